Source: an optimization exercise on an open RTL-to-GDS flow (aim: small area). Production flows keep margins and buffers that such runs may drop. RTL that was checked went through simulation tests only; none was proved equivalent to the original. The runs stand in the order in which they began. Some may have run side by side, so a run need not build on the results above it, and the first need not be the original design. Not every run is shown, and edits may drop behaviour that the tests do not exercise. Only the layout flow was run in runs 4 and 5; the RTL was not checked for function there. Power figures rest on the tool's default switching activity, not on a simulated workload. No driver is modelled on the clock port, so clocking that relies on it looks cheaper here than on a real chip.

<file path="design/flow/config.mk">
export PLATFORM = sky130hd
export DESIGN_NAME = proc_top
export DESIGN_NICKNAME = proc_top
export VERILOG_FILES = /design/flow/design.v
export SDC_FILE = /design/flow/constraint.sdc
export NUM_CORES = 4
export LEC_CHECK = 0
export CAP_MARGIN = 20
export CORE_MARGIN = 2
export CORE_UTILIZATION = 40
export SLEW_MARGIN = 20
</file>
<file path="design/flow/run.sh">
#!/bin/bash
# synth_recipe.tcl (not shown) runs the flow's synth.tcl, then flattens the netlist and writes it again
# the make line also repeats each setting of config.mk as NAME=value (left out here)
make -C /OpenROAD-flow-scripts/flow DESIGN_CONFIG=/design/flow/config.mk WORK_HOME=/design/flow/orfs CLKGATE_MAP_FILE= SYNTH_SCRIPT=/design/flow/synth_recipe.tcl finish
</file>
<file path="design/flow/constraint.sdc">
create_clock -name core_clock -period 10.0 [get_ports {clk}]
set_input_delay 2.0000 -clock core_clock [delete_from_list [all_inputs] [get_ports {clk}]]
set_output_delay 2.0000 -clock core_clock [all_outputs]
set_load 0.01 [all_outputs]
</file>
<file path="design/flow/design.v">
`timescale 1ns/1ps
module proc_top (
  input  logic        clk,
  input  logic        reset,
  output logic [31:0] imem_addr_o,
  input  logic [31:0] imem_data_i,
  input  logic [31:0] mngr2proc_data_i,
  input  logic        mngr2proc_val_i,
  output logic        mngr2proc_rdy_o,
  output logic [31:0] proc2mngr_data_o,
  output logic        proc2mngr_val_o,
  input  logic        proc2mngr_rdy_i
);
  logic [4:0]  ph;
  logic        st_init;    
  logic        st_br;      
  logic        run_q;      
  logic [31:0] ir;
  logic [31:0] pc;
  logic        c_q;        
  logic        cp_q;       
  logic        ne_q;       
  logic [31:0] out_q;
  logic        out_v;
  wire ph0  = (ph == 5'd0);
  wire ph31 = (ph == 5'd31);
  wire exec = !st_init && !st_br;
  wire is_alu  = !ir[6];
  wire is_r    = !ir[6] &&  ir[5];
  wire is_i    = !ir[6] && !ir[5];
  wire is_b    =  ir[6] && !ir[4] && !ir[2];
  wire is_j    =  ir[6] &&  ir[2];
  wire is_csr  =  ir[6] &&  ir[4] && !ir[2];
  wire is_csrr =  is_csr &&  ir[13];
  wire is_csrw =  is_csr && !ir[13];
  wire is_sub  =  is_r && ir[30];
  wire [4:0] rd  = ir[11:7];
  wire [4:0] rs1 = ir[19:15];
  wire [4:0] rs2 = ir[24:20];
  logic immb;
  always_comb begin
    if (ph == 5'd0)       immb = is_i && ir[20];
    else if (ph <= 5'd4)  immb = is_b ? ir[5'd7 + ph] : ir[5'd20 + ph];
    else if (ph <= 5'd10) immb = ir[5'd20 + ph];
    else if (ph == 5'd11) immb = is_i ? ir[31] : (is_b ? ir[7] : ir[20]);
    else if (ph <= 5'd19) immb = is_j ? ir[ph] : ir[31];
    else                  immb = ir[31];
  end
  logic [31:0] rf0;
  logic        res;
  logic        wen;
  assign rf0[0] = 1'b0;
  genvar gi;
  generate
    for (gi = 1; gi < 32; gi = gi + 1) begin : g_rf
      logic [31:0] r;
      always_ff @(posedge clk) begin
        r <= {(wen && rd == gi) ? res : r[0], r[31:1]};
      end
      assign rf0[gi] = r[0];
    end
  endgenerate
  wire a    = rf0[rs1];
  wire b2   = rf0[rs2];
  wire inb  = mngr2proc_data_i[ph];
  wire pcb  = pc[0];
  wire four = (ph == 5'd2);
  wire cond = !(is_csrr && !mngr2proc_val_i) && !(is_csrw && out_v && !proc2mngr_rdy_i);
  wire run  = ph0 ? cond : run_q;
  wire opa  = is_j ? pcb : a;
  wire opb  = is_r ? b2 : (is_i ? immb : four);
  wire opbx = opb ^ is_sub;
  wire cin  = ph0 ? is_sub : c_q;
  wire sum  = opa ^ opbx ^ cin;
  wire cout = (opa & opbx) | (cin & (opa ^ opbx));
  always_comb begin
    if (is_csr)                res = inb;
    else if (is_alu && ir[14]) res = ir[13] ? (ir[12] ? (opa & opb) : (opa | opb)) : (opa ^ opb);
    else                       res = sum;
  end
  assign wen = exec && run && (is_alu || is_j || is_csrr);
  wire pupd  = (exec && run && !is_b) || st_br;
  wire pop   = (exec ? is_j : ne_q) ? immb : four;
  wire cpin  = !ph0 && cp_q;
  wire pc_in = st_init ? (ph == 5'd9) : (pupd ? (pcb ^ pop ^ cpin) : pcb);
  wire cpout = (pcb & pop) | (cpin & (pcb ^ pop));
  assign imem_addr_o = {pc_in, pc[31:1]};
  wire ir_ld = ph31 && (st_init || st_br || (exec && run && !is_b));
  always_ff @(posedge clk) begin
    pc   <= {pc_in, pc[31:1]};
    c_q  <= cout;
    cp_q <= cpout;
    if (!st_br) ne_q <= (!ph0 && ne_q) | (a ^ b2);
    run_q <= run;
    if (ir_ld) ir <= imem_data_i;
  end
  always_ff @(posedge clk) begin
    if (reset) begin
      ph      <= 5'd0;
      st_init <= 1'b1;
      st_br   <= 1'b0;
    end else begin
      ph <= ph + 5'd1;
      if (ph31) begin
        st_init <= 1'b0;
        st_br   <= exec && is_b;
      end
    end
  end
  wire out_sh = exec && run && is_csrw;
  always_ff @(posedge clk) begin
    if (out_sh) out_q <= {a, out_q[31:1]};
  end
  always_ff @(posedge clk) begin
    if (reset) out_v <= 1'b0;
    else       out_v <= (out_sh && ph31) || (out_v && !proc2mngr_rdy_i);
  end
  assign proc2mngr_data_o = out_q;
  assign proc2mngr_val_o  = out_v;
  assign mngr2proc_rdy_o  = exec && is_csrr && run_q && ph31;
endmodule
</file>
==> results of run 1 <==
[state kept, by name, indices dropped and copies added (netlist names)]
| signal | cells |
|---|---|
| g_rf.r | 992 |
| ir | 32 |
| out_q | 32 |
| pc | 32 |
| ph | 5 |
| c_q | 1 |
| cp_q | 1 |
| ne_q | 1 |
| out_v | 1 |
| run_q | 1 |
| st_br | 1 |
| st_init | 1 |
[power groups by stage]
stage,combinational (mW),sequential [mW],clock (mW)
after floorplan,0.0682,4.52,0
after global placement,0.110,4.52,0
after detailed placement,0.109,4.52,0
after CTS,0.110,4.43,3.82
after global routing,0.118,4.42,4.01
final,0.109,4.43,3.70
[placed cells by master, fill, tap and decap left out, drive strengths merged, types with 3 or more instances in the layout]
master and count:
a211oi 3, clkinv 32, buf 5, dfxtp 1035
a221oi 3, edfxtp 65, mux2i 6, nand3b 5
o21ai 6, or2 3, nand2 29, ha 12
nor2 39, a31oi 4, mux4 38, mux2 50
and2 4, o211ai 7, xnor2 5, a21o 3
nor2b 9, nor4 3, nand2b 4, inv 15
nand3 7, o22ai 4, bufinv 5, a21oi 12
clkdlybuf4s50 133, clkbuf 141, and3 6, nor3 14
[worst register-to-register path, stage by stage, from the launching register on]
cell	delay [ps]
sky130_fd_sc_hd__dfxtp_1	990
sky130_fd_sc_hd__clkinv_1	630
sky130_fd_sc_hd__ha_1	760
sky130_fd_sc_hd__mux4_2	560
sky130_fd_sc_hd__and3_1	200
sky130_fd_sc_hd__a2111oi_0	370
sky130_fd_sc_hd__o21a_1	210
sky130_fd_sc_hd__a211oi_2	60
sky130_fd_sc_hd__o221ai_2	240
sky130_fd_sc_hd__o211a_1	230
sky130_fd_sc_hd__fa_1	410
sky130_fd_sc_hd__a21o_1	170
sky130_fd_sc_hd__a31oi_2	150
sky130_fd_sc_hd__buf_4	300
sky130_fd_sc_hd__mux2_2	290
[layer usage]
metal  vias up  GRT usage (%)
met5         -              0
met4         0          5.299
met3        63          3.180
met2       269          17.16
met1      5204          16.16
li1       5269              -
[final cells by class]
class,instances,area share (%)
Sequential cell,1100,72.24
Clock buffer,141,9.281
Multi-Input combinational cell,309,9.185
Timing Repair Buffer,138,4.361
Tap cell,855,3.409
Clock inverter,39,1.347
Inverter,14,0.1674
Antenna cell,1,0.007973
[worst max-delay path by stage]
stage | depth (start not counted) | slack, ps | start | endpoint
finish | 13 | 1810 | ph[1]$_SDFF_PP0_ | imem_addr_o[31]
global route | 13 | 1270 | ph[1]$_SDFF_PP0_ | imem_addr_o[31]
CTS | 13 | 1700 | ph[1]$_SDFF_PP0_ | imem_addr_o[31]
detailed placement | 13 | 2450 | ph[1]$_SDFF_PP0_ | imem_addr_o[31]
global placement | 13 | 2310 | ph[1]$_SDFF_PP0_ | imem_addr_o[31]
floorplan | 4 | 3570 | proc2mngr_rdy_i | out_q[0]$_DFFE_PP_
[logic make-up (layout without fill, tap and decap cells)]
logic type / count (synthesis) / after routing / share of synthesized area [%]
fa+ha+maj: 14 / 14 / 0.7367
compound gates: 65 / 65 / 1.900
flops: 1100 / 1100 / 87.82
xor+xnor: 6 / 6 / 0.2036
mux: 94 / 94 / 5.831
simple gates: 130 / 130 / 2.462
other cells: 0 / 1 / 0
buf+inv: 47 / 332 / 1.042
==> qor.yml, run 1 <==
timing.final.max_slew_violations: 0
slew_headroom_pct: 31.90
final_design_area_no_fill_um2: 31390
cpLargestDelayFamily: "adder cells"
synth_ff_type: "sky130_fd_sc_hd__dfxtp_1"
post_cts_hold_buffer_count: 0
finalSetupViolCount: 0
power_leakage_nw: 12.17
setup_tns_ps: 0
drtIter0Drc: 598
kind_of_critical_path: "flop to primary output"
htree_num_levels: 3
grt_pass1_wl_um: 60260
postSynthCellCount: 1456
holdCritStartpoint: "g_rf[12].r[4]$_DFF_P_"
fp.dieArea_um2: 66580
dpl_cell_area_um2: 28050
yosysMostFrequentCell: "sky130_fd_sc_hd__dfxtp_1"
worst-path-max-fanout: 24
final_hold_viol_count: 0
m1WireLength_um: 18660
r2r_slack_ps: 4320
fp.dieW_um: 258.0
multi_input_comb_area_um2: 2883
whs_ps: 307.8
fillers: 5306
outcome: "no timing/DRC/antenna violations"
initial_antenna_violation_count: 1
grt_start_max_net_pins: 43
worst_reg2reg_startpoint: "ph[1]$_SDFF_PP0_"
clockRootBuffer: "sky130_fd_sc_hd__clkbuf_16"
mappedNetlistArea_um2: 25810
timing.critical_path.slowest_stage_cell: "sky130_fd_sc_hd__dfxtp_1"
maximum_vdd_drop_uv: 148.5
yosysTopAreaCellShare_pct: 80.26
layout_stage_area_growth_over_the_synthesis_result_pct: 21.58
layout.core_utilization_pct: 48.95
initial_core_util_pct: 40.26
clk_sinks: 1100
proportion_of_synthesized_chip_area_in_sequential_cells_pct: 87.82
cts_made_buffers: 98
placedCellCount: 2416
ctsLongestPathBuffers: 3
groute.usage.overall_pct: 11.69
worst_r2r_path_depth: 14
vias_in_the_first_global_route: 10790
final_cells: 2597
p_per_area_nw_per_um2: 262.5
seq_power_share_pct: 53.7
area.sequential_um2: 22670
num_vias: 10810
cp.required_ps: 8000
setup.worst_path.start_class: "flop"
crit_chain: "clkinv_1 > ha_1 > mux4_2 > and3_1 > a2111oi_0 > o21a_1 > a211oi_2 > nor2_1 > o31ai_1 > fa_1 > mux2i_1 > o21ai_0 > clkdlybuf4s50_1"
worstSkewPairLatency_ps: 650
postSynthAreaPerCell_um2: 17.73
dp_worst_setup_slack_ps: 2448
tightest_slew_ps: 1020
globalplace.congestion: 0.7752
design.portCount: 134
switching_share_pct: 19.22
drtAntennaViolNets: 0
timing.rr.end: "g_rf[11].r[31]$_DFF_P_"
path_clk_slew_ps: 70
whs_path_depth: 0
clock_power_share_pct: 45.0
drc_errors: 0
total_power_mw: 8.239
hold_ep: "g_rf[12].r[3]$_DFF_P_"
async_flop_share_pct: 0
synth_fp_nets: 1538
row_count: 93
timing.max_cap.violations: 0
dp_hpwl_um: 23280
vias_per_cell: 4.161
grt.overflow.total: 0
crit_path_max_incr_delay_ps: 990
post_synth_edffs: 65
routed.top_layer: "met4"
postSynthRegisterBits: 1100
dr_wl_met2_um: 16620
fin_skew_ps: 25.75
synth.distinct_cells: 66
timing.final.crit_period_ps: 8187
ys_warn_count: 1
critPathBufInv: 2
die_h_um: 258.0
post-cts-setup-buffer-count: 0
endpoint_kind: "primary output"
share_of_post_route_cells_with_drive_strength_above_1_pct: 15.05
detail_route.wl_per_cell_um: 14.81
grt_setup_unrepaired: "false"
switchingPower_mw: 1.583
cts_tree: "built"
synth_area_leaders: "sky130_fd_sc_hd__dfxtp_1, sky130_fd_sc_hd__edfxtp_1, sky130_fd_sc_hd__mux4_2"
cts-resized-gates: 0
total_nets_final: 1743
drt_first_pass_iters: 5
comb_power_share_pct: 1.3
drt-total-wl_um: 38470
internal_power_mw: 6.656
timing.hold.worst.class: "flop to flop"
fmaxAchievable_ghz: 0.1221
finalWorstSetupSlack_ps: 1813
worst_ep_arrival_time_ps: 6190
port_buffers: 133
coreArea_um2: 64120
commonest_cells_in_the_netlist: "sky130_fd_sc_hd__dfxtp_1, sky130_fd_sc_hd__edfxtp_1, sky130_fd_sc_hd__mux2_2, sky130_fd_sc_hd__nor2_1, sky130_fd_sc_hd__mux4_2"
metal3_wl_um: 2247
synth_top_cell_by_area: "sky130_fd_sc_hd__dfxtp_1"
layout_worst_path_cycle_share_pct: 81.87
==> inputs of run 2 (changes only) <==
--- a/design/flow/config.mk
+++ b/design/flow/config.mk
@@ -7,5 +7,7 @@
 export LEC_CHECK = 0
 export CAP_MARGIN = 20
 export CORE_MARGIN = 2
-export CORE_UTILIZATION = 40
+export CORE_UTILIZATION = 70
+export CTS_BUF_LIST = sky130_fd_sc_hd__clkbuf_8
+export PLACE_DENSITY = 0.8
 export SLEW_MARGIN = 20
==> qor.yml, run 2 <==
outcome: "no timing/DRC/antenna violations"
synth.distinct_cells: 66  # unchanged
grt.overflow.total: 0  # unchanged
tightest_slew_ps: 956.1  # -63.95 ps
cts-resized-gates: 0  # unchanged
final_hold_viol_count: 0  # unchanged
p_per_area_nw_per_um2: 258.3  # -1.6%
postSynthAreaPerCell_um2: 17.73  # unchanged
postSynthCellCount: 1456  # unchanged
holdCritStartpoint: "g_rf[7].r[19]$_DFF_P_"
synth_fp_nets: 1538  # unchanged
post_synth_edffs: 65  # unchanged
groute.usage.overall_pct: 25.83  # +14 points
finalSetupViolCount: 0  # unchanged
proportion_of_synthesized_chip_area_in_sequential_cells_pct: 87.82  # unchanged
worst-path-max-fanout: 24  # unchanged
drc_errors: 0  # unchanged
dp_hpwl_um: 26950  # +16%
coreArea_um2: 36430  # -43%
drt_first_pass_iters: 5  # unchanged
maximum_vdd_drop_uv: 213.6  # +44%
htree_num_levels: 4  # +1
path_clk_slew_ps: 110  # +40 ps
clk_sinks: 1100  # unchanged
r2r_slack_ps: 4910  # +590 ps
drtAntennaViolNets: 0  # unchanged
fp.dieArea_um2: 38430  # -42%
mappedNetlistArea_um2: 25810  # unchanged
fin_skew_ps: 36.93  # +11.18 ps
timing.max_cap.violations: 0  # unchanged
share_of_post_route_cells_with_drive_strength_above_1_pct: 17.52  # +2.5 points
cts_tree: "built"
hold_ep: "g_rf[7].r[18]$_DFF_P_"
post-cts-setup-buffer-count: 0  # unchanged
ctsLongestPathBuffers: 3  # unchanged
layout_stage_area_growth_over_the_synthesis_result_pct: 18.56
worst_r2r_path_depth: 15  # +1
cts_made_buffers: 148  # +51%
commonest_cells_in_the_netlist: "sky130_fd_sc_hd__dfxtp_1, sky130_fd_sc_hd__edfxtp_1, sky130_fd_sc_hd__mux2_2, sky130_fd_sc_hd__nor2_1, sky130_fd_sc_hd__mux4_2"
layout_worst_path_cycle_share_pct: 76.48  # -5.4 points
detail_route.wl_per_cell_um: 20.74  # +40%
cp.required_ps: 8000  # about the same
async_flop_share_pct: 0  # unchanged
worst_ep_arrival_time_ps: 5650  # -540 ps
row_count: 70  # -25%
worst_reg2reg_startpoint: "ph[1]$_SDFF_PP0_"
placedCellCount: 2030  # -16%
post_cts_hold_buffer_count: 0  # unchanged
total_nets_final: 1794  # +2.9%
yosysTopAreaCellShare_pct: 80.26  # unchanged
fillers: 1380  # -74%
synth_top_cell_by_area: "sky130_fd_sc_hd__dfxtp_1"
drtIter0Drc: 845  # +41%
endpoint_kind: "primary output"
number_of_flip_flops_in_the_largest_register: 992  # unchanged
timing.rr.end: "g_rf[27].r[31]$_DFF_P_"
initial_antenna_violation_count: 2  # +1
drt-total-wl_um: 47590  # +24%
ys_warn_count: 1  # unchanged
yosysMostFrequentCell: "sky130_fd_sc_hd__dfxtp_1"
die_h_um: 196.0  # -24%
port_buffers: 133  # unchanged
setup.worst_path.start_class: "flop"
slew_headroom_pct: 36.19  # +4.3 points
grt_pass1_wl_um: 73380  # +22%
kind_of_critical_path: "flop to primary output"
postSynthRegisterBits: 1100  # unchanged
fp.dieW_um: 196.0  # -24%
num_vias: 11630  # +7.7%
design.portCount: 134  # unchanged
clockRootBuffer: "sky130_fd_sc_hd__clkbuf_8"
fmaxAchievable_ghz: 0.1308  # +7.0%
power_leakage_nw: 12.26  # +0.74%
max_flop_register: "g_rf.r"
grt_start_max_net_pins: 43  # unchanged
whs_path_depth: 0  # unchanged
timing.final.crit_period_ps: 7648  # -539.1 ps
timing.final.max_slew_violations: 0  # unchanged
layout.cells.most_common: "sky130_fd_sc_hd__dfxtp_1"
initial_core_util_pct: 70.85  # +31 points
synth_ff_type: "sky130_fd_sc_hd__dfxtp_1"
final_cells: 2295  # -12%
worstSkewPairLatency_ps: 740  # +90 ps
layout.cells.most_common_list: "sky130_fd_sc_hd__dfxtp_1, sky130_fd_sc_hd__clkbuf_8, sky130_fd_sc_hd__clkdlybuf4s50_1, sky130_fd_sc_hd__edfxtp_1, sky130_fd_sc_hd__inv_1"
synth_area_leaders: "sky130_fd_sc_hd__dfxtp_1, sky130_fd_sc_hd__edfxtp_1, sky130_fd_sc_hd__mux4_2"
setup_tns_ps: 0  # unchanged
vias_in_the_first_global_route: 12760  # +18%
globalplace.congestion: 0.7927  # +2.3%
timing.hold.worst.class: "flop to flop"
grt_setup_unrepaired: "false"
vias_per_cell: 5.069  # +22%
-- run 2: cell counts after synthesis --
No cell type changed its count.
-- run 2: how the worst max path moves through the flow --
stage / slack (ps) / end / from / cells past startpoint
floorplan: 3570 / out_q[0]$_DFFE_PP_ / proc2mngr_rdy_i / 4
global placement: 3100 / imem_addr_o[31] / ph[1]$_SDFF_PP0_ / 14
detailed placement: 3000 / imem_addr_o[31] / ph[1]$_SDFF_PP0_ / 14
CTS: 2210 / imem_addr_o[31] / ph[1]$_SDFF_PP0_ / 14
global route: 1990 / imem_addr_o[31] / ph[1]$_SDFF_PP0_ / 14
finish: 2350 / imem_addr_o[31] / ph[1]$_SDFF_PP0_ / 14
-- run 2: kinds of logic (layout without fill, tap and decap cells) --
kind of cell / after synthesis / in the layout / share of synthesized area (%)
other: 0 / 1 / 0
adders and majority gates: 14 / 14 / 0.7367
AOI/OAI and AO/OA: 65 / 65 / 1.900
muxes: 94 / 94 / 5.831
xor gates and xnor gates: 6 / 6 / 0.2036
buffers and inverters: 47 / 417 / 1.042
and+or+nand+nor: 130 / 130 / 2.462
DFF: 1100 / 1100 / 87.82
-- run 2: layer usage --
metal / vias up / part of all wire (%) / global-route usage (%)
met2: 478 / 48 / 41.76
li1: 5376 / - / -
met5: - / 0 / 0
met1: 5643 / 42 / 32.60
met3: 136 / 6.2 / 6.670
met4: 0 / 3.8 / 13.24
-- run 2: worst max-delay path: stages, from the launching register on --
cell	delay [ps]
sky130_fd_sc_hd__dfxtp_1	320
sky130_fd_sc_hd__buf_4	300
sky130_fd_sc_hd__clkinv_1	370
sky130_fd_sc_hd__ha_1	710
sky130_fd_sc_hd__mux4_2	550
sky130_fd_sc_hd__and3_1	180
sky130_fd_sc_hd__a2111oi_0	440
sky130_fd_sc_hd__o21a_1	210
sky130_fd_sc_hd__a211oi_2	50
sky130_fd_sc_hd__nor2_1	160
sky130_fd_sc_hd__o31ai_1	120
sky130_fd_sc_hd__fa_1	510
sky130_fd_sc_hd__mux2i_1	70
sky130_fd_sc_hd__o21ai_0	340
sky130_fd_sc_hd__clkdlybuf4s50_1	620
-- run 2: area by class of cell --
class | instances | area (µm²) | area share [%]
tap | 468 | 585.6 | 1.913
clock inverter | 76 | 446.7 | 1.459
inverter | 14 | 52.55 | 0.1717
clock buffer | 188 | 2587 | 8.454
antenna | 1 | 2.502 | 0.008176
multi-input combinational | 309 | 2883 | 9.419
sequential | 1100 | 22670 | 74.08
timing repair buffer | 139 | 1376 | 4.497
-- run 2: power by group --
part	total, mW	internal [mW]	switching (mW)
Sequential	4.42	4.42	0.00103
Clock	3.37	1.76	1.61
Combinational	0.113	0.0618	0.0507
Total	7.91	6.24	1.67
-- run 2: through the flow --
stage / cell area, µm² / power, mW / hold WS [ps] / util [%] / worst slack [ps]
floorplan: 25810 / 4.589 / 309.6 / - / 3565
finish: 30610 / 7.907 / 303.9 / 84.00 / 2352
global route: 30600 / 8.134 / 303.7 / 84.00 / 1992
CTS: 30600 / 7.972 / 307.9 / 84.00 / 2213
global placement: 27570 / 4.631 / 310.0 / 75.67 / 3097
detailed placement: 27570 / 4.631 / 312.1 / 75.67 / 3003
==> inputs of run 3 (changes only) <==
--- a/design/flow/config.mk
+++ b/design/flow/config.mk
@@ -8,6 +8,6 @@
 export CAP_MARGIN = 20
 export CORE_MARGIN = 2
 export CORE_UTILIZATION = 70
-export CTS_BUF_LIST = sky130_fd_sc_hd__clkbuf_8
+export CTS_BUF_LIST = sky130_fd_sc_hd__clkbuf_4
 export PLACE_DENSITY = 0.8
 export SLEW_MARGIN = 20
==> qor.yml, run 3 <==
outcome: "no timing/DRC/antenna violations"
die_h_um: 196.0  # unchanged
postSynthRegisterBits: 1100  # unchanged
worstSkewPairLatency_ps: 950  # +210 ps
timing.final.max_slew_violations: 0  # unchanged
postSynthCellCount: 1456  # unchanged
layout.core_utilization_pct: 83.77  # -0.23 points
number_of_flip_flops_in_the_largest_register: 992  # unchanged
drtIter0Drc: 793  # -6.2%
dp_hpwl_um: 26950  # unchanged
timing.max_cap.violations: 0  # unchanged
drt_first_pass_iters: 5  # unchanged
grt_pass1_wl_um: 77430  # +5.5%
worst-path-max-fanout: 24  # unchanged
worst_reg2reg_startpoint: "ph[1]$_SDFF_PP0_"
total_nets_final: 1873  # +4.4%
synth.distinct_cells: 66  # unchanged
p_per_area_nw_per_um2: 257.4  # -0.37%
synth_adder_area_share_pct: 0.7367  # unchanged
ys_warn_count: 1  # unchanged
fp.dieArea_um2: 38430  # unchanged
proportion_of_synthesized_chip_area_in_sequential_cells_pct: 87.82  # unchanged
timing.final.crit_period_ps: 7901  # +253.4 ps
timing.hold.worst.class: "flop to flop"
drt-total-wl_um: 50200  # +5.5%
layout_worst_path_cycle_share_pct: 79.01  # +2.5 points
mappedNetlistArea_um2: 25810  # unchanged
finalWorstSetupSlack_ps: 2099  # -253.4 ps
endpoint_kind: "primary output"
drc_errors: 0  # unchanged
clk_sinks: 1100  # unchanged
tightest_slew_ps: 938.7  # -17.46 ps
holdCritStartpoint: "g_rf[23].r[18]$_DFF_P_"
coreArea_um2: 36430  # unchanged
drtAntennaViolNets: 0  # unchanged
synth_area_leaders: "sky130_fd_sc_hd__dfxtp_1, sky130_fd_sc_hd__edfxtp_1, sky130_fd_sc_hd__mux4_2"
setup_tns_ps: 0  # unchanged
groute.usage.overall_pct: 27.17  # +1.3 points
timing.rr.end: "g_rf[13].r[31]$_DFF_P_"
post-cts-setup-buffer-count: 0  # unchanged
clockRootBuffer: "sky130_fd_sc_hd__clkbuf_4"
whs_path_depth: 0  # unchanged
postSynthAreaPerCell_um2: 17.73  # unchanged
multiplexer_share_of_the_synthesized_area_pct: 5.831  # unchanged
kind_of_critical_path: "flop to primary output"
row_count: 70  # unchanged
num_vias: 12310  # +5.8%
grt_setup_unrepaired: "false"
placedCellCount: 2030  # unchanged
cts_tree: "built"
worst_ep_arrival_time_ps: 5900  # +250 ps
max_flop_register: "g_rf.r"
fp.dieW_um: 196.0  # unchanged
fmaxAchievable_ghz: 0.1266  # -3.2%
design.portCount: 134  # unchanged
synth_top_cell_by_area: "sky130_fd_sc_hd__dfxtp_1"
final_hold_viol_count: 0  # unchanged
globalplace.congestion: 0.7927  # unchanged
maximum_vdd_drop_uv: 235.8  # +10%
ctsLongestPathBuffers: 3  # unchanged
cp.required_ps: 8000  # about the same
initial_core_util_pct: 70.85  # unchanged
yosysTopAreaCellShare_pct: 80.26  # unchanged
power_leakage_nw: 12.25  # about the same
htree_num_levels: 4  # unchanged
synthesized_area_fraction_occupied_by_ao_oa_aoi_and_oai_cells_pct: 1.900  # unchanged
hold_ep: "g_rf[23].r[17]$_DFF_P_"
dp_worst_setup_slack_ps: 3003  # unchanged
async_flop_share_pct: 0  # unchanged
grt.overflow.total: 0  # unchanged
share_of_post_route_cells_with_drive_strength_above_1_pct: 23.06  # +5.5 points
r2r_slack_ps: 4750  # -160 ps
initial_antenna_violation_count: 4  # +2
detail_route.wl_per_cell_um: 20.66  # -0.37%
path_clk_slew_ps: 80  # -30 ps
commonest_cells_in_the_netlist: "sky130_fd_sc_hd__dfxtp_1, sky130_fd_sc_hd__edfxtp_1, sky130_fd_sc_hd__mux2_2, sky130_fd_sc_hd__nor2_1, sky130_fd_sc_hd__mux4_2"
cts-resized-gates: 0  # unchanged
fin_skew_ps: 75.26  # +38.33 ps
synth_ff_type: "sky130_fd_sc_hd__dfxtp_1"
fillers: 1558  # +13%
vias_in_the_first_global_route: 13790  # +8.1%
worst_r2r_path_depth: 15  # unchanged
cts_made_buffers: 227  # +53%
setup.worst_path.start_class: "flop"
synth_comb_area_leader: "multiplexers"
port_buffers: 133  # unchanged
layout.cells.most_common_list: "sky130_fd_sc_hd__dfxtp_1, sky130_fd_sc_hd__clkbuf_4, sky130_fd_sc_hd__clkdlybuf4s50_1, sky130_fd_sc_hd__edfxtp_1, sky130_fd_sc_hd__clkinv_1"
finalSetupViolCount: 0  # unchanged
final_cells: 2430  # +5.9%
slew_headroom_pct: 37.35  # +1.2 points
vias_per_cell: 5.064  # about the same
grt_start_max_net_pins: 43  # unchanged
post_cts_hold_buffer_count: 0  # unchanged
synth_fp_nets: 1538  # unchanged
yosysMostFrequentCell: "sky130_fd_sc_hd__dfxtp_1"
synthesized_area_fraction_occupied_by_xor_and_xnor_cells_pct: 0.2036  # unchanged
synth_simple_gate_area_share_pct: 2.462  # unchanged
layout_stage_area_growth_over_the_synthesis_result_pct: 18.24
layout.cells.most_common: "sky130_fd_sc_hd__dfxtp_1"
post_synth_edffs: 65  # unchanged
==> run 3: through the flow <==
step	hold slack (ps)	cell area, µm²	total power, mW
detailed placement	312.1	27570	4.631
global route	267.5	30520	8.133
global placement	310.0	27570	4.631
finish	260.1	30520	7.856
CTS	259.5	30520	7.943
floorplan	309.6	25810	4.589
==> run 3: worst max-delay path: stages (launching register included) <==
cell and delay [ps]:
sky130_fd_sc_hd__dfxtp_1 310, sky130_fd_sc_hd__buf_4 290, sky130_fd_sc_hd__clkinv_1 380, sky130_fd_sc_hd__ha_1 710
sky130_fd_sc_hd__mux4_2 560, sky130_fd_sc_hd__and3_1 180, sky130_fd_sc_hd__a2111oi_0 470, sky130_fd_sc_hd__o21a_1 210
sky130_fd_sc_hd__a211oi_2 50, sky130_fd_sc_hd__nor2_1 160, sky130_fd_sc_hd__o31ai_1 120, sky130_fd_sc_hd__fa_1 510
sky130_fd_sc_hd__mux2i_1 70, sky130_fd_sc_hd__o21ai_0 320, sky130_fd_sc_hd__clkdlybuf4s50_1 610
==> run 3: worst max-delay path by stage <==
stage	startpoint	endpoint	slack [ps]	depth (start not counted)
CTS	ph[1]$_SDFF_PP0_	imem_addr_o[31]	2010	14
finish	ph[1]$_SDFF_PP0_	imem_addr_o[31]	2100	14
floorplan	proc2mngr_rdy_i	out_q[0]$_DFFE_PP_	3570	4
global placement	ph[1]$_SDFF_PP0_	imem_addr_o[31]	3100	14
global route	ph[1]$_SDFF_PP0_	imem_addr_o[31]	1760	14
detailed placement	ph[1]$_SDFF_PP0_	imem_addr_o[31]	3000	14
==> run 3: power by group <==
group	internal, mW	leakage [nW]	total, mW	switching [mW]
combinational	0.0617	1.60	0.113	0.0510
clock	1.67	1.74	3.33	1.66
sequential	4.42	8.92	4.42	0.000986
==> run 3: kinds of logic after synthesis <==
group                    after synthesis
flip-flops                          1100
AND/OR/NAND/NOR                      130
multiplexers                          94
AO/OA/AOI/OAI                         65
buffers and inverters                 47
adder cells (fa/ha/maj)               14
XOR/XNOR                               6
==> run 3: per-layer routing <==
layer	GRT usage, %	vias up	wire length (µm)
met5	0	-	0
li1	-	5633	-
met3	8.681	152	3689
met1	32.71	5949	20070
met2	44.47	571	24560
met4	13.69	0	1884
==> run 3: area by class of cell <==
class                      count  area [µm²]  share of cell area (%)
clock buffer                 327        2455                   8.043
timing repair buffer         139        1376                   4.509
inverter                      14       52.55                  0.1722
multi-input combinational    309        2883                   9.445
sequential                  1100       22670                   74.28
clock inverter                71       493.0                   1.615
tap                          468       585.6                   1.918
antenna                        2       5.005                 0.01640
==> inputs of run 4 (changes only) <==
==> design/flow/design.v (replaced) <==
`timescale 1ns/1ps
module proc_top (
  input  logic        clk,
  input  logic        reset,
  output logic [31:0] imem_addr_o,
  input  logic [31:0] imem_data_i,
  input  logic [31:0] mngr2proc_data_i,
  input  logic        mngr2proc_val_i,
  output logic        mngr2proc_rdy_o,
  output logic [31:0] proc2mngr_data_o,
  output logic        proc2mngr_val_o,
  input  logic        proc2mngr_rdy_i
);
  logic [4:0]  ph;
  logic        st_init;    
  logic        st_br;      
  logic        st_w;       
  logic        run_q;      
  logic        cw_q;       
  logic [31:0] x;
  logic [4:0]  s1;
  logic [31:0] pc;
  logic        c_q;        
  logic        cp_q;       
  logic        ne_q;       
  logic        out_v;
  wire ph0  = (ph == 5'd0);
  wire ph31 = (ph == 5'd31);
  wire exec = !st_init && !st_br && !st_w;
  wire is_alu  = !x[6];
  wire is_r    = !x[6] &&  x[5];
  wire is_i    = !x[6] && !x[5];
  wire is_b    =  x[6] && !x[4] && !x[2];
  wire is_j    =  x[6] &&  x[2];
  wire is_csr  =  x[6] &&  x[4] && !x[2];
  wire is_csrr =  is_csr &&  x[13];
  wire is_csrw =  is_csr && !x[13];
  wire is_sub  =  is_r && x[30];
  wire [4:0] rd  = x[11:7];
  wire [4:0] rs2 = x[24:20];
  logic immb;
  always_comb begin
    if (ph == 5'd0)       immb = is_i && x[20];
    else if (ph <= 5'd4)  immb = is_b ? x[5'd7 + ph] : x[5'd20 + ph];
    else if (ph <= 5'd10) immb = x[5'd20 + ph];
    else if (ph == 5'd11) immb = is_i ? x[31] : (is_b ? x[7] : x[20]);
    else if (ph <= 5'd19) immb = is_j ? x[ph] : x[31];
    else                  immb = x[31];
  end
  wire cw  = ph0 ? (exec && is_csrw) : cw_q;
  wire dec = exec && !cw;
  wire run = ph0 ? !(is_csrr && !mngr2proc_val_i) : run_q;
  logic [31:0] rf0;
  logic        res;
  logic        wen;
  assign rf0[0] = 1'b0;
  genvar gi;
  generate
    for (gi = 1; gi < 32; gi = gi + 1) begin : g_rf
      logic [31:0] r;
      always_ff @(posedge clk) begin
        r <= {(wen && rd == gi) ? res : r[0], r[31:1]};
      end
      assign rf0[gi] = r[0];
    end
  endgenerate
  wire a    = rf0[s1];
  wire b2   = rf0[rs2];
  wire inb  = mngr2proc_data_i[ph];
  wire pcb  = pc[0];
  wire four = (ph == 5'd2);
  wire opa  = is_j ? pcb : a;
  wire opb  = is_r ? b2 : (is_i ? immb : four);
  wire opbx = opb ^ is_sub;
  wire cin  = ph0 ? is_sub : c_q;
  wire sum  = opa ^ opbx ^ cin;
  wire cout = (opa & opbx) | (cin & (opa ^ opbx));
  always_comb begin
    if (is_csr)               res = inb;
    else if (is_alu && x[14]) res = x[13] ? (x[12] ? (opa & opb) : (opa | opb)) : (opa ^ opb);
    else                      res = sum;
  end
  assign wen = dec && run && (is_alu || is_j || is_csrr);
  wire pupd  = (dec && run && !is_b) || st_br || cw;
  wire pop   = ((dec && is_j) || (st_br && ne_q)) ? immb : four;
  wire cpin  = !ph0 && cp_q;
  wire pc_in = st_init ? (ph == 5'd9) : (pupd ? (pcb ^ pop ^ cpin) : pcb);
  wire cpout = (pcb & pop) | (cpin & (pcb ^ pop));
  assign imem_addr_o = {pc_in, pc[31:1]};
  wire ld = ph31 && (st_init || st_br || (dec && run && !is_b) ||
                     (st_w && (!out_v || proc2mngr_rdy_i)));
  localparam logic [31:0] XLD = 32'hFFFF_FFF4;
  wire [31:0] x_sh = {a, x[31:1]};
  wire [31:0] x_ld = (imem_data_i & XLD) | (x_sh & ~XLD);
  always_ff @(posedge clk) begin
    pc   <= {pc_in, pc[31:1]};
    c_q  <= cout;
    cp_q <= cpout;
    if (!st_br) ne_q <= (!ph0 && ne_q) | (a ^ b2);
    run_q <= run;
    cw_q  <= cw;
    if (ld) begin
      x  <= x_ld;
      s1 <= imem_data_i[19:15];
    end else if (cw) begin
      x  <= x_sh;
    end
  end
  always_ff @(posedge clk) begin
    if (reset) begin
      ph      <= 5'd0;
      st_init <= 1'b1;
      st_br   <= 1'b0;
      st_w    <= 1'b0;
    end else begin
      ph <= ph + 5'd1;
      if (ph31) begin
        st_init <= 1'b0;
        st_br   <= dec && is_b;
        st_w    <= cw || (st_w && !ld);
      end
    end
  end
  always_ff @(posedge clk) begin
    if (reset) out_v <= 1'b0;
    else       out_v <= (cw && ph31) || (out_v && !proc2mngr_rdy_i);
  end
  assign proc2mngr_data_o = x;
  assign proc2mngr_val_o  = out_v;
  assign mngr2proc_rdy_o  = dec && is_csrr && run_q && ph31;
endmodule
--- a/design/flow/config.mk
+++ b/design/flow/config.mk
@@ -8,6 +8,8 @@
 export CAP_MARGIN = 20
 export CORE_MARGIN = 2
 export CORE_UTILIZATION = 70
-export CTS_BUF_LIST = sky130_fd_sc_hd__clkbuf_4
+export CTS_BUF_LIST = sky130_fd_sc_hd__clkbuf_16
+export CTS_CLUSTER_DIAMETER = 80
+export CTS_CLUSTER_SIZE = 25
 export PLACE_DENSITY = 0.8
 export SLEW_MARGIN = 20
==> qor.yml, run 4 <==
grt_start_max_net_pins: 42  # -2.3%
final_hold_viol_count: 0  # unchanged
clockRootBuffer: "sky130_fd_sc_hd__clkbuf_16"
critPathBufInv: 2  # -1
timing.final.crit_period_ps: 7363  # -538.4 ps
timing.final.max_slew_violations: 0  # unchanged
layout.cells.most_common_list: "sky130_fd_sc_hd__dfxtp_1, sky130_fd_sc_hd__clkdlybuf4s50_1, sky130_fd_sc_hd__nand2_1, sky130_fd_sc_hd__clkbuf_16, sky130_fd_sc_hd__edfxtp_1"
m1WireLength_um: 21080  # +5.0%
drt_first_pass_iters: 5  # unchanged
post_cts_hold_buffer_count: 0  # unchanged
die_h_um: 194.5  # -0.79%
port_buffers: 130  # -2.3%
clk_sinks: 1075  # -2.3%
cp.required_ps: 8000  # about the same
cts-resized-gates: 0  # unchanged
mappedNetlistArea_um2: 25400  # -1.6%
tightest_slew_ps: 1247  # +308.7 ps
timing.critical_path.slowest_stage_cell: "sky130_fd_sc_hd__dfxtp_1"
timing.max_cap.violations: 0  # unchanged
maximum_vdd_drop_uv: 201.8  # -14%
slew_headroom_pct: 16.07  # -21 points
setup.worst_path.start_class: "flop"
worstSkewPairLatency_ps: 630  # -320 ps
vias_per_cell: 5.416  # +6.9%
path_common_cell: "sky130_fd_sc_hd__o21ai_0"
worst-path-max-fanout: 11  # -54%
drc_errors: 0  # unchanged
fin_skew_ps: 35.02  # -40.23 ps
globalplace.congestion: 0.8359  # +5.4%
detail_route.wl_per_cell_um: 24.05  # +16%
dp_worst_setup_slack_ps: 3393  # +389.9 ps
worst_ep_arrival_time_ps: 5360  # -540 ps
postSynthCellCount: 1494  # +2.6%
outcome: "no timing/DRC/antenna violations"
synth_top_cell_by_area: "sky130_fd_sc_hd__dfxtp_1"
grt_setup_unrepaired: "false"
num_vias: 11470  # -6.8%
synth.distinct_cells: 59  # -11%
fmaxAchievable_ghz: 0.1358  # +7.3%
routed.top_layer: "met4"
grt_pass1_wl_um: 77140  # -0.38%
dpl_cell_area_um2: 27070  # -1.8%
layout_stage_area_growth_over_the_synthesis_result_pct: 11.72
total_power_mw: 6.578  # -16%
number_of_flip_flops_in_the_largest_register: 992  # unchanged
max_flop_register: "g_rf.r"
yosysMostFrequentCell: "sky130_fd_sc_hd__dfxtp_1"
num_antenna_cells: 0  # -2
initial_core_util_pct: 71.24  # +0.39 points
async_flop_share_pct: 0  # unchanged
cpLargestDelayFamily: "compound AO/OA/AOI/OAI gates"
dp_hpwl_um: 28410  # +5.4%
design.portCount: 134  # unchanged
path_clk_slew_ps: 120  # +40 ps
fillers: 1657  # +6.4%
post_synth_edffs: 38  # -42%
timing.hold.worst.class: "flop to flop"
finalSetupViolCount: 0  # unchanged
metal3_wl_um: 3808  # +3.2%
endpoint_kind: "primary output"
fp.dieW_um: 194.5  # -0.79%
total_nets_final: 1729  # -7.7%
p_per_area_nw_per_um2: 231.8  # -9.9%
groute.usage.overall_pct: 27.67  # +0.49 points
power_leakage_nw: 11.19  # -8.7%
cts_made_buffers: 49  # -78%
postSynthRegisterBits: 1075  # -2.3%
synth_fp_nets: 1576  # +2.5%
top_regs: "g_rf.r x992, pc x32, x x32"
crit_chain: "clkinv_1 > ha_1 > a311oi_1 > o211ai_1 > nand3_1 > a31oi_1 > o21ai_0 > a32oi_2 > a22oi_1 > fa_1 > mux2i_1 > o21ai_0 > clkdlybuf4s50_1"
ctsLongestPathBuffers: 3  # unchanged
fp.dieArea_um2: 37830  # -1.6%
cts_tree: "built"
yosysTopAreaCellShare_pct: 81.73  # +1.5 points
htree_num_levels: 2  # -2
kind_of_critical_path: "flop to primary output"
share_of_post_route_cells_with_drive_strength_above_1_pct: 8.454  # -15 points
commonest_cells_in_the_netlist: "sky130_fd_sc_hd__dfxtp_1, sky130_fd_sc_hd__nand2_1, sky130_fd_sc_hd__edfxtp_1, sky130_fd_sc_hd__mux4_2, sky130_fd_sc_hd__mux2_2"
layout.cells.most_common: "sky130_fd_sc_hd__dfxtp_1"
final_design_area_no_fill_um2: 28380  # -7.0%
layout_worst_path_cycle_share_pct: 73.63  # -5.4 points
dr_wl_met2_um: 24070  # -2.0%
grt.overflow.total: 0  # unchanged
vias_in_the_first_global_route: 12260  # -11%
finalWorstSetupSlack_ps: 2637  # +538.4 ps
synth_ff_type: "sky130_fd_sc_hd__dfxtp_1"
initial_antenna_violation_count: 3  # -1
synth_area_leaders: "sky130_fd_sc_hd__dfxtp_1, sky130_fd_sc_hd__edfxtp_1, sky130_fd_sc_hd__mux4_2"
proportion_of_synthesized_chip_area_in_sequential_cells_pct: 86.22  # -1.6 points
drt-total-wl_um: 50910  # +1.4%
post-cts-setup-buffer-count: 0  # unchanged
setup_tns_ps: 0  # unchanged
row_count: 69  # -1.4%
postSynthAreaPerCell_um2: 17.00  # -4.1%
ys_warn_count: 1  # unchanged
drtAntennaViolNets: 0  # unchanged
crit_path_max_incr_delay_ps: 720  # about the same
drtIter0Drc: 999  # +26%
coreArea_um2: 35660  # -2.1%
## run 4: changes by cell type in the layout (fill, tap and decap cells not counted), moves of 7 or more
| cell | previous run | this run |
|---|---|---|
| sky130_fd_sc_hd__nand2_1 | 29 | 112 |
| sky130_fd_sc_hd__clkbuf_4 | 327 | 0 |
| sky130_fd_sc_hd__mux4_1 | 2 | 13 |
| sky130_fd_sc_hd__nor2_1 | 38 | 27 |
| sky130_fd_sc_hd__mux2i_1 | 6 | 13 |
| sky130_fd_sc_hd__o21ai_0 | 6 | 13 |
| sky130_fd_sc_hd__mux2_2 | 44 | 34 |
| sky130_fd_sc_hd__clkinv_1 | 52 | 3 |
| sky130_fd_sc_hd__clkbuf_16 | 0 | 49 |
| sky130_fd_sc_hd__edfxtp_1 | 65 | 38 |
## run 4: path summary, 6_finish.rpt
check,start,cells past startpoint,slack (ps),end
worst max-delay path,ph[3]$_SDFF_PP0_,13,2640,imem_addr_o[31]
worst min register to register,g_rf[22].r[20]$_DFF_P_,0,310,g_rf[22].r[19]$_DFF_P_
worst max register to register,ph[3]$_SDFF_PP0_,14,5080,g_rf[30].r[31]$_DFF_P_
worst min-delay path,g_rf[22].r[20]$_DFF_P_,0,310,g_rf[22].r[19]$_DFF_P_
## run 4: per-layer routing
layer / vias to the layer above / track usage (%)
li1: 5175 / -
met1: 5564 / 36.91
met2: 578 / 45.21
met3: 148 / 6.125
met4: 0 / 9.943
met5: - / 0
## run 4: area by class of cell
cell class	instances	area, µm²	area share (%)
clock buffer	49	1226	4.321
clock inverter	11	86.33	0.3042
inverter	15	56.30	0.1984
multi-input combinational	369	3178	11.20
sequential	1075	21900	77.18
tap	461	576.8	2.032
timing repair buffer	137	1354	4.770
## run 4: through the flow
| step | hold WS [ps] | utilization, % | cells |
|---|---|---|---|
| final | 313.9 | 79.59 | 2117 |
| after global routing | 325.1 | 79.59 | 2117 |
| after CTS | 320.7 | 79.59 | 2117 |
| after detailed placement | 312.1 | 75.91 | 2057 |
| after global placement | 309.7 | 75.91 | 2057 |
| after floorplan | 309.6 | - | 1494 |
## run 4: logic make-up after synthesis
| kind of cell | share of synthesized area [%] |
|---|---|
| AOI/OAI and AO/OA | 1.586 |
| xor gates and xnor gates | 0.2758 |
| adders and majority gates | 0.7487 |
| buffers and inverters | 1.286 |
| DFF | 86.22 |
| muxes | 6.556 |
| and+or+nand+nor | 3.330 |
## run 4: where the power goes
group | internal, mW | leakage, nW | total [mW] | switching, mW
clock | 0.898 | 0.665 | 2.17 | 1.27
combinational | 0.0580 | 1.83 | 0.104 | 0.0464
sequential | 4.30 | 8.70 | 4.30 | 0.000889
## run 4: worst register-to-register path, stage by stage (launching register included)
cell                       delay (ps)
sky130_fd_sc_hd__dfxtp_1          720
sky130_fd_sc_hd__clkinv_1         530
sky130_fd_sc_hd__ha_1             610
sky130_fd_sc_hd__a311oi_1         190
sky130_fd_sc_hd__o211ai_1         130
sky130_fd_sc_hd__nand3_1           90
sky130_fd_sc_hd__a31oi_1          340
sky130_fd_sc_hd__o21ai_0          190
sky130_fd_sc_hd__a32oi_2          350
sky130_fd_sc_hd__a31o_1           210
sky130_fd_sc_hd__fa_1             430
sky130_fd_sc_hd__a21o_1           180
sky130_fd_sc_hd__a31oi_2          170
sky130_fd_sc_hd__buf_4            350
sky130_fd_sc_hd__mux2_2           320
==> inputs of run 5 (changes only) <==
--- a/design/flow/config.mk
+++ b/design/flow/config.mk
@@ -8,8 +8,8 @@
 export CAP_MARGIN = 20
 export CORE_MARGIN = 2
 export CORE_UTILIZATION = 70
-export CTS_BUF_LIST = sky130_fd_sc_hd__clkbuf_16
-export CTS_CLUSTER_DIAMETER = 80
-export CTS_CLUSTER_SIZE = 25
+export CTS_BUF_LIST = sky130_fd_sc_hd__clkbuf_8
+export CTS_CLUSTER_DIAMETER = 60
+export CTS_CLUSTER_SIZE = 14
 export PLACE_DENSITY = 0.8
 export SLEW_MARGIN = 20
==> qor.yml, run 5 <==
worst-path-max-fanout: 11  # unchanged
total_nets_final: 1767  # +2.2%
fp.dieW_um: 194.5  # unchanged
vias_per_cell: 5.099  # -5.8%
final_cells: 2162  # +2.1%
timing.final.crit_period_ps: 7314  # -49.53 ps
yosysTopAreaCellShare_pct: 81.73  # unchanged
postSynthRegisterBits: 1075  # unchanged
seq_power_share_pct: 66.7  # +1.3 points
layout_stage_area_growth_over_the_synthesis_result_pct: 11.86
proportion_of_synthesized_chip_area_in_sequential_cells_pct: 86.22  # unchanged
fp.dieArea_um2: 37830  # unchanged
switching_share_pct: 19.57  # -0.52 points
share_of_post_route_cells_with_drive_strength_above_1_pct: 10.70  # +2.2 points
grt.overflow.total: 0  # unchanged
coreArea_um2: 35660  # unchanged
fmaxAchievable_ghz: 0.1367  # +0.68%
grt_setup_unrepaired: "false"
switchingPower_mw: 1.262  # -4.5%
synth_adder_area_share_pct: 0.7487  # unchanged
synthesized_area_fraction_occupied_by_xor_and_xnor_cells_pct: 0.2758  # unchanged
synthesized_area_fraction_occupied_by_ao_oa_aoi_and_oai_cells_pct: 1.586  # unchanged
postSynthCellCount: 1494  # unchanged
mappedNetlistArea_um2: 25400  # unchanged
grt_start_max_net_pins: 42  # unchanged
final_hold_viol_count: 0  # unchanged
cts_made_buffers: 87  # +78%
setup.worst_path.start_class: "flop"
clock_power_share_pct: 31.7  # -1.3 points
max_flop_register: "g_rf.r"
drt-total-wl_um: 41950  # -18%
worst_setup_path_endpoint: "imem_addr_o[31]"
postSynthAreaPerCell_um2: 17.00  # unchanged
row_count: 69  # unchanged
ctsLongestPathBuffers: 3  # unchanged
layout.cells.most_common_list: "sky130_fd_sc_hd__dfxtp_1, sky130_fd_sc_hd__clkdlybuf4s50_1, sky130_fd_sc_hd__nand2_1, sky130_fd_sc_hd__clkbuf_8, sky130_fd_sc_hd__edfxtp_1"
whs_path_depth: 0  # unchanged
internal_power_mw: 5.186  # -1.4%
initial_core_util_pct: 71.24  # unchanged
maximum_vdd_drop_uv: 238.7  # +18%
worst_ep_arrival_time_ps: 5310  # -50 ps
htree_num_levels: 3  # +1
yosysMostFrequentCell: "sky130_fd_sc_hd__dfxtp_1"
die_h_um: 194.5  # unchanged
timing.critical_path.slowest_stage_cell: "sky130_fd_sc_hd__dfxtp_1"
path_clk_slew_ps: 80  # -40 ps
comb_power_share_pct: 1.6  # about the same
clk_sinks: 1075  # unchanged
number_of_flip_flops_in_the_largest_register: 992  # unchanged
detail_route.wl_per_cell_um: 19.40  # -19%
drtIter0Drc: 503  # -50%
grt_pass1_wl_um: 65270  # -15%
synth_fp_nets: 1576  # unchanged
vias_in_the_first_global_route: 11490  # -6.3%
globalplace.congestion: 0.8359  # unchanged
num_antenna_cells: 0  # unchanged
top_regs: "g_rf.r x992, pc x32, x x32"
initial_antenna_violation_count: 3  # unchanged
crit_chain: "clkinv_1 > ha_1 > mux2_2 > a31oi_1 > o21ai_0 > a32oi_2 > a22oi_1 > fa_1 > mux2i_1 > o21ai_0 > clkdlybuf4s50_1"
cp.required_ps: 8000  # about the same
multiplexer_share_of_the_synthesized_area_pct: 6.556  # unchanged
drc_errors: 0  # unchanged
layout_worst_path_cycle_share_pct: 73.14  # -0.50 points
groute.usage.overall_pct: 23.05  # -4.6 points
synth_ff_type: "sky130_fd_sc_hd__dfxtp_1"
drtAntennaViolNets: 0  # unchanged
worstSkewPairLatency_ps: 680  # +50 ps
timing.final.max_slew_violations: 0  # unchanged
finalSetupViolCount: 0  # unchanged
port_buffers: 130  # unchanged
async_flop_share_pct: 0  # unchanged
slew_headroom_pct: 21.23  # +5.2 points
drt_first_pass_iters: 4  # -1
commonest_cells_in_the_netlist: "sky130_fd_sc_hd__dfxtp_1, sky130_fd_sc_hd__nand2_1, sky130_fd_sc_hd__edfxtp_1, sky130_fd_sc_hd__mux4_2, sky130_fd_sc_hd__mux2_2"
layout.cells.most_common: "sky130_fd_sc_hd__dfxtp_1"
endpoint_kind: "primary output"
post-cts-setup-buffer-count: 0  # unchanged
worst_reg2reg_startpoint: "ph[3]$_SDFF_PP0_"
fillers: 1679  # +1.3%
worst_r2r_path_depth: 12  # -2
path_common_cell: "sky130_fd_sc_hd__o21ai_0"
synth_comb_area_leader: "multiplexers"
cts-resized-gates: 0  # unchanged
post_synth_edffs: 38  # unchanged
ys_warn_count: 1  # unchanged
placedCellCount: 2057  # unchanged
design.portCount: 134  # unchanged
setup_tns_ps: 0  # unchanged
kind_of_critical_path: "flop to primary output"
post_cts_hold_buffer_count: 0  # unchanged
timing.hold.worst.class: "flop to flop"
timing.max_cap.violations: 0  # unchanged
fin_skew_ps: 35.39  # +0.3644 ps
cp-startpoint: "ph[3]$_SDFF_PP0_"
r2r_slack_ps: 5220  # +140 ps
dp_hpwl_um: 28410  # unchanged
synth.distinct_cells: 59  # unchanged
crit_path_max_incr_delay_ps: 700  # -20 ps
clockRootBuffer: "sky130_fd_sc_hd__clkbuf_8"
synth_top_cell_by_area: "sky130_fd_sc_hd__dfxtp_1"
num_vias: 11020  # -3.8%
p_per_area_nw_per_um2: 226.9  # -2.1%
synth_simple_gate_area_share_pct: 3.330  # unchanged
power_leakage_nw: 11.25  # +0.53%
synth_area_leaders: "sky130_fd_sc_hd__dfxtp_1, sky130_fd_sc_hd__edfxtp_1, sky130_fd_sc_hd__mux4_2"
tightest_slew_ps: 1171  # -76.67 ps
timing.rr.end: "g_rf[31].r[31]$_DFF_P_"
cts_tree: "built"
outcome: "no timing/DRC/antenna violations"
run 5: cell counts after synthesis:
Identical to the previous run, type by type.
run 5: critical path: cells and delay by family (launching register included):
family / cells / cell delay, ps
flops: 1 / 700
fa+ha+maj: 2 / 1110
mux: 2 / 450
compound gates: 5 / 1270
buf+inv: 2 / 1130
run 5: logic make-up after synthesis:
group / count (synthesis)
and+or+nand+nor: 194
DFF: 1075
buffers and inverters: 50
xor gates and xnor gates: 8
AOI/OAI and AO/OA: 57
muxes: 96
adders and majority gates: 14
run 5: area by class of cell:
class                   count  area [µm²]  area share, %
inverters                  15       56.30         0.1982
multi-input cells         369        3178          11.19
flip-flops and latches   1075       21900          77.08
clock buffers              91        1252          4.408
well taps                 461       576.8          2.030
clock inverters            14       93.84         0.3303
repair buffers            137        1354          4.765
run 5: per-stage QoR:
stage	setup WS, ps	util (%)	instance area [µm²]	power (mW)	hold slack (ps)
floorplan	3931	-	25400	4.465	309.6
global placement	3341	75.91	27070	4.503	309.7
detailed placement	3393	75.91	27070	4.504	312.1
CTS	2631	79.69	28410	6.494	301.6
global route	2467	79.69	28410	6.642	313.2
finish	2686	79.69	28410	6.447	308.6
run 5: worst min path at each step:
stage                                       from                      to  slack, ps
after global placement     g_rf[23].r[1]$_DFF_P_   g_rf[23].r[0]$_DFF_P_        310
after global routing       g_rf[1].r[28]$_DFF_P_   g_rf[1].r[27]$_DFF_P_        310
final                      g_rf[25].r[6]$_DFF_P_   g_rf[25].r[5]$_DFF_P_        310
after detailed placement  g_rf[12].r[29]$_DFF_P_  g_rf[12].r[28]$_DFF_P_        310
after floorplan            g_rf[10].r[1]$_DFF_P_   g_rf[10].r[0]$_DFF_P_        310
after CTS                 g_rf[16].r[21]$_DFF_P_  g_rf[16].r[20]$_DFF_P_        300
run 5: power groups by stage:
stage / Clock (mW) / Sequential [mW] / Combinational (mW)
2_1_floorplan: 0 / 4.40 / 0.0630
3_3_place_gp: 0 / 4.40 / 0.102
3_5_place_dp: 0 / 4.40 / 0.102
4_1_cts: 2.09 / 4.30 / 0.103
5_1_grt: 2.23 / 4.30 / 0.109
6_report: 2.05 / 4.30 / 0.102
run 5: routing by layer:
metal | GRT usage, % | wire length, µm | vias to the layer above
li1 | - | - | 5249
met1 | 30.35 | 18300 | 5254
met3 | 5.813 | 2618 | 115
met4 | 10.09 | 1380 | 4
met5 | 0 | 23 | -
met2 | 36.74 | 19630 | 402
==> inputs of run 6 (changes only) <==
--- a/design/flow/design.v
+++ b/design/flow/design.v
@@ -39,14 +39,16 @@
   wire [4:0] rd  = x[11:7];
   wire [4:0] rs2 = x[24:20];
   logic immb;
+  logic [31:0] itab;
   always_comb begin
-    if (ph == 5'd0)       immb = is_i && x[20];
-    else if (ph <= 5'd4)  immb = is_b ? x[5'd7 + ph] : x[5'd20 + ph];
-    else if (ph <= 5'd10) immb = x[5'd20 + ph];
-    else if (ph == 5'd11) immb = is_i ? x[31] : (is_b ? x[7] : x[20]);
-    else if (ph <= 5'd19) immb = is_j ? x[ph] : x[31];
-    else                  immb = x[31];
+    itab[0] = is_i && x[20];
+    for (int t = 1; t <= 4; t++)   itab[t] = is_b ? x[7 + t] : x[20 + t];
+    for (int t = 5; t <= 10; t++)  itab[t] = x[20 + t];
+    itab[11] = is_i ? x[31] : (is_b ? x[7] : x[20]);
+    for (int t = 12; t <= 19; t++) itab[t] = is_j ? x[t] : x[31];
+    for (int t = 20; t <= 31; t++) itab[t] = x[31];
   end
+  assign immb = itab[ph];
   wire cw  = ph0 ? (exec && is_csrw) : cw_q;
   wire dec = exec && !cw;
   wire run = ph0 ? !(is_csrr && !mngr2proc_val_i) : run_q;
==> design/flow/flow/run.sh (new file) <==
#!/bin/bash
# The standard layout (standard.sh, unchanged synthesis), with two settings passed to ORFS:
# the port buffers are sky130_fd_sc_hd__buf_1 cells, and the clock tree uses clkbuf_16 leaf
# buffers on clusters of at most 25 flip-flops, without dummy loads.
set -euo pipefail
export BUFFER_PORTS_ARGS="-buffer_cell sky130_fd_sc_hd__buf_1"
export CTS_ARGS="-sink_clustering_enable -repair_clock_nets -sink_clustering_size 25 -sink_clustering_max_diameter 80 -buf_list sky130_fd_sc_hd__clkbuf_16 -dont_use_dummy_load"
bash standard.sh > make_finish.log 2>&1
==> design/flow/standard.sh (new file) <==
#!/bin/bash
# synth_recipe.tcl (not shown) runs the flow's synth.tcl, then flattens the netlist and writes it again
# the make line also repeats each setting of config.mk as NAME=value (left out here)
make -C /OpenROAD-flow-scripts/flow DESIGN_CONFIG=/design/flow/config.mk WORK_HOME=/design/flow/orfs CLKGATE_MAP_FILE= SYNTH_SCRIPT=/design/flow/synth_recipe.tcl "${@:-finish}"
--- a/design/flow/config.mk
+++ b/design/flow/config.mk
@@ -8,8 +8,5 @@
 export CAP_MARGIN = 20
 export CORE_MARGIN = 2
 export CORE_UTILIZATION = 70
-export CTS_BUF_LIST = sky130_fd_sc_hd__clkbuf_8
-export CTS_CLUSTER_DIAMETER = 60
-export CTS_CLUSTER_SIZE = 14
 export PLACE_DENSITY = 0.8
 export SLEW_MARGIN = 20
removed: design/flow/run.sh
==> qor.yml, run 6 <==
worstSkewPairLatency_ps: 600  # -80 ps
mappedNetlistArea_um2: 24940  # -1.8%
synth_ff_type: "sky130_fd_sc_hd__dfxtp_1"
cpLargestDelayFamily: "simple AND/OR/NAND/NOR gates"
drc_errors: 0  # unchanged
grt_start_max_net_pins: 32  # -24%
fmaxAchievable_ghz: 0.1392  # +1.8%
fp.dieW_um: 192.7  # -0.90%
ys_warn_count: 1  # unchanged
postSynthCellCount: 1469  # -1.7%
drtIter0Drc: 673  # +34%
timing.hold.worst.class: "flop to flop"
groute.layer.met3.usage_pct: 3.873  # -1.9 points
finalSetupViolCount: 0  # unchanged
kind_of_critical_path: "flop to primary output"
layout_worst_path_cycle_share_pct: 71.83  # -1.3 points
share_of_post_route_cells_with_drive_strength_above_1_pct: 6.087  # -4.6 points
vias_per_cell: 5.174  # +1.5%
final_cells: 2071  # -4.2%
timing.final.max_slew_violations: 0  # unchanged
groute.usage.overall_pct: 22.78  # -0.27 points
worst-path-max-fanout: 22  # +11
crit_chain: "inv_1 > ha_1 > or4b_1 > or3_1 > nand3_1 > nor2_1 > a21oi_1 > mux2i_1 > fa_1 > mux2_1 > o21ai_1 > buf_1"
cts_made_buffers: 49  # -44%
ctsLongestPathBuffers: 3  # unchanged
row_count: 69  # unchanged
postSynthRegisterBits: 1075  # unchanged
num_antenna_cells: 0  # unchanged
layout.cells.most_common: "sky130_fd_sc_hd__dfxtp_1"
finalWorstSetupSlack_ps: 2817  # +130.3 ps
dp_hpwl_um: 24420  # -14%
drt-total-wl_um: 41390  # -1.3%
cts-resized-gates: 0  # unchanged
commonest_cells_in_the_netlist: "sky130_fd_sc_hd__dfxtp_1, sky130_fd_sc_hd__a21oi_1, sky130_fd_sc_hd__edfxtp_1, sky130_fd_sc_hd__nor3_1, sky130_fd_sc_hd__a31oi_1"
max_flop_register: "g_rf.r"
drtAntennaViolNets: 0  # unchanged
synth_fp_nets: 1545  # -2.0%
r2r_slack_ps: 5090  # -130 ps
cp.required_ps: 8000  # about the same
post_synth_edffs: 38  # unchanged
drt_first_pass_iters: 5  # +1
global_route.usage.met2_pct: 38.54  # +1.8 points
worst_ep_arrival_time_ps: 5180  # -130 ps
path_clk_slew_ps: 90  # about the same
htree_num_levels: 2  # -1
timing.critical_path.slowest_stage_cell: "sky130_fd_sc_hd__or4b_1"
synth_area_leaders: "sky130_fd_sc_hd__dfxtp_1, sky130_fd_sc_hd__edfxtp_1, sky130_fd_sc_hd__mux4_2"
setup.worst_path.start_class: "flop"
grt.overflow.total: 0  # unchanged
layout.cells.most_common_list: "sky130_fd_sc_hd__dfxtp_1, sky130_fd_sc_hd__buf_1, sky130_fd_sc_hd__clkbuf_16, sky130_fd_sc_hd__a21oi_1"
layout.core_utilization_pct: 76.56  # -3.1 points
endpoint_kind: "primary output"
timing.final.crit_period_ps: 7183  # -130.3 ps
critPathBufInv: 2  # unchanged
port_buffers: 130  # unchanged
dp_worst_setup_slack_ps: 3541  # +148.2 ps
placedCellCount: 2022  # -1.7%
synth_top_cell_by_area: "sky130_fd_sc_hd__dfxtp_1"
synth.distinct_cells: 67  # +14%
proportion_of_synthesized_chip_area_in_sequential_cells_pct: 87.82  # +1.6 points
whs_path_depth: 0  # unchanged
clk_sinks: 1075  # unchanged
die_h_um: 192.7  # -0.90%
post-cts-setup-buffer-count: 0  # unchanged
yosysMostFrequentCell: "sky130_fd_sc_hd__dfxtp_1"
crit_path_max_incr_delay_ps: 650  # -50 ps
initial_antenna_violation_count: 0  # -3
final_hold_viol_count: 0  # unchanged
async_flop_share_pct: 0  # unchanged
cts_tree: "built"
maximum_vdd_drop_uv: 244.6  # +2.5%
grt_pass1_wl_um: 62090  # -4.9%
holdCritStartpoint: "g_rf[2].r[29]$_DFF_P_"
design.portCount: 134  # unchanged
p_per_area_nw_per_um2: 237.6  # +4.7%
detail_route.wl_per_cell_um: 19.99  # +3.0%
vias_in_the_first_global_route: 10870  # -5.4%
global_route_layer_with_the_greatest_usage: "met2"
timing.rr.end: "g_rf[15].r[31]$_DFF_P_"
globalplace.congestion: 0.8320  # -0.47%
number_of_flip_flops_in_the_largest_register: 992  # unchanged
tightest_slew_ps: 1037  # -133.8 ps
outcome: "no timing/DRC/antenna violations"
num_vias: 10720  # -2.8%
timing.max_cap.violations: 0  # unchanged
fin_skew_ps: 61.86  # +26.47 ps
fp.dieArea_um2: 37150  # -1.8%
top_regs: "g_rf.r x992, pc x32, x x32"
coreArea_um2: 35310  # -0.97%
hold_ep: "g_rf[2].r[28]$_DFF_P_"
grt_setup_unrepaired: "false"
total_nets_final: 1688  # -4.5%
layout_stage_area_growth_over_the_synthesis_result_pct: 8.404
slew_headroom_pct: 30.24  # +9.0 points
clockRootBuffer: "sky130_fd_sc_hd__clkbuf_16"
met1_usage_pct: 30.01  # -0.34 points
postSynthAreaPerCell_um2: 16.98  # -0.16%
power_leakage_nw: 10.38  # -7.8%
setup_tns_ps: 0  # unchanged
yosysTopAreaCellShare_pct: 83.25  # +1.5 points
initial_core_util_pct: 70.62  # -0.62 points
worst_reg2reg_startpoint: "x[6]$_DFFE_PP_"
post_cts_hold_buffer_count: 0  # unchanged
worst_r2r_path_depth: 13  # +1
-- run 6: layout make-up --
cell class	count	area, µm²
clock buffers	49	1226
fillers	1926	8277
inverters	15	56.30
multi-input cells	337	2755
flip-flops and latches	1075	21900
well taps	461	576.8
repair buffers	134	518.0
-- run 6: cell families (layout without fill, tap and decap cells) --
logic type      after synthesis  count (layout)  share of synthesized area [%]
flops                      1075            1075                          87.82
simple gates                144             144                          3.326
compound gates              113             113                          3.036
mux                          68              68                          4.069
buf+inv                      57             198                          1.144
fa+ha+maj                     8               8                         0.4616
xor+xnor                      4               4                         0.1405
-- run 6: power by group --
part | switching, mW | internal (mW) | leakage (nW) | total [mW]
Combinational | 0.0254 | 0.0239 | 1.08 | 0.0493
Sequential | 0.00567 | 4.30 | 8.69 | 4.31
Clock | 1.19 | 0.878 | 0.604 | 2.07
Total | 1.22 | 5.20 | 10.4 | 6.42
-- run 6: per-stage QoR --
stage / total power, mW / instance area, µm² / hold WS, ps
2_1_floorplan: 4.436 / 24940 / 309.6
3_3_place_gp: 4.454 / 25810 / 310.2
3_5_place_dp: 4.455 / 25810 / 312.1
4_1_cts: 6.467 / 27030 / 275.8
5_1_grt: 6.600 / 27030 / 270.0
6_report: 6.423 / 27030 / 278.8
-- run 6: worst max path at each step --
| stage | end | start | cells after the start | slack, ps |
|---|---|---|---|---|
| after global placement | imem_addr_o[31] | ph[1]$_SDFF_PP0_ | 12 | 3680 |
| after floorplan | imem_addr_o[31] | ph[0]$_SDFF_PP0_ | 15 | 4290 |
| after global routing | imem_addr_o[31] | ph[1]$_SDFF_PP0_ | 12 | 2520 |
| after CTS | imem_addr_o[31] | ph[1]$_SDFF_PP0_ | 12 | 2810 |
| after detailed placement | imem_addr_o[31] | ph[1]$_SDFF_PP0_ | 12 | 3540 |
| final | imem_addr_o[31] | ph[1]$_SDFF_PP0_ | 12 | 2820 |
-- run 6: per-layer routing --
layer / share of wire (%) / vias up
li1: - / 5127
met5: 0 / -
met2: 49 / 281
met3: 4.8 / 79
met1: 43 / 5229
met4: 2.6 / 0
==> inputs of run 7 (changes only) <==
==> design/flow/flow/run.sh (replaced) <==
#!/bin/bash
# The standard layout (standard.sh, unchanged synthesis), with two settings passed to ORFS:
# the port buffers are sky130_fd_sc_hd__buf_1 cells, and the clock tree uses clkbuf_16 leaf
# buffers on clusters of at most 25 flip-flops, without dummy loads.
set -euo pipefail
export BUFFER_PORTS_ARGS="-buffer_cell sky130_fd_sc_hd__buf_1"
export CTS_ARGS="-sink_clustering_enable -repair_clock_nets -sink_clustering_size 30 -sink_clustering_max_diameter 70 -buf_list sky130_fd_sc_hd__clkbuf_16 -dont_use_dummy_load"
bash standard.sh > make_finish.log 2>&1
==> qor.yml, run 7 <==
share_of_post_route_cells_with_drive_strength_above_1_pct: 5.794  # -0.29 points
drt_first_pass_iters: 4  # -1
synth_simple_gate_area_share_pct: 3.326  # unchanged
commonest_cells_in_the_netlist: "sky130_fd_sc_hd__dfxtp_1, sky130_fd_sc_hd__a21oi_1, sky130_fd_sc_hd__edfxtp_1, sky130_fd_sc_hd__nor3_1, sky130_fd_sc_hd__a31oi_1"
number_of_flip_flops_in_the_largest_register: 992  # unchanged
fmaxAchievable_ghz: 0.1405  # +0.96%
proportion_of_synthesized_chip_area_in_sequential_cells_pct: 87.82  # unchanged
worst_r2r_path_depth: 13  # unchanged
postSynthAreaPerCell_um2: 16.98  # unchanged
initial_core_util_pct: 70.62  # unchanged
design.portCount: 134  # unchanged
timing.final.crit_period_ps: 7115  # -68.15 ps
postSynthRegisterBits: 1075  # unchanged
tightest_slew_ps: 1037  # +0.4663 ps
seq_power_share_pct: 68.3  # +1.2 points
worst_reg2reg_startpoint: "x[6]$_DFFE_PP_"
row_count: 69  # unchanged
maximum_vdd_drop_uv: 214.4  # -12%
num_antenna_cells: 0  # unchanged
crit_path_max_incr_delay_ps: 650  # about the same
postSynthCellCount: 1469  # unchanged
detail_route.wl_per_cell_um: 19.47  # -2.6%
cp.required_ps: 8000  # about the same
r2r_slack_ps: 5110  # +20 ps
coreArea_um2: 35310  # unchanged
async_flop_share_pct: 0  # unchanged
layout.core_utilization_pct: 76.21  # -0.35 points
post_synth_edffs: 38  # unchanged
timing.critical_path.slowest_stage_cell: "sky130_fd_sc_hd__or4b_1"
yosysMostFrequentCell: "sky130_fd_sc_hd__dfxtp_1"
layout_stage_area_growth_over_the_synthesis_result_pct: 7.902
ys_warn_count: 1  # unchanged
grt.overflow.total: 0  # unchanged
layout_worst_path_cycle_share_pct: 71.15  # -0.68 points
grt_setup_unrepaired: "false"
whs_ps: 280.8  # +1.994 ps
switching_share_pct: 18.78  # -0.22 points
layout.cells.most_common_list: "sky130_fd_sc_hd__dfxtp_1, sky130_fd_sc_hd__buf_1, sky130_fd_sc_hd__clkbuf_16, sky130_fd_sc_hd__a21oi_1"
setup_tns_ps: 0  # unchanged
drtAntennaViolNets: 0  # unchanged
total_nets_final: 1683  # -0.30%
num_vias: 10580  # -1.3%
cts-resized-gates: 0  # unchanged
timing.final.max_slew_violations: 0  # unchanged
post-cts-setup-buffer-count: 0  # unchanged
whs_path_depth: 0  # unchanged
synth_adder_area_share_pct: 0.4616  # unchanged
kind_of_critical_path: "flop to primary output"
mappedNetlistArea_um2: 24940  # unchanged
post_cts_hold_buffer_count: 0  # unchanged
power_leakage_nw: 10.31  # -0.59%
layout.cells.most_common: "sky130_fd_sc_hd__dfxtp_1"
holdCritStartpoint: "g_rf[2].r[29]$_DFF_P_"
setup.worst_path.start_class: "flop"
endpoint_kind: "primary output"
synth_ff_type: "sky130_fd_sc_hd__dfxtp_1"
timing.rr.end: "g_rf[15].r[31]$_DFF_P_"
worst-path-max-fanout: 22  # unchanged
drtIter0Drc: 559  # -17%
synth_comb_area_leader: "multiplexers"
comb_power_share_pct: 0.8  # about the same
globalplace.congestion: 0.8320  # unchanged
max_flop_register: "g_rf.r"
crit_chain: "inv_1 > ha_1 > or4b_1 > or3_1 > nand3_1 > nor2_1 > a21oi_1 > mux2i_1 > fa_1 > mux2_1 > o21ai_1 > buf_1"
slew_headroom_pct: 30.20  # -0.031 points
synth_top_cell_by_area: "sky130_fd_sc_hd__dfxtp_1"
internal_power_mw: 5.120  # -1.6%
cts_made_buffers: 44  # -10%
initial_antenna_violation_count: 0  # unchanged
port_buffers: 130  # unchanged
vias_per_cell: 5.119  # -1.1%
drc_errors: 0  # unchanged
top_regs: "g_rf.r x992, pc x32, x x32"
synthesized_area_fraction_occupied_by_xor_and_xnor_cells_pct: 0.1405  # unchanged
final_hold_viol_count: 0  # unchanged
worst_ep_arrival_time_ps: 5120  # -60 ps
synth.distinct_cells: 67  # unchanged
fp.dieArea_um2: 37150  # unchanged
outcome: "no timing/DRC/antenna violations"
groute.usage.overall_pct: 21.89  # -0.90 points
fp.dieW_um: 192.7  # unchanged
total_power_mw: 6.304  # -1.8%
fin_skew_ps: 76.09  # +14.23 ps
finalSetupViolCount: 0  # unchanged
multiplexer_share_of_the_synthesized_area_pct: 4.069  # unchanged
placedCellCount: 2022  # unchanged
timing.hold.worst.class: "flop to flop"
ctsLongestPathBuffers: 3  # unchanged
switchingPower_mw: 1.184  # -3.0%
clk_sinks: 1075  # unchanged
htree_num_levels: 2  # unchanged
yosysTopAreaCellShare_pct: 83.25  # unchanged
final_cells: 2066  # -0.24%
grt_start_max_net_pins: 32  # unchanged
path_clk_slew_ps: 90  # about the same
synthesized_area_fraction_occupied_by_ao_oa_aoi_and_oai_cells_pct: 3.035  # unchanged
grt_pass1_wl_um: 60210  # -3.0%
worstSkewPairLatency_ps: 590  # about the same
hold_ep: "g_rf[2].r[28]$_DFF_P_"
synth_area_leaders: "sky130_fd_sc_hd__dfxtp_1, sky130_fd_sc_hd__edfxtp_1, sky130_fd_sc_hd__mux4_2"
vias_in_the_first_global_route: 10680  # -1.7%
clockRootBuffer: "sky130_fd_sc_hd__clkbuf_16"
p_per_area_nw_per_um2: 234.3  # -1.4%
drt-total-wl_um: 40220  # -2.8%
cts_tree: "built"
die_h_um: 192.7  # unchanged
clock_power_share_pct: 30.9  # -1.3 points
synth_fp_nets: 1545  # unchanged
timing.max_cap.violations: 0  # unchanged
dp_hpwl_um: 24420  # unchanged
[run 7: cell counts after synthesis]
Identical to the previous run, type by type.
[run 7: worst max path at each step]
stage | cells past startpoint | end | from | slack [ps]
floorplan | 15 | imem_addr_o[31] | ph[0]$_SDFF_PP0_ | 4290
global placement | 12 | imem_addr_o[31] | ph[1]$_SDFF_PP0_ | 3680
detailed placement | 12 | imem_addr_o[31] | ph[1]$_SDFF_PP0_ | 3540
CTS | 12 | imem_addr_o[31] | ph[1]$_SDFF_PP0_ | 2910
global route | 12 | imem_addr_o[31] | ph[1]$_SDFF_PP0_ | 2620
finish | 12 | imem_addr_o[31] | ph[1]$_SDFF_PP0_ | 2880
[run 7: power by group through the flow]
stage | combinational (mW) | clock (mW) | sequential [mW]
floorplan | 0.0333 | 0 | 4.40
global placement | 0.0476 | 0 | 4.41
detailed placement | 0.0485 | 0 | 4.41
CTS | 0.0492 | 1.98 | 4.31
global route | 0.0539 | 2.11 | 4.31
finish | 0.0495 | 1.95 | 4.31
[run 7: critical path: cells and delay by family, from the launching register on]
| kind | cells | cell delay (ps) |
|---|---|---|
| and+or+nand+nor | 4 | 1710 |
| adders and majority gates | 2 | 660 |
| DFF | 1 | 640 |
| muxes | 2 | 580 |
| buffers and inverters | 2 | 490 |
| AOI/OAI and AO/OA | 2 | 480 |
[run 7: final cells by class]
| class | count | area [µm²] |
|---|---|---|
| multi-input combinational | 337 | 2755 |
| fill | 1968 | 8402 |
| inverter | 15 | 56.30 |
| sequential | 1075 | 21900 |
| timing repair buffer | 134 | 518.0 |
| clock buffer | 44 | 1101 |
| tap | 461 | 576.8 |
[run 7: kinds of logic (layout without fill, tap and decap cells)]
family                   after synthesis  in the layout
flip-flops                          1075           1075
AND/OR/NAND/NOR                      144            144
AO/OA/AOI/OAI                        113            113
multiplexers                          68             68
buffers and inverters                 57            193
adder cells (fa/ha/maj)                8              8
XOR/XNOR                               4              4
[run 7: through the flow]
step / instance area, µm² / setup WS, ps
floorplan: 24940 / 4288
global placement: 25810 / 3681
detailed placement: 25810 / 3541
CTS: 26910 / 2908
global route: 26910 / 2618
finish: 26910 / 2885
[run 7: metal layers]
metal,track usage (%),part of all wire [%]
met5,0,0
met4,6.753,2.3
met3,3.746,4.8
met2,36.39,48
met1,29.70,45
==> inputs of run 8 (changes only) <==
==> design/flow/flow/run.sh (replaced) <==
#!/bin/bash
# The standard layout (standard.sh, unchanged synthesis), with two settings passed to ORFS:
# the port buffers are sky130_fd_sc_hd__buf_1 cells, and the clock tree uses clkbuf_16 leaf
# buffers on clusters of at most 25 flip-flops, without dummy loads.
set -euo pipefail
export BUFFER_PORTS_ARGS="-buffer_cell sky130_fd_sc_hd__buf_1"
export CTS_ARGS="-sink_clustering_enable -repair_clock_nets -sink_clustering_size 32 -sink_clustering_max_diameter 80 -buf_list sky130_fd_sc_hd__clkbuf_16 -dont_use_dummy_load"
bash standard.sh > make_finish.log 2>&1
==> qor.yml, run 8 <==
worst_reg2reg_startpoint: "x[6]$_DFFE_PP_"
vias_per_cell: 5.118  # about the same
drc_errors: 0  # unchanged
num_vias: 10550  # -0.26%
setup_tns_ps: 0  # unchanged
grt_setup_unrepaired: "false"
worst-path-max-fanout: 22  # unchanged
synth_fp_nets: 1545  # unchanged
worst_ep_arrival_time_ps: 5120  # about the same
post_cts_hold_buffer_count: 0  # unchanged
grt_pass1_wl_um: 60350  # +0.24%
synth.distinct_cells: 67  # unchanged
synth_top_cell_by_area: "sky130_fd_sc_hd__dfxtp_1"
vias_in_the_first_global_route: 10630  # -0.40%
path_clk_slew_ps: 110  # +20 ps
layout_worst_path_cycle_share_pct: 71.19  # about the same
drtIter0Drc: 643  # +15%
area.sequential_um2: 21900  # unchanged
htree_num_levels: 2  # unchanged
ctsLongestPathBuffers: 3  # unchanged
worstSkewPairLatency_ps: 580  # about the same
worst_setup_path_endpoint: "imem_addr_o[31]"
drt_first_pass_iters: 5  # +1
fmaxAchievable_ghz: 0.1405  # about the same
timing.final.crit_period_ps: 7119  # +3.880 ps
layout.cells.most_common: "sky130_fd_sc_hd__dfxtp_1"
dp_hpwl_um: 24420  # unchanged
timing.final.max_slew_violations: 0  # unchanged
layout.core_utilization_pct: 75.85  # -0.35 points
top_regs: "g_rf.r x992, pc x32, x x32"
kind_of_critical_path: "flop to primary output"
mappedNetlistArea_um2: 24940  # unchanged
multi_input_comb_area_um2: 2755  # unchanged
cts_made_buffers: 39  # -11%
fp.dieW_um: 192.7  # unchanged
tightest_slew_ps: 1072  # +34.37 ps
synth_ff_type: "sky130_fd_sc_hd__dfxtp_1"
die_h_um: 192.7  # unchanged
max_flop_register: "g_rf.r"
detail_route.wl_per_cell_um: 19.39  # -0.39%
maximum_vdd_drop_uv: 222.0  # +3.5%
fin_skew_ps: 53.56  # -22.53 ps
port_buffers: 130  # unchanged
postSynthCellCount: 1469  # unchanged
p_per_area_nw_per_um2: 231.7  # -1.1%
cp-startpoint: "ph[1]$_SDFF_PP0_"
final_cells: 2061  # -0.24%
ys_warn_count: 1  # unchanged
globalplace.congestion: 0.8320  # unchanged
endpoint_kind: "primary output"
final_hold_viol_count: 0  # unchanged
fp.dieArea_um2: 37150  # unchanged
post-cts-setup-buffer-count: 0  # unchanged
initial_antenna_violation_count: 0  # unchanged
timing.max_cap.violations: 0  # unchanged
share_of_post_route_cells_with_drive_strength_above_1_pct: 5.500  # -0.29 points
row_count: 69  # unchanged
grt_start_max_net_pins: 33  # +3.1%
cts_tree: "built"
timing.hold.worst.class: "flop to flop"
power_leakage_nw: 10.25  # -0.60%
worst_r2r_path_depth: 13  # unchanged
proportion_of_synthesized_chip_area_in_sequential_cells_pct: 87.82  # unchanged
clk_sinks: 1075  # unchanged
timing.rr.end: "g_rf[15].r[31]$_DFF_P_"
drtAntennaViolNets: 0  # unchanged
layout_stage_area_growth_over_the_synthesis_result_pct: 7.401
post_synth_edffs: 38  # unchanged
cp.required_ps: 8000  # about the same
slew_headroom_pct: 27.89  # -2.3 points
grt.overflow.total: 0  # unchanged
yosysMostFrequentCell: "sky130_fd_sc_hd__dfxtp_1"
r2r_slack_ps: 5160  # +50 ps
finalSetupViolCount: 0  # unchanged
synth_area_leaders: "sky130_fd_sc_hd__dfxtp_1, sky130_fd_sc_hd__edfxtp_1, sky130_fd_sc_hd__mux4_2"
num_antenna_cells: 0  # unchanged
groute.usage.overall_pct: 21.85  # -0.039 points
design.portCount: 134  # unchanged
postSynthAreaPerCell_um2: 16.98  # unchanged
async_flop_share_pct: 0  # unchanged
placedCellCount: 2022  # unchanged
initial_core_util_pct: 70.62  # unchanged
coreArea_um2: 35310  # unchanged
layout.cells.most_common_list: "sky130_fd_sc_hd__dfxtp_1, sky130_fd_sc_hd__buf_1, sky130_fd_sc_hd__a21oi_1, sky130_fd_sc_hd__clkbuf_16"
yosysTopAreaCellShare_pct: 83.25  # unchanged
total_nets_final: 1678  # -0.30%
fillers: 1976  # +0.41%
commonest_cells_in_the_netlist: "sky130_fd_sc_hd__dfxtp_1, sky130_fd_sc_hd__a21oi_1, sky130_fd_sc_hd__edfxtp_1, sky130_fd_sc_hd__nor3_1, sky130_fd_sc_hd__a31oi_1"
setup.worst_path.start_class: "flop"
outcome: "no timing/DRC/antenna violations"
postSynthRegisterBits: 1075  # unchanged
drt-total-wl_um: 39960  # -0.63%
cts-resized-gates: 0  # unchanged
clockRootBuffer: "sky130_fd_sc_hd__clkbuf_16"
number_of_flip_flops_in_the_largest_register: 992  # unchanged
run 8: changes by cell type in the layout (fill, tap and decap cells not counted), sizes merged:
cell	delta
clkbuf	-5
run 8: area by class of cell:
| class | count | share of cell area [%] |
|---|---|---|
| clock buffers | 39 | 3.644 |
| inverters | 15 | 0.2102 |
| multi-input cells | 337 | 10.29 |
| flip-flops and latches | 1075 | 81.77 |
| well taps | 461 | 2.154 |
| repair buffers | 134 | 1.934 |
run 8: critical path, stage by stage (launching register included):
cell	delay (ps)
sky130_fd_sc_hd__dfxtp_1	650
sky130_fd_sc_hd__inv_1	280
sky130_fd_sc_hd__ha_1	180
sky130_fd_sc_hd__or4b_1	650
sky130_fd_sc_hd__or3_1	490
sky130_fd_sc_hd__nand3_1	470
sky130_fd_sc_hd__nor2_1	110
sky130_fd_sc_hd__a21oi_1	180
sky130_fd_sc_hd__mux2i_1	280
sky130_fd_sc_hd__fa_1	470
sky130_fd_sc_hd__mux2_1	290
sky130_fd_sc_hd__o21ai_1	290
sky130_fd_sc_hd__buf_1	210
run 8: per-stage QoR:
stage                     area, µm²  power, mW  worst slack [ps]  hold slack, ps
after floorplan               24940      4.436              4288           309.6
after global placement        25810      4.454              3681           310.2
after detailed placement      25810      4.455              3541           312.1
after CTS                     26780      6.245              2874           291.3
after global routing          26780      6.380              2576           295.3
final                         26780      6.206              2881           290.2
run 8: where the power goes:
part	switching [mW]	internal [mW]	leakage [nW]	total (mW)
combinational	0.0255	0.0240	1.08	0.0495
clock	1.14	0.710	0.481	1.85
sequential	0.00575	4.30	8.69	4.31
total	1.17	5.04	10.3	6.21
run 8: worst min-delay path by stage:
stage                                start                endpoint  cells past startpoint
floorplan            g_rf[10].r[1]$_DFF_P_   g_rf[10].r[0]$_DFF_P_                      0
global placement    g_rf[17].r[28]$_DFF_P_  g_rf[17].r[27]$_DFF_P_                      0
detailed placement   g_rf[16].r[9]$_DFF_P_   g_rf[16].r[8]$_DFF_P_                      0
CTS                  g_rf[10].r[2]$_DFF_P_   g_rf[10].r[1]$_DFF_P_                      0
global route         g_rf[6].r[26]$_DFF_P_   g_rf[6].r[25]$_DFF_P_                      0
finish               g_rf[26].r[1]$_DFF_P_   g_rf[26].r[0]$_DFF_P_                      0
run 8: cell families (layout without fill, tap and decap cells):
family / Yosys count / in the layout / synth area share (%)
muxes: 68 / 68 / 4.069
xor gates and xnor gates: 4 / 4 / 0.1405
AOI/OAI and AO/OA: 113 / 113 / 3.036
DFF: 1075 / 1075 / 87.82
adders and majority gates: 8 / 8 / 0.4616
and+or+nand+nor: 144 / 144 / 3.326
buffers and inverters: 57 / 188 / 1.144
run 8: layer usage:
metal  vias to the layer above  GRT usage, %  wire [µm]
li1                       5117             -          -
met4                         0         6.048        867
met3                        65         3.783       1976
met5                         -             0          0
met2                       291         36.19      19210
met1                      5075         30.04      17910
==> inputs of run 9 (changes only) <==
==> design/flow/flow/run.sh (replaced) <==
#!/bin/bash
# The standard layout (standard.sh, unchanged synthesis), with two settings passed to ORFS:
# the port buffers are sky130_fd_sc_hd__buf_1 cells, and the clock tree uses clkbuf_16 leaf
# buffers on clusters of at most 25 flip-flops, without dummy loads.
set -euo pipefail
export BUFFER_PORTS_ARGS="-buffer_cell sky130_fd_sc_hd__buf_1"
export CTS_ARGS="-sink_clustering_enable -repair_clock_nets -sink_clustering_size 34 -sink_clustering_max_diameter 60 -buf_list sky130_fd_sc_hd__clkbuf_16 -dont_use_dummy_load"
bash standard.sh > make_finish.log 2>&1
==> qor.yml, run 9 <==
outcome: "no timing/DRC/antenna violations"
share_of_post_route_cells_with_drive_strength_above_1_pct: 5.736  # +0.24 points
setup_tns_ps: 0  # unchanged
num_vias: 10580  # +0.29%
coreArea_um2: 35310  # unchanged
grt_start_max_net_pins: 35  # +6.1%
whs_path_depth: 0  # unchanged
globalplace.congestion: 0.8320  # unchanged
clockRootBuffer: "sky130_fd_sc_hd__clkbuf_16"
mappedNetlistArea_um2: 24940  # unchanged
worst_ep_arrival_time_ps: 5050  # -70 ps
finalSetupViolCount: 0  # unchanged
switchingPower_mw: 1.183  # +1.3%
async_flop_share_pct: 0  # unchanged
kind_of_critical_path: "flop to primary output"
clk_sinks: 1075  # unchanged
grt_pass1_wl_um: 59860  # -0.81%
comb_power_share_pct: 0.8  # about the same
fin_skew_ps: 90.93  # +37.37 ps
max_flop_register: "g_rf.r"
grt_setup_unrepaired: "false"
switching_share_pct: 18.82  # about the same
postSynthRegisterBits: 1075  # unchanged
slew_headroom_pct: 25.64  # -2.2 points
yosysTopAreaCellShare_pct: 83.25  # unchanged
p_per_area_nw_per_um2: 233.9  # +0.94%
timing.critical_path.slowest_stage_cell: "sky130_fd_sc_hd__or4b_1"
endpoint_kind: "primary output"
setup.worst_path.start_class: "flop"
layout_stage_area_growth_over_the_synthesis_result_pct: 7.802
timing.final.max_slew_violations: 0  # unchanged
layout.cells.most_common: "sky130_fd_sc_hd__dfxtp_1"
layout_worst_path_cycle_share_pct: 70.49  # -0.70 points
design.portCount: 134  # unchanged
fillers: 1995  # +0.96%
drc_errors: 0  # unchanged
fp.dieW_um: 192.7  # unchanged
initial_core_util_pct: 70.62  # unchanged
detail_route.wl_per_cell_um: 19.25  # -0.71%
cts_tree: "built"
initial_antenna_violation_count: 0  # unchanged
worst-path-max-fanout: 22  # unchanged
timing.max_cap.violations: 0  # unchanged
tightest_slew_ps: 1105  # +33.42 ps
cpLargestDelayFamily: "simple AND/OR/NAND/NOR gates"
clock_power_share_pct: 30.7  # +0.9 points
postSynthAreaPerCell_um2: 16.98  # unchanged
layout.cells.most_common_list: "sky130_fd_sc_hd__dfxtp_1, sky130_fd_sc_hd__buf_1, sky130_fd_sc_hd__clkbuf_16, sky130_fd_sc_hd__a21oi_1"
timing.final.crit_period_ps: 7049  # -69.98 ps
internal_power_mw: 5.104  # +1.3%
post-cts-setup-buffer-count: 0  # unchanged
drtAntennaViolNets: 0  # unchanged
commonest_cells_in_the_netlist: "sky130_fd_sc_hd__dfxtp_1, sky130_fd_sc_hd__a21oi_1, sky130_fd_sc_hd__edfxtp_1, sky130_fd_sc_hd__nor3_1, sky130_fd_sc_hd__a31oi_1"
postSynthCellCount: 1469  # unchanged
htree_num_levels: 2  # unchanged
number_of_flip_flops_in_the_largest_register: 992  # unchanged
post_synth_edffs: 38  # unchanged
crit_chain: "inv_1 > ha_1 > or4b_1 > or3_1 > nand3_1 > nor2_1 > a21oi_1 > mux2i_1 > fa_1 > mux2_1 > o21ai_1 > buf_1"
worst-path-stages: 12  # unchanged
cts-resized-gates: 0  # unchanged
port_buffers: 130  # unchanged
vias_in_the_first_global_route: 10610  # -0.19%
row_count: 69  # unchanged
groute.usage.overall_pct: 21.68  # -0.17 points
grt.overflow.total: 0  # unchanged
cp.required_ps: 8000  # about the same
num_antenna_cells: 0  # unchanged
vias_per_cell: 5.123  # about the same
fmaxAchievable_ghz: 0.1419  # +0.99%
drtIter0Drc: 612  # -4.8%
synth_ff_type: "sky130_fd_sc_hd__dfxtp_1"
synth_top_cell_by_area: "sky130_fd_sc_hd__dfxtp_1"
layout.core_utilization_pct: 76.13  # +0.28 points
die_h_um: 192.7  # unchanged
maximum_vdd_drop_uv: 255.0  # +15%
synth.distinct_cells: 67  # unchanged
yosysMostFrequentCell: "sky130_fd_sc_hd__dfxtp_1"
post_cts_hold_buffer_count: 0  # unchanged
synth_area_leaders: "sky130_fd_sc_hd__dfxtp_1, sky130_fd_sc_hd__edfxtp_1, sky130_fd_sc_hd__mux4_2"
drt-total-wl_um: 39750  # -0.52%
critPathBufInv: 2  # unchanged
drt_first_pass_iters: 5  # unchanged
timing.hold.worst.class: "flop to flop"
worst_r2r_path_depth: 13  # unchanged
top_regs: "g_rf.r x992, pc x32, x x32"
fp.dieArea_um2: 37150  # unchanged
r2r_slack_ps: 5170  # about the same
finalWorstSetupSlack_ps: 2951  # +69.98 ps
proportion_of_synthesized_chip_area_in_sequential_cells_pct: 87.82  # unchanged
ctsLongestPathBuffers: 3  # unchanged
total_power_mw: 6.287  # +1.3%
cts_made_buffers: 43  # +10%
path_clk_slew_ps: 110  # about the same
dp_hpwl_um: 24420  # unchanged
ys_warn_count: 1  # unchanged
power_leakage_nw: 10.30  # +0.48%
crit_path_max_incr_delay_ps: 650  # about the same
dp_worst_setup_slack_ps: 3541  # unchanged
total_nets_final: 1682  # +0.24%
seq_power_share_pct: 68.5  # -0.9 points
final_hold_viol_count: 0  # unchanged
synth_fp_nets: 1545  # unchanged
worstSkewPairLatency_ps: 600  # +20 ps
[run 9: cell counts after synthesis]
Identical to the previous run, type by type.
[run 9: power groups by stage]
stage                     sequential (mW)  combinational (mW)  clock [mW]
after floorplan                      4.40              0.0333           0
after detailed placement             4.41              0.0485           0
after global routing                 4.31              0.0538        2.09
after global placement               4.41              0.0476           0
final                                4.31              0.0493        1.93
after CTS                            4.31              0.0489        1.96
[run 9: through the flow]
step / hold slack (ps) / instance area [µm²] / std cells
floorplan: 309.6 / 24940 / 1469
global placement: 310.2 / 25810 / 2022
detailed placement: 312.1 / 25810 / 2022
CTS: 279.6 / 26880 / 2065
global route: 277.9 / 26880 / 2065
finish: 277.5 / 26880 / 2065
[run 9: final timing paths]
path	from	end
hold / removal	g_rf[26].r[12]$_DFF_P_	g_rf[26].r[11]$_DFF_P_
setup / recovery	ph[1]$_SDFF_PP0_	imem_addr_o[31]
hold reg to reg	g_rf[26].r[12]$_DFF_P_	g_rf[26].r[11]$_DFF_P_
setup reg to reg	x[6]$_DFFE_PP_	g_rf[18].r[31]$_DFF_P_
[run 9: final cells by class]
type | instances | area, µm² | area share, %
well taps | 461 | 576.8 | 2.146
clock buffers | 43 | 1076 | 4.003
flip-flops and latches | 1075 | 21900 | 81.47
inverters | 15 | 56.30 | 0.2094
multi-input cells | 337 | 2755 | 10.25
repair buffers | 134 | 518.0 | 1.927
[run 9: kinds of logic after synthesis]
group	synth area share [%]
xor+xnor	0.1405
mux	4.069
fa+ha+maj	0.4616
flops	87.82
simple gates	3.326
buf+inv	1.144
compound gates	3.036
[run 9: layer usage]
| metal | routed length (µm) | part of all wire [%] | vias to the layer above | GRT usage (%) |
|---|---|---|---|---|
| met4 | 1009 | 2.5 | 0 | 6.577 |
| met3 | 2103 | 5.3 | 83 | 3.892 |
| met1 | 17580 | 44 | 5099 | 29.48 |
| met2 | 19060 | 48 | 285 | 35.88 |
| met5 | 0 | 0 | - | 0 |
| li1 | - | - | 5112 | - |
[run 9: worst reg2reg max path, delay by kind of cell, from the launching register on]
family                   cells  cell delay, ps
AO/OA/AOI/OAI                8            2330
adder cells (fa/ha/maj)      1             480
buffers and inverters        1             330
flip-flops                   1             700
AND/OR/NAND/NOR              3             880
==> inputs of run 10 (changes only) <==
--- a/design/flow/design.v
+++ b/design/flow/design.v
@@ -45,7 +45,8 @@
     for (int t = 1; t <= 4; t++)   itab[t] = is_b ? x[7 + t] : x[20 + t];
     for (int t = 5; t <= 10; t++)  itab[t] = x[20 + t];
     itab[11] = is_i ? x[31] : (is_b ? x[7] : x[20]);
-    for (int t = 12; t <= 19; t++) itab[t] = is_j ? x[t] : x[31];
+    for (int t = 12; t <= 14; t++) itab[t] = is_j ? x[t] : x[31];
+    for (int t = 15; t <= 19; t++) itab[t] = is_j ? s1[t - 15] : x[31];
     for (int t = 20; t <= 31; t++) itab[t] = x[31];
   end
   assign immb = itab[ph];
@@ -91,7 +92,7 @@
   assign imem_addr_o = {pc_in, pc[31:1]};
   wire ld = ph31 && (st_init || st_br || (dec && run && !is_b) ||
                      (st_w && (!out_v || proc2mngr_rdy_i)));
-  localparam logic [31:0] XLD = 32'hFFFF_FFF4;
+  localparam logic [31:0] XLD = 32'hFFF0_7FF4;
   wire [31:0] x_sh = {a, x[31:1]};
   wire [31:0] x_ld = (imem_data_i & XLD) | (x_sh & ~XLD);
   always_ff @(posedge clk) begin
==> design/flow/flow/run.sh (replaced) <==
#!/bin/bash
# The standard layout (standard.sh, unchanged synthesis), with two settings passed to ORFS:
# the port buffers are sky130_fd_sc_hd__buf_1 cells, and the clock tree uses clkbuf_16 leaf
# buffers on clusters of at most 32 flip-flops, without dummy loads.
set -euo pipefail
export BUFFER_PORTS_ARGS="-buffer_cell sky130_fd_sc_hd__buf_1"
export CTS_ARGS="-sink_clustering_enable -repair_clock_nets -sink_clustering_size 32 -sink_clustering_max_diameter 80 -buf_list sky130_fd_sc_hd__clkbuf_16 -dont_use_dummy_load"
bash standard.sh > make_finish.log 2>&1
==> qor.yml, run 10 <==
proportion_of_synthesized_chip_area_in_sequential_cells_pct: 88.29  # +0.47 points
postSynthRegisterBits: 1075  # unchanged
timing.hold.worst.class: "flop to flop"
hold_ep: "g_rf[20].r[30]$_DFF_P_"
layout.cells.most_common_list: "sky130_fd_sc_hd__dfxtp_1, sky130_fd_sc_hd__buf_1, sky130_fd_sc_hd__a21oi_1, sky130_fd_sc_hd__clkbuf_16, sky130_fd_sc_hd__edfxtp_1"
initial_core_util_pct: 71.46  # +0.83 points
timing.rr.end: "g_rf[14].r[31]$_DFF_P_"
tightest_slew_ps: 1043  # -62.54 ps
fp.dieArea_um2: 36960  # -0.52%
vias_per_cell: 5.108  # -0.29%
drtIter0Drc: 620  # +1.3%
synth_ff_type: "sky130_fd_sc_hd__dfxtp_1"
fin_skew_ps: 92.08  # +1.147 ps
holdCritStartpoint: "g_rf[20].r[31]$_DFF_P_"
final_cells: 2036  # -1.4%
coreArea_um2: 34710  # -1.7%
postSynthAreaPerCell_um2: 17.17  # +1.1%
dp_hpwl_um: 24550  # +0.52%
post-cts-setup-buffer-count: 0  # unchanged
commonest_cells_in_the_netlist: "sky130_fd_sc_hd__dfxtp_1, sky130_fd_sc_hd__a21oi_1, sky130_fd_sc_hd__edfxtp_1, sky130_fd_sc_hd__nor3_1, sky130_fd_sc_hd__a31oi_1"
die_h_um: 192.2  # -0.26%
area.sequential_um2: 21900  # unchanged
yosysTopAreaCellShare_pct: 83.69  # +0.45 points
clk_sinks: 1075  # unchanged
post_synth_edffs: 38  # unchanged
row_count: 68  # -1.4%
total_nets_final: 1657  # -1.5%
ctsLongestPathBuffers: 3  # unchanged
postSynthCellCount: 1445  # -1.6%
drtAntennaViolNets: 0  # unchanged
power_leakage_nw: 10.20  # -0.98%
cp.required_ps: 8000  # about the same
timing.max_cap.violations: 0  # unchanged
worst_r2r_path_depth: 12  # -1
port_buffers: 130  # unchanged
max_flop_register: "g_rf.r"
synth.distinct_cells: 58  # -13%
drt_first_pass_iters: 5  # unchanged
timing.final.crit_period_ps: 6719  # -330.1 ps
worst_reg2reg_startpoint: "x[20]$_DFFE_PP_"
detail_route.wl_per_cell_um: 19.76  # +2.6%
vias_in_the_first_global_route: 10620  # +0.094%
initial_antenna_violation_count: 3  # +3
globalplace.congestion: 0.8910  # +7.1%
final_design_area_no_fill_um2: 26660  # -0.81%
fillers: 1890  # -5.3%
synth_top_cell_by_area: "sky130_fd_sc_hd__dfxtp_1"
yosysMostFrequentCell: "sky130_fd_sc_hd__dfxtp_1"
slew_headroom_pct: 30.49  # +4.8 points
endpoint_kind: "primary output"
grt_pass1_wl_um: 60570  # +1.2%
kind_of_critical_path: "flop to primary output"
grt.overflow.total: 0  # unchanged
worst_ep_arrival_time_ps: 4720  # -330 ps
finalSetupViolCount: 0  # unchanged
total_power_mw: 6.222  # -1.0%
layout.cells.most_common: "sky130_fd_sc_hd__dfxtp_1"
post_cts_hold_buffer_count: 0  # unchanged
share_of_post_route_cells_with_drive_strength_above_1_pct: 6.840  # +1.1 points
worstSkewPairLatency_ps: 580  # -20 ps
groute.usage.overall_pct: 22.22  # +0.54 points
setup_tns_ps: 0  # unchanged
whs_ps: 291.5  # +14.00 ps
timing.final.max_slew_violations: 0  # unchanged
synth_area_leaders: "sky130_fd_sc_hd__dfxtp_1, sky130_fd_sc_hd__edfxtp_1, sky130_fd_sc_hd__mux4_2"
fp.dieW_um: 192.2  # -0.26%
dpl_cell_area_um2: 25660  # -0.58%
path_clk_slew_ps: 110  # about the same
drt-total-wl_um: 40230  # +1.2%
number_of_flip_flops_in_the_largest_register: 992  # unchanged
synth_fp_nets: 1521  # -1.6%
layout_stage_area_growth_over_the_synthesis_result_pct: 7.495
mappedNetlistArea_um2: 24810  # -0.53%
clockRootBuffer: "sky130_fd_sc_hd__clkbuf_16"
grt_start_max_net_pins: 33  # -5.7%
whs_path_depth: 0  # unchanged
outcome: "no timing/DRC/antenna violations"
maximum_vdd_drop_uv: 252.7  # -0.91%
cts-resized-gates: 0  # unchanged
cts_made_buffers: 40  # -7.0%
cts_tree: "built"
p_per_area_nw_per_um2: 233.3  # -0.23%
worst-path-max-fanout: 16  # -27%
fmaxAchievable_ghz: 0.1488  # +4.9%
layout_worst_path_cycle_share_pct: 67.19  # -3.3 points
final_hold_viol_count: 0  # unchanged
grt_setup_unrepaired: "false"
setup.worst_path.start_class: "flop"
r2r_slack_ps: 5010  # -160 ps
num_vias: 10400  # -1.7%
top_regs: "g_rf.r x992, pc x32, x x32"
async_flop_share_pct: 0  # unchanged
placedCellCount: 1994  # -1.4%
htree_num_levels: 2  # unchanged
design.portCount: 134  # unchanged
multi_input_comb_area_um2: 2618  # -5.0%
ys_warn_count: 1  # unchanged
drc_errors: 0  # unchanged
==> run 10: cell types whose count changed after synthesis, moves of 4 or more <==
| cell | delta |
|---|---|
| sky130_fd_sc_hd__mux2_1 | -24 |
| sky130_fd_sc_hd__mux2_2 | +20 |
| sky130_fd_sc_hd__mux2i_1 | +5 |
| sky130_fd_sc_hd__o21ai_0 | -4 |
==> run 10: report_power, final <==
| part | leakage [nW] | switching [mW] | total, mW | internal (mW) |
|---|---|---|---|---|
| registers | 8.69 | 0.00452 | 4.31 | 4.30 |
| logic | 1.02 | 0.0231 | 0.0461 | 0.0230 |
| clock network | 0.493 | 1.14 | 1.87 | 0.727 |
| total | 10.2 | 1.17 | 6.22 | 5.05 |
==> run 10: routing by layer <==
metal	vias up	wire length, µm	global-route usage [%]
li1	5028	-	-
met4	4	983	6.459
met5	-	26	0
met3	73	1576	3.673
met1	5064	17430	29.30
met2	231	20210	38.18
==> run 10: through the flow <==
stage | worst slack, ps | util (%)
finish | 3281 | 76.81
global route | 2971 | 76.80
CTS | 3295 | 76.80
detailed placement | 3990 | 73.92
global placement | 4084 | 73.92
floorplan | 4555 | -
==> run 10: worst max-delay path by stage <==
stage / cells past startpoint / start / slack [ps] / endpoint
after floorplan: 15 / ph[1]$_SDFF_PP0_ / 4550 / imem_addr_o[31]
after global placement: 12 / ph[1]$_SDFF_PP0_ / 4080 / imem_addr_o[31]
after detailed placement: 12 / ph[1]$_SDFF_PP0_ / 3990 / imem_addr_o[31]
after CTS: 12 / ph[1]$_SDFF_PP0_ / 3290 / imem_addr_o[31]
after global routing: 12 / ph[1]$_SDFF_PP0_ / 2970 / imem_addr_o[31]
final: 12 / ph[1]$_SDFF_PP0_ / 3280 / imem_addr_o[31]
==> run 10: cells by family after synthesis <==
kind of cell             share of synthesized area (%)
XOR/XNOR                                        0.1059
buffers and inverters                            1.155
flip-flops                                       88.29
multiplexers                                     4.323
AND/OR/NAND/NOR                                  3.132
AO/OA/AOI/OAI                                    2.527
adder cells (fa/ha/maj)                         0.4641
==> run 10: final cells by class <==
class                      instances  area share [%]
sequential                      1075           82.14
multi-input combinational        316           9.817
clock buffer                      40           3.754
tap                              455           2.135
timing repair buffer             134           1.943
inverter                          14          0.1971
antenna                            2         0.01877
==> run 10: worst max-delay path, stage by stage, from the launching register on <==
cell and delay, ps:
sky130_fd_sc_hd__dfxtp_1 540, sky130_fd_sc_hd__inv_1 280, sky130_fd_sc_hd__ha_1 200, sky130_fd_sc_hd__or4b_4 550
sky130_fd_sc_hd__or3_4 410, sky130_fd_sc_hd__nand3_1 490, sky130_fd_sc_hd__nor2_1 110, sky130_fd_sc_hd__a21oi_1 200
sky130_fd_sc_hd__mux2i_1 340, sky130_fd_sc_hd__fa_1 470, sky130_fd_sc_hd__mux2i_1 170, sky130_fd_sc_hd__mux2_2 250
sky130_fd_sc_hd__buf_1 170
==> inputs of run 11 (changes only) <==
==> design/flow/flow/run.sh (replaced) <==
#!/bin/bash
# The standard layout (standard.sh, unchanged synthesis), with two settings passed to ORFS:
# the port buffers are sky130_fd_sc_hd__buf_1 cells, and the clock tree uses clkbuf_16 leaf
# buffers on clusters of at most 32 flip-flops, without dummy loads.
set -euo pipefail
export BUFFER_PORTS_ARGS="-buffer_cell sky130_fd_sc_hd__buf_1"
export CTS_ARGS="-sink_clustering_enable -repair_clock_nets -sink_clustering_size 28 -sink_clustering_max_diameter 80 -buf_list sky130_fd_sc_hd__buf_12 -dont_use_dummy_load"
bash standard.sh > make_finish.log 2>&1
==> qor.yml, run 11 <==
grt_setup_unrepaired: "false"
drt-total-wl_um: 41420  # +2.9%
timing.final.crit_period_ps: 6728  # +8.810 ps
synth_area_leaders: "sky130_fd_sc_hd__dfxtp_1, sky130_fd_sc_hd__edfxtp_1, sky130_fd_sc_hd__mux4_2"
dp_hpwl_um: 24550  # unchanged
multi_input_comb_area_um2: 2618  # unchanged
postSynthAreaPerCell_um2: 17.17  # unchanged
share_of_post_route_cells_with_drive_strength_above_1_pct: 7.134  # +0.29 points
cts_tree: "built"
layout_stage_area_growth_over_the_synthesis_result_pct: 7.102
synth_ff_type: "sky130_fd_sc_hd__dfxtp_1"
setup_tns_ps: 0  # unchanged
grt_start_max_net_pins: 33  # unchanged
dp_worst_setup_slack_ps: 3990  # unchanged
synth_top_cell_by_area: "sky130_fd_sc_hd__dfxtp_1"
drtAntennaViolNets: 0  # unchanged
drc_errors: 0  # unchanged
vias_per_cell: 5.105  # about the same
power_leakage_nw: 10.13  # -0.69%
final_hold_viol_count: 0  # unchanged
commonest_cells_in_the_netlist: "sky130_fd_sc_hd__dfxtp_1, sky130_fd_sc_hd__a21oi_1, sky130_fd_sc_hd__edfxtp_1, sky130_fd_sc_hd__nor3_1, sky130_fd_sc_hd__a31oi_1"
internal_power_mw: 5.029  # -0.47%
grt.overflow.total: 0  # unchanged
area.sequential_um2: 21900  # unchanged
p_per_area_nw_per_um2: 235.4  # +0.89%
holdCritStartpoint: "g_rf[7].r[25]$_DFF_P_"
setup.worst_path.start_class: "flop"
die_h_um: 192.2  # unchanged
worst_ep_arrival_time_ps: 4730  # about the same
layout.cells.most_common_list: "sky130_fd_sc_hd__dfxtp_1, sky130_fd_sc_hd__buf_1, sky130_fd_sc_hd__buf_12, sky130_fd_sc_hd__a21oi_1, sky130_fd_sc_hd__edfxtp_1"
initial_antenna_violation_count: 6  # +3
number_of_flip_flops_in_the_largest_register: 992  # unchanged
postSynthCellCount: 1445  # unchanged
slew_headroom_pct: 29.71  # -0.78 points
path_clk_slew_ps: 100  # about the same
total_nets_final: 1662  # +0.30%
cts-resized-gates: 0  # unchanged
timing.max_cap.violations: 0  # unchanged
design.portCount: 134  # unchanged
timing.hold.worst.class: "flop to flop"
row_count: 68  # unchanged
synth.distinct_cells: 58  # unchanged
cts_made_buffers: 45  # +13%
coreArea_um2: 34710  # unchanged
clockRootBuffer: "sky130_fd_sc_hd__buf_12"
drtIter0Drc: 613  # -1.1%
num_vias: 10420  # +0.23%
cp.required_ps: 8000  # about the same
fin_skew_ps: 79.87  # -12.20 ps
globalplace.congestion: 0.8910  # unchanged
maximum_vdd_drop_uv: 230.2  # -8.9%
detail_route.wl_per_cell_um: 20.28  # +2.6%
groute.usage.overall_pct: 22.86  # +0.65 points
initial_core_util_pct: 71.46  # unchanged
kind_of_critical_path: "flop to primary output"
max_flop_register: "g_rf.r"
finalWorstSetupSlack_ps: 3272  # -8.810 ps
worst_reg2reg_startpoint: "x[20]$_DFFE_PP_"
layout.cells.most_common: "sky130_fd_sc_hd__dfxtp_1"
drt_first_pass_iters: 6  # +1
cp-startpoint: "ph[1]$_SDFF_PP0_"
clk_sinks: 1075  # unchanged
async_flop_share_pct: 0  # unchanged
synth_fp_nets: 1521  # unchanged
worstSkewPairLatency_ps: 550  # -30 ps
vias_in_the_first_global_route: 10690  # +0.66%
finalSetupViolCount: 0  # unchanged
switchingPower_mw: 1.225  # +4.8%
fillers: 1915  # +1.3%
mappedNetlistArea_um2: 24810  # unchanged
comb_power_share_pct: 0.7  # about the same
tightest_slew_ps: 1054  # +11.72 ps
layout_worst_path_cycle_share_pct: 67.28  # +0.088 points
outcome: "no timing/DRC/antenna violations"
worst-path-max-fanout: 16  # unchanged
timing.final.max_slew_violations: 0  # unchanged
htree_num_levels: 2  # unchanged
endpoint_kind: "primary output"
post_synth_edffs: 38  # unchanged
ys_warn_count: 1  # unchanged
grt_pass1_wl_um: 61610  # +1.7%
post_cts_hold_buffer_count: 0  # unchanged
top_regs: "g_rf.r x992, pc x32, x x32"
post-cts-setup-buffer-count: 0  # unchanged
yosysTopAreaCellShare_pct: 83.69  # unchanged
fp.dieW_um: 192.2  # unchanged
proportion_of_synthesized_chip_area_in_sequential_cells_pct: 88.29  # unchanged
clock_power_share_pct: 30.4  # +0.4 points
switching_share_pct: 19.59  # +0.80 points
ctsLongestPathBuffers: 3  # unchanged
fmaxAchievable_ghz: 0.1486  # -0.13%
yosysMostFrequentCell: "sky130_fd_sc_hd__dfxtp_1"
seq_power_share_pct: 68.9  # -0.3 points
port_buffers: 130  # unchanged
postSynthRegisterBits: 1075  # unchanged
fp.dieArea_um2: 36960  # unchanged
[run 11: cell types whose count changed in the layout (fill, tap and decap cells not counted)]
cell / change
sky130_fd_sc_hd__diode_2: +1
sky130_fd_sc_hd__buf_12: +45
sky130_fd_sc_hd__clkbuf_16: -40
[run 11: logic make-up after synthesis]
family                   Yosys count  share of synthesized area [%]
AND/OR/NAND/NOR                  132                          3.132
AO/OA/AOI/OAI                    102                          2.527
buffers and inverters             54                          1.155
XOR/XNOR                           3                         0.1059
flip-flops                      1075                          88.29
adder cells (fa/ha/maj)            8                         0.4641
multiplexers                      71                          4.323
[run 11: path summary, 6_finish.rpt]
path | slack, ps | endpoint | cells after the start
hold / removal | 290 | g_rf[7].r[24]$_DFF_P_ | 0
setup / recovery | 3270 | imem_addr_o[31] | 12
hold reg to reg | 290 | g_rf[7].r[24]$_DFF_P_ | 0
setup reg to reg | 5080 | g_rf[26].r[31]$_DFF_P_ | 12
[run 11: critical path, cell delays in order (launching register included)]
cell	delay [ps]
sky130_fd_sc_hd__dfxtp_1	540
sky130_fd_sc_hd__inv_1	290
sky130_fd_sc_hd__ha_1	210
sky130_fd_sc_hd__or4b_4	550
sky130_fd_sc_hd__or3_4	420
sky130_fd_sc_hd__nand3_1	490
sky130_fd_sc_hd__nor2_1	110
sky130_fd_sc_hd__a21oi_1	190
sky130_fd_sc_hd__mux2i_1	320
sky130_fd_sc_hd__fa_1	460
sky130_fd_sc_hd__mux2i_1	170
sky130_fd_sc_hd__mux2_2	260
sky130_fd_sc_hd__buf_1	200
[run 11: stage by stage]
stage	cells	cell area, µm²	power [mW]	hold slack (ps)	util [%]
after floorplan	1445	24810	4.436	309.6	-
after global placement	1994	25660	4.450	310.0	73.92
after detailed placement	1994	25660	4.451	312.1	73.92
after CTS	2039	26560	6.301	288.1	76.51
after global routing	2039	26560	6.425	292.9	76.51
final	2042	26570	6.254	285.4	76.53
[run 11: layout make-up]
| type | count | area share, % |
|---|---|---|
| flip-flops and latches | 1075 | 82.44 |
| multi-input cells | 316 | 9.853 |
| clock buffers | 45 | 3.391 |
| well taps | 455 | 2.143 |
| repair buffers | 134 | 1.950 |
| inverters | 14 | 0.1978 |
| diodes | 3 | 0.02826 |
[run 11: metal layers]
metal	vias to the layer above	global-route usage (%)	routed length (µm)
met5	-	0	34
met4	6	8.397	1221
met3	81	4.477	1831
met2	235	38.79	20480
met1	5061	29.38	17850
li1	5041	-	-
[run 11: power groups by stage]
stage	registers (mW)	clock network, mW	logic (mW)
floorplan	4.40	0	0.0336
global placement	4.41	0	0.0446
detailed placement	4.41	0	0.0455
CTS	4.31	1.95	0.0459
global route	4.31	2.07	0.0502
finish	4.31	1.90	0.0459
==> inputs of run 12 (changes only) <==
==> design/flow/flow/run.sh (replaced) <==
#!/bin/bash
# The standard layout (standard.sh, unchanged synthesis), with two settings passed to ORFS:
# the port buffers are sky130_fd_sc_hd__buf_1 cells, and the clock tree uses clkbuf_16 leaf
# buffers on clusters of at most 32 flip-flops, without dummy loads.
set -euo pipefail
export BUFFER_PORTS_ARGS="-buffer_cell sky130_fd_sc_hd__buf_1"
export CTS_ARGS="-sink_clustering_enable -repair_clock_nets -sink_clustering_size 22 -sink_clustering_max_diameter 80 -buf_list sky130_fd_sc_hd__buf_12 -dont_use_dummy_load"
bash standard.sh > make_finish.log 2>&1
==> qor.yml, run 12 <==
post-cts-setup-buffer-count: 0  # unchanged
commonest_cells_in_the_netlist: "sky130_fd_sc_hd__dfxtp_1, sky130_fd_sc_hd__a21oi_1, sky130_fd_sc_hd__edfxtp_1, sky130_fd_sc_hd__nor3_1, sky130_fd_sc_hd__a31oi_1"
share_of_post_route_cells_with_drive_strength_above_1_pct: 7.716  # +0.58 points
final_hold_viol_count: 0  # unchanged
endpoint_kind: "primary output"
max_flop_register: "g_rf.r"
worst_r2r_path_depth: 12  # unchanged
clk_sinks: 1075  # unchanged
coreArea_um2: 34710  # unchanged
postSynthCellCount: 1445  # unchanged
setup.worst_path.start_class: "flop"
timing.rr.end: "g_rf[14].r[31]$_DFF_P_"
timing.final.crit_period_ps: 6800  # +72.28 ps
finalSetupViolCount: 0  # unchanged
p_per_area_nw_per_um2: 241.2  # +2.5%
cts-resized-gates: 0  # unchanged
outcome: "no timing/DRC/antenna violations"
layout_worst_path_cycle_share_pct: 68.00  # +0.72 points
power_leakage_nw: 10.23  # +0.93%
groute.usage.overall_pct: 23.15  # +0.28 points
post_synth_edffs: 38  # unchanged
maximum_vdd_drop_uv: 215.0  # -6.6%
worst_reg2reg_startpoint: "x[20]$_DFFE_PP_"
worst-path-max-fanout: 16  # unchanged
ctsLongestPathBuffers: 3  # unchanged
grt.overflow.total: 0  # unchanged
detail_route.wl_per_cell_um: 20.44  # +0.76%
path_clk_slew_ps: 80  # -20 ps
worst_ep_arrival_time_ps: 4800  # +70 ps
vias_per_cell: 5.144  # +0.78%
mappedNetlistArea_um2: 24810  # unchanged
number_of_flip_flops_in_the_largest_register: 992  # unchanged
yosysTopAreaCellShare_pct: 83.69  # unchanged
initial_antenna_violation_count: 3  # -3
async_flop_share_pct: 0  # unchanged
grt_pass1_wl_um: 62820  # +2.0%
whs_ps: 291.8  # +6.365 ps
final_cells: 2050  # +0.39%
drtIter0Drc: 663  # +8.2%
htree_num_levels: 2  # unchanged
worstSkewPairLatency_ps: 570  # +20 ps
drc_errors: 0  # unchanged
num_vias: 10550  # +1.2%
hold_ep: "g_rf[21].r[23]$_DFF_P_"
met1_usage_pct: 29.95  # +0.57 points
fin_skew_ps: 81.19  # +1.315 ps
groute.layer.met3.usage_pct: 4.477  # unchanged
timing.max_cap.violations: 0  # unchanged
fillers: 1858  # -3.0%
yosysMostFrequentCell: "sky130_fd_sc_hd__dfxtp_1"
initial_core_util_pct: 71.46  # unchanged
kind_of_critical_path: "flop to primary output"
synth_top_cell_by_area: "sky130_fd_sc_hd__dfxtp_1"
drt_first_pass_iters: 5  # -1
layout_stage_area_growth_over_the_synthesis_result_pct: 7.889
placedCellCount: 1994  # unchanged
drt-total-wl_um: 41900  # +1.2%
cp.required_ps: 8000  # about the same
postSynthRegisterBits: 1075  # unchanged
die_h_um: 192.2  # unchanged
whs_path_depth: 0  # unchanged
proportion_of_synthesized_chip_area_in_sequential_cells_pct: 88.29  # unchanged
ys_warn_count: 1  # unchanged
design.portCount: 134  # unchanged
synth_fp_nets: 1521  # unchanged
synth_ff_type: "sky130_fd_sc_hd__dfxtp_1"
fmaxAchievable_ghz: 0.1471  # -1.1%
dp_hpwl_um: 24550  # unchanged
postSynthAreaPerCell_um2: 17.17  # unchanged
top_regs: "g_rf.r x992, pc x32, x x32"
clockRootBuffer: "sky130_fd_sc_hd__buf_12"
layout.cells.most_common: "sky130_fd_sc_hd__dfxtp_1"
grt_start_max_net_pins: 33  # unchanged
r2r_slack_ps: 5140  # +60 ps
fp.dieW_um: 192.2  # unchanged
grt_setup_unrepaired: "false"
total_nets_final: 1672  # +0.60%
port_buffers: 130  # unchanged
slew_headroom_pct: 31.26  # +1.6 points
timing.final.max_slew_violations: 0  # unchanged
synth_area_leaders: "sky130_fd_sc_hd__dfxtp_1, sky130_fd_sc_hd__edfxtp_1, sky130_fd_sc_hd__mux4_2"
synth.distinct_cells: 58  # unchanged
holdCritStartpoint: "g_rf[21].r[24]$_DFF_P_"
setup_tns_ps: 0  # unchanged
cts_tree: "built"
layout.cells.most_common_list: "sky130_fd_sc_hd__dfxtp_1, sky130_fd_sc_hd__buf_1, sky130_fd_sc_hd__buf_12, sky130_fd_sc_hd__a21oi_1, sky130_fd_sc_hd__edfxtp_1"
global_route_layer_with_the_greatest_usage: "met2"
cp-startpoint: "ph[1]$_SDFF_PP0_"
timing.hold.worst.class: "flop to flop"
globalplace.congestion: 0.8910  # unchanged
tightest_slew_ps: 1031  # -23.25 ps
fp.dieArea_um2: 36960  # unchanged
row_count: 68  # unchanged
vias_in_the_first_global_route: 10960  # +2.5%
global_route.usage.met2_pct: 39.61  # +0.82 points
post_cts_hold_buffer_count: 0  # unchanged
drtAntennaViolNets: 0  # unchanged
cts_made_buffers: 55  # +22%
[run 12: cell counts after synthesis]
Identical to the previous run, type by type.
[run 12: logic make-up (layout without fill, tap and decap cells)]
logic type,count (synthesis),after routing,synth area share [%]
flip-flops,1075,1075,88.29
AND/OR/NAND/NOR,132,132,3.132
AO/OA/AOI/OAI,102,102,2.527
multiplexers,71,71,4.323
buffers and inverters,54,203,1.155
adder cells (fa/ha/maj),8,8,0.4641
XOR/XNOR,3,3,0.1059
other,0,1,0
[run 12: how the worst max path moves through the flow]
stage | end | slack, ps | cells past startpoint
after floorplan | imem_addr_o[31] | 4550 | 15
after global placement | imem_addr_o[31] | 4080 | 12
after detailed placement | imem_addr_o[31] | 3990 | 12
after CTS | imem_addr_o[31] | 3210 | 12
after global routing | imem_addr_o[31] | 2910 | 12
final | imem_addr_o[31] | 3200 | 12
[run 12: final cells by class]
cell class,count,area (µm²),share of cell area (%)
Tap cell,455,569.3,2.127
Multi-Input combinational cell,316,2618,9.781
Clock buffer,55,1101,4.114
Sequential cell,1075,21900,81.84
Inverter,14,52.55,0.1964
Antenna cell,1,2.502,0.009351
Timing Repair Buffer,134,518.0,1.936
[run 12: critical path, cell delays in order, from the launching register on]
cell                      delay, ps
sky130_fd_sc_hd__dfxtp_1        550
sky130_fd_sc_hd__inv_1          300
sky130_fd_sc_hd__ha_1           210
sky130_fd_sc_hd__or4b_4         550
sky130_fd_sc_hd__or3_4          420
sky130_fd_sc_hd__nand3_1        470
sky130_fd_sc_hd__nor2_1         100
sky130_fd_sc_hd__a21oi_1        190
sky130_fd_sc_hd__mux2i_1        360
sky130_fd_sc_hd__fa_1           480
sky130_fd_sc_hd__mux2i_1        200
sky130_fd_sc_hd__mux2_2         270
sky130_fd_sc_hd__buf_1          170
[run 12: per-layer routing]
metal / vias up / wire length, µm
met3: 68 / 2003
met4: 4 / 903
li1: 5066 / -
met5: - / 28
met2: 263 / 21260
met1: 5145 / 17700
[run 12: report_power, final]
part	switching (mW)	internal (mW)	total (mW)
registers	0.00476	4.31	4.31
logic	0.0232	0.0230	0.0463
clock network	1.24	0.853	2.10
total	1.27	5.18	6.45
[run 12: stage by stage]
stage / total power [mW] / instance area (µm²) / util [%] / worst slack (ps)
after floorplan: 4.436 / 24810 / - / 4555
after global placement: 4.450 / 25660 / 73.92 / 4084
after detailed placement: 4.451 / 25660 / 73.92 / 3990
after CTS: 6.506 / 26760 / 77.09 / 3212
after global routing: 6.631 / 26760 / 77.09 / 2908
final: 6.455 / 26760 / 77.09 / 3200
==> inputs of run 13 (changes only) <==
==> design/flow/flow/run.sh (replaced) <==
#!/bin/bash
# The standard layout (standard.sh, unchanged synthesis), with two settings passed to ORFS:
# the port buffers are sky130_fd_sc_hd__buf_1 cells, and the clock tree uses clkbuf_16 leaf
# buffers on clusters of at most 32 flip-flops, without dummy loads.
set -euo pipefail
export BUFFER_PORTS_ARGS="-buffer_cell sky130_fd_sc_hd__buf_1"
export CTS_ARGS="-sink_clustering_enable -repair_clock_nets -sink_clustering_size 30 -sink_clustering_max_diameter 80 -buf_list sky130_fd_sc_hd__buf_12 -dont_use_dummy_load"
bash standard.sh > make_finish.log 2>&1
==> qor.yml, run 13 <==
clk_sinks: 1075  # unchanged
total_nets_final: 1659  # -0.78%
layout.cells.most_common: "sky130_fd_sc_hd__dfxtp_1"
setup_tns_ps: 0  # unchanged
number_of_flip_flops_in_the_largest_register: 992  # unchanged
synthesized_area_fraction_occupied_by_ao_oa_aoi_and_oai_cells_pct: 2.527  # unchanged
layout.cells.most_common_list: "sky130_fd_sc_hd__dfxtp_1, sky130_fd_sc_hd__buf_1, sky130_fd_sc_hd__buf_12, sky130_fd_sc_hd__a21oi_1, sky130_fd_sc_hd__edfxtp_1"
layout_worst_path_cycle_share_pct: 66.39  # -1.6 points
final_cells: 2038  # -0.59%
timing.final.max_slew_violations: 0  # unchanged
groute.layer.met3.usage_pct: 5.134  # +0.66 points
path_clk_slew_ps: 100  # +20 ps
grt_start_max_net_pins: 33  # unchanged
dp_hpwl_um: 24550  # unchanged
met1_usage_pct: 28.69  # -1.3 points
setup.worst_path.start_class: "flop"
clockRootBuffer: "sky130_fd_sc_hd__buf_12"
global_route.usage.met2_pct: 38.59  # -1.0 points
synth_adder_area_share_pct: 0.4641  # unchanged
fp.dieW_um: 192.2  # unchanged
cts-resized-gates: 0  # unchanged
coreArea_um2: 34710  # unchanged
worstSkewPairLatency_ps: 560  # about the same
postSynthAreaPerCell_um2: 17.17  # unchanged
detail_route.wl_per_cell_um: 19.97  # -2.3%
cts_tree: "built"
layout_stage_area_growth_over_the_synthesis_result_pct: 6.850
drtAntennaViolNets: 0  # unchanged
drtIter0Drc: 667  # +0.60%
synth_simple_gate_area_share_pct: 3.132  # unchanged
kind_of_critical_path: "flop to primary output"
synth_area_leaders: "sky130_fd_sc_hd__dfxtp_1, sky130_fd_sc_hd__edfxtp_1, sky130_fd_sc_hd__mux4_2"
postSynthCellCount: 1445  # unchanged
cts_made_buffers: 42  # -24%
vias_per_cell: 5.107  # -0.72%
synth_ff_type: "sky130_fd_sc_hd__dfxtp_1"
globalplace.congestion: 0.8910  # unchanged
multiplexer_share_of_the_synthesized_area_pct: 4.323  # unchanged
p_per_area_nw_per_um2: 233.4  # -3.2%
postSynthRegisterBits: 1075  # unchanged
row_count: 68  # unchanged
drt-total-wl_um: 40700  # -2.8%
fmaxAchievable_ghz: 0.1506  # +2.4%
outcome: "no timing/DRC/antenna violations"
fillers: 1931  # +3.9%
multi_input_comb_area_um2: 2618  # unchanged
htree_num_levels: 2  # unchanged
grt.overflow.total: 0  # unchanged
synth_top_cell_by_area: "sky130_fd_sc_hd__dfxtp_1"
drc_errors: 0  # unchanged
endpoint_kind: "primary output"
yosysTopAreaCellShare_pct: 83.69  # unchanged
worst_ep_arrival_time_ps: 4640  # -160 ps
yosysMostFrequentCell: "sky130_fd_sc_hd__dfxtp_1"
worst-path-max-fanout: 16  # unchanged
grt_pass1_wl_um: 60600  # -3.5%
fin_skew_ps: 111.1  # +29.95 ps
maximum_vdd_drop_uv: 231.1  # +7.5%
global_route_layer_with_the_greatest_usage: "met2"
initial_core_util_pct: 71.46  # unchanged
post_cts_hold_buffer_count: 0  # unchanged
placedCellCount: 1994  # unchanged
finalSetupViolCount: 0  # unchanged
vias_in_the_first_global_route: 10520  # -3.9%
synth.distinct_cells: 58  # unchanged
synth_fp_nets: 1521  # unchanged
grt_setup_unrepaired: "false"
max_flop_register: "g_rf.r"
synthesized_area_fraction_occupied_by_xor_and_xnor_cells_pct: 0.1059  # unchanged
ys_warn_count: 1  # unchanged
design.portCount: 134  # unchanged
port_buffers: 130  # unchanged
timing.final.crit_period_ps: 6639  # -161.1 ps
num_vias: 10410  # -1.3%
share_of_post_route_cells_with_drive_strength_above_1_pct: 6.958  # -0.76 points
power_leakage_nw: 10.10  # -1.2%
ctsLongestPathBuffers: 3  # unchanged
async_flop_share_pct: 0  # unchanged
timing.hold.worst.class: "flop to flop"
groute.usage.overall_pct: 22.42  # -0.72 points
tightest_slew_ps: 1031  # -0.2628 ps
top_regs: "g_rf.r x992, pc x32, x x32"
timing.max_cap.violations: 0  # unchanged
cp.required_ps: 8000  # about the same
slew_headroom_pct: 31.28  # about the same
fp.dieArea_um2: 36960  # unchanged
commonest_cells_in_the_netlist: "sky130_fd_sc_hd__dfxtp_1, sky130_fd_sc_hd__a21oi_1, sky130_fd_sc_hd__edfxtp_1, sky130_fd_sc_hd__nor3_1, sky130_fd_sc_hd__a31oi_1"
die_h_um: 192.2  # unchanged
final_hold_viol_count: 0  # unchanged
drt_first_pass_iters: 5  # unchanged
initial_antenna_violation_count: 5  # +2
proportion_of_synthesized_chip_area_in_sequential_cells_pct: 88.29  # unchanged
post_synth_edffs: 38  # unchanged
area.sequential_um2: 21900  # unchanged
mappedNetlistArea_um2: 24810  # unchanged
post-cts-setup-buffer-count: 0  # unchanged
synth_comb_area_leader: "multiplexers"
## run 13: cells by family after synthesis
logic type      Yosys count
mux                      71
fa+ha+maj                 8
flops                  1075
compound gates          102
xor+xnor                  3
buf+inv                  54
simple gates            132
## run 13: worst max-delay path, stage by stage, from the launching register on
cell and delay, ps:
sky130_fd_sc_hd__dfxtp_1 540, sky130_fd_sc_hd__inv_1 280, sky130_fd_sc_hd__ha_1 210, sky130_fd_sc_hd__or4b_4 550, sky130_fd_sc_hd__or3_4 410, sky130_fd_sc_hd__nand3_1 490
sky130_fd_sc_hd__nor2_1 100, sky130_fd_sc_hd__a21oi_1 190, sky130_fd_sc_hd__mux2i_1 310, sky130_fd_sc_hd__fa_1 460, sky130_fd_sc_hd__mux2i_1 180, sky130_fd_sc_hd__mux2_2 250
sky130_fd_sc_hd__buf_1 170
## run 13: metal layers
metal / vias up / routed length [µm]
met2: 221 / 20650
met3: 69 / 1962
li1: 5034 / -
met4: 8 / 853
met5: - / 55
met1: 5077 / 17180
## run 13: final cells by class
cell class	count	area share (%)
Sequential cell	1075	82.63
Multi-Input combinational cell	316	9.876
Clock buffer	42	3.172
Tap cell	455	2.148
Timing Repair Buffer	134	1.954
Inverter	14	0.1983
Antenna cell	2	0.01888
## run 13: worst paths after layout
path | slack, ps | cells after the start | end | startpoint
worst min register to register | 290 | 0 | g_rf[18].r[2]$_DFF_P_ | g_rf[18].r[3]$_DFF_P_
worst min-delay path | 290 | 0 | g_rf[18].r[2]$_DFF_P_ | g_rf[18].r[3]$_DFF_P_
worst max register to register | 5100 | 11 | g_rf[15].r[31]$_DFF_P_ | x[20]$_DFFE_PP_
worst max-delay path | 3360 | 12 | imem_addr_o[31] | ph[1]$_SDFF_PP0_
## run 13: power breakdown
| group | leakage (nW) | switching (mW) | internal [mW] |
|---|---|---|---|
| clock network | 0.395 | 1.18 | 0.659 |
| logic | 1.02 | 0.0230 | 0.0230 |
| registers | 8.69 | 0.00453 | 4.30 |
| total | 10.1 | 1.20 | 4.98 |
## run 13: per-stage QoR
step                      total power [mW]  instance area (µm²)  utilization, %  hold slack [ps]  setup slack, ps
after detailed placement             4.451                25660           73.92            312.1             3990
after CTS                            6.231                26500           76.34            286.0             3316
after global routing                 6.362                26500           76.34            285.3             2993
after global placement               4.450                25660           73.92            310.0             4084
final                                6.186                26500           76.35            292.7             3361
after floorplan                      4.436                24810               -            309.6             4555
==> inputs of run 14 (changes only) <==
==> design/flow/flow/run.sh (replaced) <==
#!/bin/bash
# The standard layout (standard.sh, unchanged synthesis), with two settings passed to ORFS:
# the port buffers are sky130_fd_sc_hd__buf_1 cells, and the clock tree uses clkbuf_16 leaf
# buffers on clusters of at most 32 flip-flops, without dummy loads.
set -euo pipefail
export BUFFER_PORTS_ARGS="-buffer_cell sky130_fd_sc_hd__buf_1"
export CTS_ARGS="-sink_clustering_enable -repair_clock_nets -sink_clustering_size 32 -sink_clustering_max_diameter 80 -buf_list sky130_fd_sc_hd__buf_12 -dont_use_dummy_load"
bash standard.sh > make_finish.log 2>&1
==> qor.yml, run 14 <==
synth_adder_area_share_pct: 0.4641  # unchanged
ys_warn_count: 1  # unchanged
postSynthAreaPerCell_um2: 17.17  # unchanged
fp.dieW_um: 192.2  # unchanged
synthesized_area_fraction_occupied_by_ao_oa_aoi_and_oai_cells_pct: 2.527  # unchanged
post-cts-setup-buffer-count: 0  # unchanged
kind_of_critical_path: "flop to primary output"
drtAntennaViolNets: 0  # unchanged
grt_start_max_net_pins: 33  # unchanged
drtIter0Drc: 575  # -14%
multiplexer_share_of_the_synthesized_area_pct: 4.323  # unchanged
synthesized_area_fraction_occupied_by_xor_and_xnor_cells_pct: 0.1059  # unchanged
commonest_cells_in_the_netlist: "sky130_fd_sc_hd__dfxtp_1, sky130_fd_sc_hd__a21oi_1, sky130_fd_sc_hd__edfxtp_1, sky130_fd_sc_hd__nor3_1, sky130_fd_sc_hd__a31oi_1"
worst_ep_arrival_time_ps: 4590  # -50 ps
number_of_flip_flops_in_the_largest_register: 992  # unchanged
final_hold_viol_count: 0  # unchanged
drt_first_pass_iters: 7  # +2
endpoint_kind: "primary output"
layout.core_utilization_pct: 76.24  # -0.12 points
mappedNetlistArea_um2: 24810  # unchanged
initial_antenna_violation_count: 4  # -1
post_synth_edffs: 38  # unchanged
cp-startpoint: "ph[1]$_SDFF_PP0_"
timing.max_cap.violations: 0  # unchanged
dp_hpwl_um: 24550  # unchanged
synth_simple_gate_area_share_pct: 3.132  # unchanged
worstSkewPairLatency_ps: 530  # -30 ps
timing.hold.worst.class: "flop to flop"
vias_per_cell: 5.098  # -0.19%
synth_ff_type: "sky130_fd_sc_hd__dfxtp_1"
cts_tree: "built"
slew_headroom_pct: 30.97  # -0.31 points
drc_errors: 0  # unchanged
grt_pass1_wl_um: 60390  # -0.34%
globalplace.congestion: 0.8910  # unchanged
timing.final.max_slew_violations: 0  # unchanged
total_nets_final: 1657  # -0.12%
die_h_um: 192.2  # unchanged
max_flop_register: "g_rf.r"
dpl_cell_area_um2: 25660  # unchanged
detail_route.wl_per_cell_um: 19.86  # -0.54%
row_count: 68  # unchanged
finalSetupViolCount: 0  # unchanged
holdCritStartpoint: "g_rf[20].r[31]$_DFF_P_"
num_vias: 10380  # -0.29%
setup.worst_path.start_class: "flop"
setup_tns_ps: 0  # unchanged
clockRootBuffer: "sky130_fd_sc_hd__buf_12"
share_of_post_route_cells_with_drive_strength_above_1_pct: 6.840  # -0.12 points
cts-resized-gates: 0  # unchanged
layout.cells.most_common_list: "sky130_fd_sc_hd__dfxtp_1, sky130_fd_sc_hd__buf_1, sky130_fd_sc_hd__a21oi_1, sky130_fd_sc_hd__buf_12, sky130_fd_sc_hd__edfxtp_1"
drt-total-wl_um: 40440  # -0.64%
vias_in_the_first_global_route: 10510  # -0.13%
timing.final.crit_period_ps: 6592  # -46.52 ps
grt_setup_unrepaired: "false"
p_per_area_nw_per_um2: 232.2  # -0.51%
synth_area_leaders: "sky130_fd_sc_hd__dfxtp_1, sky130_fd_sc_hd__edfxtp_1, sky130_fd_sc_hd__mux4_2"
layout_worst_path_cycle_share_pct: 65.92  # -0.47 points
coreArea_um2: 34710  # unchanged
port_buffers: 130  # unchanged
tightest_slew_ps: 1035  # +4.590 ps
yosysTopAreaCellShare_pct: 83.69  # unchanged
synth_comb_area_leader: "multiplexers"
cts_made_buffers: 40  # -4.8%
cp.required_ps: 8000  # about the same
htree_num_levels: 2  # unchanged
layout_stage_area_growth_over_the_synthesis_result_pct: 6.688
worst_reg2reg_startpoint: "x[20]$_DFFE_PP_"
post_cts_hold_buffer_count: 0  # unchanged
power_leakage_nw: 10.08  # -0.19%
synth_fp_nets: 1521  # unchanged
postSynthCellCount: 1445  # unchanged
top_regs: "g_rf.r x992, pc x32, x x32"
groute.usage.overall_pct: 22.20  # -0.22 points
fin_skew_ps: 102.0  # -9.142 ps
design.portCount: 134  # unchanged
initial_core_util_pct: 71.46  # unchanged
yosysMostFrequentCell: "sky130_fd_sc_hd__dfxtp_1"
proportion_of_synthesized_chip_area_in_sequential_cells_pct: 88.29  # unchanged
ctsLongestPathBuffers: 3  # unchanged
total_power_mw: 6.145  # -0.66%
outcome: "no timing/DRC/antenna violations"
grt.overflow.total: 0  # unchanged
fmaxAchievable_ghz: 0.1517  # +0.71%
clk_sinks: 1075  # unchanged
synth.distinct_cells: 58  # unchanged
worst-path-max-fanout: 16  # unchanged
layout.cells.most_common: "sky130_fd_sc_hd__dfxtp_1"
fp.dieArea_um2: 36960  # unchanged
path_clk_slew_ps: 120  # +20 ps
final_design_area_no_fill_um2: 26460  # -0.15%
postSynthRegisterBits: 1075  # unchanged
synth_top_cell_by_area: "sky130_fd_sc_hd__dfxtp_1"
maximum_vdd_drop_uv: 241.8  # +4.6%
async_flop_share_pct: 0  # unchanged
[run 14: layer usage]
layer  up-vias  part of all wire, %  GRT usage, %
met3        64                  4.2         4.056
met2       220                   51         38.68
met5         -                0.067             0
met4         4                  1.9         5.520
li1       5029                    -             -
met1      5062                   43         28.94
[run 14: critical path, stage by stage (launching register included)]
cell	delay (ps)
sky130_fd_sc_hd__dfxtp_1	550
sky130_fd_sc_hd__inv_1	280
sky130_fd_sc_hd__ha_1	210
sky130_fd_sc_hd__or4b_4	550
sky130_fd_sc_hd__or3_4	420
sky130_fd_sc_hd__nand3_1	470
sky130_fd_sc_hd__nor2_1	100
sky130_fd_sc_hd__a21oi_1	190
sky130_fd_sc_hd__mux2i_1	310
sky130_fd_sc_hd__fa_1	460
sky130_fd_sc_hd__mux2i_1	160
sky130_fd_sc_hd__mux2_2	250
sky130_fd_sc_hd__buf_1	170
[run 14: where the power goes]
part,internal (mW),switching (mW)
clock network,0.629,1.16
logic,0.0230,0.0232
registers,4.30,0.00457
[run 14: through the flow]
| step | hold WS, ps | worst slack [ps] | std cells |
|---|---|---|---|
| final | 279.6 | 3408 | 2036 |
| after global routing | 289.9 | 3085 | 2034 |
| after CTS | 279.3 | 3386 | 2034 |
| after detailed placement | 312.1 | 3990 | 1994 |
| after global placement | 310.0 | 4084 | 1994 |
| after floorplan | 309.6 | 4555 | 1445 |
[run 14: layout make-up]
cell class                 count  area (µm²)
sequential                  1075       21900
fill                        1933        8249
multi-input combinational    316        2618
clock buffer                  40       800.8
tap                          455       569.3
timing repair buffer         134       518.0
inverter                      14       52.55
antenna                        2       5.005
[run 14: final timing paths]
| check | end | slack, ps | depth (start not counted) |
|---|---|---|---|
| setup reg to reg | g_rf[15].r[31]$_DFF_P_ | 5080 | 12 |
| setup / recovery | imem_addr_o[31] | 3410 | 12 |
| hold / removal | g_rf[20].r[30]$_DFF_P_ | 280 | 0 |
| hold reg to reg | g_rf[20].r[30]$_DFF_P_ | 280 | 0 |
[run 14: cells by family after synthesis]
family	Yosys count
flip-flops	1075
multiplexers	71
adder cells (fa/ha/maj)	8
buffers and inverters	54
AND/OR/NAND/NOR	132
AO/OA/AOI/OAI	102
XOR/XNOR	3
==> inputs of run 15 (changes only) <==
==> design/flow/flow/run.sh (replaced) <==
#!/bin/bash
# The standard layout (standard.sh's make command) with these changes:
#  - synthesis runs flow/synth_area.tcl: the standard synthesis script with an area-oriented
#    ABC mapping script (flow/abc_map.script); registers are mapped before ABC and unchanged;
#  - the port buffers are sky130_fd_sc_hd__buf_1 cells;
#  - the clock tree uses clkbuf_16 leaf buffers on clusters of at most 32 flip-flops, without
#    dummy loads.
# All tool logs go to orfs/logs/ (ORFS's own per-step logs) and make_finish.log.
set -euo pipefail
here=$(pwd)
export FLOW_ABC_SCRIPT="$here/flow/abc_map.script"
export BUFFER_PORTS_ARGS="-buffer_cell sky130_fd_sc_hd__buf_1"
export CTS_ARGS="-sink_clustering_enable -repair_clock_nets -sink_clustering_size 32 -sink_clustering_max_diameter 80 -buf_list sky130_fd_sc_hd__clkbuf_16 -dont_use_dummy_load"
grep -q 'SYNTH_SCRIPT=[^ ]*synth_recipe.tcl' standard.sh
sed "s#SYNTH_SCRIPT=[^ ]*synth_recipe.tcl#SYNTH_SCRIPT=$here/flow/synth_area.tcl#" standard.sh > standard_area.sh
bash standard_area.sh > make_finish.log 2>&1
==> design/flow/flow/abc_map.script (new file) <==
strash
dch
amap
topo
==> design/flow/flow/synth_area.tcl (new file) <==
# synth_recipe.tcl (the standard synthesis) with one change: ABC maps the logic with an
# area-oriented script (flow/abc_map.script) instead of ORFS's speed script. Flip-flops are
# mapped before ABC runs, so the registers, their names and cells stay those of the standard
# synthesis.
proc synth {args} { yosys synth -nofsm -noshare {*}$args }
proc abc {args} {
  set i [lsearch -exact $args -script]
  if {$i >= 0} { set args [lreplace $args [expr {$i + 1}] [expr {$i + 1}] $::env(FLOW_ABC_SCRIPT)] }
  yosys abc {*}$args
}
source $::env(SCRIPTS_DIR)/synth.tcl
# left out here: clear keep_hierarchy, flatten, clean up, hide names made inside functions, write 1_2_yosys.v
==> qor.yml, run 15 <==
detail_route.wl_per_cell_um: 20.33  # +2.4%
final_cells: 2096  # +2.9%
timing.hold.worst.class: "flop to flop"
htree_num_levels: 2  # unchanged
timing.max_cap.violations: 0  # unchanged
drtAntennaViolNets: 0  # unchanged
synth_adder_area_share_pct: 0.4775  # +0.013 points
drt_first_pass_iters: 9  # +2
die_h_um: 189.6  # -1.4%
clk_sinks: 1075  # unchanged
post-cts-setup-buffer-count: 0  # unchanged
synth_comb_area_leader: "compound AO/OA/AOI/OAI gates"
cts_tree: "built"
num_vias: 10970  # +5.6%
path_clk_slew_ps: 110  # about the same
fillers: 1729  # -11%
design.portCount: 134  # unchanged
final_hold_viol_count: 0  # unchanged
synth_ff_type: "sky130_fd_sc_hd__dfxtp_1"
setup_tns_ps: 0  # unchanged
postSynthAreaPerCell_um2: 16.36  # -4.7%
dpl_cell_area_um2: 25210  # -1.7%
finalSetupViolCount: 0  # unchanged
total_nets_final: 1725  # +4.1%
placedCellCount: 2056  # +3.1%
timing.final.max_slew_violations: 0  # unchanged
power_leakage_nw: 9.972  # -1.1%
holdCritStartpoint: "g_rf[8].r[4]$_DFF_P_"
post_synth_edffs: 38  # unchanged
mappedNetlistArea_um2: 24110  # -2.8%
multiplexer_share_of_the_synthesized_area_pct: 0  # -4.3 points
coreArea_um2: 33700  # -2.9%
postSynthCellCount: 1474  # +2.0%
number_of_flip_flops_in_the_largest_register: 992  # unchanged
kind_of_critical_path: "flop to primary output"
async_flop_share_pct: 0  # unchanged
vias_in_the_first_global_route: 11050  # +5.2%
share_of_post_route_cells_with_drive_strength_above_1_pct: 2.793  # -4.0 points
cts_made_buffers: 39  # -2.5%
timing.final.crit_period_ps: 6921  # +329.1 ps
ctsLongestPathBuffers: 3  # unchanged
yosysTopAreaCellShare_pct: 86.11  # +2.4 points
layout.cells.most_common_list: "sky130_fd_sc_hd__dfxtp_1, sky130_fd_sc_hd__buf_1, sky130_fd_sc_hd__nor2_1, sky130_fd_sc_hd__o21ai_0, sky130_fd_sc_hd__clkinv_1"
max_flop_register: "g_rf.r"
worst_reg2reg_startpoint: "ph[1]$_SDFF_PP0_"
endpoint_kind: "primary output"
port_buffers: 130  # unchanged
worst_ep_arrival_time_ps: 4920  # +330 ps
synth_simple_gate_area_share_pct: 2.818  # -0.31 points
drt-total-wl_um: 42620  # +5.4%
synth_area_leaders: "sky130_fd_sc_hd__dfxtp_1, sky130_fd_sc_hd__edfxtp_1, sky130_fd_sc_hd__nor2_1"
tightest_slew_ps: 976.9  # -58.54 ps
yosysMostFrequentCell: "sky130_fd_sc_hd__dfxtp_1"
row_count: 67  # -1.5%
r2r_slack_ps: 4420  # -660 ps
synthesized_area_fraction_occupied_by_xor_and_xnor_cells_pct: 0  # -0.11 points
worst_r2r_path_depth: 13  # +1
grt_start_max_net_pins: 48  # +45%
worst-path-max-fanout: 18  # +2
timing.rr.end: "x[5]$_DFFE_PP_"
worstSkewPairLatency_ps: 580  # +50 ps
vias_per_cell: 5.231  # +2.6%
initial_antenna_violation_count: 2  # -2
fp.dieArea_um2: 35940  # -2.7%
layout.cells.most_common: "sky130_fd_sc_hd__dfxtp_1"
hold_ep: "g_rf[8].r[3]$_DFF_P_"
postSynthRegisterBits: 1075  # unchanged
groute.usage.overall_pct: 23.89  # +1.7 points
synth_top_cell_by_area: "sky130_fd_sc_hd__dfxtp_1"
initial_core_util_pct: 71.54  # +0.085 points
fmaxAchievable_ghz: 0.1445  # -4.8%
grt.overflow.total: 0  # unchanged
post_cts_hold_buffer_count: 0  # unchanged
setup.worst_path.start_class: "flop"
grt_setup_unrepaired: "false"
fin_skew_ps: 76.47  # -25.53 ps
cts-resized-gates: 0  # unchanged
outcome: "no timing/DRC/antenna violations"
layout_worst_path_cycle_share_pct: 69.21  # +3.3 points
drc_errors: 0  # unchanged
ys_warn_count: 1  # unchanged
globalplace.congestion: 0.8718  # -2.2%
drtIter0Drc: 1114  # +94%
maximum_vdd_drop_uv: 199.6  # -17%
fp.dieW_um: 189.6  # -1.4%
synth_fp_nets: 1550  # +1.9%
final_design_area_no_fill_um2: 26190  # -1.0%
synthesized_area_fraction_occupied_by_ao_oa_aoi_and_oai_cells_pct: 5.195  # +2.7 points
proportion_of_synthesized_chip_area_in_sequential_cells_pct: 90.84  # +2.5 points
slew_headroom_pct: 34.88  # +3.9 points
dp_hpwl_um: 24920  # +1.5%
grt_pass1_wl_um: 64380  # +6.6%
clockRootBuffer: "sky130_fd_sc_hd__clkbuf_16"
whs_path_depth: 0  # unchanged
total_power_mw: 6.233  # +1.4%
top_regs: "g_rf.r x992, pc x32, x x32"
p_per_area_nw_per_um2: 238.0  # +2.5%
layout_stage_area_growth_over_the_synthesis_result_pct: 8.636
cp.required_ps: 8000  # about the same
whs_ps: 274.2  # -5.383 ps
synth.distinct_cells: 33  # -43%
commonest_cells_in_the_netlist: "sky130_fd_sc_hd__dfxtp_1, sky130_fd_sc_hd__nor2_1, sky130_fd_sc_hd__o21ai_0, sky130_fd_sc_hd__a21oi_1, sky130_fd_sc_hd__clkinv_1"
[run 15: cell types whose count changed in the layout (fill, tap and decap cells not counted), sizes merged, moves of 29 or more]
| cell | previous run | this run |
|---|---|---|
| clkbuf | 0 | 39 |
| clkinv | 0 | 41 |
| a22oi | 0 | 33 |
| o21ai | 5 | 43 |
| buf | 174 | 135 |
| mux2 | 29 | 0 |
| nor2 | 15 | 82 |
[run 15: kinds of logic (layout without fill, tap and decap cells)]
logic type | after synthesis | after routing
flops | 1075 | 1075
buf+inv | 42 | 215
simple gates | 159 | 159
other cells | 0 | 1
fa+ha+maj | 8 | 8
compound gates | 190 | 190
[run 15: per-stage QoR]
stage / util [%] / setup slack (ps)
2_1_floorplan: - / 3560
3_3_place_gp: 74.79 / 3654
3_5_place_dp: 74.82 / 3621
4_1_cts: 77.71 / 3052
5_1_grt: 77.71 / 2592
6_report: 77.72 / 3079
[run 15: per-layer routing]
metal	part of all wire (%)	track usage, %	vias to the layer above	wire (µm)
met5	0	0	-	0
met4	3.3	6.679	0	1411
met3	7.0	4.519	111	2976
met2	48	40.50	474	20360
met1	42	31.95	5187	17870
li1	-	-	5193	-
[run 15: worst max-delay path by stage]
stage                     startpoint  slack, ps              end  cells after the start
floorplan           ph[0]$_SDFF_PP0_       3560   x[0]$_DFFE_PP_                     11
global placement    ph[1]$_SDFF_PP0_       3650  imem_addr_o[31]                     14
detailed placement  ph[1]$_SDFF_PP0_       3620  imem_addr_o[31]                     14
CTS                 ph[1]$_SDFF_PP0_       3050  imem_addr_o[31]                     14
global route        ph[1]$_SDFF_PP0_       2590  imem_addr_o[31]                     14
finish              ph[1]$_SDFF_PP0_       3080  imem_addr_o[31]                     14
[run 15: critical path: stages, from the launching register on]
cell	delay, ps
sky130_fd_sc_hd__dfxtp_1	780
sky130_fd_sc_hd__clkinv_1	630
sky130_fd_sc_hd__ha_1	390
sky130_fd_sc_hd__nand4_1	220
sky130_fd_sc_hd__clkinv_1	170
sky130_fd_sc_hd__a32oi_1	460
sky130_fd_sc_hd__nand3_1	250
sky130_fd_sc_hd__o22ai_1	260
sky130_fd_sc_hd__nor2_1	60
sky130_fd_sc_hd__a21oi_1	170
sky130_fd_sc_hd__fa_1	440
sky130_fd_sc_hd__a21oi_1	120
sky130_fd_sc_hd__o21ai_0	80
sky130_fd_sc_hd__o21ai_0	160
sky130_fd_sc_hd__buf_1	190
[run 15: power by group]
| part | leakage, nW | switching (mW) | total (mW) | internal (mW) |
|---|---|---|---|---|
| Combinational | 0.801 | 0.0362 | 0.0578 | 0.0215 |
| Sequential | 8.69 | 0.00388 | 4.31 | 4.30 |
| Clock | 0.481 | 1.16 | 1.87 | 0.710 |
| Total | 9.97 | 1.20 | 6.23 | 5.03 |
[run 15: cell type report]
cell class / count / area (µm²) / share of cell area [%]
timing repair buffer: 135 / 525.5 / 2.006
multi-input combinational: 357 / 2072 / 7.911
tap: 448 / 560.5 / 2.140
inverter: 41 / 153.9 / 0.5876
clock buffer: 39 / 975.9 / 3.726
antenna: 1 / 2.502 / 0.009554
sequential: 1075 / 21900 / 83.62
==> inputs of run 16 (changes only) <==
--- a/design/flow/flow/run.sh
+++ b/design/flow/flow/run.sh
@@ -10,7 +10,7 @@
 here=$(pwd)
 export FLOW_ABC_SCRIPT="$here/flow/abc_map.script"
 export BUFFER_PORTS_ARGS="-buffer_cell sky130_fd_sc_hd__buf_1"
-export CTS_ARGS="-sink_clustering_enable -repair_clock_nets -sink_clustering_size 32 -sink_clustering_max_diameter 80 -buf_list sky130_fd_sc_hd__clkbuf_16 -dont_use_dummy_load"
+export CTS_ARGS="-sink_clustering_enable -repair_clock_nets -sink_clustering_size 26 -sink_clustering_max_diameter 80 -buf_list sky130_fd_sc_hd__buf_12 -dont_use_dummy_load"
 grep -q 'SYNTH_SCRIPT=[^ ]*synth_recipe.tcl' standard.sh
 sed "s#SYNTH_SCRIPT=[^ ]*synth_recipe.tcl#SYNTH_SCRIPT=$here/flow/synth_area.tcl#" standard.sh > standard_area.sh
 bash standard_area.sh > make_finish.log 2>&1
==> qor.yml, run 16 <==
outcome: "no timing/DRC/antenna violations"
yosysTopAreaCellShare_pct: 86.11  # unchanged
endpoint_kind: "primary output"
yosysMostFrequentCell: "sky130_fd_sc_hd__dfxtp_1"
post-cts-setup-buffer-count: 0  # unchanged
synth_fp_nets: 1550  # unchanged
comb_power_share_pct: 0.9  # about the same
grt.overflow.total: 0  # unchanged
drtAntennaViolNets: 0  # unchanged
post_synth_edffs: 38  # unchanged
drt-total-wl_um: 44620  # +4.7%
tightest_slew_ps: 1000  # +23.19 ps
total_power_mw: 6.333  # +1.6%
switching_share_pct: 20.13  # +0.91 points
proportion_of_synthesized_chip_area_in_sequential_cells_pct: 90.84  # unchanged
crit_chain: "clkinv_1 > ha_1 > nand4_1 > clkinv_1 > a32oi_1 > nand3_1 > o22ai_1 > nor2_1 > a21oi_1 > fa_1 > a21oi_1 > o21ai_0 > o21ai_0 > buf_1"
finalWorstSetupSlack_ps: 3080  # +1.820 ps
commonest_cells_in_the_netlist: "sky130_fd_sc_hd__dfxtp_1, sky130_fd_sc_hd__nor2_1, sky130_fd_sc_hd__o21ai_0, sky130_fd_sc_hd__a21oi_1, sky130_fd_sc_hd__clkinv_1"
layout.cells.most_common: "sky130_fd_sc_hd__dfxtp_1"
mappedNetlistArea_um2: 24110  # unchanged
share_of_post_route_cells_with_drive_strength_above_1_pct: 3.263  # +0.47 points
final_cells: 2104  # +0.38%
num_vias: 11120  # +1.4%
grt_pass1_wl_um: 67850  # +5.4%
crit_path_max_incr_delay_ps: 780  # about the same
postSynthCellCount: 1474  # unchanged
final_design_area_no_fill_um2: 26160  # -0.13%
worstSkewPairLatency_ps: 570  # about the same
cpLargestDelayFamily: "compound AO/OA/AOI/OAI gates"
placedCellCount: 2056  # unchanged
seq_power_share_pct: 68.0  # -1.1 points
post_cts_hold_buffer_count: 0  # unchanged
fillers: 1714  # -0.87%
kind_of_critical_path: "flop to primary output"
layout_worst_path_cycle_share_pct: 69.20  # about the same
initial_core_util_pct: 71.54  # unchanged
fp.dieArea_um2: 35940  # unchanged
worst-path-max-fanout: 18  # unchanged
critPathBufInv: 3  # unchanged
dp_hpwl_um: 24920  # unchanged
fin_skew_ps: 68.92  # -7.554 ps
synth_top_cell_by_area: "sky130_fd_sc_hd__dfxtp_1"
maximum_vdd_drop_uv: 217.1  # +8.8%
ctsLongestPathBuffers: 3  # unchanged
timing.critical_path.slowest_stage_cell: "sky130_fd_sc_hd__dfxtp_1"
dp_worst_setup_slack_ps: 3621  # unchanged
cts_made_buffers: 47  # +21%
drc_errors: 0  # unchanged
htree_num_levels: 2  # unchanged
clock_power_share_pct: 31.1  # +1.1 points
coreArea_um2: 33700  # unchanged
total_nets_final: 1733  # +0.46%
postSynthRegisterBits: 1075  # unchanged
synth.distinct_cells: 33  # unchanged
timing.final.crit_period_ps: 6920  # -1.820 ps
layout_stage_area_growth_over_the_synthesis_result_pct: 8.490
timing.final.max_slew_violations: 0  # unchanged
p_per_area_nw_per_um2: 242.1  # +1.8%
setup.worst_path.start_class: "flop"
port_buffers: 130  # unchanged
fmaxAchievable_ghz: 0.1445  # about the same
vias_in_the_first_global_route: 11500  # +4.0%
finalSetupViolCount: 0  # unchanged
ys_warn_count: 1  # unchanged
clk_sinks: 1075  # unchanged
fp.dieW_um: 189.6  # unchanged
drt_first_pass_iters: 6  # -3
synth_area_leaders: "sky130_fd_sc_hd__dfxtp_1, sky130_fd_sc_hd__edfxtp_1, sky130_fd_sc_hd__nor2_1"
die_h_um: 189.6  # unchanged
globalplace.congestion: 0.8718  # unchanged
whs_ps: 288.9  # +14.70 ps
cp.required_ps: 8000  # about the same
top_regs: "g_rf.r x992, pc x32, x x32"
clockRootBuffer: "sky130_fd_sc_hd__buf_12"
row_count: 67  # unchanged
drtIter0Drc: 1199  # +7.6%
async_flop_share_pct: 0  # unchanged
setup_tns_ps: 0  # unchanged
grt_start_max_net_pins: 48  # unchanged
cts-resized-gates: 0  # unchanged
detail_route.wl_per_cell_um: 21.21  # +4.3%
internal_power_mw: 5.059  # +0.48%
worst_ep_arrival_time_ps: 4920  # about the same
postSynthAreaPerCell_um2: 16.36  # unchanged
max_flop_register: "g_rf.r"
cts_tree: "built"
path_clk_slew_ps: 90  # -20 ps
initial_antenna_violation_count: 1  # -1
switchingPower_mw: 1.275  # +6.4%
number_of_flip_flops_in_the_largest_register: 992  # unchanged
synth_ff_type: "sky130_fd_sc_hd__dfxtp_1"
layout.cells.most_common_list: "sky130_fd_sc_hd__dfxtp_1, sky130_fd_sc_hd__buf_1, sky130_fd_sc_hd__nor2_1, sky130_fd_sc_hd__buf_12, sky130_fd_sc_hd__o21ai_0"
timing.hold.worst.class: "flop to flop"
timing.max_cap.violations: 0  # unchanged
power_leakage_nw: 9.933  # -0.39%
layout.core_utilization_pct: 77.62  # -0.10 points
final_hold_viol_count: 0  # unchanged
slew_headroom_pct: 33.33  # -1.5 points
design.portCount: 134  # unchanged
vias_per_cell: 5.283  # +0.99%
groute.usage.overall_pct: 25.40  # +1.5 points
dpl_cell_area_um2: 25210  # unchanged
grt_setup_unrepaired: "false"
## run 16: cell families after synthesis
logic type,Yosys count,share of synthesized area (%)
buffers and inverters,42,0.6695
and+or+nand+nor,159,2.818
AOI/OAI and AO/OA,190,5.195
DFF,1075,90.84
adders and majority gates,8,0.4774
## run 16: worst paths after layout
kind                                           start                   end  slack (ps)  cells after the start
worst max register to register      ph[1]$_SDFF_PP0_        x[1]$_DFFE_PP_        4400                     13
worst min-delay path            g_rf[3].r[4]$_DFF_P_  g_rf[3].r[3]$_DFF_P_         290                      0
worst max-delay path                ph[1]$_SDFF_PP0_       imem_addr_o[31]        3080                     14
worst min register to register  g_rf[3].r[4]$_DFF_P_  g_rf[3].r[3]$_DFF_P_         290                      0
## run 16: power by group through the flow
| stage | combinational [mW] | clock (mW) | sequential (mW) |
|---|---|---|---|
| finish | 0.0575 | 1.97 | 4.31 |
| global route | 0.0630 | 2.13 | 4.31 |
| CTS | 0.0582 | 2.01 | 4.31 |
| detailed placement | 0.0571 | 0 | 4.41 |
| global placement | 0.0548 | 0 | 4.41 |
| floorplan | 0.0293 | 0 | 4.41 |
## run 16: area by class of cell
type                       instances  area (µm²)  share of cell area [%]
clock buffer                      47       940.9                   3.597
sequential                      1075       21900                   83.73
multi-input combinational        357        2072                   7.922
inverter                          41       153.9                  0.5884
timing repair buffer             135       525.5                   2.009
antenna                            1       2.502                0.009567
tap                              448       560.5                   2.143
## run 16: layer usage
layer  GRT usage [%]  vias up  wire length [µm]
met1           33.05     5326             18470
li1                -     5212                 -
met5               0        -                 7
met4           9.332        2              1526
met2           43.41      466             21840
met3           4.243      110              2765
==> inputs of run 17 (changes only) <==
--- a/design/flow/config.mk
+++ b/design/flow/config.mk
@@ -7,6 +7,6 @@
 export LEC_CHECK = 0
 export CAP_MARGIN = 20
 export CORE_MARGIN = 2
-export CORE_UTILIZATION = 70
-export PLACE_DENSITY = 0.8
+export CORE_UTILIZATION = 60
+export PLACE_DENSITY = 0.7
 export SLEW_MARGIN = 20
==> qor.yml, run 17 <==
outcome: "no timing/DRC/antenna violations"
htree_num_levels: 2  # unchanged
mappedNetlistArea_um2: 24110  # unchanged
synth_top_cell_by_area: "sky130_fd_sc_hd__dfxtp_1"
globalplace.congestion: 0.8632  # -0.99%
tightest_slew_ps: 791.8  # -208.3 ps
proportion_of_synthesized_chip_area_in_sequential_cells_pct: 90.84  # unchanged
drtAntennaViolNets: 0  # unchanged
ctsLongestPathBuffers: 3  # unchanged
endpoint_kind: "primary output"
timing.final.crit_period_ps: 6836  # -83.58 ps
post_cts_hold_buffer_count: 0  # unchanged
total_power_mw: 6.287  # -0.73%
yosysMostFrequentCell: "sky130_fd_sc_hd__dfxtp_1"
power_leakage_nw: 9.947  # +0.14%
detail_route.wl_per_cell_um: 16.04  # -24%
setup.worst_path.start_class: "flop"
layout.cells.most_common_list: "sky130_fd_sc_hd__dfxtp_1, sky130_fd_sc_hd__buf_1, sky130_fd_sc_hd__nor2_1, sky130_fd_sc_hd__buf_12, sky130_fd_sc_hd__o21ai_0"
clockRootBuffer: "sky130_fd_sc_hd__buf_12"
coreArea_um2: 39730  # +18%
worst_ep_arrival_time_ps: 4840  # -80 ps
final_design_area_no_fill_um2: 26270  # +0.44%
worst_reg2reg_startpoint: "ph[1]$_SDFF_PP0_"
synth_fp_nets: 1550  # unchanged
timing.max_cap.violations: 0  # unchanged
timing.final.max_slew_violations: 0  # unchanged
grt_setup_unrepaired: "false"
worst-path-max-fanout: 18  # unchanged
drc_errors: 0  # unchanged
row_count: 73  # +9.0%
num_vias: 10540  # -5.2%
synth_ff_type: "sky130_fd_sc_hd__dfxtp_1"
finalSetupViolCount: 0  # unchanged
worstSkewPairLatency_ps: 540  # -30 ps
cp-startpoint: "ph[1]$_SDFF_PP0_"
path_clk_slew_ps: 90  # about the same
initial_antenna_violation_count: 0  # -1
timing.rr.end: "x[6]$_DFFE_PP_"
layout_worst_path_cycle_share_pct: 68.36  # -0.84 points
initial_core_util_pct: 60.68  # -11 points
total_nets_final: 1735  # +0.12%
grt.overflow.total: 0  # unchanged
async_flop_share_pct: 0  # unchanged
dpl_cell_area_um2: 25310  # +0.38%
number_of_flip_flops_in_the_largest_register: 992  # unchanged
drtIter0Drc: 674  # -44%
holdCritStartpoint: "g_rf[27].r[21]$_DFF_P_"
slew_headroom_pct: 46.89  # +14 points
kind_of_critical_path: "flop to primary output"
grt_start_max_net_pins: 48  # unchanged
commonest_cells_in_the_netlist: "sky130_fd_sc_hd__dfxtp_1, sky130_fd_sc_hd__nor2_1, sky130_fd_sc_hd__o21ai_0, sky130_fd_sc_hd__a21oi_1, sky130_fd_sc_hd__clkinv_1"
cts-resized-gates: 0  # unchanged
cts_tree: "built"
synth_area_leaders: "sky130_fd_sc_hd__dfxtp_1, sky130_fd_sc_hd__edfxtp_1, sky130_fd_sc_hd__nor2_1"
post-cts-setup-buffer-count: 0  # unchanged
synth.distinct_cells: 33  # unchanged
ys_warn_count: 1  # unchanged
port_buffers: 130  # unchanged
cp.required_ps: 8000  # about the same
postSynthRegisterBits: 1075  # unchanged
design.portCount: 134  # unchanged
fp.dieArea_um2: 41800  # +16%
drt_first_pass_iters: 5  # -1
drt-total-wl_um: 35000  # -22%
post_synth_edffs: 38  # unchanged
yosysTopAreaCellShare_pct: 86.11  # unchanged
fmaxAchievable_ghz: 0.1463  # +1.2%
final_hold_viol_count: 0  # unchanged
fp.dieW_um: 204.5  # +7.8%
clk_sinks: 1075  # unchanged
vias_per_cell: 4.829  # -8.6%
share_of_post_route_cells_with_drive_strength_above_1_pct: 3.380  # +0.12 points
worst_r2r_path_depth: 13  # unchanged
p_per_area_nw_per_um2: 239.3  # -1.2%
timing.hold.worst.class: "flop to flop"
cts_made_buffers: 48  # +2.1%
postSynthAreaPerCell_um2: 16.36  # unchanged
setup_tns_ps: 0  # unchanged
top_regs: "g_rf.r x992, pc x32, x x32"
fin_skew_ps: 73.75  # +4.829 ps
die_h_um: 204.5  # +7.8%
groute.usage.overall_pct: 16.92  # -8.5 points
maximum_vdd_drop_uv: 190.7  # -12%
dp_hpwl_um: 21980  # -12%
num_antenna_cells: 0  # -1
postSynthCellCount: 1474  # unchanged
max_flop_register: "g_rf.r"
layout_stage_area_growth_over_the_synthesis_result_pct: 8.963
vias_in_the_first_global_route: 10030  # -13%
grt_pass1_wl_um: 54250  # -20%
layout.cells.most_common: "sky130_fd_sc_hd__dfxtp_1"
r2r_slack_ps: 4840  # +440 ps
worst_setup_path_endpoint: "imem_addr_o[31]"
==> run 17: cell types whose count changed in the layout (fill, tap and decap cells not counted) <==
cell	before	now
sky130_fd_sc_hd__buf_12	47	48
sky130_fd_sc_hd__buf_4	5	6
sky130_fd_sc_hd__diode_2	1	0
sky130_fd_sc_hd__o22ai_4	1	0
sky130_fd_sc_hd__o22ai_2	0	1
==> run 17: logic make-up (layout without fill, tap and decap cells) <==
kind of cell	Yosys count	after routing	share of synthesized area, %
buffers and inverters	42	225	0.6695
AND/OR/NAND/NOR	159	159	2.818
adder cells (fa/ha/maj)	8	8	0.4774
flip-flops	1075	1075	90.84
AO/OA/AOI/OAI	190	190	5.195
==> run 17: layout make-up <==
class / count / area (µm²)
fillers: 2773 / 13460
clock buffers: 48 / 960.9
well taps: 525 / 656.9
flip-flops and latches: 1075 / 21900
repair buffers: 136 / 533.0
inverters: 41 / 153.9
multi-input cells: 357 / 2064
==> run 17: critical path, cell delays in order, from the launching register on <==
cell	delay [ps]
sky130_fd_sc_hd__dfxtp_1	770
sky130_fd_sc_hd__clkinv_1	580
sky130_fd_sc_hd__ha_1	360
sky130_fd_sc_hd__nand4_1	220
sky130_fd_sc_hd__clkinv_1	170
sky130_fd_sc_hd__a32oi_1	480
sky130_fd_sc_hd__nand3_1	250
sky130_fd_sc_hd__o22ai_1	260
sky130_fd_sc_hd__nor2_1	60
sky130_fd_sc_hd__a21oi_1	170
sky130_fd_sc_hd__fa_1	450
sky130_fd_sc_hd__a21oi_1	120
sky130_fd_sc_hd__o21ai_0	80
sky130_fd_sc_hd__o21ai_0	190
sky130_fd_sc_hd__buf_1	200
==> run 17: how the worst min path moves through the flow <==
stage                             endpoint  slack [ps]  cells after the start
detailed placement  g_rf[28].r[28]$_DFF_P_         310                      0
CTS                 g_rf[27].r[20]$_DFF_P_         290                      0
floorplan            g_rf[10].r[0]$_DFF_P_         310                      0
global placement    g_rf[31].r[16]$_DFF_P_         310                      0
global route        g_rf[27].r[17]$_DFF_P_         290                      0
finish              g_rf[27].r[20]$_DFF_P_         290                      0
==> run 17: power by group <==
part,switching [mW],internal (mW)
logic,0.0337,0.0218
registers,0.00383,4.30
clock network,1.17,0.748
total,1.21,5.07
==> run 17: through the flow <==
step / setup WS [ps] / std cells / utilization, % / hold WS (ps)
6_report: 3164 / 2182 / 66.12 / 288.4
5_1_grt: 2624 / 2182 / 66.12 / 286.8
4_1_cts: 3125 / 2182 / 66.12 / 293.7
3_5_place_dp: 3688 / 2134 / 63.70 / 312.1
3_3_place_gp: 3720 / 2134 / 63.70 / 310.3
2_1_floorplan: 3560 / 1474 / - / 309.6
==> run 17: layer usage <==
layer	track usage, %	part of all wire (%)
met3	3.508	5.7
met4	5.357	2.8
met1	24.76	49
met2	25.48	43
met5	0	0
==> inputs of run 18 (changes only) <==
--- a/design/flow/flow/run.sh
+++ b/design/flow/flow/run.sh
@@ -10,7 +10,7 @@
 here=$(pwd)
 export FLOW_ABC_SCRIPT="$here/flow/abc_map.script"
 export BUFFER_PORTS_ARGS="-buffer_cell sky130_fd_sc_hd__buf_1"
-export CTS_ARGS="-sink_clustering_enable -repair_clock_nets -sink_clustering_size 26 -sink_clustering_max_diameter 80 -buf_list sky130_fd_sc_hd__buf_12 -dont_use_dummy_load"
+export CTS_ARGS="-sink_clustering_enable -repair_clock_nets -sink_clustering_size 34 -sink_clustering_max_diameter 80 -buf_list sky130_fd_sc_hd__buf_12 -dont_use_dummy_load"
 grep -q 'SYNTH_SCRIPT=[^ ]*synth_recipe.tcl' standard.sh
 sed "s#SYNTH_SCRIPT=[^ ]*synth_recipe.tcl#SYNTH_SCRIPT=$here/flow/synth_area.tcl#" standard.sh > standard_area.sh
 bash standard_area.sh > make_finish.log 2>&1
==> qor.yml, run 18 <==
outcome: "no timing/DRC/antenna violations"
cpLargestDelayFamily: "compound AO/OA/AOI/OAI gates"
area.sequential_um2: 21900  # unchanged
worst_setup_path_endpoint: "imem_addr_o[31]"
proportion_of_synthesized_chip_area_in_sequential_cells_pct: 90.84  # unchanged
critPathBufInv: 3  # unchanged
placedCellCount: 2134  # unchanged
ys_warn_count: 1  # unchanged
worstSkewPairLatency_ps: 530  # about the same
worst_r2r_path_depth: 13  # unchanged
drt_first_pass_iters: 5  # unchanged
timing.final.max_slew_violations: 0  # unchanged
fmaxAchievable_ghz: 0.1444  # -1.3%
synth_ff_type: "sky130_fd_sc_hd__dfxtp_1"
synth_comb_area_leader: "compound AO/OA/AOI/OAI gates"
final_cells: 2172  # -0.46%
num_vias: 10430  # -1.0%
slew_headroom_pct: 46.17  # -0.72 points
yosysMostFrequentCell: "sky130_fd_sc_hd__dfxtp_1"
layout.cells.most_common: "sky130_fd_sc_hd__dfxtp_1"
clk_sinks: 1075  # unchanged
post-cts-setup-buffer-count: 0  # unchanged
synth_adder_area_share_pct: 0.4775  # unchanged
fin_skew_ps: 69.12  # -4.629 ps
number_of_flip_flops_in_the_largest_register: 992  # unchanged
vias_in_the_first_global_route: 9855  # -1.7%
final_hold_viol_count: 0  # unchanged
setup_tns_ps: 0  # unchanged
worst_ep_arrival_time_ps: 4930  # +90 ps
initial_antenna_violation_count: 0  # unchanged
crit_chain: "clkinv_1 > ha_1 > nand4_1 > clkinv_1 > a32oi_1 > nand3_1 > o22ai_1 > nor2_1 > a21oi_1 > fa_1 > a21oi_1 > o21ai_0 > o21ai_0 > buf_1"
grt_pass1_wl_um: 53230  # -1.9%
tightest_slew_ps: 802.4  # +10.69 ps
worst-path-max-fanout: 18  # unchanged
fp.dieW_um: 204.5  # unchanged
synth.distinct_cells: 33  # unchanged
synth_area_leaders: "sky130_fd_sc_hd__dfxtp_1, sky130_fd_sc_hd__edfxtp_1, sky130_fd_sc_hd__nor2_1"
timing.final.crit_period_ps: 6925  # +89.32 ps
synthesized_area_fraction_occupied_by_xor_and_xnor_cells_pct: 0  # unchanged
total_nets_final: 1725  # -0.58%
multi_input_comb_area_um2: 2064  # unchanged
drtIter0Drc: 665  # -1.3%
timing.max_cap.violations: 0  # unchanged
layout_stage_area_growth_over_the_synthesis_result_pct: 8.132
groute.usage.overall_pct: 16.60  # -0.32 points
design.portCount: 134  # unchanged
post_synth_edffs: 38  # unchanged
p_per_area_nw_per_um2: 234.0  # -2.2%
share_of_post_route_cells_with_drive_strength_above_1_pct: 2.793  # -0.59 points
fp.dieArea_um2: 41800  # unchanged
timing.rr.end: "x[6]$_DFFE_PP_"
drtAntennaViolNets: 0  # unchanged
postSynthAreaPerCell_um2: 16.36  # unchanged
cts_made_buffers: 38  # -21%
endpoint_kind: "primary output"
postSynthRegisterBits: 1075  # unchanged
async_flop_share_pct: 0  # unchanged
timing.hold.worst.class: "flop to flop"
initial_core_util_pct: 60.68  # unchanged
grt.overflow.total: 0  # unchanged
layout.cells.most_common_list: "sky130_fd_sc_hd__dfxtp_1, sky130_fd_sc_hd__buf_1, sky130_fd_sc_hd__nor2_1, sky130_fd_sc_hd__o21ai_0, sky130_fd_sc_hd__clkinv_1"
yosysTopAreaCellShare_pct: 86.11  # unchanged
globalplace.congestion: 0.8632  # unchanged
dp_hpwl_um: 21980  # unchanged
top_regs: "g_rf.r x992, pc x32, x x32"
multiplexer_share_of_the_synthesized_area_pct: 0  # unchanged
fillers: 2792  # +0.69%
cts-resized-gates: 0  # unchanged
commonest_cells_in_the_netlist: "sky130_fd_sc_hd__dfxtp_1, sky130_fd_sc_hd__nor2_1, sky130_fd_sc_hd__o21ai_0, sky130_fd_sc_hd__a21oi_1, sky130_fd_sc_hd__clkinv_1"
layout_worst_path_cycle_share_pct: 69.25  # +0.89 points
worst-path-stages: 14  # unchanged
cts_tree: "built"
finalSetupViolCount: 0  # unchanged
setup.worst_path.start_class: "flop"
drc_errors: 0  # unchanged
cp.required_ps: 8000  # about the same
power_leakage_nw: 9.853  # -0.94%
total_power_mw: 6.101  # -3.0%
timing.critical_path.slowest_stage_cell: "sky130_fd_sc_hd__dfxtp_1"
cp-startpoint: "ph[1]$_SDFF_PP0_"
kind_of_critical_path: "flop to primary output"
synthesized_area_fraction_occupied_by_ao_oa_aoi_and_oai_cells_pct: 5.195  # unchanged
die_h_um: 204.5  # unchanged
ctsLongestPathBuffers: 3  # unchanged
maximum_vdd_drop_uv: 169.2  # -11%
coreArea_um2: 39730  # unchanged
worst_reg2reg_startpoint: "ph[1]$_SDFF_PP0_"
drt-total-wl_um: 34840  # -0.45%
vias_per_cell: 4.800  # -0.59%
port_buffers: 130  # unchanged
clockRootBuffer: "sky130_fd_sc_hd__buf_12"
path_clk_slew_ps: 120  # +30 ps
post_cts_hold_buffer_count: 0  # unchanged
htree_num_levels: 2  # unchanged
detail_route.wl_per_cell_um: 16.04  # about the same
r2r_slack_ps: 4750  # -90 ps
synth_fp_nets: 1550  # unchanged
dpl_cell_area_um2: 25310  # unchanged
row_count: 73  # unchanged
mappedNetlistArea_um2: 24110  # unchanged
num_antenna_cells: 0  # unchanged
synth_top_cell_by_area: "sky130_fd_sc_hd__dfxtp_1"
postSynthCellCount: 1474  # unchanged
synth_simple_gate_area_share_pct: 2.818  # unchanged
final_design_area_no_fill_um2: 26070  # -0.76%
grt_start_max_net_pins: 48  # unchanged
crit_path_max_incr_delay_ps: 770  # about the same
grt_setup_unrepaired: "false"
max_flop_register: "g_rf.r"
run 18: cell types whose count changed in the layout (fill, tap and decap cells not counted), sizes merged:
cell,delta
buf,-10
run 18: cells by family after synthesis:
group	after synthesis
and+or+nand+nor	159
adders and majority gates	8
buffers and inverters	42
DFF	1075
AOI/OAI and AO/OA	190
run 18: worst min path at each step:
stage	endpoint	slack, ps	depth (start not counted)	start
final	g_rf[10].r[21]$_DFF_P_	310	0	g_rf[10].r[22]$_DFF_P_
after global routing	g_rf[12].r[25]$_DFF_P_	310	0	g_rf[12].r[26]$_DFF_P_
after CTS	g_rf[30].r[12]$_DFF_P_	310	0	g_rf[30].r[13]$_DFF_P_
after detailed placement	g_rf[28].r[28]$_DFF_P_	310	0	g_rf[28].r[29]$_DFF_P_
after global placement	g_rf[31].r[16]$_DFF_P_	310	0	g_rf[31].r[17]$_DFF_P_
after floorplan	g_rf[10].r[0]$_DFF_P_	310	0	g_rf[10].r[1]$_DFF_P_
run 18: cell type report:
type / count / share of cell area (%)
well taps: 525 / 2.520
flip-flops and latches: 1075 / 84.01
multi-input cells: 357 / 7.919
inverters: 41 / 0.5903
clock buffers: 38 / 2.918
repair buffers: 136 / 2.045
run 18: layer usage:
layer / track usage, % / vias up / share of wire (%)
met3: 3.141 / 70 / 5.4
li1: - / 5195 / -
met4: 5.254 / 0 / 2.7
met2: 25.16 / 269 / 43
met5: 0 / - / 0
met1: 24.37 / 4892 / 49
run 18: stage by stage:
stage               setup WS (ps)  utilization (%)  hold WS (ps)
floorplan                    3560                -         309.6
global route                 2572            65.61         310.0
CTS                          3101            65.61         312.6
global placement             3720            63.70         310.3
detailed placement           3688            63.70         312.1
finish                       3075            65.61         305.2
run 18: report_power, final:
| part | internal, mW | switching [mW] |
|---|---|---|
| sequential | 4.30 | 0.00377 |
| combinational | 0.0218 | 0.0341 |
| clock | 0.599 | 1.14 |
run 18: worst register-to-register path: stages, from the launching register on:
cell and delay [ps]:
sky130_fd_sc_hd__dfxtp_1 770, sky130_fd_sc_hd__clkinv_1 600, sky130_fd_sc_hd__ha_1 370, sky130_fd_sc_hd__nand4_1 220
sky130_fd_sc_hd__clkinv_1 170, sky130_fd_sc_hd__a32oi_1 510, sky130_fd_sc_hd__nand3_1 260, sky130_fd_sc_hd__nor2b_1 190
sky130_fd_sc_hd__nand2_1 130, sky130_fd_sc_hd__a21oi_4 130, sky130_fd_sc_hd__buf_4 480, sky130_fd_sc_hd__clkinv_1 450
sky130_fd_sc_hd__nand2_1 160, sky130_fd_sc_hd__buf_4 400
==> inputs of run 19 (changes only) <==
--- a/design/flow/flow/run.sh
+++ b/design/flow/flow/run.sh
@@ -10,7 +10,7 @@
 here=$(pwd)
 export FLOW_ABC_SCRIPT="$here/flow/abc_map.script"
 export BUFFER_PORTS_ARGS="-buffer_cell sky130_fd_sc_hd__buf_1"
-export CTS_ARGS="-sink_clustering_enable -repair_clock_nets -sink_clustering_size 34 -sink_clustering_max_diameter 80 -buf_list sky130_fd_sc_hd__buf_12 -dont_use_dummy_load"
+export CTS_ARGS="-sink_clustering_enable -repair_clock_nets -sink_clustering_size 30 -sink_clustering_max_diameter 80 -buf_list sky130_fd_sc_hd__buf_12 -dont_use_dummy_load"
 grep -q 'SYNTH_SCRIPT=[^ ]*synth_recipe.tcl' standard.sh
 sed "s#SYNTH_SCRIPT=[^ ]*synth_recipe.tcl#SYNTH_SCRIPT=$here/flow/synth_area.tcl#" standard.sh > standard_area.sh
 bash standard_area.sh > make_finish.log 2>&1
==> qor.yml, run 19 <==
outcome: "no timing/DRC/antenna violations"
hold_ep: "g_rf[31].r[17]$_DFF_P_"
htree_num_levels: 2  # unchanged
whs_path_depth: 0  # unchanged
globalplace.congestion: 0.8632  # unchanged
vias_in_the_first_global_route: 9972  # +1.2%
postSynthCellCount: 1474  # unchanged
drc_errors: 0  # unchanged
power_leakage_nw: 9.900  # +0.48%
max_flop_register: "g_rf.r"
drtIter0Drc: 749  # +13%
synth_adder_area_share_pct: 0.4775  # unchanged
timing.max_cap.violations: 0  # unchanged
internal_power_mw: 4.997  # +1.5%
worst_reg2reg_startpoint: "ph[1]$_SDFF_PP0_"
final_design_area_no_fill_um2: 26170  # +0.38%
multiplexer_share_of_the_synthesized_area_pct: 0  # unchanged
drt_first_pass_iters: 5  # unchanged
grt_setup_unrepaired: "false"
ys_warn_count: 1  # unchanged
final_cells: 2177  # +0.23%
synth_ff_type: "sky130_fd_sc_hd__dfxtp_1"
postSynthRegisterBits: 1075  # unchanged
layout.cells.most_common_list: "sky130_fd_sc_hd__dfxtp_1, sky130_fd_sc_hd__buf_1, sky130_fd_sc_hd__nor2_1, sky130_fd_sc_hd__o21ai_0, sky130_fd_sc_hd__buf_12"
synthesized_area_fraction_occupied_by_ao_oa_aoi_and_oai_cells_pct: 5.195  # unchanged
final_hold_viol_count: 0  # unchanged
layout.cells.most_common: "sky130_fd_sc_hd__dfxtp_1"
grt.overflow.total: 0  # unchanged
drtAntennaViolNets: 0  # unchanged
row_count: 73  # unchanged
synth_fp_nets: 1550  # unchanged
kind_of_critical_path: "flop to primary output"
setup.worst_path.start_class: "flop"
fp.dieArea_um2: 41800  # unchanged
postSynthAreaPerCell_um2: 16.36  # unchanged
layout_worst_path_cycle_share_pct: 68.30  # -0.95 points
commonest_cells_in_the_netlist: "sky130_fd_sc_hd__dfxtp_1, sky130_fd_sc_hd__nor2_1, sky130_fd_sc_hd__o21ai_0, sky130_fd_sc_hd__a21oi_1, sky130_fd_sc_hd__clkinv_1"
synth_top_cell_by_area: "sky130_fd_sc_hd__dfxtp_1"
port_buffers: 130  # unchanged
timing.final.max_slew_violations: 0  # unchanged
groute.usage.overall_pct: 16.77  # +0.17 points
clockRootBuffer: "sky130_fd_sc_hd__buf_12"
cts_made_buffers: 43  # +13%
cts_tree: "built"
fin_skew_ps: 98.60  # +29.48 ps
layout_stage_area_growth_over_the_synthesis_result_pct: 8.547
placedCellCount: 2134  # unchanged
timing.hold.worst.class: "flop to flop"
yosysTopAreaCellShare_pct: 86.11  # unchanged
total_power_mw: 6.187  # +1.4%
num_vias: 10470  # +0.46%
synth.distinct_cells: 33  # unchanged
fp.dieW_um: 204.5  # unchanged
synthesized_area_fraction_occupied_by_xor_and_xnor_cells_pct: 0  # unchanged
detail_route.wl_per_cell_um: 15.99  # -0.30%
comb_power_share_pct: 0.9  # about the same
p_per_area_nw_per_um2: 236.4  # +1.0%
finalSetupViolCount: 0  # unchanged
cp.required_ps: 8000  # about the same
dp_hpwl_um: 21980  # unchanged
r2r_slack_ps: 4830  # +80 ps
total_nets_final: 1730  # +0.29%
slew_headroom_pct: 47.98  # +1.8 points
synth_area_leaders: "sky130_fd_sc_hd__dfxtp_1, sky130_fd_sc_hd__edfxtp_1, sky130_fd_sc_hd__nor2_1"
worstSkewPairLatency_ps: 540  # about the same
yosysMostFrequentCell: "sky130_fd_sc_hd__dfxtp_1"
fillers: 2774  # -0.64%
timing.rr.end: "x[6]$_DFFE_PP_"
coreArea_um2: 39730  # unchanged
switching_share_pct: 19.23  # -0.076 points
worst_r2r_path_depth: 13  # unchanged
synth_simple_gate_area_share_pct: 2.818  # unchanged
share_of_post_route_cells_with_drive_strength_above_1_pct: 3.087  # +0.29 points
num_antenna_cells: 0  # unchanged
mappedNetlistArea_um2: 24110  # unchanged
die_h_um: 204.5  # unchanged
grt_pass1_wl_um: 53680  # +0.84%
synth_comb_area_leader: "compound AO/OA/AOI/OAI gates"
worst-path-max-fanout: 18  # unchanged
tightest_slew_ps: 775.4  # -27.01 ps
endpoint_kind: "primary output"
proportion_of_synthesized_chip_area_in_sequential_cells_pct: 90.84  # unchanged
timing.final.crit_period_ps: 6830  # -94.88 ps
path_clk_slew_ps: 100  # -20 ps
ctsLongestPathBuffers: 3  # unchanged
maximum_vdd_drop_uv: 208.6  # +23%
top_regs: "g_rf.r x992, pc x32, x x32"
worst_ep_arrival_time_ps: 4830  # -100 ps
grt_start_max_net_pins: 48  # unchanged
whs_ps: 276.4  # -28.86 ps
drt-total-wl_um: 34820  # about the same
initial_antenna_violation_count: 0  # unchanged
design.portCount: 134  # unchanged
clock_power_share_pct: 29.5  # +1.0 points
post_cts_hold_buffer_count: 0  # unchanged
initial_core_util_pct: 60.68  # unchanged
number_of_flip_flops_in_the_largest_register: 992  # unchanged
switchingPower_mw: 1.190  # +1.0%
holdCritStartpoint: "g_rf[31].r[18]$_DFF_P_"
cts-resized-gates: 0  # unchanged
fmaxAchievable_ghz: 0.1464  # +1.4%
vias_per_cell: 4.811  # +0.23%
setup_tns_ps: 0  # unchanged
clk_sinks: 1075  # unchanged
post_synth_edffs: 38  # unchanged
seq_power_share_pct: 69.6  # -1.0 points
async_flop_share_pct: 0  # unchanged
post-cts-setup-buffer-count: 0  # unchanged
dpl_cell_area_um2: 25310  # unchanged
==> run 19: layer usage <==
| layer | track usage [%] | vias up | share of wire, % |
|---|---|---|---|
| li1 | - | 5198 | - |
| met1 | 24.35 | 4899 | 49 |
| met2 | 25.58 | 309 | 43 |
| met3 | 3.396 | 68 | 5.7 |
| met4 | 5.202 | 0 | 2.6 |
| met5 | 0 | - | 0 |
==> run 19: final cells by class <==
| cell class | count | area (µm²) | area share [%] |
|---|---|---|---|
| flip-flops and latches | 1075 | 21900 | 83.69 |
| repair buffers | 136 | 533.0 | 2.037 |
| multi-input cells | 357 | 2064 | 7.889 |
| well taps | 525 | 656.9 | 2.510 |
| clock buffers | 43 | 860.8 | 3.289 |
| inverters | 41 | 153.9 | 0.5881 |
==> run 19: how the worst max path moves through the flow <==
stage               depth (start not counted)  slack [ps]              end        startpoint
floorplan                                  11        3560   x[0]$_DFFE_PP_  ph[0]$_SDFF_PP0_
global placement                           14        3720  imem_addr_o[31]  ph[1]$_SDFF_PP0_
detailed placement                         14        3690  imem_addr_o[31]  ph[1]$_SDFF_PP0_
CTS                                        14        3160  imem_addr_o[31]  ph[1]$_SDFF_PP0_
global route                               14        2650  imem_addr_o[31]  ph[1]$_SDFF_PP0_
finish                                     14        3170  imem_addr_o[31]  ph[1]$_SDFF_PP0_
==> run 19: kinds of logic after synthesis <==
family                     after synthesis
and+or+nand+nor                        159
AOI/OAI and AO/OA                      190
buffers and inverters                   42
adders and majority gates                8
DFF                                   1075
==> run 19: stage by stage <==
stage | worst slack [ps] | util, %
global placement | 3720 | 63.70
finish | 3170 | 65.87
floorplan | 3560 | -
CTS | 3158 | 65.87
detailed placement | 3688 | 63.70
global route | 2652 | 65.87
==> run 19: critical path: stages, from the launching register on <==
cell and delay [ps]:
sky130_fd_sc_hd__dfxtp_1 760, sky130_fd_sc_hd__clkinv_1 590, sky130_fd_sc_hd__ha_1 360, sky130_fd_sc_hd__nand4_1 220
sky130_fd_sc_hd__clkinv_1 170, sky130_fd_sc_hd__a32oi_1 500, sky130_fd_sc_hd__nand3_1 260, sky130_fd_sc_hd__o22ai_1 270
sky130_fd_sc_hd__nor2_1 60, sky130_fd_sc_hd__a21oi_1 170, sky130_fd_sc_hd__fa_1 450, sky130_fd_sc_hd__a21oi_1 120
sky130_fd_sc_hd__o21ai_0 80, sky130_fd_sc_hd__o21ai_0 180, sky130_fd_sc_hd__buf_1 200
==> run 19: power by group through the flow <==
stage / Combinational (mW) / Sequential [mW] / Clock (mW)
final: 0.0558 / 4.31 / 1.83
after global routing: 0.0621 / 4.31 / 2.03
after CTS: 0.0561 / 4.31 / 1.89
after detailed placement: 0.0557 / 4.41 / 0
after global placement: 0.0548 / 4.40 / 0
after floorplan: 0.0293 / 4.41 / 0
==> inputs of run 20 (changes only) <==
==> design/flow/flow/run.sh (replaced) <==
#!/bin/bash
# The standard layout (standard.sh's make command) with these changes:
#  - synthesis runs flow/synth_area.tcl: the standard synthesis script with an area-oriented
#    ABC mapping script (flow/abc_map.script); registers are mapped before ABC and unchanged;
#  - the port buffers are sky130_fd_sc_hd__buf_1 cells;
#  - the clock tree uses buf_12 leaf buffers on clusters of at most 34 flip-flops, without
#    dummy loads.
# All tool logs go to orfs/logs/ (ORFS's own per-step logs) and make_finish.log.
set -euo pipefail
here=$(pwd)
export FLOW_ABC_SCRIPT="$here/flow/abc_map.script"
export BUFFER_PORTS_ARGS="-buffer_cell sky130_fd_sc_hd__buf_1"
export CTS_ARGS="-sink_clustering_enable -repair_clock_nets -sink_clustering_size 34 -sink_clustering_max_diameter 80 -buf_list sky130_fd_sc_hd__buf_12 -dont_use_dummy_load"
grep -q 'SYNTH_SCRIPT=[^ ]*synth_recipe.tcl' standard.sh
sed "s#SYNTH_SCRIPT=[^ ]*synth_recipe.tcl#SYNTH_SCRIPT=$here/flow/synth_area.tcl#" standard.sh > standard_area.sh
bash standard_area.sh > make_finish.log 2>&1
==> qor.yml, run 20 <==
grt_setup_unrepaired: "false"
placedCellCount: 2134  # unchanged
layout.cells.most_common_list: "sky130_fd_sc_hd__dfxtp_1, sky130_fd_sc_hd__buf_1, sky130_fd_sc_hd__nor2_1, sky130_fd_sc_hd__o21ai_0, sky130_fd_sc_hd__clkinv_1"
drt-total-wl_um: 34840  # about the same
power_leakage_nw: 9.853  # -0.47%
worst_ep_arrival_time_ps: 4930  # +100 ps
mappedNetlistArea_um2: 24110  # unchanged
drc_errors: 0  # unchanged
worstSkewPairLatency_ps: 530  # about the same
p_per_area_nw_per_um2: 234.0  # -1.0%
number_of_flip_flops_in_the_largest_register: 992  # unchanged
yosysMostFrequentCell: "sky130_fd_sc_hd__dfxtp_1"
synth.distinct_cells: 33  # unchanged
timing.max_cap.violations: 0  # unchanged
coreArea_um2: 39730  # unchanged
worst-path-max-fanout: 18  # unchanged
switching_share_pct: 19.31  # +0.076 points
grt_start_max_net_pins: 48  # unchanged
setup_tns_ps: 0  # unchanged
drt_first_pass_iters: 5  # unchanged
cts-resized-gates: 0  # unchanged
postSynthCellCount: 1474  # unchanged
post_cts_hold_buffer_count: 0  # unchanged
initial_core_util_pct: 60.68  # unchanged
async_flop_share_pct: 0  # unchanged
layout_worst_path_cycle_share_pct: 69.25  # +0.95 points
initial_antenna_violation_count: 0  # unchanged
whs_ps: 305.2  # +28.86 ps
final_hold_viol_count: 0  # unchanged
tightest_slew_ps: 802.4  # +27.01 ps
layout_stage_area_growth_over_the_synthesis_result_pct: 8.132
top_regs: "g_rf.r x992, pc x32, x x32"
fmaxAchievable_ghz: 0.1444  # -1.4%
post-cts-setup-buffer-count: 0  # unchanged
internal_power_mw: 4.923  # -1.5%
synth_top_cell_by_area: "sky130_fd_sc_hd__dfxtp_1"
drtIter0Drc: 665  # -11%
clock_power_share_pct: 28.5  # -1.0 points
yosysTopAreaCellShare_pct: 86.11  # unchanged
vias_in_the_first_global_route: 9855  # -1.2%
grt.overflow.total: 0  # unchanged
row_count: 73  # unchanged
die_h_um: 204.5  # unchanged
port_buffers: 130  # unchanged
ys_warn_count: 1  # unchanged
vias_per_cell: 4.800  # -0.23%
kind_of_critical_path: "flop to primary output"
grt_pass1_wl_um: 53230  # -0.84%
clockRootBuffer: "sky130_fd_sc_hd__buf_12"
switchingPower_mw: 1.178  # -0.99%
multi_input_comb_area_um2: 2064  # unchanged
dp_hpwl_um: 21980  # unchanged
seq_power_share_pct: 70.6  # +1.0 points
finalSetupViolCount: 0  # unchanged
detail_route.wl_per_cell_um: 16.04  # +0.30%
cp.required_ps: 8000  # about the same
num_vias: 10430  # -0.46%
fp.dieArea_um2: 41800  # unchanged
synth_fp_nets: 1550  # unchanged
comb_power_share_pct: 0.9  # about the same
postSynthRegisterBits: 1075  # unchanged
fin_skew_ps: 69.12  # -29.48 ps
outcome: "no timing/DRC/antenna violations"
design.portCount: 134  # unchanged
share_of_post_route_cells_with_drive_strength_above_1_pct: 2.793  # -0.29 points
synth_ff_type: "sky130_fd_sc_hd__dfxtp_1"
synth_area_leaders: "sky130_fd_sc_hd__dfxtp_1, sky130_fd_sc_hd__edfxtp_1, sky130_fd_sc_hd__nor2_1"
ctsLongestPathBuffers: 3  # unchanged
timing.final.crit_period_ps: 6925  # +94.88 ps
timing.final.max_slew_violations: 0  # unchanged
cts_tree: "built"
num_antenna_cells: 0  # unchanged
cts_made_buffers: 38  # -12%
total_nets_final: 1725  # -0.29%
postSynthAreaPerCell_um2: 16.36  # unchanged
globalplace.congestion: 0.8632  # unchanged
htree_num_levels: 2  # unchanged
layout.cells.most_common: "sky130_fd_sc_hd__dfxtp_1"
timing.hold.worst.class: "flop to flop"
fp.dieW_um: 204.5  # unchanged
post_synth_edffs: 38  # unchanged
slew_headroom_pct: 46.17  # -1.8 points
maximum_vdd_drop_uv: 169.2  # -19%
area.sequential_um2: 21900  # unchanged
commonest_cells_in_the_netlist: "sky130_fd_sc_hd__dfxtp_1, sky130_fd_sc_hd__nor2_1, sky130_fd_sc_hd__o21ai_0, sky130_fd_sc_hd__a21oi_1, sky130_fd_sc_hd__clkinv_1"
path_clk_slew_ps: 120  # +20 ps
max_flop_register: "g_rf.r"
drtAntennaViolNets: 0  # unchanged
setup.worst_path.start_class: "flop"
clk_sinks: 1075  # unchanged
proportion_of_synthesized_chip_area_in_sequential_cells_pct: 90.84  # unchanged
endpoint_kind: "primary output"
fillers: 2792  # +0.65%
final_cells: 2172  # -0.23%
groute.usage.overall_pct: 16.60  # -0.17 points
[run 20: changes by cell type in the layout (fill, tap and decap cells not counted), sizes merged]
cell | previous run | this run
buf | 179 | 174
[run 20: kinds of logic (layout without fill, tap and decap cells)]
logic type,Yosys count,in the layout,share of synthesized area [%]
fa+ha+maj,8,8,0.4774
buf+inv,42,215,0.6695
compound gates,190,190,5.195
flops,1075,1075,90.84
simple gates,159,159,2.818
[run 20: per-stage QoR]
step	cell area [µm²]	setup slack, ps	total power, mW	util [%]
after floorplan	24110	3560	4.435	-
final	26070	3075	6.101	65.61
after CTS	26070	3101	6.157	65.61
after global routing	26070	2572	6.299	65.61
after global placement	25310	3720	4.460	63.70
after detailed placement	25310	3688	4.461	63.70
[run 20: power groups by stage]
stage          clock, mW  sequential (mW)  combinational (mW)
2_1_floorplan          0             4.41              0.0293
3_3_place_gp           0             4.40              0.0548
3_5_place_dp           0             4.41              0.0557
4_1_cts             1.80             4.31              0.0560
5_1_grt             1.93             4.31              0.0621
6_report            1.74             4.31              0.0560
[run 20: worst max-delay path, cell delays in order, from the launching register on]
cell and delay, ps:
sky130_fd_sc_hd__dfxtp_1 770, sky130_fd_sc_hd__clkinv_1 590, sky130_fd_sc_hd__ha_1 370, sky130_fd_sc_hd__nand4_1 220
sky130_fd_sc_hd__clkinv_1 170, sky130_fd_sc_hd__a32oi_1 510, sky130_fd_sc_hd__nand3_1 260, sky130_fd_sc_hd__o22ai_1 260
sky130_fd_sc_hd__nor2_1 60, sky130_fd_sc_hd__a21oi_1 170, sky130_fd_sc_hd__fa_1 450, sky130_fd_sc_hd__a21oi_1 120
sky130_fd_sc_hd__o21ai_0 90, sky130_fd_sc_hd__o21ai_0 180, sky130_fd_sc_hd__buf_1 200
[run 20: worst paths after layout]
| path | cells after the start | start | slack [ps] | to |
|---|---|---|---|---|
| setup / recovery | 14 | ph[1]$_SDFF_PP0_ | 3070 | imem_addr_o[31] |
| hold reg to reg | 0 | g_rf[10].r[22]$_DFF_P_ | 310 | g_rf[10].r[21]$_DFF_P_ |
| hold / removal | 0 | g_rf[10].r[22]$_DFF_P_ | 310 | g_rf[10].r[21]$_DFF_P_ |
| setup reg to reg | 13 | ph[1]$_SDFF_PP0_ | 4750 | x[6]$_DFFE_PP_ |
[run 20: area by class of cell]
| cell class | instances | area share (%) |
|---|---|---|
| Sequential cell | 1075 | 84.01 |
| Multi-Input combinational cell | 357 | 7.919 |
| Timing Repair Buffer | 136 | 2.045 |
| Clock buffer | 38 | 2.918 |
| Tap cell | 525 | 2.520 |
| Inverter | 41 | 0.5903 |
[run 20: metal layers]
metal	track usage [%]	wire, µm	vias up
met3	3.141	1895	70
li1	-	-	5195
met5	0	0	-
met4	5.254	925	0
met2	25.16	14870	269
met1	24.37	17150	4892
==> inputs of run 21 (changes only) <==
==> design/flow/flow/run.sh (replaced) <==
#!/bin/bash
# The standard layout (standard.sh's make command) with these changes:
#  - synthesis runs flow/synth_area.tcl: the standard synthesis script with an area-oriented
#    ABC mapping script (flow/abc_map.script); registers are mapped before ABC and unchanged;
#  - the port buffers are sky130_fd_sc_hd__buf_1 cells;
#  - the clock tree uses buf_12 leaf buffers on clusters of at most 30 flip-flops, without
#    dummy loads.
# All tool logs go to orfs/logs/ (ORFS's own per-step logs) and make_finish.log.
set -euo pipefail
here=$(pwd)
export FLOW_ABC_SCRIPT="$here/flow/abc_map.script"
export BUFFER_PORTS_ARGS="-buffer_cell sky130_fd_sc_hd__buf_1"
export CTS_ARGS="-sink_clustering_enable -repair_clock_nets -sink_clustering_size 30 -sink_clustering_max_diameter 80 -buf_list sky130_fd_sc_hd__buf_12 -dont_use_dummy_load"
grep -q 'SYNTH_SCRIPT=[^ ]*synth_recipe.tcl' standard.sh
sed "s#SYNTH_SCRIPT=[^ ]*synth_recipe.tcl#SYNTH_SCRIPT=$here/flow/synth_area.tcl#" standard.sh > standard_area.sh
bash standard_area.sh > make_finish.log 2>&1
==> qor.yml, run 21 <==
final_design_area_no_fill_um2: 26170  # +0.38%
path_clk_slew_ps: 100  # -20 ps
drtIter0Drc: 749  # +13%
cts-resized-gates: 0  # unchanged
row_count: 73  # unchanged
commonest_cells_in_the_netlist: "sky130_fd_sc_hd__dfxtp_1, sky130_fd_sc_hd__nor2_1, sky130_fd_sc_hd__o21ai_0, sky130_fd_sc_hd__a21oi_1, sky130_fd_sc_hd__clkinv_1"
fp.dieArea_um2: 41800  # unchanged
post_cts_hold_buffer_count: 0  # unchanged
coreArea_um2: 39730  # unchanged
worst_reg2reg_startpoint: "ph[1]$_SDFF_PP0_"
drt-total-wl_um: 34820  # about the same
fmaxAchievable_ghz: 0.1464  # +1.4%
layout.cells.most_common_list: "sky130_fd_sc_hd__dfxtp_1, sky130_fd_sc_hd__buf_1, sky130_fd_sc_hd__nor2_1, sky130_fd_sc_hd__o21ai_0, sky130_fd_sc_hd__buf_12"
number_of_flip_flops_in_the_largest_register: 992  # unchanged
dp_hpwl_um: 21980  # unchanged
outcome: "no timing/DRC/antenna violations"
drc_errors: 0  # unchanged
timing.max_cap.violations: 0  # unchanged
timing.critical_path.slowest_stage_cell: "sky130_fd_sc_hd__dfxtp_1"
share_of_post_route_cells_with_drive_strength_above_1_pct: 3.087  # +0.29 points
grt.overflow.total: 0  # unchanged
worst_setup_path_endpoint: "imem_addr_o[31]"
ys_warn_count: 1  # unchanged
finalWorstSetupSlack_ps: 3170  # +94.88 ps
vias_in_the_first_global_route: 9972  # +1.2%
post_synth_edffs: 38  # unchanged
timing.final.max_slew_violations: 0  # unchanged
num_antenna_cells: 0  # unchanged
groute.usage.overall_pct: 16.77  # +0.17 points
grt_start_max_net_pins: 48  # unchanged
layout.cells.most_common: "sky130_fd_sc_hd__dfxtp_1"
final_hold_viol_count: 0  # unchanged
max_flop_register: "g_rf.r"
synth_ff_type: "sky130_fd_sc_hd__dfxtp_1"
htree_num_levels: 2  # unchanged
fp.dieW_um: 204.5  # unchanged
worst_r2r_path_depth: 13  # unchanged
drt_first_pass_iters: 5  # unchanged
grt_pass1_wl_um: 53680  # +0.84%
die_h_um: 204.5  # unchanged
worst_ep_arrival_time_ps: 4830  # -100 ps
dpl_cell_area_um2: 25310  # unchanged
drtAntennaViolNets: 0  # unchanged
synth_fp_nets: 1550  # unchanged
r2r_slack_ps: 4830  # +80 ps
slew_headroom_pct: 47.98  # +1.8 points
timing.rr.end: "x[6]$_DFFE_PP_"
synth.distinct_cells: 33  # unchanged
synth_area_leaders: "sky130_fd_sc_hd__dfxtp_1, sky130_fd_sc_hd__edfxtp_1, sky130_fd_sc_hd__nor2_1"
worst-path-max-fanout: 18  # unchanged
maximum_vdd_drop_uv: 208.6  # +23%
worstSkewPairLatency_ps: 540  # about the same
fillers: 2774  # -0.64%
clockRootBuffer: "sky130_fd_sc_hd__buf_12"
layout_stage_area_growth_over_the_synthesis_result_pct: 8.547
top_regs: "g_rf.r x992, pc x32, x x32"
postSynthAreaPerCell_um2: 16.36  # unchanged
ctsLongestPathBuffers: 3  # unchanged
finalSetupViolCount: 0  # unchanged
kind_of_critical_path: "flop to primary output"
power_leakage_nw: 9.900  # +0.48%
setup_tns_ps: 0  # unchanged
tightest_slew_ps: 775.4  # -27.01 ps
whs_ps: 276.4  # -28.86 ps
proportion_of_synthesized_chip_area_in_sequential_cells_pct: 90.84  # unchanged
mappedNetlistArea_um2: 24110  # unchanged
crit_path_max_incr_delay_ps: 760  # about the same
cts_tree: "built"
async_flop_share_pct: 0  # unchanged
timing.final.crit_period_ps: 6830  # -94.88 ps
globalplace.congestion: 0.8632  # unchanged
synth_top_cell_by_area: "sky130_fd_sc_hd__dfxtp_1"
port_buffers: 130  # unchanged
initial_core_util_pct: 60.68  # unchanged
clk_sinks: 1075  # unchanged
total_power_mw: 6.187  # +1.4%
total_nets_final: 1730  # +0.29%
num_vias: 10470  # +0.46%
post-cts-setup-buffer-count: 0  # unchanged
timing.hold.worst.class: "flop to flop"
design.portCount: 134  # unchanged
cp.required_ps: 8000  # about the same
fin_skew_ps: 98.60  # +29.48 ps
postSynthCellCount: 1474  # unchanged
p_per_area_nw_per_um2: 236.4  # +1.0%
dp_worst_setup_slack_ps: 3688  # unchanged
vias_per_cell: 4.811  # +0.23%
crit_chain: "clkinv_1 > ha_1 > nand4_1 > clkinv_1 > a32oi_1 > nand3_1 > o22ai_1 > nor2_1 > a21oi_1 > fa_1 > a21oi_1 > o21ai_0 > o21ai_0 > buf_1"
yosysMostFrequentCell: "sky130_fd_sc_hd__dfxtp_1"
detail_route.wl_per_cell_um: 15.99  # -0.30%
grt_setup_unrepaired: "false"
setup.worst_path.start_class: "flop"
endpoint_kind: "primary output"
layout_worst_path_cycle_share_pct: 68.30  # -0.95 points
initial_antenna_violation_count: 0  # unchanged
cts_made_buffers: 43  # +13%
cp-startpoint: "ph[1]$_SDFF_PP0_"
postSynthRegisterBits: 1075  # unchanged
yosysTopAreaCellShare_pct: 86.11  # unchanged
-- run 21: cell counts after synthesis --
No cell type changed its count.
-- run 21: worst min-delay path by stage --
stage / startpoint / endpoint / slack, ps / depth (start not counted)
floorplan: g_rf[10].r[1]$_DFF_P_ / g_rf[10].r[0]$_DFF_P_ / 310 / 0
global placement: g_rf[31].r[17]$_DFF_P_ / g_rf[31].r[16]$_DFF_P_ / 310 / 0
detailed placement: g_rf[28].r[29]$_DFF_P_ / g_rf[28].r[28]$_DFF_P_ / 310 / 0
CTS: g_rf[31].r[18]$_DFF_P_ / g_rf[31].r[17]$_DFF_P_ / 280 / 0
global route: g_rf[27].r[18]$_DFF_P_ / g_rf[27].r[17]$_DFF_P_ / 270 / 0
finish: g_rf[31].r[18]$_DFF_P_ / g_rf[31].r[17]$_DFF_P_ / 280 / 0
-- run 21: worst max-delay path: cells and delay by family (launching register included) --
| family | cells | cell delay [ps] |
|---|---|---|
| buf+inv | 3 | 960 |
| flops | 1 | 760 |
| simple gates | 3 | 540 |
| fa+ha+maj | 2 | 810 |
| compound gates | 6 | 1320 |
-- run 21: per-stage QoR --
step,util [%],instances
finish,65.87,2177
detailed placement,63.70,2134
global placement,63.70,2134
CTS,65.87,2177
global route,65.87,2177
floorplan,-,1474
-- run 21: cell type report --
cell class | instances | area, µm² | area share, %
repair buffers | 136 | 533.0 | 2.037
well taps | 525 | 656.9 | 2.510
inverters | 41 | 153.9 | 0.5881
multi-input cells | 357 | 2064 | 7.889
flip-flops and latches | 1075 | 21900 | 83.69
clock buffers | 43 | 860.8 | 3.289
-- run 21: metal layers --
metal	vias up	GRT usage, %	part of all wire [%]
met5	-	0	0
met4	0	5.202	2.6
met3	68	3.396	5.7
met2	309	25.58	43
met1	4899	24.35	49
li1	5198	-	-
-- run 21: cells by family after synthesis --
family	share of synthesized area, %
flops	90.84
fa+ha+maj	0.4774
compound gates	5.195
simple gates	2.818
buf+inv	0.6695
-- run 21: report_power, final --
part           switching [mW]  internal, mW
clock network            1.15         0.673
logic                  0.0339        0.0218
registers             0.00380          4.30
total                    1.19          5.00
==> inputs of run 22 (changes only) <==
==> design/flow/flow/run.sh (replaced) <==
#!/bin/bash
# The standard layout (standard.sh's make command) with these changes:
#  - synthesis runs flow/synth_area.tcl: the standard synthesis script with an area-oriented
#    ABC mapping script (flow/abc_map.script); registers are mapped before ABC and unchanged;
#  - the port buffers are sky130_fd_sc_hd__buf_1 cells;
#  - the clock tree uses buf_12 leaf buffers on clusters of at most 34 flip-flops, without
#    dummy loads.
# All tool logs go to orfs/logs/ (ORFS's own per-step logs) and make_finish.log.
set -euo pipefail
here=$(pwd)
export FLOW_ABC_SCRIPT="$here/flow/abc_map.script"
export BUFFER_PORTS_ARGS="-buffer_cell sky130_fd_sc_hd__buf_1"
export CTS_ARGS="-sink_clustering_enable -repair_clock_nets -sink_clustering_size 34 -sink_clustering_max_diameter 80 -buf_list sky130_fd_sc_hd__buf_12 -dont_use_dummy_load"
grep -q 'SYNTH_SCRIPT=[^ ]*synth_recipe.tcl' standard.sh
sed "s#SYNTH_SCRIPT=[^ ]*synth_recipe.tcl#SYNTH_SCRIPT=$here/flow/synth_area.tcl#" standard.sh > standard_area.sh
bash standard_area.sh > make_finish.log 2>&1
--- a/design/flow/config.mk
+++ b/design/flow/config.mk
@@ -7,6 +7,6 @@
 export LEC_CHECK = 0
 export CAP_MARGIN = 20
 export CORE_MARGIN = 2
-export CORE_UTILIZATION = 60
-export PLACE_DENSITY = 0.7
+export CORE_UTILIZATION = 50
+export PLACE_DENSITY = 0.6
 export SLEW_MARGIN = 20
==> qor.yml, run 22 <==
top_regs: "g_rf.r x992, pc x32, x x32"
fp.dieW_um: 223.6  # +9.4%
drt-total-wl_um: 34130  # -2.0%
crit_path_max_incr_delay_ps: 720  # -40 ps
layout_stage_area_growth_over_the_synthesis_result_pct: 8.693
whs_path_depth: 0  # unchanged
layout_worst_path_cycle_share_pct: 67.92  # -0.39 points
cpLargestDelayFamily: "compound AO/OA/AOI/OAI gates"
clk_sinks: 1075  # unchanged
yosysMostFrequentCell: "sky130_fd_sc_hd__dfxtp_1"
maximum_vdd_drop_uv: 187.4  # -10%
path_clk_slew_ps: 110  # about the same
timing.rr.end: "x[5]$_DFFE_PP_"
commonest_cells_in_the_netlist: "sky130_fd_sc_hd__dfxtp_1, sky130_fd_sc_hd__nor2_1, sky130_fd_sc_hd__o21ai_0, sky130_fd_sc_hd__a21oi_1, sky130_fd_sc_hd__clkinv_1"
synth_area_leaders: "sky130_fd_sc_hd__dfxtp_1, sky130_fd_sc_hd__edfxtp_1, sky130_fd_sc_hd__nor2_1"
htree_num_levels: 2  # unchanged
setup_tns_ps: 0  # unchanged
tightest_slew_ps: 806.6  # +31.19 ps
synth_fp_nets: 1550  # unchanged
grt.overflow.total: 0  # unchanged
share_of_post_route_cells_with_drive_strength_above_1_pct: 2.852  # -0.24 points
drt_first_pass_iters: 8  # +3
drtAntennaViolNets: 0  # unchanged
hold_ep: "g_rf[31].r[24]$_DFF_P_"
r2r_slack_ps: 4920  # +90 ps
final_hold_viol_count: 0  # unchanged
max_flop_register: "g_rf.r"
cts_made_buffers: 39  # -9.3%
postSynthCellCount: 1474  # unchanged
post_cts_hold_buffer_count: 0  # unchanged
slew_headroom_pct: 45.89  # -2.1 points
timing.max_cap.violations: 0  # unchanged
dpl_cell_area_um2: 25420  # +0.44%
synth_ff_type: "sky130_fd_sc_hd__dfxtp_1"
dp_hpwl_um: 22010  # +0.13%
whs_ps: 256.6  # -19.77 ps
total_nets_final: 1726  # -0.23%
ctsLongestPathBuffers: 3  # unchanged
synth.distinct_cells: 33  # unchanged
fp.dieArea_um2: 49990  # +20%
grt_setup_unrepaired: "false"
num_vias: 10510  # +0.32%
final_design_area_no_fill_um2: 26210  # +0.13%
endpoint_kind: "primary output"
worst-path-stages: 14  # unchanged
kind_of_critical_path: "flop to primary output"
post_synth_edffs: 38  # unchanged
outcome: "no timing/DRC/antenna violations"
vias_in_the_first_global_route: 9766  # -2.1%
critPathBufInv: 3  # unchanged
worstSkewPairLatency_ps: 540  # about the same
cts_tree: "built"
crit_chain: "clkinv_1 > ha_1 > nand4_1 > clkinv_1 > a32oi_1 > nand3_1 > o22ai_1 > nor2_1 > a21oi_1 > fa_1 > a21oi_1 > o21ai_0 > o21ai_0 > buf_1"
post-cts-setup-buffer-count: 0  # unchanged
finalSetupViolCount: 0  # unchanged
yosysTopAreaCellShare_pct: 86.11  # unchanged
row_count: 80  # +9.6%
port_buffers: 130  # unchanged
proportion_of_synthesized_chip_area_in_sequential_cells_pct: 90.84  # unchanged
ys_warn_count: 1  # unchanged
worst_reg2reg_startpoint: "ph[1]$_SDFF_PP0_"
layout.cells.most_common: "sky130_fd_sc_hd__dfxtp_1"
number_of_flip_flops_in_the_largest_register: 992  # unchanged
timing.critical_path.slowest_stage_cell: "sky130_fd_sc_hd__dfxtp_1"
drtIter0Drc: 752  # +0.40%
vias_per_cell: 4.641  # -3.5%
fmaxAchievable_ghz: 0.1472  # +0.57%
worst-path-max-fanout: 18  # unchanged
groute.usage.overall_pct: 13.60  # -3.2 points
p_per_area_nw_per_um2: 233.3  # -1.3%
holdCritStartpoint: "g_rf[31].r[25]$_DFF_P_"
coreArea_um2: 47650  # +20%
worst_r2r_path_depth: 13  # unchanged
postSynthRegisterBits: 1075  # unchanged
timing.hold.worst.class: "flop to flop"
power_leakage_nw: 9.863  # -0.38%
layout.core_utilization_pct: 55.00  # -11 points
synth_top_cell_by_area: "sky130_fd_sc_hd__dfxtp_1"
setup.worst_path.start_class: "flop"
worst_ep_arrival_time_ps: 4790  # -40 ps
detail_route.wl_per_cell_um: 15.07  # -5.7%
cp.required_ps: 8000  # about the same
postSynthAreaPerCell_um2: 16.36  # unchanged
timing.final.crit_period_ps: 6792  # -38.85 ps
initial_core_util_pct: 50.60  # -10 points
async_flop_share_pct: 0  # unchanged
initial_antenna_violation_count: 1  # +1
drc_errors: 0  # unchanged
layout.cells.most_common_list: "sky130_fd_sc_hd__dfxtp_1, sky130_fd_sc_hd__buf_1, sky130_fd_sc_hd__nor2_1, sky130_fd_sc_hd__o21ai_0, sky130_fd_sc_hd__clkinv_1"
mappedNetlistArea_um2: 24110  # unchanged
die_h_um: 223.6  # +9.4%
fillers: 3879  # +40%
cts-resized-gates: 0  # unchanged
globalplace.congestion: 0.8509  # -1.4%
grt_start_max_net_pins: 48  # unchanged
fin_skew_ps: 91.99  # -6.608 ps
design.portCount: 134  # unchanged
clockRootBuffer: "sky130_fd_sc_hd__buf_12"
total_power_mw: 6.114  # -1.2%
timing.final.max_slew_violations: 0  # unchanged
grt_pass1_wl_um: 52650  # -1.9%
==> run 22: per-layer routing <==
layer  vias to the layer above  share of wire, %  track usage, %
li1                       5189                 -               -
met1                      4955                51           20.21
met2                       294                41           19.79
met3                        70               5.2           2.295
met4                         0               3.2           5.763
met5                         -                 0               0
==> run 22: area by class of cell <==
cell class / count / area [µm²] / share of cell area, %
Sequential cell: 1075 / 21900 / 83.58
Multi-Input combinational cell: 357 / 2064 / 7.878
Clock buffer: 39 / 780.7 / 2.979
Tap cell: 615 / 769.5 / 2.936
Timing Repair Buffer: 136 / 533.0 / 2.034
Inverter: 41 / 153.9 / 0.5873
Antenna cell: 1 / 2.502 / 0.009549
==> run 22: worst max-delay path by stage <==
| stage | start | to | slack (ps) |
|---|---|---|---|
| floorplan | ph[0]$_SDFF_PP0_ | x[0]$_DFFE_PP_ | 3560 |
| global placement | ph[1]$_SDFF_PP0_ | imem_addr_o[31] | 3630 |
| detailed placement | ph[1]$_SDFF_PP0_ | imem_addr_o[31] | 3660 |
| CTS | ph[1]$_SDFF_PP0_ | imem_addr_o[31] | 3160 |
| global route | ph[1]$_SDFF_PP0_ | imem_addr_o[31] | 2790 |
| finish | ph[1]$_SDFF_PP0_ | imem_addr_o[31] | 3210 |
==> run 22: worst register-to-register path, cell delays in order (launching register included) <==
cell and delay (ps):
sky130_fd_sc_hd__dfxtp_1 720, sky130_fd_sc_hd__clkinv_1 560, sky130_fd_sc_hd__ha_1 350, sky130_fd_sc_hd__nand4_1 240
sky130_fd_sc_hd__clkinv_1 190, sky130_fd_sc_hd__a32oi_1 500, sky130_fd_sc_hd__nand3_1 260, sky130_fd_sc_hd__nor2b_1 180
sky130_fd_sc_hd__nand2_1 120, sky130_fd_sc_hd__a21oi_4 130, sky130_fd_sc_hd__buf_4 450, sky130_fd_sc_hd__clkinv_1 420
sky130_fd_sc_hd__nand2_1 160, sky130_fd_sc_hd__buf_4 410
==> run 22: cell families (layout without fill, tap and decap cells) <==
logic type                 after synthesis  in the layout  synth area share, %
adders and majority gates                8              8               0.4774
other                                    0              1                    0
and+or+nand+nor                        159            159                2.818
DFF                                   1075           1075                90.84
buffers and inverters                   42            216               0.6695
AOI/OAI and AO/OA                      190            190                5.195
==> run 22: power by group <==
group | internal, mW | leakage (nW) | switching [mW]
Combinational | 0.0218 | 0.805 | 0.0339
Clock | 0.613 | 0.366 | 1.14
Sequential | 4.30 | 8.69 | 0.00352
Total | 4.94 | 9.86 | 1.18
==> run 22: through the flow <==
step | setup WS [ps] | std cells
after floorplan | 3560 | 1474
after global placement | 3627 | 2224
after detailed placement | 3662 | 2224
after CTS | 3161 | 2263
after global routing | 2790 | 2263
final | 3208 | 2264
==> inputs of run 23 (changes only) <==
--- a/design/flow/flow/run.sh
+++ b/design/flow/flow/run.sh
@@ -10,7 +10,7 @@
 here=$(pwd)
 export FLOW_ABC_SCRIPT="$here/flow/abc_map.script"
 export BUFFER_PORTS_ARGS="-buffer_cell sky130_fd_sc_hd__buf_1"
-export CTS_ARGS="-sink_clustering_enable -repair_clock_nets -sink_clustering_size 34 -sink_clustering_max_diameter 80 -buf_list sky130_fd_sc_hd__buf_12 -dont_use_dummy_load"
+export CTS_ARGS="-sink_clustering_enable -repair_clock_nets -sink_clustering_size 36 -sink_clustering_max_diameter 65 -buf_list sky130_fd_sc_hd__buf_12 -dont_use_dummy_load"
 grep -q 'SYNTH_SCRIPT=[^ ]*synth_recipe.tcl' standard.sh
 sed "s#SYNTH_SCRIPT=[^ ]*synth_recipe.tcl#SYNTH_SCRIPT=$here/flow/synth_area.tcl#" standard.sh > standard_area.sh
 bash standard_area.sh > make_finish.log 2>&1
--- a/design/flow/config.mk
+++ b/design/flow/config.mk
@@ -7,6 +7,6 @@
 export LEC_CHECK = 0
 export CAP_MARGIN = 20
 export CORE_MARGIN = 2
-export CORE_UTILIZATION = 50
-export PLACE_DENSITY = 0.6
+export CORE_UTILIZATION = 60
+export PLACE_DENSITY = 0.7
 export SLEW_MARGIN = 20
==> qor.yml, run 23 <==
outcome: "no timing/DRC/antenna violations"
clockRootBuffer: "sky130_fd_sc_hd__buf_12"
r2r_slack_ps: 4850  # -70 ps
whs_ps: 247.8  # -8.820 ps
post-cts-setup-buffer-count: 0  # unchanged
groute.usage.overall_pct: 16.78  # +3.2 points
share_of_post_route_cells_with_drive_strength_above_1_pct: 2.911  # +0.059 points
cp-startpoint: "ph[1]$_SDFF_PP0_"
slew_headroom_pct: 48.88  # +3.0 points
layout.core_utilization_pct: 65.72  # +11 points
post_cts_hold_buffer_count: 0  # unchanged
power_leakage_nw: 9.872  # about the same
total_nets_final: 1727  # +0.058%
fin_skew_ps: 90.03  # -1.959 ps
fp.dieW_um: 204.5  # -8.6%
timing.rr.end: "x[6]$_DFFE_PP_"
crit_chain: "clkinv_1 > ha_1 > nand4_1 > clkinv_1 > a32oi_1 > nand3_1 > o22ai_1 > nor2_1 > a21oi_1 > fa_1 > a21oi_1 > o21ai_0 > o21ai_0 > buf_1"
global_route_layer_with_the_greatest_usage: "met2"
mappedNetlistArea_um2: 24110  # unchanged
vias_per_cell: 4.842  # +4.3%
drc_errors: 0  # unchanged
coreArea_um2: 39730  # -17%
setup_tns_ps: 0  # unchanged
tightest_slew_ps: 762.0  # -44.59 ps
worstSkewPairLatency_ps: 540  # about the same
yosysMostFrequentCell: "sky130_fd_sc_hd__dfxtp_1"
dpl_cell_area_um2: 25310  # -0.44%
port_buffers: 130  # unchanged
maximum_vdd_drop_uv: 190.4  # +1.6%
p_per_area_nw_per_um2: 235.1  # +0.75%
worst_ep_arrival_time_ps: 4840  # +50 ps
path_clk_slew_ps: 120  # about the same
finalSetupViolCount: 0  # unchanged
synth_area_leaders: "sky130_fd_sc_hd__dfxtp_1, sky130_fd_sc_hd__edfxtp_1, sky130_fd_sc_hd__nor2_1"
fp.dieArea_um2: 41800  # -16%
final_cells: 2174  # -4.0%
cts_made_buffers: 40  # +2.6%
layout_worst_path_cycle_share_pct: 68.42  # +0.51 points
worst-path-max-fanout: 18  # unchanged
postSynthRegisterBits: 1075  # unchanged
post_synth_edffs: 38  # unchanged
synth.distinct_cells: 33  # unchanged
worst_r2r_path_depth: 13  # unchanged
crit_path_max_incr_delay_ps: 770  # +50 ps
top_regs: "g_rf.r x992, pc x32, x x32"
yosysTopAreaCellShare_pct: 86.11  # unchanged
drtIter0Drc: 780  # +3.7%
postSynthCellCount: 1474  # unchanged
grt.overflow.total: 0  # unchanged
final_design_area_no_fill_um2: 26110  # -0.36%
grt_pass1_wl_um: 53520  # +1.7%
endpoint_kind: "primary output"
num_vias: 10530  # +0.18%
async_flop_share_pct: 0  # unchanged
row_count: 73  # -8.8%
postSynthAreaPerCell_um2: 16.36  # unchanged
die_h_um: 204.5  # -8.6%
layout.cells.most_common: "sky130_fd_sc_hd__dfxtp_1"
whs_path_depth: 0  # unchanged
layout.cells.most_common_list: "sky130_fd_sc_hd__dfxtp_1, sky130_fd_sc_hd__buf_1, sky130_fd_sc_hd__nor2_1, sky130_fd_sc_hd__o21ai_0, sky130_fd_sc_hd__clkinv_1"
dp_hpwl_um: 21980  # -0.13%
detail_route.wl_per_cell_um: 16.02  # +6.3%
drt-total-wl_um: 34830  # +2.1%
drt_first_pass_iters: 5  # -3
hold_ep: "g_rf[27].r[26]$_DFF_P_"
cts_tree: "built"
timing.hold.worst.class: "flop to flop"
grt_start_max_net_pins: 48  # unchanged
groute.layer.met3.usage_pct: 3.316  # +1.0 points
setup.worst_path.start_class: "flop"
kind_of_critical_path: "flop to primary output"
synth_fp_nets: 1550  # unchanged
ys_warn_count: 1  # unchanged
initial_core_util_pct: 60.68  # +10 points
clk_sinks: 1075  # unchanged
timing.final.crit_period_ps: 6842  # +50.75 ps
drtAntennaViolNets: 0  # unchanged
placedCellCount: 2134  # -4.0%
timing.final.max_slew_violations: 0  # unchanged
fmaxAchievable_ghz: 0.1461  # -0.74%
globalplace.congestion: 0.8632  # +1.4%
max_flop_register: "g_rf.r"
proportion_of_synthesized_chip_area_in_sequential_cells_pct: 90.84  # unchanged
number_of_flip_flops_in_the_largest_register: 992  # unchanged
initial_antenna_violation_count: 0  # -1
met1_usage_pct: 24.16  # +4.0 points
htree_num_levels: 2  # unchanged
global_route.usage.met2_pct: 25.50  # +5.7 points
layout_stage_area_growth_over_the_synthesis_result_pct: 8.298
holdCritStartpoint: "g_rf[27].r[27]$_DFF_P_"
synth_top_cell_by_area: "sky130_fd_sc_hd__dfxtp_1"
num_antenna_cells: 0  # -1
grt_setup_unrepaired: "false"
timing.max_cap.violations: 0  # unchanged
ctsLongestPathBuffers: 3  # unchanged
worst_reg2reg_startpoint: "ph[1]$_SDFF_PP0_"
final_hold_viol_count: 0  # unchanged
cp.required_ps: 8000  # about the same
vias_in_the_first_global_route: 9910  # +1.5%
design.portCount: 134  # unchanged
cts-resized-gates: 0  # unchanged
commonest_cells_in_the_netlist: "sky130_fd_sc_hd__dfxtp_1, sky130_fd_sc_hd__nor2_1, sky130_fd_sc_hd__o21ai_0, sky130_fd_sc_hd__a21oi_1, sky130_fd_sc_hd__clkinv_1"
synth_ff_type: "sky130_fd_sc_hd__dfxtp_1"
timing.critical_path.slowest_stage_cell: "sky130_fd_sc_hd__dfxtp_1"
[run 23: routing by layer]
metal,vias up,wire [µm]
met3,79,1841
met2,296,15000
met4,0,1038
met5,-,0
met1,4955,16950
li1,5197,-
[run 23: area by class of cell]
class                      instances  area [µm²]
timing repair buffer             136       533.0
fill                            2787       13620
tap                              525       656.9
inverter                          41       153.9
sequential                      1075       21900
clock buffer                      40       800.8
multi-input combinational        357        2064
[run 23: worst max-delay path by stage]
stage | end | slack, ps
floorplan | x[0]$_DFFE_PP_ | 3560
global placement | imem_addr_o[31] | 3720
detailed placement | imem_addr_o[31] | 3690
CTS | imem_addr_o[31] | 3150
global route | imem_addr_o[31] | 2630
finish | imem_addr_o[31] | 3160
[run 23: where the power goes]
group	total (mW)	internal (mW)	leakage [nW]	switching [mW]
logic	0.0557	0.0218	0.805	0.0339
registers	4.31	4.30	8.69	0.00380
clock network	1.78	0.628	0.376	1.15
[run 23: worst max-delay path: cells and delay by family (launching register included)]
family | cells | cell delay (ps)
and+or+nand+nor | 3 | 530
adders and majority gates | 2 | 810
AOI/OAI and AO/OA | 6 | 1310
DFF | 1 | 770
buffers and inverters | 3 | 950
[run 23: metrics by stage]
stage | setup WS (ps) | power, mW
after floorplan | 3560 | 4.435
after global placement | 3720 | 4.460
after detailed placement | 3688 | 4.461
after CTS | 3146 | 6.197
after global routing | 2632 | 6.341
final | 3158 | 6.138
[run 23: cell families after synthesis]
family | after synthesis | share of synthesized area [%]
buf+inv | 42 | 0.6695
flops | 1075 | 90.84
simple gates | 159 | 2.818
fa+ha+maj | 8 | 0.4774
compound gates | 190 | 5.195

what the ideal ports hide:
No port has a modelled driver above. Below, the same layouts with a new extraction and two added sets of constraints.
Step 1 assumes that a clkbuf_16 drives the clock port and a buf_2 every other input.
Step 2 adds t to the input delays and takes it off the output delays; t is the mean of the earliest and latest rising clock arrival at the registers after step 1. Input paths then give back, and output paths get back, about the clock's delay inside the block.
Slacks: ideal / step 1 / step 2; pairs: ideal / step 1.
| run | t (ns) | slack for setup (ns) | hold WS [ns] | worst setup path at the end | latest minus earliest clock arrival (ns) |
|---|---|---|---|---|---|
| run 1 | 0.695 | 1.813 / 1.754 / 2.449 | 0.308 / 0.308 / 0.308 | register to output | 0.027 / 0.027 |
| run 2 | 0.768 | 2.352 / 2.301 / 3.069 | 0.304 / 0.304 / 0.304 | register to output | 0.052 / 0.051 |
| run 3 | 0.958 | 2.099 / 2.046 / 3.004 | 0.260 / 0.260 / 0.260 | register to output | 0.094 / 0.094 |
| run 4 | 0.669 | 2.637 / 2.582 / 3.251 | 0.314 / 0.314 / 0.314 | register to output | 0.037 / 0.037 |
| run 5 | 0.712 | 2.686 / 2.636 / 3.347 | 0.309 / 0.309 / 0.309 | register to output | 0.035 / 0.035 |
| run 6 | 0.626 | 2.817 / 2.764 / 3.390 | 0.279 / 0.279 / 0.279 | register to output | 0.062 / 0.062 |
| run 7 | 0.600 | 2.885 / 2.834 / 3.433 | 0.281 / 0.281 / 0.281 | register to output | 0.076 / 0.077 |
| run 8 | 0.603 | 2.881 / 2.830 / 3.434 | 0.290 / 0.290 / 0.290 | register to output | 0.053 / 0.053 |
| run 9 | 0.607 | 2.951 / 2.898 / 3.504 | 0.277 / 0.277 / 0.277 | register to output | 0.092 / 0.091 |
| run 10 | 0.594 | 3.281 / 3.224 / 3.818 | 0.291 / 0.291 / 0.291 | register to output | 0.092 / 0.093 |
| run 11 | 0.570 | 3.272 / 3.214 / 3.784 | 0.285 / 0.285 / 0.285 | register to output | 0.081 / 0.080 |
| run 12 | 0.591 | 3.200 / 3.143 / 3.734 | 0.292 / 0.292 / 0.292 | register to output | 0.084 / 0.084 |
| run 13 | 0.555 | 3.361 / 3.305 / 3.861 | 0.293 / 0.293 / 0.293 | register to output | 0.112 / 0.111 |
| run 14 | 0.538 | 3.408 / 3.348 / 3.886 | 0.280 / 0.280 / 0.280 | register to output | 0.102 / 0.102 |
| run 15 | 0.596 | 3.079 / 3.025 / 3.621 | 0.274 / 0.274 / 0.274 | register to output | 0.079 / 0.079 |
| run 16 | 0.592 | 3.080 / 3.026 / 3.617 | 0.289 / 0.289 / 0.289 | register to output | 0.069 / 0.069 |
| run 17 | 0.560 | 3.164 / 3.113 / 3.673 | 0.288 / 0.288 / 0.288 | register to output | 0.076 / 0.076 |
| run 18 | 0.544 | 3.075 / 3.023 / 3.568 | 0.305 / 0.305 / 0.305 | register to output | 0.073 / 0.073 |
| run 19 | 0.546 | 3.170 / 3.118 / 3.664 | 0.276 / 0.276 / 0.276 | register to output | 0.100 / 0.100 |
| run 20 | 0.544 | 3.075 / 3.023 / 3.568 | 0.305 / 0.305 / 0.305 | register to output | 0.073 / 0.073 |
| run 21 | 0.546 | 3.170 / 3.118 / 3.664 | 0.276 / 0.276 / 0.276 | register to output | 0.100 / 0.100 |
| run 22 | 0.548 | 3.208 / 3.156 / 3.704 | 0.257 / 0.257 / 0.257 | register to output | 0.092 / 0.092 |
| run 23 | 0.548 | 3.158 / 3.107 / 3.655 | 0.248 / 0.248 / 0.248 | register to output | 0.091 / 0.091 |
After both steps every run listed still meets setup and hold.
